From an optimization exercise on the open Yosys and OpenROAD flow, aimed at small area, a short achievable clock period and few clock cycles per item; shortcuts taken in it are not production practice.
RTL that was checked went through simulation tests only; none was proved equivalent to the original.
Order is by start time. A run may have started before the one above it ended, and the first run may already hold edits.
Not every run is shown, and edits may drop behaviour that the tests do not exercise.
No functional check of the RTL was part of run 4.
Power figures rest on the tool's default switching activity, not on a simulated workload.

File: flow/design.v
module ex_stage_top
(
	input  logic        clk,
	input  logic        reset_i,
	input  logic        issue_valid_i,
	input  logic [31:0] issue_inst_i,
	input  logic [63:0] issue_op1_i,
	input  logic [63:0] issue_op2_i,
	input  logic [63:0] issue_base_i,
	input  logic [63:0] issue_offset_i,
	input  logic [4:0]  issue_rd_i,
	output logic        wb_valid_o,
	output logic [4:0]  wb_rd_o,
	output logic [63:0] wb_data_o,
	output logic        redirect_valid_o,
	output logic [63:0] redirect_target_o,
	output logic        hold_o
);
	localparam int D     = 8;
	localparam int SB    = 2 * D;
	localparam int NSTEP = 64 / SB;
	localparam int NSW   = 32 / SB;
	localparam int CW    = (NSTEP > 1) ? $clog2(NSTEP) : 1;
	localparam int SW    = 65 + SB;
	logic [6:0] opc;
	logic [2:0] f3;
	logic [6:0] f7;
	logic       f7_zero;
	logic       f7_alt;
	logic       i6_zero;
	logic       i6_alt;
	assign opc     = issue_inst_i[6:0];
	assign f3      = issue_inst_i[14:12];
	assign f7      = issue_inst_i[31:25];
	assign f7_zero = f7 == 7'b0000000;
	assign f7_alt  = f7 == 7'b0100000;
	assign i6_zero = issue_inst_i[31:26] == 6'b000000;
	assign i6_alt  = issue_inst_i[31:26] == 6'b010000;
	logic op_op;
	logic op_imm;
	logic op_32;
	logic op_imm32;
	logic op_br;
	logic op_jal;
	logic op_jalr;
	logic op_lui;
	logic op_auipc;
	assign op_op    = opc == 7'b0110011;
	assign op_imm   = opc == 7'b0010011;
	assign op_32    = opc == 7'b0111011;
	assign op_imm32 = opc == 7'b0011011;
	assign op_br    = opc == 7'b1100011;
	assign op_jal   = opc == 7'b1101111;
	assign op_jalr  = opc == 7'b1100111;
	assign op_lui   = opc == 7'b0110111;
	assign op_auipc = opc == 7'b0010111;
	logic legal;
	logic is_mul;
	always_comb begin
		legal = op_jal || op_jalr || op_lui || op_auipc;
		if (op_op) begin
			legal = f7_zero || (f7_alt && (f3 == 3'd0 || f3 == 3'd5));
		end
		if (op_imm) begin
			case (f3)
				3'd1:    legal = i6_zero;
				3'd5:    legal = i6_zero || i6_alt;
				default: legal = 1'b1;
			endcase
		end
		if (op_32) begin
			case (f3)
				3'd0, 3'd5: legal = f7_zero || f7_alt;
				3'd1:       legal = f7_zero;
				default:    legal = 1'b0;
			endcase
		end
		if (op_imm32) begin
			case (f3)
				3'd0:    legal = 1'b1;
				3'd1:    legal = f7_zero;
				3'd5:    legal = f7_zero || f7_alt;
				default: legal = 1'b0;
			endcase
		end
	end
	assign is_mul = f7 == 7'b0000001 &&
		((op_op && !f3[2]) || (op_32 && f3 == 3'd0));
	logic i6;
	logic i5;
	logic i3;
	logic i2;
	logic alt;
	logic cls;
	logic word;
	logic sub;
	assign i6   = issue_inst_i[6];
	assign i5   = issue_inst_i[5];
	assign i3   = issue_inst_i[3];
	assign i2   = issue_inst_i[2];
	assign alt  = issue_inst_i[30];
	assign cls  = !i6 && !i2;
	assign word = !i6 && i3;
	assign sub  = !i2 && (i6 || ((f3 == 3'd0) ? (alt && i5) : (f3[2:1] == 2'b01)));
	logic [63:0] op1;
	logic [63:0] op2;
	logic [64:0] addsub;
	logic [63:0] sum;
	logic        ltu;
	logic        lt;
	logic        eq;
	assign op1 = issue_op1_i;
	assign op2 = issue_op2_i;
	assign addsub = {1'b0, op1} + {1'b0, op2 ^ {64{sub}}} + {64'd0, sub};
	assign sum    = addsub[63:0];
	assign ltu    = !addsub[64];
	assign lt     = (op1[63] ^ op2[63]) ? op1[63] : sum[63];
	assign eq     = op1 == op2;
	logic        sh_left;
	logic        sh_fill;
	logic [5:0]  shamt;
	logic [63:0] sh_in;
	logic [63:0] sh_out;
	logic [63:0] op1_rev;
	logic [63:0] sh_out_rev;
	always_comb begin
		for (int i = 0; i < 64; i++) begin
			op1_rev[i]    = op1[63 - i];
			sh_out_rev[i] = sh_out[63 - i];
		end
	end
	assign sh_left = !f3[2];
	assign sh_fill = alt && (word ? op1[31] : op1[63]);
	assign shamt   = {op2[5] && !word, op2[4:0]};
	assign sh_in   = sh_left ? op1_rev :
		word ? {{32{sh_fill}}, op1[31:0]} : op1;
	assign sh_out  = 64'($signed({sh_fill, sh_in}) >>> shamt);
	logic        s_add;
	logic        s_shl;
	logic        s_shr;
	logic        s_slt;
	logic        s_xor;
	logic        s_or;
	logic        s_and;
	logic        s_lui;
	logic [63:0] res;
	logic [63:0] alu_res;
	assign s_add = (cls && f3 == 3'd0) || (i2 && (i6 || !i5));
	assign s_shl = cls && f3 == 3'd1;
	assign s_shr = cls && f3 == 3'd5;
	assign s_slt = cls && f3[2:1] == 2'b01;
	assign s_xor = cls && f3 == 3'd4;
	assign s_or  = cls && f3 == 3'd6;
	assign s_and = cls && f3 == 3'd7;
	assign s_lui = !i6 && i2 && i5;
	assign res =
		({64{s_add}} & sum) |
		({64{s_shl}} & sh_out_rev) |
		({64{s_shr}} & sh_out) |
		{63'd0, s_slt && (f3[0] ? ltu : lt)} |
		({64{s_xor}} & (op1 ^ op2)) |
		({64{s_or}}  & (op1 | op2)) |
		({64{s_and}} & (op1 & op2)) |
		({64{s_lui}} & op1);
	assign alu_res = word ? {{32{res[31]}}, res[31:0]} : res;
	logic br_cond;
	logic redirect;
	assign br_cond  = f3[2] ? (f3[1] ? ltu : lt) : eq;
	assign redirect = (op_br && f3[2:1] != 2'b01 && (br_cond ^ f3[0])) ||
		op_jal || op_jalr;
	logic          busy_q;
	logic [CW-1:0] cnt_q;
	logic          w_q;
	logic          hi_q;
	logic          a_hi_q;
	logic          ext_q;
	logic          bprev_q;
	logic [64:0]   acc_q;
	logic          wb_valid_q;
	logic [4:0]    wb_rd_q;
	logic [63:0]   wb_data_q;
	logic          redirect_valid_q;
	logic [63:0]   redirect_target_q;
	logic          accept;
	logic          last;
	logic [64:0]   mcand;
	logic [SB:0]   mbits;
	assign accept = issue_valid_i && !busy_q;
	assign last   = w_q ? (cnt_q == CW'(NSW - 1)) : (cnt_q == CW'(NSTEP - 1));
	assign mcand  = {a_hi_q, redirect_target_q};
	assign mbits  = {wb_data_q[SB-1:0], bprev_q};
	logic [SW-1:0] rows [D];
	logic [SW-1:0] negs;
	always_comb begin
		negs = '0;
		for (int j = 0; j < D; j++) begin
			logic b2;
			logic b1;
			logic b0;
			logic neg;
			logic one;
			logic two;
			logic [65:0] mag;
			logic [65:0] r;
			b2  = mbits[2 * j + 2];
			b1  = mbits[2 * j + 1];
			b0  = mbits[2 * j];
			neg = b2 && !(b1 && b0);
			one = b1 ^ b0;
			two = b2 ? (!b1 && !b0) : (b1 && b0);
			mag = ({66{one}} & {mcand[64], mcand}) | ({66{two}} & {mcand, 1'b0});
			r   = mag ^ {66{neg}};
			rows[j] = SW'({!r[65], r[64:0]}) << (2 * j);
			negs[2 * j] = neg;
		end
	end
	function automatic logic [SW-1:0] sign_const();
		logic [SW-1:0] k;
		k = (SW'(1) << 64) + (SW'(1) << (SW - 1));
		for (int j = 0; j < D; j++) begin
			k = k + (SW'(1) << (65 + 2 * j));
		end
		sign_const = -k;
	endfunction
	logic [64:0]   ext_val;
	logic [SW-1:0] ext_row;
	logic [SW-1:0] acc_row;
	assign ext_val = (ext_q && last) ? mcand : 65'd0;
	assign ext_row = {!ext_val[64], ext_val[63:0], {SB{1'b0}}};
	assign acc_row = SW'({!acc_q[64], acc_q[63:0]});
	localparam int NR = D + 3;
	function automatic int next_rows(input int n);
		next_rows = 2 * (n / 3) + (n % 3);
	endfunction
	function automatic int tree_levels(input int n);
		int l;
		int m;
		l = 0;
		m = n;
		while (m > 2) begin
			m = next_rows(m);
			l++;
		end
		tree_levels = l;
	endfunction
	function automatic int rows_at(input int n, input int level);
		int m;
		m = n;
		for (int l = 0; l < level; l++) begin
			m = next_rows(m);
		end
		rows_at = m;
	endfunction
	localparam int NL = tree_levels(NR);
	logic [(NL + 1) * NR * SW - 1:0] tree;
	assign tree[0 * SW +: SW] = acc_row;
	assign tree[1 * SW +: SW] = ext_row;
	assign tree[2 * SW +: SW] = sign_const() | negs;
	genvar gj;
	generate
		for (gj = 0; gj < D; gj++) begin : g_rows
			assign tree[(3 + gj) * SW +: SW] = rows[gj];
		end
	endgenerate
	genvar gl;
	genvar gt;
	generate
		for (gl = 0; gl < NL; gl++) begin : g_level
			localparam int N  = rows_at(NR, gl);
			localparam int N3 = N / 3;
			localparam int IB = gl * NR * SW;
			localparam int OB = (gl + 1) * NR * SW;
			for (gt = 0; gt < N3; gt++) begin : g_csa
				logic [SW-1:0] x;
				logic [SW-1:0] y;
				logic [SW-1:0] z;
				assign x = tree[IB + (3 * gt) * SW +: SW];
				assign y = tree[IB + (3 * gt + 1) * SW +: SW];
				assign z = tree[IB + (3 * gt + 2) * SW +: SW];
				assign tree[OB + (2 * gt) * SW +: SW]     = x ^ y ^ z;
				assign tree[OB + (2 * gt + 1) * SW +: SW] =
					{((x & y) | (x & z) | (y & z)), 1'b0};
			end
			for (gt = 3 * N3; gt < N; gt++) begin : g_pass
				assign tree[OB + (gt - N3) * SW +: SW] = tree[IB + gt * SW +: SW];
			end
			for (gt = N - N3; gt < NR; gt++) begin : g_zero
				assign tree[OB + gt * SW +: SW] = '0;
			end
		end
	endgenerate
	logic [SW-1:0] step_sum;
	logic [63:0]   low_next;
	logic [63:0]   mul_res;
	assign step_sum = tree[NL * NR * SW +: SW] + tree[NL * NR * SW + SW +: SW];
	assign low_next = {step_sum[SB-1:0], wb_data_q[63:SB]};
	always_comb begin
		if (w_q) begin
			mul_res = {{32{low_next[63]}}, low_next[63:32]};
		end else if (hi_q) begin
			mul_res = step_sum[SW-2:SB];
		end else begin
			mul_res = low_next;
		end
	end
	always_ff @(posedge clk) begin
		if (reset_i) begin
			busy_q           <= 1'b0;
			wb_valid_q       <= 1'b0;
			redirect_valid_q <= 1'b0;
		end else if (busy_q) begin
			busy_q           <= !last;
			wb_valid_q       <= last;
			redirect_valid_q <= 1'b0;
		end else begin
			busy_q           <= accept && is_mul;
			wb_valid_q       <= accept && !is_mul && legal;
			redirect_valid_q <= accept && !is_mul && redirect;
		end
	end
	always_ff @(posedge clk) begin
		if (busy_q) begin
			cnt_q     <= cnt_q + 1'b1;
			bprev_q   <= wb_data_q[SB-1];
			acc_q     <= step_sum[SW-1:SB];
			wb_data_q <= last ? mul_res : low_next;
		end else begin
			cnt_q             <= '0;
			bprev_q           <= 1'b0;
			acc_q             <= '0;
			w_q               <= i3;
			hi_q              <= f3 != 3'd0;
			a_hi_q            <= op1[63] && (f3 == 3'd1 || f3 == 3'd2);
			ext_q             <= op2[63] && f3[1] && !i3;
			wb_rd_q           <= issue_rd_i;
			wb_data_q         <= is_mul ? op2 : alu_res;
			redirect_target_q <= is_mul ? op1 : issue_base_i + issue_offset_i;
		end
	end
	assign wb_valid_o        = wb_valid_q;
	assign wb_rd_o           = wb_rd_q;
	assign wb_data_o         = wb_data_q;
	assign redirect_valid_o  = redirect_valid_q;
	assign redirect_target_o = redirect_target_q;
	assign hold_o            = busy_q;
endmodule
File: flow/run.sh
#!/bin/bash
# synth_recipe.tcl (not shown) runs the flow's synth.tcl, then flattens the netlist and writes it again
# the make line also repeats each setting of config.mk as NAME=value (left out here)
make -C /OpenROAD-flow-scripts/flow DESIGN_CONFIG=/design/flow/config.mk WORK_HOME=/design/flow/orfs CLKGATE_MAP_FILE= SYNTH_SCRIPT=/design/flow/synth_recipe.tcl finish
File: flow/config.mk
export PLATFORM = sky130hd
export DESIGN_NAME = ex_stage_top
export DESIGN_NICKNAME = ex_stage_top
export VERILOG_FILES = /design/flow/design.v
export SDC_FILE = /design/flow/constraint.sdc
export NUM_CORES = 4
export LEC_CHECK = 0
export CAP_MARGIN = 20
export CORE_MARGIN = 2
export CORE_UTILIZATION = 40
export SLEW_MARGIN = 20
File: flow/constraint.sdc
create_clock -name core_clock -period 9.0 [get_ports {clk}]
set_input_delay 1.8000 -clock core_clock [delete_from_list [all_inputs] [get_ports {clk}]]
set_output_delay 1.8000 -clock core_clock [all_outputs]
set_load 0.01 [all_outputs]
==> results list, run 1 <==
- The flow ran to the end and the layout has no timing, DRC or antenna violations.
- All-layer global routing usage: 41.9%
- Cell occurring most often along the worst timing path: fa_1
* Row count: 137
- Layout net count: 8428
- For this run, the leading register cell type out of synthesis is dfxtp_1.
* Maximum number of pins on one net before global-route repair: 70
- The worst setup path is captured at a flop.
- For the worst setup path, the data required time is 9.50 ns.
* Number of CTS-inserted buffers: 29
- The share of synthesized area in the top cell type comes to 18.3%.
- Crit path DAT: 8.78 ns
- After detailed routing, the number of vias per cell comes to 6.48.
* Proportion of layout cells with a drive suffix above 1: 7.53%
- Sorting the synthesized cells by area gives the leading types as fa_1 (18%), xnor2_1 (11%), ha_1 (10%).
* Worst path max stage delay: 0.65 ns
- Final ANT Viol Nets: 0
- Of all cell types, the one taking the most synthesized area is fa_1.
- Maximum clock frequency: 121 MHz
- Setup repair after global routing left no endpoint under its margin.
* Detailed-route wire length: 308000 um
* Cell Area, Synth: 56400 um^2
- The clock reaches the later pin of the worst-skew pair after 0.64 ns.
- At the pin with the least slew margin, the transition time is 1.27 ns.
- Final critical delay including setup and external delays: 8.28 ns
- After layout, the worst path uses 91.9% of the clock period.
- The worst setup path is of the reg2reg kind.
- In this run, the number of DRC markers left after iteration 0 of detailed routing was 7831.
* Detailed-route DRC error count: 0
- Clock Root Buffer: clkbuf_16
* Via count of the first global-routing pass: 56742
- Share of the core filled with cells in the final layout: 46.0%
- The initial utilization of the core area, before any placement, comes to 40.3%.
* TritonCTS clock tree: built
- Number of instances resized during post-cts repair: 0
- Met2 routed WL: 130000 um
- The number of endpoints with negative hold slack in the final report is 0.
- Wire length of the first global-routing pass: 430000 um
* Final weighted congestion in routability-driven placement: 1.11
* Number of standard cells after synthesis: 7007
- For this run, the register share of the synthesized area comes to 8.68%.
* Max Root-Sink Buffers: 3
* Highest routed metal layer: met5
- The detailed router placed 58734 vias in this run.
* Count of buffers inserted at the top-level ports: 416
- The total overflow left after global routing is 0.
* Die span in y: 379 um
* Mean instance size in the synthesized netlist: 8.04 um^2
- Total iterations of the first detailed-routing run: 7
* Crit path max-delay cell type: mux2_2
- Number of antenna violations at the first check in global routing: 25
* Crit-path max FO: 41
* Largest delay contributor family on the critical path: adder cells
- In this run, synthesis produced a sequential element count of 208.
* Worst hold path class: reg2reg
* Die width: 379 um
- EDFF count, synth: 73
* CTS H-Tree Depth: 1
* Met1 Routed Length: 118000 um
- In this run the count of I/O pins placed on the die edge is 432.
* Setup TNS: 0 ns
- The HPWL after detailed placement is 248000 um.
- After clock tree synthesis, the clock-pin slew on the worst setup and hold paths is 0.07 ns.
* Critical Path Source Type: flop
- The area growth from synthesis to layout is 13.9%.
- MaxCap Viol Count: 0
* Cell with the most instances after synthesis: inv_1
- Cell variety after synth: 96
- Counting flops with an async set or reset pin after synthesis yields a share of 0%.
* Average detailed-routed wire length per instance: 34.0 um
* Hold_buf cts: 0
- The worst pin sits at a relative slew slack of 14.4%.
- The clock arrives with 0.0714 ns of skew.
- Together, buffers and inverters on the worst path number 4.
- Post-CTS Repair Setup Buffers: 0
- Final number of max-transition violations: 0
* Total die area: 144000 um^2
- The tree built by TritonCTS fans out to 208 sinks.
- In the detailed route, the total length drawn on met3 is 34600 um.
- Count of final setup violators: 0
- Synth warn: 2
- Standard cell core area: 140000 um^2
* Most frequent cells after synthesis: inv_1 (753), xnor2_1 (687), a22oi_1 (566)
==> sequential cells by signal, indices dropped and copies added, names as in the netlist <==
signal             flops
hi_q                   1
redirect_target_q     64
cnt_q                  2
wb_valid_q             1
w_q                    1
wb_data_q             64
redirect_valid_q       1
a_hi_q                 1
busy_q                 1
wb_rd_q                5
ext_q                  1
bprev_q                1
acc_q                 65
==> path summary, 6_finish.rpt <==
check / cells past startpoint / startpoint / to / slack, ns
hold / removal: 1 / cnt_q[0] / cnt_q[0] / 0.48
hold reg to reg: 1 / cnt_q[0] / cnt_q[0] / 0.48
setup reg to reg: 26 / wb_data_q[1] / wb_data_q[55] / 0.72
setup / recovery: 26 / wb_data_q[1] / wb_data_q[55] / 0.72
==> cell families (layout without fill, tap and decap cells) <==
logic type	after synthesis	in the layout	synth area share (%)
xor+xnor	778	778	12.1
mux	166	166	4.15
buf+inv	1372	1540	9.40
simple gates	1335	1335	11.2
compound gates	2168	2168	25.9
fa+ha+maj	980	980	28.6
flops	208	208	8.68
other cells	0	9	0
==> cells in the final DEF (no fill, tap or decap), types with 25 or more instances in the layout <==
master	n
a211oi_1	57
a21o_1	133
a21oi_1	404
a221o_1	29
a221oi_1	78
a22oi_1	566
a31oi_1	51
and2_1	130
and3_1	26
buf_4	290
clkbuf_16	33
clkdlybuf4s50_1	410
dfxtp_1	134
edfxtp_1	73
fa_1	516
ha_1	456
inv_1	752
mux2_2	39
mux2i_1	75
mux4_2	50
nand2_1	443
nand2b_1	27
nand3_1	86
nand4_1	69
nor2_1	307
nor2b_1	27
nor3_1	95
nor4_1	30
o211ai_1	69
o21ai_0	399
o21ai_1	29
o21bai_1	48
o221ai_1	25
o22ai_1	45
xnor2_1	687
xor2_1	91
==> stage by stage <==
step                cell area, um^2  instances  setup WS, ns  hold WS, ns
CTS                           64200       9051         0.827        0.481
global placement              63200       8997         0.742        0.459
detailed placement            63200       8997         0.812        0.467
global route                  64200       9051         0.362        0.513
floorplan                     56400       7007          1.85        0.440
finish                        64200       9060         0.725        0.476
==> layer usage <==
metal / vias to the layer above / global-route usage (%)
met4: 14 / 27.7
met1: 29078 / 53.0
li1: 24869 / -
met2: 3921 / 62.8
met5: - / 0
met3: 852 / 10.6
==> final cells by class <==
class	count	area, um^2
clock inverters	16	131
inverters	759	2850
diodes	9	22.5
fillers	13931	75500
repair buffers	727	6750
clock buffers	38	855
flip-flops and latches	208	4900
multi-input cells	5427	46300
well taps	1876	2350
==> worst reg2reg max path: cells and delay by family (launching register included) <==
family,cells,cell delay (ns)
AOI/OAI and AO/OA,5,1.52
buffers and inverters,4,0.61
adders and majority gates,7,3.17
DFF,1,0.41
and+or+nand+nor,7,1.37
xor gates and xnor gates,2,0.41
muxes,1,0.65
Testbench counts, summed over its fixed seeds: cycles 11,057, instructions 8,000.
Power of run 1 is left out: the tool's default activity adds up to more than one toggle a clock period on the data nets, which glitch-free logic cannot reach.
==> run 2, diff against run 1 <==
--- a/flow/design.v
+++ b/flow/design.v
@@ -104,16 +104,16 @@
 	assign sub  = !i2 && (i6 || ((f3 == 3'd0) ? (alt && i5) : (f3[2:1] == 2'b01)));
 	logic [63:0] op1;
 	logic [63:0] op2;
-	logic [64:0] addsub;
+	logic [65:0] addsub;
 	logic [63:0] sum;
 	logic        ltu;
 	logic        lt;
 	logic        eq;
 	assign op1 = issue_op1_i;
 	assign op2 = issue_op2_i;
-	assign addsub = {1'b0, op1} + {1'b0, op2 ^ {64{sub}}} + {64'd0, sub};
-	assign sum    = addsub[63:0];
-	assign ltu    = !addsub[64];
+	assign addsub = {1'b0, op1, 1'b1} + {1'b0, op2 ^ {64{sub}}, sub};
+	assign sum    = addsub[64:1];
+	assign ltu    = !addsub[65];
 	assign lt     = (op1[63] ^ op2[63]) ? op1[63] : sum[63];
 	assign eq     = op1 == op2;
 	logic        sh_left;
@@ -168,14 +168,19 @@
 	assign br_cond  = f3[2] ? (f3[1] ? ltu : lt) : eq;
 	assign redirect = (op_br && f3[2:1] != 2'b01 && (br_cond ^ f3[0])) ||
 		op_jal || op_jalr;
+	localparam int AW = 66;
+	localparam int TW = AW + SB;
 	logic          busy_q;
+	logic          fin_q;
 	logic [CW-1:0] cnt_q;
 	logic          w_q;
 	logic          hi_q;
 	logic          a_hi_q;
 	logic          ext_q;
 	logic          bprev_q;
-	logic [64:0]   acc_q;
+	logic          cin_q;
+	logic [AW-1:0] acc_s_q;
+	logic [63:0]   acc_c_q;
 	logic          wb_valid_q;
 	logic [4:0]    wb_rd_q;
 	logic [63:0]   wb_data_q;
@@ -183,21 +188,29 @@
 	logic [63:0]   redirect_target_q;
 	logic          accept;
 	logic          last;
+	logic          done;
 	logic [64:0]   mcand;
 	logic [SB:0]   mbits;
 	assign accept = issue_valid_i && !busy_q;
 	assign last   = w_q ? (cnt_q == CW'(NSW - 1)) : (cnt_q == CW'(NSTEP - 1));
+	assign done   = fin_q || (last && !hi_q);
 	assign mcand  = {a_hi_q, redirect_target_q};
 	assign mbits  = {wb_data_q[SB-1:0], bprev_q};
-	logic [SW-1:0] rows [D];
-	logic [SW-1:0] negs;
+	function automatic logic [TW-1:0] sign_const();
+		logic [TW-1:0] k;
+		k = (TW'(1) << (AW - 1)) + (TW'(1) << (64 + SB));
+		for (int j = 0; j < D; j++) begin
+			k = k + (TW'(1) << (65 + 2 * j));
+		end
+		sign_const = -k;
+	endfunction
+	logic [TW-1:0] rows [D];
+	logic [D-1:0]  negs;
 	always_comb begin
-		negs = '0;
 		for (int j = 0; j < D; j++) begin
 			logic b2;
 			logic b1;
 			logic b0;
-			logic neg;
 			logic one;
 			logic two;
 			logic [65:0] mag;
@@ -205,29 +218,27 @@
 			b2  = mbits[2 * j + 2];
 			b1  = mbits[2 * j + 1];
 			b0  = mbits[2 * j];
-			neg = b2 && !(b1 && b0);
 			one = b1 ^ b0;
 			two = b2 ? (!b1 && !b0) : (b1 && b0);
+			negs[j] = b2 && !(b1 && b0);
 			mag = ({66{one}} & {mcand[64], mcand}) | ({66{two}} & {mcand, 1'b0});
-			r   = mag ^ {66{neg}};
-			rows[j] = SW'({!r[65], r[64:0]}) << (2 * j);
-			negs[2 * j] = neg;
+			r   = mag ^ {66{negs[j]}};
+			rows[j] = TW'({!r[65], r[64:0]}) << (2 * j);
+			if (j == 0) begin
+				rows[j] = rows[j] | sign_const();
+			end else begin
+				rows[j][2 * j - 2] = negs[j - 1];
+			end
 		end
 	end
-	function automatic logic [SW-1:0] sign_const();
-		logic [SW-1:0] k;
-		k = (SW'(1) << 64) + (SW'(1) << (SW - 1));
-		for (int j = 0; j < D; j++) begin
-			k = k + (SW'(1) << (65 + 2 * j));
-		end
-		sign_const = -k;
-	endfunction
 	logic [64:0]   ext_val;
-	logic [SW-1:0] ext_row;
-	logic [SW-1:0] acc_row;
+	logic [TW-1:0] ext_row;
+	logic [TW-1:0] s_row;
+	logic [TW-1:0] c_row;
 	assign ext_val = (ext_q && last) ? mcand : 65'd0;
-	assign ext_row = {!ext_val[64], ext_val[63:0], {SB{1'b0}}};
-	assign acc_row = SW'({!acc_q[64], acc_q[63:0]});
+	assign ext_row = {!ext_val[64], ext_val[63:0], SB'(negs[D-1]) << (SB - 2)};
+	assign s_row   = TW'({!acc_s_q[AW-1], acc_s_q[AW-2:0]});
+	assign c_row   = TW'(acc_c_q);
 	localparam int NR = D + 3;
 	function automatic int next_rows(input int n);
 		next_rows = 2 * (n / 3) + (n % 3);
@@ -252,14 +263,14 @@
 		rows_at = m;
 	endfunction
 	localparam int NL = tree_levels(NR);
-	logic [(NL + 1) * NR * SW - 1:0] tree;
-	assign tree[0 * SW +: SW] = acc_row;
-	assign tree[1 * SW +: SW] = ext_row;
-	assign tree[2 * SW +: SW] = sign_const() | negs;
+	logic [(NL + 1) * NR * TW - 1:0] tree;
+	assign tree[0 * TW +: TW] = s_row;
+	assign tree[1 * TW +: TW] = c_row;
+	assign tree[2 * TW +: TW] = ext_row;
 	genvar gj;
 	generate
 		for (gj = 0; gj < D; gj++) begin : g_rows
-			assign tree[(3 + gj) * SW +: SW] = rows[gj];
+			assign tree[(3 + gj) * TW +: TW] = rows[gj];
 		end
 	endgenerate
 	genvar gl;
@@ -268,49 +279,53 @@
 		for (gl = 0; gl < NL; gl++) begin : g_level
 			localparam int N  = rows_at(NR, gl);
 			localparam int N3 = N / 3;
-			localparam int IB = gl * NR * SW;
-			localparam int OB = (gl + 1) * NR * SW;
+			localparam int IB = gl * NR * TW;
+			localparam int OB = (gl + 1) * NR * TW;
 			for (gt = 0; gt < N3; gt++) begin : g_csa
-				logic [SW-1:0] x;
-				logic [SW-1:0] y;
-				logic [SW-1:0] z;
-				assign x = tree[IB + (3 * gt) * SW +: SW];
-				assign y = tree[IB + (3 * gt + 1) * SW +: SW];
-				assign z = tree[IB + (3 * gt + 2) * SW +: SW];
-				assign tree[OB + (2 * gt) * SW +: SW]     = x ^ y ^ z;
-				assign tree[OB + (2 * gt + 1) * SW +: SW] =
+				logic [TW-1:0] x;
+				logic [TW-1:0] y;
+				logic [TW-1:0] z;
+				assign x = tree[IB + (3 * gt) * TW +: TW];
+				assign y = tree[IB + (3 * gt + 1) * TW +: TW];
+				assign z = tree[IB + (3 * gt + 2) * TW +: TW];
+				assign tree[OB + (2 * gt) * TW +: TW]     = x ^ y ^ z;
+				assign tree[OB + (2 * gt + 1) * TW +: TW] =
 					{((x & y) | (x & z) | (y & z)), 1'b0};
 			end
 			for (gt = 3 * N3; gt < N; gt++) begin : g_pass
-				assign tree[OB + (gt - N3) * SW +: SW] = tree[IB + gt * SW +: SW];
+				assign tree[OB + (gt - N3) * TW +: TW] = tree[IB + gt * TW +: TW];
 			end
 			for (gt = N - N3; gt < NR; gt++) begin : g_zero
-				assign tree[OB + gt * SW +: SW] = '0;
+				assign tree[OB + gt * TW +: TW] = '0;
 			end
 		end
 	endgenerate
-	logic [SW-1:0] step_sum;
+	logic [TW-1:0] ts;
+	logic [TW-1:0] tc;
+	logic [1:0]    top;
+	logic [SB+1:0] low;
 	logic [63:0]   low_next;
-	logic [63:0]   mul_res;
-	assign step_sum = tree[NL * NR * SW +: SW] + tree[NL * NR * SW + SW +: SW];
-	assign low_next = {step_sum[SB-1:0], wb_data_q[63:SB]};
-	always_comb begin
-		if (w_q) begin
-			mul_res = {{32{low_next[63]}}, low_next[63:32]};
-		end else if (hi_q) begin
-			mul_res = step_sum[SW-2:SB];
-		end else begin
-			mul_res = low_next;
-		end
-	end
+	assign top      = tree[NL * NR * TW + TW - 2 +: 2] + tree[NL * NR * TW + TW + TW - 2 +: 2];
+	assign ts       = {top, tree[NL * NR * TW +: TW - 2]};
+	assign tc       = {2'b00, tree[NL * NR * TW + TW +: TW - 2]};
+	assign low      = {1'b0, ts[SB-1:0], 1'b1} + {1'b0, tc[SB-1:0], cin_q};
+	assign low_next = {low[SB:1], wb_data_q[63:SB]};
+	logic [63:0] tgt_a;
+	logic [63:0] tgt_b;
+	logic [64:0] tgt_sum;
+	logic [63:0] tgt;
+	assign tgt_a = busy_q ? acc_s_q[63:0] : issue_base_i;
+	assign tgt_b = busy_q ? acc_c_q : issue_offset_i;
+	assign tgt_sum = {tgt_a, 1'b1} + {tgt_b, busy_q && cin_q};
+	assign tgt     = tgt_sum[64:1];
 	always_ff @(posedge clk) begin
 		if (reset_i) begin
 			busy_q           <= 1'b0;
 			wb_valid_q       <= 1'b0;
 			redirect_valid_q <= 1'b0;
 		end else if (busy_q) begin
-			busy_q           <= !last;
-			wb_valid_q       <= last;
+			busy_q           <= !done;
+			wb_valid_q       <= done;
 			redirect_valid_q <= 1'b0;
 		end else begin
 			busy_q           <= accept && is_mul;
@@ -320,21 +335,33 @@
 	end
 	always_ff @(posedge clk) begin
 		if (busy_q) begin
+			fin_q     <= last && hi_q;
 			cnt_q     <= cnt_q + 1'b1;
 			bprev_q   <= wb_data_q[SB-1];
-			acc_q     <= step_sum[SW-1:SB];
-			wb_data_q <= last ? mul_res : low_next;
+			cin_q     <= low[SB+1];
+			acc_s_q   <= ts[TW-1:SB];
+			acc_c_q   <= tc[TW-3:SB];
+			if (fin_q) begin
+				wb_data_q <= tgt;
+			end else if (last && w_q) begin
+				wb_data_q <= {{32{low_next[63]}}, low_next[63:32]};
+			end else begin
+				wb_data_q <= low_next;
+			end
 		end else begin
+			fin_q             <= 1'b0;
 			cnt_q             <= '0;
 			bprev_q           <= 1'b0;
-			acc_q             <= '0;
+			cin_q             <= 1'b0;
+			acc_s_q           <= '0;
+			acc_c_q           <= '0;
 			w_q               <= i3;
 			hi_q              <= f3 != 3'd0;
 			a_hi_q            <= op1[63] && (f3 == 3'd1 || f3 == 3'd2);
 			ext_q             <= op2[63] && f3[1] && !i3;
 			wb_rd_q           <= issue_rd_i;
 			wb_data_q         <= is_mul ? op2 : alu_res;
-			redirect_target_q <= is_mul ? op1 : issue_base_i + issue_offset_i;
+			redirect_target_q <= is_mul ? op1 : tgt;
 		end
 	end
 	assign wb_valid_o        = wb_valid_q;
--- a/flow/config.mk
+++ b/flow/config.mk
@@ -8,4 +8,5 @@
 export CAP_MARGIN = 20
 export CORE_MARGIN = 2
 export CORE_UTILIZATION = 40
+export SETUP_SLACK_MARGIN = 3
 export SLEW_MARGIN = 20
==> run 2 against run 1 <==
Via count is 0.60% higher. Clock-buffer cell count is 6 higher. First-iteration DRC count up 2.9%. Non-clock buffer count grew 20. Critical endpoint is now wb_data_q[37]. Wire length is 3.0% higher. Critical path depth fell by 4. Synthesized cell count is 0.70% lower. Sequential share of layout area rose by 1.7 points. Fmax is 33% higher. Register-to-register slack better by 2.1 ns.
==> results list, run 2 <==
- The footprint of the multi-input gates came to 47100 um^2 (+1.6%).
- The setup path with the least slack is of type reg2reg.
- The detailed-routing iteration count for the pre-antenna-repair pass came to 12 (+5).
- Critical Path End Type: flop
- Leaving out fill and tap cells, the most frequent cell in the layout is inv_1.
- Signal routing reaches up to met5.
- HPWL reported at the end of detailed placement: 238000 um (-3.9%)
- Sequential fraction of the synthesis area: 10.9% (+2.2 points)
- The number of enable flip-flop cells after synthesis is 73 (unchanged).
- Final number of max-transition violations: 0 (unchanged)
- The register-to-register path setup slack is 2.79 ns (+2.07 ns).
- Fillers: 13916 (-0.11%)
- Cell Area, Synth: 57500 um^2 (+2.0%)
- The detailed-route wire length on metal 1 came to 114000 um (-2.9%).
- The final setup violation count was 0 (unchanged).
* Average detailed-routed wire length per instance: 35.0 um (+2.9%)
- Cell taking the most area after synthesis: fa_1
* Wire length of the first global-routing pass: 440000 um (+2.1%)
- Among all flip-flop cells after synthesis, the most frequent one is dfxtp_1.
- The total negative setup slack was 0 ns (unchanged).
- Row count: 139 (+1.5%)
- The sequential standard cell area came to 6280 um^2 (+28%).
- The transition at the pin with the smallest max-transition slack came to 1.28 ns (+0.00607 ns).
* IO Pins: 432 (unchanged)
- Top register by number of flip-flops: acc_s_q
* Worst-case clock skew: 0.0476 ns (-0.0238 ns)
- Max Root-Sink Buffers: 3 (unchanged)
- The height of the die is 383 um (+0.97%).
- The number of DRC markers after the initial detailed-route iteration is 8057 (+2.9%).
* Length of routed met3 wiring: 39200 um (+13%)
- The global route total overflow was 0 (unchanged).
- Area grow syn2layout: 17.2%
- Critical Path Source Type: flop
* Number of antenna violations at the first check in global routing: 36 (+44%)
* Flip-flop count of the largest register, all copies and words added: 66 (+1.5%)
- The relative slew slack was 14.6% (+0.22 points).
- Layout net count: 8340 (-1.0%)
- The count of clock tree sinks was 275 (+32%).
- The number of endpoints with negative hold slack in the final report is 0 (unchanged).
* Portion of synthesized cell area occupied by the leading cell type: 20.1% (+1.7 points)
- Synth warn: 2 (unchanged)
- The cell count after synthesis came to 6958 (-0.70%).
- The proportion of layout cells with a drive suffix above 1 came to 12.7% (+5.1 points).
* Maximum number of pins on one net before global-route repair: 123 (+76%)
- All-layer global routing usage: 41.9% (+0.074 points)
- Cell variety after synth: 98 (+2.1%)
- The top achievable clock speed was 161 MHz (+33%).
- Average via count per standard cell: 6.52 (+0.50%)
- Via count of the first global-routing pass: 57223 (+0.85%)
- In this run the clock root is driven by a clkbuf_16.
- In the layout the commonest cells are inv_1 (820), xnor2_1 (625), fa_1 (575), a22oi_1 (522), nand2_1 (463).
- By count the netlist is led by inv_1 (831), xnor2_1 (628), fa_1 (576).
- Worst Path Required: 9.54 ns (+0.04 ns)
* Met2 routed WL: 134000 um (+3.3%)
- Crit path DAT: 6.75 ns (-2.03 ns)
- In the post-synthesis netlist, the biggest area contributors are fa_1 (20%), xnor2_1 (9.6%), ha_1 (7.6%).
* Async set or reset register ratio after synthesis: 0% (unchanged)
* Detailed-route wire length: 317000 um (+3.0%)
- TritonCTS built the clock tree.
* Count of buffers inserted at the top-level ports: 416 (unchanged)
* Status: complete, no violations
* Final ANT Viol Nets: 0 (unchanged)
* Standard cell core area: 143000 um^2 (+2.5%)
- The tightest min-delay check is of the reg2reg type.
- CTS H-Tree Depth: 2 (+1)
* Mean instance size in the synthesized netlist: 8.26 um^2 (+2.7%)
- The number of violations of the max-capacitance limit was 0 (unchanged).
* Crit-path max FO: 7 (-83%)
- Total via count after detailed routing: 59089 (+0.60%)
* Clock insertion delay at the later pin of the skew report: 0.61 ns (-0.03 ns)
- Hold_buf cts: 0 (unchanged)
* Cell with the most instances after synthesis: inv_1
* Final critical delay including setup and external delays: 6.21 ns (-2.07 ns)
- The initial standard-cell utilization of the core is 40.2% (-0.19 points).
- The area of the die was 147000 um^2 (+1.9%).
- The weighted congestion reported at the end of routability-driven placement came to 1.13 (+2.1%).
- Setup repair after global routing could not meet its margin everywhere.
* Total of flip-flops plus latches after synthesis: 275 (+32%)
* Number of CTS-inserted buffers: 37 (+28%)
- Detailed-route DRC error count: 0 (unchanged)
- Period Utilization, post-route: 69.0% (-23 points)
- The horizontal extent of the die came to 383 um (+0.97%).
- The CTS clock-pin slew for the worst setup and hold paths is 0.07 ns (about the same).
## run 2: stage by stage
stage / std cells / setup slack, ns / area, um^2 / hold slack, ns / util [%]
after CTS: 9023 / 2.80 / 66500 / 0.485 / 46.5
final: 9069 / 2.79 / 67400 / 0.491 / 47.1
after detailed placement: 8830 / 1.04 / 63300 / 0.472 / 44.2
after floorplan: 6958 / 3.01 / 57700 / 0.437 / -
after global routing: 9051 / 2.66 / 67300 / 0.524 / 47.0
after global placement: 8828 / 1.06 / 63200 / 0.453 / 44.2
## run 2: path summary, 6_finish.rpt
check | startpoint | endpoint | cells past startpoint
worst max-delay path | wb_data_q[3] | wb_data_q[37] | 22
worst min-delay path | cnt_q[0] | cnt_q[0] | 1
worst min register to register | cnt_q[0] | cnt_q[0] | 1
worst max register to register | wb_data_q[3] | wb_data_q[37] | 22
## run 2: metal layers
| layer | vias up | track usage [%] |
|---|---|---|
| met3 | 1117 | 12.8 |
| met2 | 4439 | 63.4 |
| met5 | - | 0 |
| li1 | 24328 | - |
| met1 | 29177 | 50.7 |
| met4 | 28 | 29.6 |
## run 2: layout make-up
cell class	count	share of cell area (%)
Antenna cell	18	0.0669
Timing Repair Buffer	747	10.5
Tap cell	1903	3.54
Sequential cell	275	9.33
Clock inverter	22	0.485
Multi-Input combinational cell	5225	69.9
Inverter	835	4.67
Clock buffer	44	1.52
## run 2: kinds of logic (layout without fill, tap and decap cells)
kind of cell / Yosys count / count (layout) / synth area share (%)
simple gates: 1331 / 1335 / 11.0
mux: 292 / 297 / 6.87
xor+xnor: 722 / 722 / 11.0
compound gates: 1947 / 1948 / 22.9
flops: 275 / 275 / 10.9
fa+ha+maj: 923 / 923 / 27.6
other cells: 0 / 18 / 0
buf+inv: 1468 / 1648 / 9.74
## run 2: repair_timing
item / in CTS / in global routing
setup buffers: 116 / 27
pin swaps: 59 / 41
cloned: 11 / 1
endpoints found under the setup margin: 61 / 73
gates resized for setup: 189 / 108
## run 2: critical path: stages, from the launching register on
cell,delay [ns]
dfxtp_4,0.36
buf_6,0.13
ha_4,0.15
buf_4,0.15
mux2_4,0.33
buf_4,0.17
a22oi_1,0.18
xor2_1,0.24
fa_1,0.50
fa_1,0.61
fa_1,0.45
fa_1,0.48
fa_1,0.55
inv_1,0.07
ha_1,0.30
o21ai_2,0.08
a31oi_4,0.23
buf_12,0.16
o311ai_4,0.09
buf_12,0.19
buf_8,0.14
a221o_2,0.47
o21ai_0,0.11
Testbench counts for the RTL of run 2, summed over its fixed seeds: cycles 11,373, instructions 8,000.
Power of run 2 is left out for the same reason.
==> run 3, diff against run 2 <==
--- a/flow/design.v
+++ b/flow/design.v
@@ -143,7 +143,6 @@
 	logic        s_or;
 	logic        s_and;
 	logic        s_lui;
-	logic [63:0] res;
 	logic [63:0] alu_res;
 	assign s_add = (cls && f3 == 3'd0) || (i2 && (i6 || !i5));
 	assign s_shl = cls && f3 == 3'd1;
@@ -153,7 +152,7 @@
 	assign s_or  = cls && f3 == 3'd6;
 	assign s_and = cls && f3 == 3'd7;
 	assign s_lui = !i6 && i2 && i5;
-	assign res =
+	assign alu_res =
 		({64{s_add}} & sum) |
 		({64{s_shl}} & sh_out_rev) |
 		({64{s_shr}} & sh_out) |
@@ -162,7 +161,6 @@
 		({64{s_or}}  & (op1 | op2)) |
 		({64{s_and}} & (op1 & op2)) |
 		({64{s_lui}} & op1);
-	assign alu_res = word ? {{32{res[31]}}, res[31:0]} : res;
 	logic br_cond;
 	logic redirect;
 	assign br_cond  = f3[2] ? (f3[1] ? ltu : lt) : eq;
@@ -170,6 +168,10 @@
 		op_jal || op_jalr;
 	localparam int AW = 66;
 	localparam int TW = AW + SB;
+	localparam logic [1:0] OM_PLAIN = 2'd0;
+	localparam logic [1:0] OM_W     = 2'd1;
+	localparam logic [1:0] OM_MUL   = 2'd2;
+	localparam logic [1:0] OM_MULW  = 2'd3;
 	logic          busy_q;
 	logic          fin_q;
 	logic [CW-1:0] cnt_q;
@@ -181,6 +183,9 @@
 	logic          cin_q;
 	logic [AW-1:0] acc_s_q;
 	logic [63:0]   acc_c_q;
+	logic [SB-1:0] low_s_q;
+	logic [SB-1:0] low_c_q;
+	logic [1:0]    omode_q;
 	logic          wb_valid_q;
 	logic [4:0]    wb_rd_q;
 	logic [63:0]   wb_data_q;
@@ -303,20 +308,22 @@
 	logic [TW-1:0] ts;
 	logic [TW-1:0] tc;
 	logic [1:0]    top;
-	logic [SB+1:0] low;
-	logic [63:0]   low_next;
-	assign top      = tree[NL * NR * TW + TW - 2 +: 2] + tree[NL * NR * TW + TW + TW - 2 +: 2];
-	assign ts       = {top, tree[NL * NR * TW +: TW - 2]};
-	assign tc       = {2'b00, tree[NL * NR * TW + TW +: TW - 2]};
-	assign low      = {1'b0, ts[SB-1:0], 1'b1} + {1'b0, tc[SB-1:0], cin_q};
-	assign low_next = {low[SB:1], wb_data_q[63:SB]};
+	assign top = tree[NL * NR * TW + TW - 2 +: 2] + tree[NL * NR * TW + TW + TW - 2 +: 2];
+	assign ts  = {top, tree[NL * NR * TW +: TW - 2]};
+	assign tc  = {2'b00, tree[NL * NR * TW + TW +: TW - 2]};
+	logic [SB+1:0] low_sum;
+	logic [SB-1:0] low;
+	logic          low_co;
+	assign low_sum = {1'b0, low_s_q, 1'b1} + {1'b0, low_c_q, cin_q};
+	assign low     = low_sum[SB:1];
+	assign low_co  = low_sum[SB+1];
 	logic [63:0] tgt_a;
 	logic [63:0] tgt_b;
 	logic [64:0] tgt_sum;
 	logic [63:0] tgt;
-	assign tgt_a = busy_q ? acc_s_q[63:0] : issue_base_i;
-	assign tgt_b = busy_q ? acc_c_q : issue_offset_i;
-	assign tgt_sum = {tgt_a, 1'b1} + {tgt_b, busy_q && cin_q};
+	assign tgt_a   = busy_q ? acc_s_q[63:0] : issue_base_i;
+	assign tgt_b   = busy_q ? acc_c_q : issue_offset_i;
+	assign tgt_sum = {tgt_a, 1'b1} + {tgt_b, busy_q && low_co};
 	assign tgt     = tgt_sum[64:1];
 	always_ff @(posedge clk) begin
 		if (reset_i) begin
@@ -338,15 +345,20 @@
 			fin_q     <= last && hi_q;
 			cnt_q     <= cnt_q + 1'b1;
 			bprev_q   <= wb_data_q[SB-1];
-			cin_q     <= low[SB+1];
+			cin_q     <= low_co;
 			acc_s_q   <= ts[TW-1:SB];
 			acc_c_q   <= tc[TW-3:SB];
+			low_s_q   <= ts[SB-1:0];
+			low_c_q   <= tc[SB-1:0];
+			omode_q   <= OM_PLAIN;
 			if (fin_q) begin
 				wb_data_q <= tgt;
-			end else if (last && w_q) begin
-				wb_data_q <= {{32{low_next[63]}}, low_next[63:32]};
+			end else if (last && !hi_q) begin
+				omode_q   <= w_q ? OM_MULW : OM_MUL;
+				wb_data_q <= {low, low, w_q ? wb_data_q[47:32] : wb_data_q[63:48],
+					w_q ? low : wb_data_q[47:32]};
 			end else begin
-				wb_data_q <= low_next;
+				wb_data_q <= {low, wb_data_q[63:SB]};
 			end
 		end else begin
 			fin_q             <= 1'b0;
@@ -355,6 +367,9 @@
 			cin_q             <= 1'b0;
 			acc_s_q           <= '0;
 			acc_c_q           <= '0;
+			low_s_q           <= '0;
+			low_c_q           <= '0;
+			omode_q           <= word ? OM_W : OM_PLAIN;
 			w_q               <= i3;
 			hi_q              <= f3 != 3'd0;
 			a_hi_q            <= op1[63] && (f3 == 3'd1 || f3 == 3'd2);
@@ -364,9 +379,19 @@
 			redirect_target_q <= is_mul ? op1 : tgt;
 		end
 	end
+	logic [63:0] wb_out;
+	always_comb begin
+		wb_out = wb_data_q;
+		case (omode_q)
+			OM_W:    wb_out[63:32] = {32{wb_data_q[31]}};
+			OM_MUL:  wb_out[63:48] = low;
+			OM_MULW: wb_out[63:16] = {{32{low[SB-1]}}, low};
+			default: ;
+		endcase
+	end
 	assign wb_valid_o        = wb_valid_q;
 	assign wb_rd_o           = wb_rd_q;
-	assign wb_data_o         = wb_data_q;
+	assign wb_data_o         = wb_out;
 	assign redirect_valid_o  = redirect_valid_q;
 	assign redirect_target_o = redirect_target_q;
 	assign hold_o            = busy_q;
--- a/flow/config.mk
+++ b/flow/config.mk
@@ -5,8 +5,9 @@
 export SDC_FILE = /design/flow/constraint.sdc
 export NUM_CORES = 4
 export LEC_CHECK = 0
+export ABC_AREA = 1
 export CAP_MARGIN = 20
 export CORE_MARGIN = 2
 export CORE_UTILIZATION = 40
-export SETUP_SLACK_MARGIN = 3
+export SETUP_SLACK_MARGIN = 4
 export SLEW_MARGIN = 20
==> run 3 against run 2 <==
First-iteration DRC count is 4.8% higher. Global-route usage is 0.65 points higher. Non-clock buffer count is 129 lower. Fmax is 20% higher. Worst setup slack better by 1.0 ns. Core utilization hardly changed. Via count is 6.7% higher. Register-to-register slack better by 1.2 ns. Critical path depth is 1 lower. Critical endpoint is now wb_data_o[61].
==> results list, run 3 <==
- The simple-gate area share of the yosys netlist is 20.4% (+9.4 points).
- The count of different cell masters after synthesis was 58 (-41%).
* Most used flip-flop cell after synthesis: dfxtp_1
* Top register by number of flip-flops: acc_s_q
* Highest routed metal layer: met5
- The number of nets still failing antenna checks after routing came to 0 (unchanged).
* Power density normalized to cell area: 437 nW/um^2
- Layout net count: 9761 (+17%)
- After synthesis, the largest family of logic cells by area is adder cells.
- Cell with the most instances after synthesis: nand2_1
- The global route total overflow is 0 (unchanged).
- The total negative setup slack came to 0 ns (unchanged).
- The half-perimeter wire length of the detailed placement result came to 251000 um (+5.7%).
- The detailed-routing iteration count for the pre-antenna-repair pass is 25 (+13).
* Starting density of the core: 40.3% (+0.16 points)
* Total of flip-flops plus latches after synthesis: 305 (+11%)
* Share of the synthesized area in compound gates (AO/OA/AOI/OAI): 17.1% (-5.8 points)
- The total I/O pin count came to 432 (unchanged).
- Clock net sink count: 305 (+11%)
- The detailed-route wire length on metal 1 was 120000 um (+4.5%).
* Maximum number of pins on one net before global-route repair: 134 (+8.9%)
- The top cell types in the final layout, fill and taps aside, are nand2_1 (1667), inv_1 (1321), xor2_1 (621), fa_1 (576), o22ai_1 (525).
* Mean instance size in the synthesized netlist: 6.91 um^2 (-16%)
- The count of vias placed by the detailed router came to 63054 (+6.7%).
- Synth warn: 2 (unchanged)
* MaxCap Viol Count: 0 (unchanged)
- The total non-filler cell area in the finished layout was 67600 um^2 (+0.43%).
* Worst Max-Slew Pin Slew: 1.21 ns (-0.0695 ns)
- Cell taking the most area after synthesis: fa_1
- Clock insertion delay at the later pin of the skew report: 0.63 ns (+0.02 ns)
* Area grow syn2layout: 16.8%
* Row count: 139 (unchanged)
- Share of the core filled with cells in the final layout: 47.1% (about the same)
- The area of the die came to 148000 um^2 (+0.75%).
- The CTS clock-pin slew for the worst setup and hold paths was 0.06 ns (about the same).
* Top cells by area in the synthesized netlist: fa_1 (20%), nand2_1 (11%), xor2_1 (9.6%)
- Number of CTS-inserted buffers: 41 (+11%)
* Portion of synthesized cell area occupied by the leading cell type: 19.9% (-0.15 points)
- The top achievable clock speed was 194 MHz (+20%).
* Switching part of the total: 56.6%
* Worst Path Required: 7.20 ns (-2.34 ns)
* Status: complete, no violations
- Final critical delay including setup and external delays: 5.17 ns (-1.04 ns)
- The overall fraction of global-route tracks in use is 42.6% (+0.65 points).
* Filler-free cell count of the finished design: 10484 (+16%)
- Proportion of layout cells with a drive suffix above 1: 8.16% (-4.5 points)
- Number of hold-slack violations in the final timing report: 0 (unchanged)
* Worst hold path class: reg2reg
- The adder-cell share of the synthesized area came to 27.4% (-0.18 points).
- Final weighted congestion in routability-driven placement: 1.10 (-2.7%)
* Cells on Worst Hold Path: 1 (unchanged)
- Placed instance area: 63400 um^2 (+0.23%)
* Final number of max-transition violations: 0 (unchanged)
* Met2 routed WL: 138000 um (+2.9%)
- Critical Path End Type: output pin
* Async set or reset register ratio after synthesis: 0% (unchanged)
- Via count of the first global-routing pass: 61139 (+6.8%)
- Remaining max-slew budget at the tightest pin: 19.4% (+4.7 points)
- The placed instance count was 10298 (+17%).
- The sequential area share after synthesis is 11.8% (+0.96 points).
* Count of buffers inserted at the top-level ports: 416 (unchanged)
* Post-Place Setup Slack: 1.72 ns (+0.678 ns)
* Crit path DAT: 3.37 ns (-3.38 ns)
* Max Root-Sink Buffers: 3 (unchanged)
- The global-route wire length before repair came to 450000 um (+2.4%).
- Mux cell area share after synthesis: 0.590% (-6.3 points)
- Clock network power share: 6.0%
- Worst-case vdd ir drop: 353 uV
- Die width: 384 um (+0.37%)
- Cell Area, Synth: 57900 um^2 (+0.75%)
* TritonCTS clock tree: built
- The mean number of vias per cell was 6.01 (-7.7%).
* Length of routed met3 wiring: 34100 um (-13%)
- The routed wire length is 325000 um (+2.5%).
- Most common library cell in the layout ignoring fill and taps: nand2_1
* Period Utilization, post-route: 57.4% (-12 points)
- After synthesis, the most frequently instantiated cells are nand2_1 (1711), inv_1 (1346), xor2_1 (632).
- The flip-flop count of the largest register, all copies and words added came to 66 (unchanged).
- The height of the die came to 384 um (+0.37%).
* RSZ-0062 raised after global routing: true
* Number of antenna violations at the first check in global routing: 23 (-36%)
- Worst reg-to-reg path cell count: 14 (-36%)
- Worst-case clock skew: 0.0304 ns (-0.0172 ns)
* Clock Root Buffer: clkbuf_16
- The worst-path maximum fanout was 3 (-4).
- Sequential cells account for 6.0% of the total power.
* Static power due to leakage: 32.0 nW
* Critical Path Source Type: flop
- Count of final setup violators: 0 (unchanged)
- Share of total power in combinational logic: 88.0%
- The least setup slack across all paths after layout was 3.83 ns (+1.04 ns).
* Critical path class: reg2out
- CTS H-Tree Depth: 2 (unchanged)
* Internal power of the cells: 0.0128 W
- EDFF count, synth: 73 (unchanged)
- Number of standard cells after synthesis: 8386 (+21%)
* Switching power summed over all nets: 0.0167 W
- The xor and xnor fraction of the mapped netlist area came to 9.83% (-1.2 points).
- The average wire per standard cell is 31.0 um (-11%).
- The number of DRC markers after the initial detailed-route iteration was 8446 (+4.8%).
* Hold_buf cts: 0 (unchanged)
* Detailed-route DRC error count: 0 (unchanged)
- Standard cell core area: 144000 um^2 (+0.36%)
==> run 3: cell types whose count changed after synthesis, sizes merged, moves of 102 or more <==
| cell | change |
|---|---|
| a22oi | -499 |
| and2 | -209 |
| inv | +531 |
| mux2 | -169 |
| nand2 | +1257 |
| nand3 | +454 |
| nor2 | +102 |
| o21ai | +158 |
| o22ai | +483 |
| xnor2 | -610 |
| xor2 | +538 |
==> run 3: repair_timing <==
item / 4_1_cts / 5_1_grt
cloned: 5 / 6
pin swaps: 61 / 63
endpoints found under the setup margin: 242 / 199
setup buffers: 57 / 35
gates resized for setup: 390 / 205
==> run 3: worst paths after layout <==
kind                      from       endpoint  slack (ns)
setup / recovery    low_s_q[4]  wb_data_o[61]        3.83
setup reg to reg  wb_data_q[0]    acc_s_q[38]        4.04
hold / removal        cnt_q[0]       cnt_q[0]        0.46
hold reg to reg       cnt_q[0]       cnt_q[0]        0.46
==> run 3: area by class of cell <==
type	count	area, um^2
tap	1903	2380
antenna	7	17.5
clock inverter	25	295
multi-input combinational	6142	45400
inverter	1432	5460
timing repair buffer	618	6140
fill	14874	76000
clock buffer	51	1110
timing repair inverter	1	5.00
sequential	305	6860
==> run 3: metal layers <==
layer / up-vias / global-route usage (%)
li1: 27393 / -
met1: 30429 / 51.7
met2: 4136 / 65.2
met3: 1082 / 9.75
met4: 14 / 33.0
met5: - / 0
==> run 3: stage by stage <==
stage	total power [W]	hold slack, ns
after floorplan	0.0193	0.425
after global placement	0.0266	0.435
after detailed placement	0.0267	0.446
after CTS	0.0291	0.459
after global routing	0.0334	0.471
final	0.0296	0.456
==> run 3: power groups by stage <==
stage | Clock, W | Sequential, W | Combinational, W
6_report | 0.00177 | 0.00177 | 0.0260
5_1_grt | 0.00182 | 0.00176 | 0.0298
4_1_cts | 0.00178 | 0.00174 | 0.0255
3_5_place_dp | 0 | 0.00177 | 0.0250
3_3_place_gp | 0 | 0.00177 | 0.0248
2_1_floorplan | 0 | 0.00166 | 0.0177
==> run 3: logic make-up (layout without fill, tap and decap cells) <==
| kind of cell | Yosys count | after routing |
|---|---|---|
| adder cells (fa/ha/maj) | 924 | 924 |
| other | 0 | 7 |
| multiplexers | 34 | 34 |
| buffers and inverters | 1944 | 2127 |
| AO/OA/AOI/OAI | 1679 | 1679 |
| XOR/XNOR | 650 | 650 |
| AND/OR/NAND/NOR | 2850 | 2855 |
| flip-flops | 305 | 305 |
==> run 3: critical path, cell delays in order, from the launching register on <==
cell,delay [ns]
dfxtp_2,0.33
ha_4,0.27
inv_2,0.04
nor3_2,0.14
nand2_1,0.08
nand3_2,0.12
nand2_2,0.08
nand2_2,0.07
a21oi_2,0.05
or2_4,0.23
nand2_1,0.06
nand2_1,0.06
nand2_1,0.08
nand2_2,0.06
nand2_2,0.06
nand2_2,0.06
nand3_2,0.08
nand2_4,0.09
inv_2,0.06
nand2_1,0.06
a22oi_2,0.43
buf_2,0.23
Testbench counts for the RTL of run 3, summed over its fixed seeds: cycles 11,373, instructions 8,000.
==> run 4, diff against run 3 <==
--- a/flow/design.v
+++ b/flow/design.v
@@ -319,12 +319,17 @@
 	assign low_co  = low_sum[SB+1];
 	logic [63:0] tgt_a;
 	logic [63:0] tgt_b;
-	logic [64:0] tgt_sum;
 	logic [63:0] tgt;
-	assign tgt_a   = busy_q ? acc_s_q[63:0] : issue_base_i;
-	assign tgt_b   = busy_q ? acc_c_q : issue_offset_i;
-	assign tgt_sum = {tgt_a, 1'b1} + {tgt_b, busy_q && low_co};
-	assign tgt     = tgt_sum[64:1];
+	logic        tgt_co;
+	assign tgt_a = busy_q ? acc_s_q[63:0] : issue_base_i;
+	assign tgt_b = busy_q ? acc_c_q : issue_offset_i;
+	ex_pfx_add #(.W(64), .ARCH(0)) i_tgt_add (
+		.a  (tgt_a),
+		.b  (tgt_b),
+		.ci (busy_q && low_co),
+		.s  (tgt),
+		.co (tgt_co)
+	);
 	always_ff @(posedge clk) begin
 		if (reset_i) begin
 			busy_q           <= 1'b0;
@@ -396,3 +401,53 @@
 	assign redirect_target_o = redirect_target_q;
 	assign hold_o            = busy_q;
 endmodule
+module ex_pfx_add #(
+	parameter int W    = 64,
+	parameter int ARCH = 0
+) (
+	input  logic [W-1:0] a,
+	input  logic [W-1:0] b,
+	input  logic         ci,
+	output logic [W-1:0] s,
+	output logic         co
+);
+	localparam int L  = (W > 1) ? $clog2(W) : 1;
+	localparam int NS = (ARCH == 1) ? (2 * L - 1) : L;
+	logic [W-1:0]            p0;
+	logic [(NS + 1) * W - 1:0] gg;
+	logic [(NS + 1) * W - 1:0] pp;
+	assign p0 = a ^ b;
+	assign gg[W-1:0] = (a & b) | {{(W - 1){1'b0}}, p0[0] & ci};
+	assign pp[W-1:0] = p0;
+	genvar st;
+	genvar i;
+	generate
+		for (st = 0; st < NS; st++) begin : g_st
+			for (i = 0; i < W; i++) begin : g_bit
+				localparam int LV = (ARCH == 1 && st >= L) ? (2 * L - 2 - st) : st;
+				localparam int D2 = 1 << LV;
+				localparam bit UP = (ARCH == 1) && (st < L);
+				localparam bit DN = (ARCH == 1) && (st >= L);
+				localparam int J  =
+					(ARCH == 0) ? (((i >> LV) << LV) - 1) :
+					(ARCH == 2) ? (i - D2) : (i - D2);
+				localparam bit CMB =
+					(ARCH == 0) ? (((i >> LV) & 1) == 1) :
+					(ARCH == 2) ? (i >= D2) :
+					UP ? (((i + 1) % (2 * D2)) == 0) :
+					(((i + 1) % (2 * D2)) == D2 && i >= 2 * D2);
+				if (CMB) begin : g_c
+					assign gg[(st + 1) * W + i] = gg[st * W + i] | (pp[st * W + i] & gg[st * W + J]);
+					assign pp[(st + 1) * W + i] = pp[st * W + i] & pp[st * W + J];
+				end else begin : g_p
+					assign gg[(st + 1) * W + i] = gg[st * W + i];
+					assign pp[(st + 1) * W + i] = pp[st * W + i];
+				end
+			end
+		end
+	endgenerate
+	logic [W-1:0] gfin;
+	assign gfin = gg[NS * W +: W];
+	assign s    = p0 ^ {gfin[W-2:0], ci};
+	assign co   = gfin[W-1];
+endmodule
==> flow/flow/run.sh (new file) <==
#!/bin/bash
# Layout flow: the standard flow (standard.sh) with two changes that help
# timing and area on sky130hd:
#  - the input and output port buffers are buf_4 cells; by default
#    buffer_ports picks the smallest buffer, a clkdlybuf4s50 delay cell, and
#    footprint-matched sizing can then only swap it for other delay cells;
#  - sizing may pick any equivalent cell, not only one of the same footprint.
# Synthesis is the standard synthesis, unchanged. Each step logs to its own
# file in the folder this runs in.
set -euo pipefail
bash standard.sh synth > synth.log 2>&1
sed 's|"\${@:-finish}"|"BUFFER_PORTS_ARGS=-buffer_cell sky130_fd_sc_hd__buf_4" MATCH_CELL_FOOTPRINT=0 "${@:-finish}"|' \
	standard.sh > standard_tuned.sh
grep -q MATCH_CELL_FOOTPRINT=0 standard_tuned.sh
bash standard_tuned.sh finish > layout.log 2>&1
test -s out/final.def
==> flow/standard.sh (new file) <==
#!/bin/bash
# synth_recipe.tcl (not shown) runs the flow's synth.tcl, then flattens the netlist and writes it again
# the make line also repeats each setting of config.mk as NAME=value (left out here)
make -C /OpenROAD-flow-scripts/flow DESIGN_CONFIG=/design/flow/config.mk WORK_HOME=/design/flow/orfs CLKGATE_MAP_FILE= SYNTH_SCRIPT=/design/flow/synth_recipe.tcl "${@:-finish}"
removed: flow/run.sh
==> run 4 against run 3 <==
Still clean. Global-route usage grew 1.4 points. Clock skew grew 0.015 ns. Register-to-register slack lost 0.43 ns. Via count shrank 2.8%. Critical path depth shrank 5. Clock-buffer cell count shrank 5. Die area shrank 1.9%. Cell count shrank 3.1%. Critical path type unchanged.
==> results list, run 4 <==
* Clock Root Buffer: clkbuf_16
- Number of stages on the worst setup path: 16 (-24%)
- RSZ-0062 raised after global routing: true
* All-layer global routing usage: 43.9% (+1.4 points)
* TritonCTS clock tree: built
- Total of flip-flops plus latches after synthesis: 305 (unchanged)
* Crit-path max FO: 4 (+1)
- EDFF count, synth: 73 (unchanged)
- The critical path goes through ha_4 > buf_4 > a21oi_2 > inv_2 > a31oi_4 > o21ai_2 > inv_1 > nor2_2 > nor2_2 > buf_6 > o21ai_4 > buf_4 > buf_4 > xnor2_2 > o21ai_1 > buf_4.
- Die span in y: 381 um (-0.96%)
* Most frequent cells in the layout: nand2_1 (1547), inv_1 (1269), xor2_1 (599), fa_1 (578), buf_4 (557)
- The global-route track usage on met2 is 67.9% (+2.7 points).
- Die width: 381 um (-0.96%)
* Clock net sink count: 305 (unchanged)
- HPWL reported at the end of detailed placement: 255000 um (+1.2%)
- The final-stage net count came to 9453 (-3.2%).
- The number of synthesis warnings came to 2 (unchanged).
* Detailed Route Iter0 Violations: 7970 (-5.6%)
* CTS H-Tree Depth: 2 (unchanged)
* CP Buf/Inv Count: 7 (+4)
- The detailed-routing iteration count for the pre-antenna-repair pass is 9 (-64%).
- Top cells by area in the synthesized netlist: fa_1 (21%), nand2_1 (11%), xor2_1 (9.5%)
* Status: complete, no violations
* Final critical delay including setup and external delays: 5.43 ns (+0.268 ns)
- The met3 track demand over resource in global routing is 10.2% (+0.44 points).
* Cell occurring most often along the worst timing path: buf_4
* Count of placed standard cells including taps: 9941 (-3.5%)
* Post-Place Setup Slack: 1.72 ns (-0.00530 ns)
* IO Pins: 432 (unchanged)
- By count the netlist is led by nand2_1 (1650), inv_1 (1289), xor2_1 (616).
* Area grow syn2layout: 17.9%
- The sequential area share after synthesis was 12.0% (+0.23 points).
- Row count: 138 (-0.72%)
- The top achievable clock speed is 184 MHz (-4.9%).
* Average detailed-routed wire length per instance: 32.7 um (+5.5%)
- The core area is 141000 um^2 (-1.7%).
* Final number of max-transition violations: 0 (unchanged)
- The DRC violations left was 0 (unchanged).
* Maximum number of pins on one net before global-route repair: 173 (+29%)
- Worst Path Required: 7.20 ns (about the same)
* Max Root-Sink Buffers: 3 (unchanged)
* Average via count per standard cell: 6.03 (+0.32%)
- Critical Path End Type: output pin
* Critical Path Source Type: flop
* Fillers: 14474 (-2.7%)
- Hold_buf cts: 0 (unchanged)
- Reg-to-reg critical path startpoint: low_c_q[5]
- The transition at the pin with the smallest max-transition slack came to 1.24 ns (+0.0291 ns).
- The relative slew slack is 17.6% (-1.8 points).
- Number of antenna violations at the first check in global routing: 18 (-22%)
- The count of vias placed by the detailed router came to 61281 (-2.8%).
- The top-area cell type share of the netlist area is 20.5% (+0.61 points).
* Proportion of layout cells with a drive suffix above 1: 15.5% (+7.3 points)
- The worst-skew pair later-pin latency came to 0.63 ns (about the same).
* Fin worst setup slack: 3.57 ns (-0.268 ns)
* Top register by number of flip-flops: acc_s_q
* Worst hold path class: reg2reg
- The total negative setup slack came to 0 ns (unchanged).
- Final weighted congestion in routability-driven placement: 1.07 (-2.3%)
- The final setup violation count came to 0 (unchanged).
* Starting density of the core: 40.2% (-0.11 points)
- Of all cell types, the one taking the most synthesized area is fa_1.
* MaxCap Viol Count: 0 (unchanged)
- Most common library cell in the layout ignoring fill and taps: nand2_1
- Busiest layer in global routing: met2
- Cell with the most instances after synthesis: nand2_1
- The setup path with the least slack is of type reg2out.
* Crit path DAT: 3.63 ns (+0.26 ns)
- Worst-case clock skew: 0.0452 ns (+0.0148 ns)
- The port buffer count is 416 (unchanged).
- Worst-case register-to-register setup slack: 3.61 ns (-0.43 ns)
* Largest delay contributor family on the critical path: compound AO/OA/AOI/OAI gates
- Via count of the first global-routing pass: 59366 (-2.9%)
- The number of endpoints with negative hold slack in the final report is 0 (unchanged).
- Among all flip-flop cells after synthesis, the most frequent one is dfxtp_1.
- The count of different cell masters after synthesis is 65 (+12%).
- The share of the cycle needed by the critical path after routing came to 60.4% (+3.0 points).
* Global-route congestion overflow total: 0 (unchanged)
- Crit path max-delay cell type: o21ai_1
* Worst setup path endpoint: wb_data_o[28]
- Register clock-pin slew on the reported worst setup and hold paths: 0.06 ns (about the same)
- The area of the die came to 145000 um^2 (-1.9%).
- Async set or reset register ratio after synthesis: 0% (unchanged)
* Fraction of met1 tracks used by global routing: 54.2% (+2.4 points)
- Number of CTS-inserted buffers: 39 (-4.9%)
* Cell Area, Synth: 56800 um^2 (-1.9%)
* Wire length of the first global-routing pass: 455000 um (+1.0%)
* Worst path max stage delay: 0.69 ns (+0.26 ns)
- The routed wire length was 332000 um (+2.2%).
- Reg-to-reg critical path endpoint: wb_data_q[15]
- Number of standard cells after synthesis: 8056 (-3.9%)
- Flip-flop count of the largest register, all copies and words added: 66 (unchanged)
* Filler-free cell count of the finished design: 10157 (-3.1%)
* Worst reg-to-reg path cell count: 38 (+24)
- The number of nets still failing antenna checks after routing came to 0 (unchanged).
- Mean instance size in the synthesized netlist: 7.05 um^2 (+2.1%)
* Launching instance or port of the critical path: low_c_q[5]
[run 4: changes by cell type in the layout (fill, tap and decap cells not counted), moves of 22 or more]
cell             delta
a21oi_1            -64
buf_4             +400
buf_6              +26
clkdlybuf4s50_1   -362
inv_1              -52
nand2_1           -120
nand2_2            +38
nand2_4            +26
nand3_1            -54
nand3_2            +34
nor2_1             -96
o21ai_0            -97
o21ai_1            +32
xor2_1             -22
[run 4: cell families after synthesis]
kind of cell               after synthesis  share of synthesized area, %
DFF                                    305                          12.0
buffers and inverters                 1892                          12.8
muxes                                   46                         0.815
adders and majority gates              928                          28.1
xor gates and xnor gates               636                          9.81
and+or+nand+nor                       2692                          20.0
AOI/OAI and AO/OA                     1557                          16.4
[run 4: worst register-to-register path, delay by kind of cell (launching register included)]
family / cells / cell delay [ns]
buffers and inverters: 9 / 0.91
and+or+nand+nor: 16 / 1.44
AOI/OAI and AO/OA: 9 / 1.47
DFF: 1 / 0.33
adders and majority gates: 3 / 0.96
xor gates and xnor gates: 1 / 0.16
[run 4: stage by stage]
step | util, % | hold WS [ns] | area [um^2]
3_5_place_dp | 43.3 | 0.453 | 61100
5_1_grt | 47.4 | 0.485 | 66900
6_report | 47.4 | 0.463 | 67000
3_3_place_gp | 43.3 | 0.435 | 61100
2_1_floorplan | - | 0.425 | 56800
4_1_cts | 46.0 | 0.466 | 64900
[run 4: area by class of cell]
class,count,area (um^2),area share (%)
Clock inverter,26,294,0.439
Sequential cell,305,6860,10.2
Tap cell,1890,2360,3.53
Inverter,1376,5240,7.82
Antenna cell,7,17.5,0.0262
Multi-Input combinational cell,5863,45500,68.0
Timing Repair Buffer,644,5650,8.43
Clock buffer,46,1020,1.53
[run 4: layer usage]
| metal | vias up | share of wire [%] | wire length [um] |
|---|---|---|---|
| li1 | 26337 | - | - |
| met1 | 30000 | 37 | 124000 |
| met2 | 4037 | 43 | 144000 |
| met3 | 893 | 10 | 33900 |
| met4 | 14 | 9.0 | 29900 |
| met5 | - | 0.029 | 96 |
[run 4: worst min-delay path by stage]
stage | cells past startpoint | end | slack [ns] | startpoint
5_1_grt | 1 | cnt_q[0] | 0.49 | cnt_q[0]
3_3_place_gp | 1 | cnt_q[0] | 0.44 | cnt_q[0]
2_1_floorplan | 1 | cnt_q[0] | 0.43 | cnt_q[0]
4_1_cts | 1 | cnt_q[0] | 0.47 | cnt_q[0]
6_report | 1 | cnt_q[0] | 0.46 | cnt_q[0]
3_5_place_dp | 1 | cnt_q[0] | 0.45 | cnt_q[0]
[run 4: what timing repair did]
action / 4_1_cts / 5_1_grt
setup buffers: 58 / 67
resized for setup: 495 / 306
pin swaps: 113 / 103
cloned: 6 / 6
endpoints found under the setup margin: 300 / 250
Power of run 4 is not shown: the default activity estimate is doubtful for this run.
==> run 5, diff against run 4 <==
--- a/flow/design.v
+++ b/flow/design.v
@@ -101,7 +101,7 @@
 	assign alt  = issue_inst_i[30];
 	assign cls  = !i6 && !i2;
 	assign word = !i6 && i3;
-	assign sub  = !i2 && (i6 || ((f3 == 3'd0) ? (alt && i5) : (f3[2:1] == 2'b01)));
+	assign sub  = !i2 && (i6 || f3[1] || (alt && i5));
 	logic [63:0] op1;
 	logic [63:0] op2;
 	logic [65:0] addsub;
@@ -143,6 +143,7 @@
 	logic        s_or;
 	logic        s_and;
 	logic        s_lui;
+	logic [63:0] alu_early;
 	logic [63:0] alu_res;
 	assign s_add = (cls && f3 == 3'd0) || (i2 && (i6 || !i5));
 	assign s_shl = cls && f3 == 3'd1;
@@ -152,15 +153,16 @@
 	assign s_or  = cls && f3 == 3'd6;
 	assign s_and = cls && f3 == 3'd7;
 	assign s_lui = !i6 && i2 && i5;
-	assign alu_res =
-		({64{s_add}} & sum) |
+	assign alu_early = is_mul ? op2 :
 		({64{s_shl}} & sh_out_rev) |
 		({64{s_shr}} & sh_out) |
-		{63'd0, s_slt && (f3[0] ? ltu : lt)} |
 		({64{s_xor}} & (op1 ^ op2)) |
 		({64{s_or}}  & (op1 | op2)) |
 		({64{s_and}} & (op1 & op2)) |
 		({64{s_lui}} & op1);
+	assign alu_res = alu_early |
+		({64{s_add && !is_mul}} & sum) |
+		{63'd0, s_slt && !is_mul && (f3[0] ? ltu : lt)};
 	logic br_cond;
 	logic redirect;
 	assign br_cond  = f3[2] ? (f3[1] ? ltu : lt) : eq;
@@ -380,7 +382,7 @@
 			a_hi_q            <= op1[63] && (f3 == 3'd1 || f3 == 3'd2);
 			ext_q             <= op2[63] && f3[1] && !i3;
 			wb_rd_q           <= issue_rd_i;
-			wb_data_q         <= is_mul ? op2 : alu_res;
+			wb_data_q         <= alu_res;
 			redirect_target_q <= is_mul ? op1 : tgt;
 		end
 	end
==> flow/run.sh (new file) <==
#!/bin/bash
# synth_recipe.tcl (not shown) runs the flow's synth.tcl, then flattens the netlist and writes it again
# the make line also repeats each setting of config.mk as NAME=value (left out here)
make -C /OpenROAD-flow-scripts/flow DESIGN_CONFIG=/design/flow/config.mk WORK_HOME=/design/flow/orfs CLKGATE_MAP_FILE= SYNTH_SCRIPT=/design/flow/synth_recipe.tcl finish
removed: flow/flow/run.sh
removed: flow/standard.sh
==> run 5 against run 4 <==
Wire length increased by 0.43%. Critical path depth shrank 5. Final area grew 0.40%. Critical endpoint is now redirect_valid_q. Largest cell class unchanged.
==> results list, run 5 <==
- Number of stages on the worst setup path: 11 (-5)
* Area grow syn2layout: 17.2%
* Count of buffers inserted at the top-level ports: 416 (unchanged)
- Hold_buf cts: 0 (unchanged)
- Cell taking the most area after synthesis: fa_1
* Top cells by area in the synthesized netlist: fa_1 (20%), nand2_1 (11%), xor2_1 (9.4%)
- Final ANT Viol Nets: 0 (unchanged)
- Die width: 383 um (+0.52%)
- Most common library cell in the layout ignoring fill and taps: nand2_1
- Filler-free cell count of the finished design: 10301 (+1.4%)
- Worst-case register-to-register setup slack: 3.98 ns (+0.37 ns)
- The data arrival at the endpoint of the critical path was 5.67 ns (+2.04 ns).
- The pre-CTS worst setup slack was 2.02 ns (+0.305 ns).
- All-layer global routing usage: 44.1% (+0.10 points)
* Detailed Route Iter0 Violations: 7817 (-1.9%)
- Row count: 138 (unchanged)
- Register clock-pin slew on the reported worst setup and hold paths: 0.06 ns (about the same)
* Final critical delay including setup and external delays: 5.15 ns (-0.287 ns)
- The sequential area share after synthesis was 11.9% (-0.12 points).
* Async set or reset register ratio after synthesis: 0% (unchanged)
* Worst path max stage delay: 0.89 ns (+0.20 ns)
- Total iterations of the first detailed-routing run: 10 (+1)
* Layout net count: 9582 (+1.4%)
- Starting density of the core: 40.4% (+0.22 points)
* Most frequent cells in the layout: nand2_1 (1687), inv_1 (1233), nand3_1 (646), xor2_1 (605), fa_1 (578)
* Crit-path max FO: 5 (+1)
- Clock insertion delay at the later pin of the skew report: 0.62 ns (about the same)
- Portion of synthesized cell area occupied by the leading cell type: 20.3% (-0.21 points)
- The weighted congestion reported at the end of routability-driven placement came to 1.08 (+0.78%).
* Fin worst setup slack: 3.85 ns (+0.287 ns)
- The count of clock tree sinks came to 305 (unchanged).
- Cell with the most instances after synthesis: nand2_1
- acc_s_q holds more flip-flops than any other register.
- The number of synthesized register bits is 305 (unchanged).
* MaxCap Viol Count: 0 (unchanged)
- The count of vias placed by the detailed router came to 62653 (+2.2%).
- CP Buf/Inv Count: 3 (-4)
- The final setup violation count was 0 (unchanged).
- The maximum number of pins on one net before global-route repair came to 108 (-38%).
- The number of enable flip-flop cells after synthesis is 73 (unchanged).
* Standard cell core area: 142000 um^2 (+0.49%)
- Cell Chain, Critical Path: clkdlybuf4s50_1 > inv_1 > ha_1 > nor4_1 > nand4_1 > o41ai_1 > buf_4 > nand2_1 > nand2_1 > nand3_1 > a21oi_1
- Cell Area, Synth: 57400 um^2 (+1.0%)
* Hold Worst Slack: 0.455 ns (-0.00811 ns)
- The total negative setup slack was 0 ns (unchanged).
- Detailed-route wire length: 334000 um (+0.43%)
* Global-route congestion overflow total: 0 (unchanged)
- Clock tree synthesis selected as its root buffer the cell clkbuf_16.
- The via count of the first global-routing pass was 60466 (+1.9%).
* Worst reg-to-reg path cell count: 15 (-61%)
* Worst hold path class: reg2reg
- The proportion of layout cells with a drive suffix above 1 was 9.22% (-6.2 points).
* Launching instance or port of the critical path: issue_op1_i[10]
* Cell variety after synth: 66 (+1.5%)
- HPWL reported at the end of detailed placement: 260000 um (+2.3%)
- Critical Path Source Type: primary input
* Remaining max-slew budget at the tightest pin: 21.1% (+3.6 points)
* Reg-to-reg critical path endpoint: acc_s_q[38]
- Reg-to-reg critical path startpoint: wb_data_q[1]
* Synth warn: 2 (unchanged)
- CTS H-Tree Depth: 2 (unchanged)
* Most frequent cells after synthesis: nand2_1 (1750), inv_1 (1256), nand3_1 (683)
- Total die area: 146000 um^2 (+1.0%)
- Maximum clock frequency: 194 MHz (+5.6%)
- Max Root-Sink Buffers: 3 (unchanged)
- Average detailed-routed wire length per instance: 32.4 um (-0.98%)
- Critical Path End Type: flop
* Worst setup path endpoint: redirect_valid_q
- Among all flip-flop cells after synthesis, the most frequent one is dfxtp_1.
- Worst Path Required: 9.52 ns (+2.32 ns)
- The total I/O pin count was 432 (unchanged).
- Die span in y: 383 um (+0.52%)
* Cell occurring most often along the worst timing path: nand2_1
* Status: complete, no violations
* Detailed-route DRC error count: 0 (unchanged)
- The number of endpoints with negative hold slack in the final report came to 0 (unchanged).
- Count of placed standard cells including taps: 10115 (+1.8%)
- Critical path class: in2reg
- Crit path max-delay cell type: clkdlybuf4s50_1
- The transition at the pin with the smallest max-transition slack is 1.18 ns (-0.0535 ns).
- The average instance area after synthesis came to 6.99 um^2 (-0.86%).
- The total count of max-transition violations in the final report came to 0 (unchanged).
- Flip-flop count of the largest register, all copies and words added: 66 (unchanged)
- The initial antenna violation count was 33 (+15).
* Cells on Worst Hold Path: 1 (unchanged)
- The worst-case clock skew is 0.0337 ns (-0.0115 ns).
- Setup repair after global routing could not meet its margin everywhere.
- TritonCTS built the clock tree.
- Wire length of the first global-routing pass: 458000 um (+0.73%)
* Average via count per standard cell: 6.08 (+0.81%)
- The cell count after synthesis is 8211 (+1.9%).
- Number of CTS-inserted buffers: 39 (unchanged)
- Among cell families on the critical path, the largest total delay comes from buffers and inverters.
- Period Utilization, post-route: 57.2% (-3.2 points)
[run 5: cell count changes in the layout (fill, tap and decap cells not counted), moves of 26 or more]
cell,change
a2111oi_0,-26
buf_4,-393
clkdlybuf4s50_1,+346
inv_1,-36
nand2_1,+140
nand3_1,+218
nand4_1,-48
o211ai_1,+47
o21ai_0,-27
o21ai_1,-30
o21ai_2,-32
[run 5: metrics by stage]
step	utilization (%)	area (um^2)
2_1_floorplan	-	57400
3_3_place_gp	44.2	62800
3_5_place_dp	44.2	62800
4_1_cts	46.4	65900
5_1_grt	47.3	67200
6_report	47.4	67200
[run 5: timing repair]
item,4_1_cts,5_1_grt
cloned,10,5
gates resized for setup,454,260
endpoints found under the setup margin,298,215
setup buffers,43,37
hold endpoints to repair,0,0
pin swaps,60,57
[run 5: final cells by class]
cell class / instances / area (um^2)
Antenna cell: 19 / 47.5
Clock buffer: 51 / 1060
Clock inverter: 21 / 238
Fill cell: 14571 / 74700
Inverter: 1345 / 5160
Multi-Input combinational cell: 6041 / 45200
Sequential cell: 305 / 6870
Tap cell: 1890 / 2360
Timing Repair Buffer: 629 / 6300
[run 5: worst min-delay path by stage]
| stage | to | startpoint | slack, ns |
|---|---|---|---|
| 2_1_floorplan | cnt_q[0] | cnt_q[0] | 0.43 |
| 3_3_place_gp | cnt_q[0] | cnt_q[0] | 0.44 |
| 3_5_place_dp | cnt_q[0] | cnt_q[0] | 0.45 |
| 4_1_cts | cnt_q[0] | cnt_q[0] | 0.46 |
| 5_1_grt | cnt_q[0] | cnt_q[0] | 0.48 |
| 6_report | cnt_q[0] | cnt_q[0] | 0.46 |
[run 5: logic make-up (layout without fill, tap and decap cells)]
group	after synthesis	after routing	synth area share (%)
fa+ha+maj	925	925	27.8
other cells	0	19	0
flops	305	305	11.9
mux	26	27	0.458
simple gates	2944	2948	21.5
buf+inv	1871	2046	12.8
compound gates	1514	1515	16.0
xor+xnor	626	626	9.56
[run 5: metal layers]
| metal | GRT usage (%) | wire (um) | vias up |
|---|---|---|---|
| met1 | 53.8 | 124000 | 30695 |
| met4 | 31.0 | 30000 | 16 |
| met5 | 0 | 108 | - |
| met2 | 67.8 | 144000 | 4136 |
| met3 | 11.0 | 35300 | 953 |
| li1 | - | - | 26853 |
Testbench counts for the RTL of run 5, summed over its fixed seeds: cycles 11,373, instructions 8,000.
Power of run 5 is not shown: the default activity estimate is doubtful for this run.
==> run 6, diff against run 5 <==
==> flow/flow/run.sh (new file) <==
#!/bin/bash
# Layout flow: the standard flow (standard.sh) with two changes that help
# timing and area on sky130hd:
#  - the input and output port buffers are buf_4 cells; by default
#    buffer_ports picks the smallest buffer, a clkdlybuf4s50 delay cell, and
#    footprint-matched sizing can then only swap it for other delay cells;
#  - sizing may pick any equivalent cell, not only one of the same footprint.
# Synthesis is the standard synthesis, unchanged. Each step logs to its own
# file in the folder this runs in.
set -euo pipefail
bash standard.sh synth > synth.log 2>&1
sed 's|"\${@:-finish}"|"BUFFER_PORTS_ARGS=-buffer_cell sky130_fd_sc_hd__buf_4" MATCH_CELL_FOOTPRINT=0 "${@:-finish}"|' \
	standard.sh > standard_tuned.sh
grep -q MATCH_CELL_FOOTPRINT=0 standard_tuned.sh
bash standard_tuned.sh finish > layout.log 2>&1
test -s out/final.def
==> flow/standard.sh (new file) <==
#!/bin/bash
# synth_recipe.tcl (not shown) runs the flow's synth.tcl, then flattens the netlist and writes it again
# the make line also repeats each setting of config.mk as NAME=value (left out here)
make -C /OpenROAD-flow-scripts/flow DESIGN_CONFIG=/design/flow/config.mk WORK_HOME=/design/flow/orfs CLKGATE_MAP_FILE= SYNTH_SCRIPT=/design/flow/synth_recipe.tcl "${@:-finish}"
removed: flow/run.sh
==> run 6 against run 5 <==
Synthesized cell count unchanged. Still clean on timing, DRC and antenna. First-iteration DRC count increased by 7.6%. Highest routed layer unchanged. Non-clock buffer count decreased by 11. Clock-buffer cell count decreased by 5. Largest cell class unchanged. Synthesized area unchanged. Core utilization decreased by 0.77 points.
==> results list, run 6 <==
* Clock Root Buffer: clkbuf_16
- Hold_buf cts: 0 (unchanged)
* Crit path DAT: 3.44 ns (-2.23 ns)
* Post-synthesis adder-cell area fraction: 27.8% (unchanged)
* Worst Path Required: 7.20 ns (-2.32 ns)
* Die width: 383 um (unchanged)
* Total of flip-flops plus latches after synthesis: 305 (unchanged)
- In the post-synthesis netlist, the cell with the most instances is nand2_1.
- Total die area: 146000 um^2 (unchanged)
* Starting density of the core: 40.4% (unchanged)
* Mux cell area share after synthesis: 0.458% (unchanged)
- Worst hold path class: reg2reg
- The number of enable flip-flop cells after synthesis is 73 (unchanged).
* Clock insertion delay at the later pin of the skew report: 0.60 ns (-0.02 ns)
- Most used flip-flop cell after synthesis: dfxtp_1
- Average via count per standard cell: 6.03 (-0.86%)
* Fillers: 14725 (+1.1%)
- MaxCap Viol Count: 0 (unchanged)
- The height of the die is 383 um (unchanged).
- Final critical delay including setup and external delays: 5.24 ns (+0.0910 ns)
- The total negative setup slack is 0 ns (unchanged).
* Top register by number of flip-flops: acc_s_q
* Total via count after detailed routing: 61993 (-1.1%)
* Area grow syn2layout: 15.2%
* Cell Area, Synth: 57400 um^2 (unchanged)
- The weighted congestion reported at the end of routability-driven placement was 1.09 (+0.66%).
- Maximum clock frequency: 191 MHz (-1.7%)
- Remaining max-slew budget at the tightest pin: 16.9% (-4.2 points)
- The final-stage net count was 9567 (-0.16%).
- Max Root-Sink Buffers: 3 (unchanged)
- Portion of synthesized cell area occupied by the leading cell type: 20.3% (unchanged)
- The worst-path maximum fanout is 3 (-2).
* Detailed-route wire length: 334000 um (-0.10%)
- Global-route congestion overflow total: 0 (unchanged)
- Worst Max-Slew Pin Slew: 1.25 ns (+0.0632 ns)
- Top cells by area in the synthesized netlist: fa_1 (20%), nand2_1 (11%), xor2_1 (9.4%)
- TritonCTS built the clock tree.
* Cell variety after synth: 66 (unchanged)
- The final setup violation count came to 0 (unchanged).
* Via count of the first global-routing pass: 59810 (-1.1%)
* Critical path class: reg2out
* Async set or reset register ratio after synthesis: 0% (unchanged)
* Sequential fraction of the synthesis area: 11.9% (unchanged)
- The worst-case clock skew was 0.0204 ns (-0.0133 ns).
* HPWL reported at the end of detailed placement: 258000 um (-0.72%)
* Most common library cell in the layout ignoring fill and taps: nand2_1
- Number of antenna violations at the first check in global routing: 51 (+55%)
- Final number of max-transition violations: 0 (unchanged)
- IO Pins: 432 (unchanged)
- Status: complete, no violations
* Post-synthesis share of cell area spent on and, or, nand and nor gates: 21.5% (unchanged)
- The worst setup path is launched from a flop.
- Synth warn: 2 (unchanged)
- The port buffer count is 416 (unchanged).
- The H-tree depth came to 2 (unchanged).
* Number of CTS-inserted buffers: 37 (-5.1%)
- Number of hold-slack violations in the final timing report: 0 (unchanged)
* Register clock-pin slew on the reported worst setup and hold paths: 0.07 ns (about the same)
- The synthesized design spends more area on one cell type than any other, namely fa_1.
- Leaving out fill and tap cells, the most frequent cells in the layout are nand2_1 (1689), inv_1 (1236), nand3_1 (663), xor2_1 (607), fa_1 (577).
- The number of nets still failing antenna checks after routing is 0 (unchanged).
- The maximum number of pins on one net before global-route repair is 125 (+16%).
* Average detailed-routed wire length per instance: 32.4 um (about the same)
- The global-route wire length before repair was 459000 um (+0.11%).
- The cell count after synthesis is 8211 (unchanged).
- The detailed-routing iteration count for the pre-antenna-repair pass was 10 (unchanged).
* Critical Path End Type: output pin
- The share of the cycle needed by the critical path after routing is 58.2% (+1.0 points).
- Synthesized-area fraction occupied by xor and xnor cells: 9.56% (unchanged)
- The overall fraction of global-route tracks in use is 44.2% (+0.16 points).
* Multi-input gate area in the final layout: 45100 um^2 (-0.26%)
- By count the netlist is led by nand2_1 (1750), inv_1 (1256), nand3_1 (683).
- The synthesized-area fraction occupied by ao, oa, aoi and oai cells is 16.0% (unchanged).
* Detailed Route Iter0 Violations: 8409 (+7.6%)
* Proportion of layout cells with a drive suffix above 1: 13.3% (+4.1 points)
- RSZ-0062 raised after global routing: true
- Detailed-route DRC error count: 0 (unchanged)
- The flip-flop count of the largest register, all copies and words added was 66 (unchanged).
* Clock net sink count: 305 (unchanged)
- Row count: 138 (unchanged)
* Mean instance size in the synthesized netlist: 6.99 um^2 (unchanged)
- The sequential standard cell area came to 6860 um^2 (-0.11%).
* Standard cell core area: 142000 um^2 (unchanged)
- Combinational family with the most area after synthesis: adder cells
[run 6: cell count changes in the layout (fill, tap and decap cells not counted), moves of 10 or more]
cell / change
buf_12: +10
buf_2: -21
buf_4: +398
clkdlybuf4s50_1: -346
dlygate4sd2_1: -14
dlymetal6s2s_1: -14
ha_4: +10
nand3_1: +17
nand3_2: -14
nor2_1: -10
nor2_2: +12
o21ai_4: -15
[run 6: cell type report]
cell class | count | area share, %
multi-input cells | 6039 | 68.1
flip-flops and latches | 305 | 10.4
clock inverters | 22 | 0.479
well taps | 1890 | 3.58
diodes | 16 | 0.0606
clock buffers | 46 | 1.54
repair buffers | 618 | 8.05
inverters | 1345 | 7.77
[run 6: logic make-up after synthesis]
kind of cell,Yosys count
and+or+nand+nor,2944
buffers and inverters,1871
AOI/OAI and AO/OA,1514
adders and majority gates,925
xor gates and xnor gates,626
DFF,305
muxes,26
[run 6: path summary, 6_finish.rpt]
| check | startpoint | to | slack [ns] | depth (start not counted) |
|---|---|---|---|---|
| worst max-delay path | cin_q | wb_data_o[22] | 3.76 | 8 |
| worst min-delay path | cnt_q[0] | cnt_q[0] | 0.46 | 1 |
| worst max register to register | redirect_target_q[28] | acc_s_q[23] | 4.03 | 13 |
| worst min register to register | cnt_q[0] | cnt_q[0] | 0.46 | 1 |
[run 6: per-stage QoR]
stage | std cells | hold slack [ns] | instance area (um^2) | util [%] | worst slack, ns
2_1_floorplan | 8211 | 0.425 | 57400 | - | 4.12
5_1_grt | 10267 | 0.503 | 66100 | 46.6 | 3.80
4_1_cts | 10204 | 0.460 | 64400 | 45.4 | 3.85
3_3_place_gp | 10093 | 0.433 | 61600 | 43.4 | 2.16
6_report | 10281 | 0.463 | 66100 | 46.6 | 3.76
3_5_place_dp | 10094 | 0.443 | 61700 | 43.4 | 2.20
[run 6: metal layers]
layer	share of wire, %	track usage [%]	routed length [um]	vias to the layer above
met1	37	54.6	125000	30184
li1	-	-	-	26819
met3	11	11.5	36500	910
met2	43	67.4	142000	4050
met5	0.060	0	200	-
met4	9.0	30.2	30000	30
[run 6: critical path, stage by stage (launching register included)]
cell,delay [ns]
dfxtp_4,0.35
buf_4,0.11
nand4_1,0.14
nor2_2,0.21
a31oi_4,0.12
xnor2_1,0.41
inv_1,0.22
o21ai_0,0.99
buf_4,0.28
[run 6: timing repair]
item	CTS	global route
setup buffers	35	58
gates cloned	7	3
gates resized for setup	246	277
pin swaps	26	84
endpoints found under the setup margin	274	183
Power of run 6 is not shown: the default activity estimate is doubtful for this run.
==> run 7, diff against run 6 <==
--- a/flow/config.mk
+++ b/flow/config.mk
@@ -8,6 +8,7 @@
 export ABC_AREA = 1
 export CAP_MARGIN = 20
 export CORE_MARGIN = 2
-export CORE_UTILIZATION = 40
+export CORE_UTILIZATION = 70
+export PLACE_DENSITY = 0.75
 export SETUP_SLACK_MARGIN = 4
 export SLEW_MARGIN = 20
==> run 7 against run 6 <==
The run now fails in global routing (5_1_grt). Synthesized area is the same. Synthesized cell count stayed put.
==> results list, run 7 <==
- The flow did not finish.
- Progress stopped at global routing (5_1_grt).
- Stop err: [ERROR GRT-0232] Routing congestion too high. Check the congestion heatmap in the GUI.
* Die span in y: 290 um (-24%)
* Die width: 290 um (-24%)
- The top-area cell type share of the netlist area came to 20.3% (unchanged).
- The count of different cell masters after synthesis was 66 (unchanged).
- Clock Root Buffer: clkbuf_16
- The port buffer count came to 416 (unchanged).
- The count of clock tree sinks was 305 (unchanged).
- Synth warn: 2 (unchanged)
- The total CTS buffers is 38 (+2.7%).
* Post-GRT worst EP: wb_data_o[60]
* EDFF count, synth: 73 (unchanged)
- The number of rows created at floorplan was 104 (-25%).
* Global-route congestion overflow total: 61
- The synthesized design spends more area on one cell type than any other, namely fa_1.
* Max Root-Sink Buffers: 3 (unchanged)
- The post-synthesis async set-or-reset flop share came to 0% (unchanged).
- Sequential fraction of the synthesis area: 11.9% (unchanged)
* HPWL reported at the end of detailed placement: 201000 um (-22%)
- Top cells by area in the synthesized netlist: fa_1 (20%), nand2_1 (11%), xor2_1 (9.4%)
- Mean instance size in the synthesized netlist: 6.99 um^2 (unchanged)
* Starting density of the core: 71.0% (+31 points)
* Worst_ep kind: output port
- The netlist area before placement was 57400 um^2 (unchanged).
- Cell with the most instances after synthesis: nand2_1
- Most used flip-flop cell after synthesis: dfxtp_1
* Final weighted congestion in routability-driven placement: 1.27 (+16%)
- The cell count after synthesis came to 8211 (unchanged).
* CTS H-Tree Depth: 2 (unchanged)
- Global routing consumed, over all layers together, 79.0% of the routing resources.
* IO Pins: 432 (unchanged)
* Most frequent cells after synthesis: nand2_1 (1750), inv_1 (1256), nand3_1 (683)
- Entering global routing, the biggest net connects 140 pins.
- The number of synthesized register bits was 305 (unchanged).
-- run 7: cell counts after synthesis --
Identical to the previous run, type by type.
-- run 7: routing by layer --
| layer | GRT overflow | track usage [%] |
|---|---|---|
| met1 | 1 | 78.2 |
| met2 | 26 | 92.8 |
| met5 | 0 | 36.2 |
| met3 | 4 | 67.5 |
| met4 | 30 | 79.6 |
-- run 7: what timing repair did --
action / CTS
hold buffers: 0
hold endpoints to repair: 0
pin swaps: 13
gates resized for setup: 138
endpoints found under the setup margin: 246
setup buffers: 22
gates cloned: 2
-- run 7: through the flow --
| stage | utilization (%) | hold slack (ns) | worst slack [ns] | cell area (um^2) | cells |
|---|---|---|---|---|---|
| floorplan | - | 0.425 | 4.12 | 57400 | 8211 |
| global placement | 74.6 | 0.435 | 2.65 | 60200 | 9225 |
| detailed placement | 74.6 | 0.450 | 2.62 | 60200 | 9225 |
| CTS | 77.0 | 0.464 | 3.95 | 62200 | 9318 |
-- run 7: worst max-delay path by stage --
| stage | startpoint | endpoint | cells after the start |
|---|---|---|---|
| global placement | issue_inst_i[6] | wb_data_q[52] | 20 |
| floorplan | issue_inst_i[6] | wb_data_q[60] | 26 |
| CTS | issue_inst_i[6] | wb_data_q[52] | 22 |
| detailed placement | issue_inst_i[6] | wb_data_q[52] | 21 |
-- run 7: cell families after synthesis --
group | after synthesis | share of synthesized area (%)
mux | 26 | 0.458
buf+inv | 1871 | 12.8
flops | 305 | 11.9
fa+ha+maj | 925 | 27.8
xor+xnor | 626 | 9.56
simple gates | 2944 | 21.5
compound gates | 1514 | 16.0
==> run 8, diff against run 7 <==
--- a/flow/design.v
+++ b/flow/design.v
@@ -244,8 +244,10 @@
 	logic [TW-1:0] c_row;
 	assign ext_val = (ext_q && last) ? mcand : 65'd0;
 	assign ext_row = {!ext_val[64], ext_val[63:0], SB'(negs[D-1]) << (SB - 2)};
-	assign s_row   = TW'({!acc_s_q[AW-1], acc_s_q[AW-2:0]});
-	assign c_row   = TW'(acc_c_q);
+	logic first;
+	assign first   = cnt_q == '0;
+	assign s_row   = first ? TW'(1) << (AW - 1) : TW'({!acc_s_q[AW-1], acc_s_q[AW-2:0]});
+	assign c_row   = first ? '0 : TW'(acc_c_q);
 	localparam int NR = D + 3;
 	function automatic int next_rows(input int n);
 		next_rows = 2 * (n / 3) + (n % 3);
@@ -348,15 +350,17 @@
 		end
 	end
 	always_ff @(posedge clk) begin
+		acc_s_q <= ts[TW-1:SB];
+		acc_c_q <= tc[TW-3:SB];
+		low_s_q <= ts[SB-1:0];
+		low_c_q <= tc[SB-1:0];
+	end
+	always_ff @(posedge clk) begin
 		if (busy_q) begin
 			fin_q     <= last && hi_q;
 			cnt_q     <= cnt_q + 1'b1;
 			bprev_q   <= wb_data_q[SB-1];
-			cin_q     <= low_co;
-			acc_s_q   <= ts[TW-1:SB];
-			acc_c_q   <= tc[TW-3:SB];
-			low_s_q   <= ts[SB-1:0];
-			low_c_q   <= tc[SB-1:0];
+			cin_q     <= low_co && !first;
 			omode_q   <= OM_PLAIN;
 			if (fin_q) begin
 				wb_data_q <= tgt;
@@ -371,11 +375,6 @@
 			fin_q             <= 1'b0;
 			cnt_q             <= '0;
 			bprev_q           <= 1'b0;
-			cin_q             <= 1'b0;
-			acc_s_q           <= '0;
-			acc_c_q           <= '0;
-			low_s_q           <= '0;
-			low_c_q           <= '0;
 			omode_q           <= word ? OM_W : OM_PLAIN;
 			w_q               <= i3;
 			hi_q              <= f3 != 3'd0;
--- a/flow/config.mk
+++ b/flow/config.mk
@@ -8,7 +8,6 @@
 export ABC_AREA = 1
 export CAP_MARGIN = 20
 export CORE_MARGIN = 2
-export CORE_UTILIZATION = 70
-export PLACE_DENSITY = 0.75
+export CORE_UTILIZATION = 40
 export SETUP_SLACK_MARGIN = 4
 export SLEW_MARGIN = 20
==> run 8 against run 7 <==
The run now finishes clean. Synthesized area fell by 1.1%. Synthesized cell count fell by 2.8%.
==> results list, run 8 <==
- Synth warn: 2 (unchanged)
- Data arrives at the worst endpoint at 3.48 ns.
- Global-route congestion overflow total: 0
* Number of standard cells after synthesis: 7983 (-2.8%)
* Final critical delay including setup and external delays: 5.28 ns
* Final ANT Viol Nets: 0
- The half-perimeter wire length of the detailed placement result came to 236000 um (+18%).
* Clock insertion delay at the later pin of the skew report: 0.64 ns
- Share of the synthesized area in compound gates (AO/OA/AOI/OAI): 17.5% (+1.6 points)
- Cell occurring most often along the worst timing path: nand2_2
* Post-synthesis adder-cell area fraction: 28.1% (+0.33 points)
* Detailed Route Iter0 Violations: 8361
* Largest delay contributor family on the critical path: compound AO/OA/AOI/OAI gates
- The number of enable flip-flop cells after synthesis was 74 (+1.4%).
- The top-area cell type share of the netlist area came to 20.5% (+0.23 points).
* Share of the core filled with cells in the final layout: 45.9%
* Critical Path End Type: output pin
* Count of buffers inserted at the top-level ports: 416 (unchanged)
* Most common library cell in the layout ignoring fill and taps: inv_1
* Count of final setup violators: 0
* Maximum number of pins on one net before global-route repair: 192
- Final weighted congestion in routability-driven placement: 1.10 (-14%)
- Area grow syn2layout: 14.3%
* Status: complete, no violations
* Mean instance size in the synthesized netlist: 7.11 um^2 (+1.7%)
* Clock net sink count: 305 (unchanged)
- Detailed routing inserted a total of 60715 vias.
* Cell taking the most area after synthesis: fa_1
- Yosys attributes the largest share of cell area to fa_1 (21%), xor2_1 (9.5%), nand2_1 (8.6%).
- Total iterations of the first detailed-routing run: 6
- Maximum clock frequency: 189 MHz
- For the worst setup path, the data required time is 7.20 ns.
- In this run the worst path has a maximum fanout of 4.
* Standard cell core area: 141000 um^2
* Worst hold path class: reg2reg
- On the final layout, the worst clock skew is 0.0543 ns.
- Critical Path Source Type: flop
* RSZ-0062 raised after global routing: true
* Most used flip-flop cell after synthesis: dfxtp_1
- Clock Root Buffer: clkbuf_16
- After synthesis, the largest family of logic cells by area is adder cells.
- By instance count, the leading cell after synthesis is nand2_1.
- Total die area: 145000 um^2
* Starting density of the core: 40.2% (-31 points)
- The register with the most flip-flops in the layout has 66 of them.
* CTS H-Tree Depth: 2 (unchanged)
- After clock tree synthesis, the clock-pin slew on the worst setup and hold paths is 0.06 ns.
- Max-cap violations in this run came to 0.
- Proportion of layout cells with a drive suffix above 1: 12.9%
- The final critical path takes up 58.7% of the cycle.
- For this design, the slowest cell found on the critical path is o211ai_1.
- Die width: 381 um (+31%)
* Remaining max-slew budget at the tightest pin: 18.5%
- Counting flops per register, the top entry is acc_s_q.
- Most frequent cells after synthesis: nand2_1 (1303), inv_1 (1277), nand3_1 (626)
* TritonCTS clock tree: built
* Placed instance area: 60700 um^2 (+0.83%)
- The total I/O pin count is 432 (unchanged).
* Hold Worst Slack: 0.420 ns
* Row count: 138 (+33%)
- Via count of the first global-routing pass: 58405
- The total CTS buffers is 39 (+2.6%).
* Average detailed-routed wire length per instance: 31.1 um
- The number of endpoints with negative hold slack in the final report is 0.
- The critical path crosses 15 cells after its start point.
- Async set or reset register ratio after synthesis: 0% (unchanged)
- Detailed-route wire length: 311000 um
- Sequential fraction of the synthesis area: 12.1% (+0.15 points)
* Die span in y: 381 um (+31%)
- Max Root-Sink Buffers: 3 (unchanged)
* All-layer global routing usage: 41.1%
- The netlist area before placement was 56700 um^2 (-1.1%).
- Dividing the detail-routed via count by the number of cells gives 6.08.
- The initial antenna violation count is 24.
* Detailed-route DRC error count: 0
- The total count of max-transition violations in the final report was 0.
- The first global-routing pass estimated 429000 um of wire.
- Critical path class: reg2out
- For the pin with the worst max-slew slack, the measured transition is 1.19 ns.
- Layout net count: 9279
- CP Buf/Inv Count: 2
- Leaving out fill and tap cells, the most frequent cells in the layout are inv_1 (1263), nand2_1 (1242), xor2_1 (609), fa_1 (579), nand3_1 (554).
* Cell Chain, Critical Path: ha_4 > nand2_4 > nor2_4 > nand2_2 > o21ai_2 > nand3_2 > o2111ai_4 > nand2_2 > a21oi_2 > nor2_1 > nand2_2 > buf_6 > nand2_4 > o211ai_1 > buf_4
- Total of flip-flops plus latches after synthesis: 305 (unchanged)
- For this run, the slowest stage of the critical path takes 0.81 ns.
- Worst reg-to-reg path cell count: 33
* Synthesized-area fraction occupied by xor and xnor cells: 9.76% (+0.20 points)
- Setup TNS: 0 ns
- Summing all non-filler instances in the final layout gives an area of 64800 um^2.
- The multiplexer share of the synthesized area is 0.498% (+0.040 points).
- The simple-gate area share of the yosys netlist came to 18.9% (-2.6 points).
* Cell variety after synth: 67 (+1.5%)
- Cells on Worst Hold Path: 1
run 8: cell types whose count changed after synthesis, moves of 18 or more:
cell / change
a2111oi_0: +22
a211oi_1: -30
a21oi_1: +24
a22oi_2: +18
inv_1: +21
nand2_1: -447
nand3_1: -57
nor2_1: +127
o211ai_1: -32
o21ai_0: +117
o21ai_1: +24
o22ai_1: +26
run 8: kinds of logic after synthesis:
logic type      count (synthesis)
fa+ha+maj                     926
flops                         305
simple gates                 2544
xor+xnor                      632
mux                            28
compound gates               1663
buf+inv                      1885
run 8: area by class of cell:
type,count,area (um^2)
sequential,305,6860
antenna,11,27.5
clock buffer,54,1100
tap,1890,2360
timing repair buffer,554,4800
multi-input combinational,5795,44400
clock inverter,18,158
inverter,1362,5160
fill,14606,76400
run 8: through the flow:
| step | worst slack (ns) | instances |
|---|---|---|
| 2_1_floorplan | 4.01 | 7983 |
| 3_3_place_gp | 2.37 | 9845 |
| 3_5_place_dp | 2.38 | 9846 |
| 4_1_cts | 3.82 | 9945 |
| 5_1_grt | 3.72 | 9978 |
| 6_report | 3.72 | 9989 |
run 8: worst register-to-register path: cells and delay by family (launching register included):
family	cells	cell delay, ns
compound gates	9	1.55
fa+ha+maj	3	1.02
xor+xnor	1	0.11
simple gates	17	1.45
flops	1	0.44
buf+inv	3	0.38
run 8: what timing repair did:
item,4_1_cts,5_1_grt
cloned,4,7
resized for setup,218,350
endpoints found under the setup margin,281,200
setup buffers,23,26
hold buffers,0,0
pin swaps,34,93
run 8: worst paths after layout:
kind | from | to | slack, ns
setup reg to reg | cin_q | wb_data_q[33] | 3.95
hold reg to reg | cnt_q[0] | cnt_q[0] | 0.42
hold / removal | cnt_q[0] | cnt_q[0] | 0.42
setup / recovery | cin_q | wb_data_o[63] | 3.72
run 8: metal layers:
metal / wire length (um) / track usage, %
met4: 29100 / 29.2
met3: 37400 / 12.2
met5: 178 / 0
met1: 114000 / 50.4
met2: 130000 / 61.4
Testbench counts for the RTL of run 8, summed over its fixed seeds: cycles 11,373, instructions 8,000.
Power of run 8 is not shown: the default activity estimate is doubtful for this run.
==> run 9, diff against run 8 <==
--- a/flow/design.v
+++ b/flow/design.v
@@ -101,10 +101,11 @@
 	assign alt  = issue_inst_i[30];
 	assign cls  = !i6 && !i2;
 	assign word = !i6 && i3;
-	assign sub  = !i2 && (i6 || f3[1] || (alt && i5));
+	assign sub  = alt && i5 && !i2;
 	logic [63:0] op1;
 	logic [63:0] op2;
 	logic [65:0] addsub;
+	logic [64:0] cmp;
 	logic [63:0] sum;
 	logic        ltu;
 	logic        lt;
@@ -113,8 +114,9 @@
 	assign op2 = issue_op2_i;
 	assign addsub = {1'b0, op1, 1'b1} + {1'b0, op2 ^ {64{sub}}, sub};
 	assign sum    = addsub[64:1];
-	assign ltu    = !addsub[65];
-	assign lt     = (op1[63] ^ op2[63]) ? op1[63] : sum[63];
+	assign cmp    = {1'b0, op1} - {1'b0, op2};
+	assign ltu    = cmp[64];
+	assign lt     = (op1[63] ^ op2[63]) ? op1[63] : ltu;
 	assign eq     = op1 == op2;
 	logic        sh_left;
 	logic        sh_fill;
@@ -315,12 +317,15 @@
 	assign top = tree[NL * NR * TW + TW - 2 +: 2] + tree[NL * NR * TW + TW + TW - 2 +: 2];
 	assign ts  = {top, tree[NL * NR * TW +: TW - 2]};
 	assign tc  = {2'b00, tree[NL * NR * TW + TW +: TW - 2]};
-	logic [SB+1:0] low_sum;
 	logic [SB-1:0] low;
 	logic          low_co;
-	assign low_sum = {1'b0, low_s_q, 1'b1} + {1'b0, low_c_q, cin_q};
-	assign low     = low_sum[SB:1];
-	assign low_co  = low_sum[SB+1];
+	ex_add #(.W(SB)) i_low_add (
+		.a  (low_s_q),
+		.b  (low_c_q),
+		.ci (cin_q),
+		.s  (low),
+		.co (low_co)
+	);
 	logic [63:0] tgt_a;
 	logic [63:0] tgt_b;
 	logic [63:0] tgt;
@@ -452,3 +457,17 @@
 	assign s    = p0 ^ {gfin[W-2:0], ci};
 	assign co   = gfin[W-1];
 endmodule
+module ex_add #(
+	parameter int W = 64
+) (
+	input  logic [W-1:0] a,
+	input  logic [W-1:0] b,
+	input  logic         ci,
+	output logic [W-1:0] s,
+	output logic         co
+);
+	logic [W+1:0] t;
+	assign t  = {1'b0, a, 1'b1} + {1'b0, b, ci};
+	assign s  = t[W:1];
+	assign co = t[W+1];
+endmodule
==> run 9 against run 8 <==
Highest routed layer unchanged. Wire length increased by 0.58%. Still clean. Synthesized area increased by 2.2%. Register-to-register slack improved by 0.06 ns. Worst setup slack improved by 0.093 ns. Hold slack about the same. Non-clock buffer count decreased by 15. Core utilization decreased by 0.62 points. Die area increased by 2.2%.
==> results list, run 9 <==
* EDFF count, synth: 74 (unchanged)
- The total count of max-transition violations in the final report is 0 (unchanged).
- Flip-flop count of the largest register, all copies and words added: 66 (unchanged)
- The worst setup path is launched from a flop.
* Clock net sink count: 305 (unchanged)
* Total iterations of the first detailed-routing run: 7 (+1)
- Mean instance size in the synthesized netlist: 7.03 um^2 (-1.1%)
- Launching instance or port of the critical path: low_s_q[11]
- Standard cell core area: 144000 um^2 (+1.8%)
* Cells on Worst Hold Path: 1 (unchanged)
- Crit-path max FO: 4 (unchanged)
- Worst-case register-to-register setup slack: 4.01 ns (+0.06 ns)
- Number of CTS-inserted buffers: 40 (+2.6%)
- Setup repair after global routing could not meet its margin everywhere.
- The global-route wire length before repair was 434000 um (+1.2%).
- Portion of synthesized cell area occupied by the leading cell type: 20.1% (-0.44 points)
* Worst Max-Slew Pin Slew: 1.26 ns (+0.0720 ns)
- Worst reg-to-reg path cell count: 11 (-67%)
- Average via count per standard cell: 6.08 (about the same)
* Worst Path Required: 7.20 ns (about the same)
* Setup TNS: 0 ns (unchanged)
* Reg-to-reg critical path endpoint: acc_s_q[37]
* Area grow syn2layout: 12.3%
- The half-perimeter wire length of the detailed placement result was 238000 um (+0.78%).
* Period Utilization, post-route: 57.7% (-1.0 points)
- Most used flip-flop cell after synthesis: dfxtp_1
* Remaining max-slew budget at the tightest pin: 13.6% (-4.9 points)
- The largest individual stage delay along the critical path comes from the cell a22oi_2.
- Among all cell types in the netlist, the one instantiated most often is nand2_1.
- The final worst hold slack was 0.419 ns (-0.000100 ns).
* Fillers: 14875 (+1.8%)
* Detailed-route DRC error count: 0 (unchanged)
* Die span in y: 385 um (+1.1%)
- Via count of the first global-routing pass: 60152 (+3.0%)
- The cell sitting at the root of the clock tree is a clkbuf_16.
- The data arrival at the endpoint of the critical path was 3.39 ns (-0.09 ns).
* Critical Path End Type: output pin
- The area of the die came to 148000 um^2 (+2.2%).
- Cell area after layout: 65100 um^2 (+0.46%)
- The post-synthesis async set-or-reset flop share is 0% (unchanged).
* Number of antenna violations at the first check in global routing: 30 (+25%)
- Final critical delay including setup and external delays: 5.19 ns (-0.0933 ns)
- The initial standard-cell utilization of the core was 40.3% (+0.15 points).
- The count of vias placed by the detailed router was 62389 (+2.8%).
- The port buffer count is 416 (unchanged).
* Clock insertion delay at the later pin of the skew report: 0.65 ns (about the same)
- The least setup slack across all paths after layout is 3.81 ns (+0.0933 ns).
- The overall fraction of global-route tracks in use is 40.9% (-0.16 points).
- After synthesis, the cell types taking the most area are fa_1 (20%), xor2_1 (9.2%), nand2_1 (9.2%).
- The count of different cell masters after synthesis came to 63 (-6.0%).
- Final weighted congestion in routability-driven placement: 1.10 (+0.18%)
* Proportion of layout cells with a drive suffix above 1: 10.3% (-2.7 points)
- The global route total overflow is 0 (unchanged).
- Most common library cell in the layout ignoring fill and taps: nand2_1
* Top register by number of flip-flops: acc_s_q
* Final ANT Viol Nets: 0 (unchanged)
* Post-Place Setup Slack: 2.40 ns (+0.0202 ns)
- The critical path is of the reg2out type.
- The number of synthesis warnings is 2 (unchanged).
- The sequential area share after synthesis is 11.8% (-0.26 points).
- Maximum clock frequency: 193 MHz (+1.8%)
* Average detailed-routed wire length per instance: 30.5 um (-2.0%)
* Reg-to-reg critical path startpoint: wb_data_q[1]
- The worst-case clock skew came to 0.0547 ns (+0.000412 ns).
- Register clock-pin slew on the reported worst setup and hold paths: 0.07 ns (about the same)
- End of the worst hold path: cnt_q[0]
* Most frequent cells after synthesis: nand2_1 (1420), inv_1 (1263), nand3_1 (781)
* Row count: 139 (+0.72%)
- Summed over all instances, the cell type with the most area after synthesis is fa_1.
- The final setup violation count was 0 (unchanged).
- IO Pins: 432 (unchanged)
- The cell count after synthesis is 8246 (+3.3%).
- Status: complete, no violations
* Max Root-Sink Buffers: 3 (unchanged)
* Placed instance area: 62100 um^2 (+2.2%)
- Detailed Route Iter0 Violations: 8295 (-0.79%)
* Min-delay src: cnt_q[0]
* Worst path max stage delay: 0.44 ns (-0.37 ns)
* Worst hold path class: reg2reg
- The horizontal extent of the die came to 385 um (+1.1%).
- MaxCap Viol Count: 0 (unchanged)
* Detailed-route wire length: 312000 um (+0.58%)
* TritonCTS clock tree: built
- Most frequent cells in the layout: nand2_1 (1405), inv_1 (1247), nand3_1 (771), xor2_1 (607), fa_1 (579)
- Number of hold-slack violations in the final timing report: 0 (unchanged)
- The final-stage net count is 9598 (+3.4%).
- CTS H-Tree Depth: 2 (unchanged)
* Total of flip-flops plus latches after synthesis: 305 (unchanged)
* Cell Area, Synth: 58000 um^2 (+2.2%)
- Maximum number of pins on one net before global-route repair: 121 (-37%)
- Cell Chain, Critical Path: ha_1 > nand2_1 > nor2_2 > nand2_1 > nand3_2 > nand2_4 > a21boi_4 > nor2_1 > nand2_1 > nand2_2 > inv_2 > nand2_2 > nand2_2 > nor2_4 > buf_12 > buf_12 > a22oi_2 > buf_4
run 9: worst max-delay path by stage:
stage,endpoint,slack (ns),cells past startpoint
3_5_place_dp,wb_data_q[45],2.40,18
6_report,wb_data_o[57],3.81,18
4_1_cts,wb_data_o[57],3.85,18
2_1_floorplan,wb_data_q[32],4.21,23
5_1_grt,wb_data_o[52],3.73,18
3_3_place_gp,wb_data_q[45],2.36,18
run 9: final cells by class:
type,instances,area [um^2],area share [%]
Multi-Input combinational cell,6078,44800,68.7
Sequential cell,305,6860,10.5
Inverter,1349,5110,7.84
Timing Repair Buffer,539,4620,7.09
Tap cell,1903,2380,3.66
Clock buffer,55,1140,1.75
Clock inverter,19,253,0.388
Antenna cell,8,20.0,0.0307
run 9: routing by layer:
metal  up-vias  track usage, %  share of wire, %
li1      26888               -                 -
met1     30079            50.2                37
met2      4443            62.0                42
met3       957            11.3                12
met4        22            28.7               8.9
met5         -           0.487             0.072
run 9: repair_timing:
item | CTS | global route
pin swaps | 23 | 32
gates cloned | 4 | 4
hold buffers | 0 | 0
setup buffers | 27 | 20
gates resized for setup | 150 | 139
setup endpoints to repair | 279 | 189
run 9: kinds of logic (layout without fill, tap and decap cells):
kind of cell	after synthesis	count (layout)	share of synthesized area (%)
and+or+nand+nor	2834	2837	20.8
buffers and inverters	1867	1962	12.5
AOI/OAI and AO/OA	1617	1618	16.4
adders and majority gates	989	989	28.9
xor gates and xnor gates	622	622	9.39
DFF	305	305	11.8
muxes	12	12	0.211
other	0	8	0
run 9: worst max-delay path: cells and delay by family (launching register included):
kind                       cells  cell delay, ns
adders and majority gates      1            0.34
buffers and inverters          4            0.55
DFF                            1            0.32
and+or+nand+nor               11            0.92
AOI/OAI and AO/OA              2            0.60
run 9: metrics by stage:
| stage | std cells | utilization, % |
|---|---|---|
| finish | 10256 | 45.3 |
| global route | 10248 | 45.3 |
| CTS | 10224 | 44.8 |
| detailed placement | 10119 | 43.2 |
| global placement | 10119 | 43.2 |
| floorplan | 8246 | - |
Testbench counts for the RTL of run 9, summed over its fixed seeds: cycles 11,373, instructions 8,000.
Power of run 9 is not shown: the default activity estimate is doubtful for this run.
==> run 10, diff against run 9 <==
==> flow/run.sh (new file) <==
#!/bin/bash
# synth_recipe.tcl (not shown) runs the flow's synth.tcl, then flattens the netlist and writes it again
# the make line also repeats each setting of config.mk as NAME=value (left out here)
make -C /OpenROAD-flow-scripts/flow DESIGN_CONFIG=/design/flow/config.mk WORK_HOME=/design/flow/orfs CLKGATE_MAP_FILE= SYNTH_SCRIPT=/design/flow/synth_recipe.tcl finish
--- a/flow/config.mk
+++ b/flow/config.mk
@@ -9,5 +9,6 @@
 export CAP_MARGIN = 20
 export CORE_MARGIN = 2
 export CORE_UTILIZATION = 40
-export SETUP_SLACK_MARGIN = 4
+export SETUP_SLACK_MARGIN = 4.5
 export SLEW_MARGIN = 20
+export SYNTH_HIERARCHICAL = 1
removed: flow/flow/run.sh
removed: flow/standard.sh
==> run 10 against run 9 <==
Cell count up 5.1%. Register-to-register slack better by 0.48 ns. Largest cell class unchanged. Flip-flop and latch count unchanged. Non-clock buffer count up 206. Final area up 11%. Critical path depth down 3. Sequential share of layout area down 0.97 points. Wire length up 6.4%. Synthesized area up 2.3%. Hold slack better by 0.0030 ns. Fmax up 4.5%.
==> results list, run 10 <==
- On the critical path the largest part of the delay comes from simple AND/OR/NAND/NOR gates.
- Critical path class: reg2out
- Number of antenna violations at the first check in global routing: 24 (-20%)
- Leaving out fill and tap cells, the most frequent cell in the layout is nand2_1.
- Clock net sink count: 305 (unchanged)
- CTS placed an instance of clkbuf_16 at the clock tree root.
- The final setup violation count was 0 (unchanged).
- Worst path max stage delay: 0.44 ns (about the same)
- Critical Path Source Type: flop
* Total iterations of the first detailed-routing run: 11 (+4)
- The shortest clock period the worst path allows after layout was 4.97 ns (-0.224 ns).
- TritonCTS built the clock tree.
- Sequential group share of total power: 9.6%
- The initial standard-cell utilization of the core came to 40.2% (-0.077 points).
- Global-route congestion overflow total: 0 (unchanged)
* Detailed Route Iter0 Violations: 9701 (+17%)
- Maximum number of pins on one net before global-route repair: 113 (-6.6%)
- The worst-case IR drop observed on VDD is 378 uV.
* Top register by number of flip-flops: acc_s_q
- Share of total power in combinational logic: 85.3%
- CP Buf/Inv Count: 4 (unchanged)
* Row count: 141 (+1.4%)
* Count of buffers inserted at the top-level ports: 416 (unchanged)
* Number of hold-slack violations in the final timing report: 0 (unchanged)
- The transition at the pin with the smallest max-transition slack is 1.15 ns (-0.115 ns).
- The least setup slack across all paths after layout came to 4.03 ns (+0.224 ns).
* Final ANT Viol Nets: 0 (unchanged)
- The global-route wire length before repair was 448000 um (+3.2%).
- The final-stage net count was 10097 (+5.2%).
* CTS H-Tree Depth: 2 (unchanged)
* Detailed-route wire length: 333000 um (+6.4%)
- The worst-skew pair later-pin latency was 0.63 ns (-0.02 ns).
- Leaving out fill and tap cells, the most frequent cells in the layout are nand2_1 (1477), inv_1 (1320), nand3_1 (652), xor2_1 (597), fa_1 (578).
- The worst-case clock skew came to 0.0478 ns (-0.00698 ns).
* Crit-path max FO: 6 (+2)
- Status: complete, no violations
- The area of the die came to 151000 um^2 (+2.3%).
- The proportion of layout cells with a drive suffix above 1 was 13.6% (+3.3 points).
* Cell Chain, Critical Path: fa_2 > nand2_2 > nand2_2 > nand3_2 > nand2_4 > nand2_4 > nand3_4 > nand2_4 > inv_4 > nor2_4 > nor3_4 > buf_12 > buf_6 > a22oi_2 > buf_2
- Mean instance size in the synthesized netlist: 6.96 um^2 (-1.0%)
- Of the total power, the share spent switching nets is 55.4%.
- The count of vias placed by the detailed router was 65437 (+4.9%).
- Static power due to leakage: 34.3 nW
- The clock network burns 5.1% of the power.
- Average via count per standard cell: 6.07 (-0.16%)
- The half-perimeter wire length of the detailed placement result is 243000 um (+2.2%).
- Remaining max-slew budget at the tightest pin: 23.5% (+9.9 points)
- Area grow syn2layout: 21.4%
* Average detailed-routed wire length per instance: 30.9 um (+1.3%)
- The cell depth of the worst flop-to-flop path was 14 (+3).
* Post-Place Setup Slack: 2.01 ns (-0.389 ns)
* Internal power of the cells: 0.0142 W
- Power density normalized to cell area: 441 nW/um^2
- MaxCap Viol Count: 0 (unchanged)
- Cells on Worst Hold Path: 1 (unchanged)
* All-layer global routing usage: 41.1% (+0.20 points)
- Cell occurring most often along the worst timing path: nand2_4
- The share of the cycle needed by the critical path after routing was 55.2% (-2.5 points).
- Critical Path End Type: output pin
- The CTS clock-pin slew for the worst setup and hold paths is 0.07 ns (about the same).
- Flip-flop count of the largest register, all copies and words added: 66 (unchanged)
* Switching power summed over all nets: 0.0176 W
* Crit path DAT: 3.17 ns (-0.22 ns)
- Hold_buf cts: 0 (unchanged)
- IO Pins: 432 (unchanged)
- Synth warn: 8 (+6)
* Number of CTS-inserted buffers: 38 (-5.0%)
- Die width: 389 um (+1.2%)
- The worst-case clock buffer depth is 3 (unchanged).
* Fillers: 14859 (-0.11%)
- Via count of the first global-routing pass: 61800 (+2.7%)
- Die span in y: 389 um (+1.2%)
* RSZ-0062 raised after global routing: true
- The largest individual stage delay along the critical path comes from the cell a22oi_2.
- Worst hold path class: reg2reg
- Final number of max-transition violations: 0 (unchanged)
- The critical path data required time came to 7.20 ns (about the same).
- Cell Area, Synth: 59400 um^2 (+2.3%)
- Number of standard cells after synthesis: 8525 (+3.4%)
* Number of stages on the worst setup path: 15 (-3)
- The total negative setup slack is 0 ns (unchanged).
* Maximum clock frequency: 201 MHz (+4.5%)
- Power comes to 0.0318 W.
- Final weighted congestion in routability-driven placement: 1.09 (-0.49%)
- Detailed-route DRC error count: 0 (unchanged)
- Standard cell core area: 147000 um^2 (+2.5%)
## run 10: area by class of cell
class / count / area [um^2] / share of cell area (%)
Timing Repair Buffer: 745 / 7940 / 11.0
Antenna cell: 12 / 30.0 / 0.0417
Clock buffer: 47 / 995 / 1.38
Sequential cell: 305 / 6890 / 9.56
Timing Repair inverter: 2 / 22.5 / 0.0312
Inverter: 1501 / 6060 / 8.41
Clock inverter: 18 / 218 / 0.302
Multi-Input combinational cell: 6214 / 47500 / 65.9
Tap cell: 1930 / 2410 / 3.35
## run 10: final timing paths
check                                    from       endpoint  slack [ns]
worst max-delay path                    cin_q  wb_data_o[60]        4.03
worst min-delay path                 cnt_q[0]       cnt_q[0]        0.42
worst max register to register  wb_data_q[10]    acc_s_q[19]        4.49
worst min register to register       cnt_q[0]       cnt_q[0]        0.42
## run 10: power by group through the flow
stage / Clock, W / Combinational (W) / Sequential [W]
6_report: 0.00162 / 0.0271 / 0.00304
5_1_grt: 0.00167 / 0.0306 / 0.00305
4_1_cts: 0.00163 / 0.0261 / 0.00299
3_5_place_dp: 0 / 0.0251 / 0.00299
3_3_place_gp: 0 / 0.0246 / 0.00299
2_1_floorplan: 0 / 0.0169 / 0.00281
## run 10: metal layers
metal	vias to the layer above	share of wire, %	track usage, %
li1	28014	-	-
met1	31423	37	52.1
met2	4775	41	60.9
met3	1213	12	10.3
met4	12	10	29.0
met5	-	0.049	0
## run 10: metrics by stage
| step | hold slack (ns) | utilization, % | std cells | area (um^2) |
|---|---|---|---|---|
| 2_1_floorplan | 0.393 | - | 8529 | 59400 |
| 3_3_place_gp | 0.404 | 43.7 | 10443 | 64500 |
| 3_5_place_dp | 0.411 | 43.7 | 10443 | 64500 |
| 4_1_cts | 0.422 | 46.6 | 10647 | 68800 |
| 5_1_grt | 0.435 | 48.9 | 10765 | 72100 |
| 6_report | 0.423 | 48.9 | 10774 | 72100 |
## run 10: repair_timing
item | CTS | global route
setup buffers | 124 | 88
setup endpoints to repair | 295 | 259
pin swaps | 101 | 152
cloned | 15 | 27
gates resized for setup | 741 | 538
==> run 11, diff against run 10 <==
==> flow/flow/run.sh (new file) <==
#!/bin/bash
# Layout flow: the standard flow (standard.sh) with two changes that help
# timing and area on sky130hd:
#  - the input and output port buffers are buf_4 cells; by default
#    buffer_ports picks the smallest buffer, a clkdlybuf4s50 delay cell, and
#    footprint-matched sizing can then only swap it for other delay cells;
#  - sizing may pick any equivalent cell, not only one of the same footprint.
# Synthesis is the standard synthesis, unchanged. Each step logs to its own
# file in the folder this runs in.
set -euo pipefail
bash standard.sh synth > synth.log 2>&1
sed 's|"\${@:-finish}"|"BUFFER_PORTS_ARGS=-buffer_cell sky130_fd_sc_hd__buf_4" MATCH_CELL_FOOTPRINT=0 "${@:-finish}"|' \
	standard.sh > standard_tuned.sh
grep -q MATCH_CELL_FOOTPRINT=0 standard_tuned.sh
bash standard_tuned.sh finish > layout.log 2>&1
test -s out/final.def
==> flow/standard.sh (new file) <==
#!/bin/bash
# synth_recipe.tcl (not shown) runs the flow's synth.tcl, then flattens the netlist and writes it again
# the make line also repeats each setting of config.mk as NAME=value (left out here)
make -C /OpenROAD-flow-scripts/flow DESIGN_CONFIG=/design/flow/config.mk WORK_HOME=/design/flow/orfs CLKGATE_MAP_FILE= SYNTH_SCRIPT=/design/flow/synth_recipe.tcl "${@:-finish}"
removed: flow/run.sh
==> run 11 against run 10 <==
Worst setup slack improved by 0.012 ns. Die area unchanged. Critical path type unchanged. Largest cell class unchanged. Critical path depth did not move.
==> results list, run 11 <==
- The run finished with no timing, DRC or antenna violations.
- The routed wire length was 342000 um (+2.9%).
- Total die area: 151000 um^2 (unchanged)
* Worst path max stage delay: 0.41 ns (-0.03 ns)
* Maximum number of pins on one net before global-route repair: 143 (+27%)
- Wire length of the first global-routing pass: 458000 um (+2.3%)
* Layout net count: 10141 (+0.44%)
- Worst-case register-to-register setup slack: 4.49 ns (about the same)
- The placed instance count was 10435 (-0.077%).
- Final ANT Viol Nets: 0 (unchanged)
* Max Root-Sink Buffers: 3 (unchanged)
- The DRC violations left came to 0 (unchanged).
- Critical Path Source Type: flop
* IO Pins: 432 (unchanged)
* Crit path max-delay cell type: edfxtp_1
- The half-perimeter wire length of the detailed placement result is 247000 um (+1.6%).
- The weighted congestion reported at the end of routability-driven placement is 1.08 (-0.79%).
- The average instance area after synthesis came to 6.96 um^2 (unchanged).
- Clock net sink count: 305 (unchanged)
* Proportion of layout cells with a drive suffix above 1: 17.4% (+3.8 points)
- Count of final setup violators: 0 (unchanged)
* Standard cell core area: 147000 um^2 (unchanged)
- The transition at the pin with the smallest max-transition slack came to 1.23 ns (+0.0834 ns).
- The post-layout utilization of the core is 48.4% (-0.49 points).
- The worst setup path is of the reg2out kind.
* Hold Worst Slack: 0.429 ns (+0.00667 ns)
* Remaining max-slew budget at the tightest pin: 17.9% (-5.6 points)
- The top achievable clock speed is 202 MHz (+0.24%).
* Total via count after detailed routing: 65740 (+0.46%)
* Register clock-pin slew on the reported worst setup and hold paths: 0.06 ns (about the same)
- The data arrival at the endpoint of the critical path is 3.16 ns (about the same).
- The H-tree depth came to 2 (unchanged).
- Total iterations of the first detailed-routing run: 13 (+2)
- Row count: 141 (unchanged)
- Final number of max-transition violations: 0 (unchanged)
- Clock Root Buffer: clkbuf_16
- The height of the die was 389 um (unchanged).
- The worst setup path is captured at an output pin.
- Worst-case clock skew: 0.0400 ns (-0.00779 ns)
- The cell count after synthesis came to 8525 (unchanged).
* Min-delay src: cnt_q[0]
- Most frequent cells in the layout: nand2_1 (1475), inv_1 (1363), nand3_1 (681), buf_4 (663), xor2_1 (604)
* Worst Path Required: 7.20 ns (about the same)
- Number of hold-slack violations in the final timing report: 0 (unchanged)
- More flip-flops sit in one register than any other, and that register is acc_s_q.
- The post-layout instance count excluding filler cells came to 10828 (+0.50%).
* Most common library cell in the layout ignoring fill and taps: nand2_1
- The number of DRC markers after the initial detailed-route iteration came to 9343 (-3.7%).
* Area grow syn2layout: 20.2%
- The shortest clock period the worst path allows after layout came to 4.96 ns (-0.0120 ns).
- Crit-path max FO: 16 (+10)
- The port buffer count is 416 (unchanged).
- The mean number of vias per cell was 6.07 (about the same).
- Cell Chain, Critical Path: fa_2 > nand2_2 > nand2_2 > nand3_2 > nand2_4 > nand2_4 > nand3_4 > nand2_4 > inv_4 > nor2_4 > buf_4 > nor2_4 > buf_12 > o21ai_1 > buf_4
- In this run the critical register-to-register path is launched from redirect_target_q[26].
- The flip-flop count of the largest register, all copies and words added was 66 (unchanged).
- The horizontal extent of the die came to 389 um (unchanged).
* Worst hold path class: reg2reg
- The initial antenna violation count came to 17 (-29%).
* Starting density of the core: 40.2% (unchanged)
- All-layer global routing usage: 42.3% (+1.2 points)
* Setup TNS: 0 ns (unchanged)
- The share of the cycle needed by the critical path after routing came to 55.1% (-0.13 points).
- TritonCTS clock tree: built
- The worst-skew pair later-pin latency was 0.62 ns (about the same).
- Number of CTS-inserted buffers: 38 (unchanged)
* Launching instance or port of the critical path: cin_q
- The number of synthesis warnings came to 8 (unchanged).
- Average detailed-routed wire length per instance: 31.6 um (+2.4%)
- Cell Area, Synth: 59400 um^2 (unchanged)
- The global route total overflow is 0 (unchanged).
- The number of violations of the max-capacitance limit came to 0 (unchanged).
- Via count of the first global-routing pass: 61854 (+0.087%)
- Cell occurring most often along the worst timing path: nand2_4
- RSZ-0062 raised after global routing: true
-- run 11: timing repair --
action / in CTS / in global routing
setup buffers: 82 / 173
hold buffers: 0 / 0
gates cloned: 23 / 27
pin swaps: 97 / 189
gates resized for setup: 510 / 446
endpoints found under the setup margin: 276 / 256
endpoints found under the hold margin: 0 / 0
-- run 11: worst max-delay path, delay by kind of cell (launching register included) --
kind	cells	cell delay, ns
AO/OA/AOI/OAI	1	0.39
adder cells (fa/ha/maj)	1	0.37
buffers and inverters	4	0.63
flip-flops	1	0.41
AND/OR/NAND/NOR	9	0.75
-- run 11: path summary, 6_finish.rpt --
kind,end,cells past startpoint
max reg2reg,acc_s_q[21],11
min,cnt_q[0],1
min reg2reg,cnt_q[0],1
max,wb_data_o[43],15
-- run 11: area by class of cell --
cell class | instances | area [um^2]
Antenna cell | 17 | 42.5
Clock buffer | 49 | 1110
Clock inverter | 21 | 204
Fill cell | 14945 | 76100
Inverter | 1501 | 5970
Multi-Input combinational cell | 6208 | 47200
Sequential cell | 305 | 6890
Tap cell | 1930 | 2410
Timing Repair Buffer | 796 | 7490
Timing Repair inverter | 1 | 11.3
-- run 11: layer usage --
layer / vias to the layer above / global-route usage (%) / routed length (um)
met5: - / 0 / 125
met4: 10 / 29.6 / 33300
met3: 1230 / 10.6 / 40500
met2: 4731 / 62.5 / 141000
met1: 31689 / 53.8 / 127000
li1: 28080 / - / -
-- run 11: through the flow --
| stage | setup WS [ns] | cell area [um^2] |
|---|---|---|
| final | 4.04 | 71400 |
| after global routing | 3.97 | 71300 |
| after CTS | 4.18 | 67700 |
| after detailed placement | 2.41 | 63400 |
| after global placement | 2.42 | 63400 |
| after floorplan | 4.57 | 59400 |
Power of run 11 is not shown: the default activity estimate is doubtful for this run.
==> run 12, diff against run 11 <==
--- a/flow/design.v
+++ b/flow/design.v
@@ -390,13 +390,25 @@
 			redirect_target_q <= is_mul ? op1 : tgt;
 		end
 	end
+	logic [1:0]  mulw_sign;
 	logic [63:0] wb_out;
+	genvar gs;
+	generate
+		for (gs = 0; gs < 2; gs++) begin : g_sign
+			ex_add_msb #(.W(SB)) i_sign (
+				.a   (low_s_q),
+				.b   (low_c_q),
+				.ci  (cin_q),
+				.msb (mulw_sign[gs])
+			);
+		end
+	endgenerate
 	always_comb begin
 		wb_out = wb_data_q;
 		case (omode_q)
 			OM_W:    wb_out[63:32] = {32{wb_data_q[31]}};
 			OM_MUL:  wb_out[63:48] = low;
-			OM_MULW: wb_out[63:16] = {{32{low[SB-1]}}, low};
+			OM_MULW: wb_out[63:16] = {{16{mulw_sign[1]}}, {16{mulw_sign[0]}}, low};
 			default: ;
 		endcase
 	end
@@ -471,3 +483,15 @@
 	assign s  = t[W:1];
 	assign co = t[W+1];
 endmodule
+module ex_add_msb #(
+	parameter int W = 16
+) (
+	input  logic [W-1:0] a,
+	input  logic [W-1:0] b,
+	input  logic         ci,
+	output logic         msb
+);
+	logic [W:0] t;
+	assign t   = {a, 1'b1} + {b, ci};
+	assign msb = t[W];
+endmodule
--- a/flow/config.mk
+++ b/flow/config.mk
@@ -9,6 +9,5 @@
 export CAP_MARGIN = 20
 export CORE_MARGIN = 2
 export CORE_UTILIZATION = 40
-export SETUP_SLACK_MARGIN = 4.5
+export SETUP_SLACK_MARGIN = 4
 export SLEW_MARGIN = 20
-export SYNTH_HIERARCHICAL = 1
==> run 12 against run 11 <==
Die area is 2.2% lower. Hold slack worse by 0.013 ns. Final area shrank 7.9%.
==> results list, run 12 <==
- Row count: 139 (-1.4%)
- Starting density of the core: 40.3% (+0.095 points)
* Top register by number of flip-flops: acc_s_q
- The startpoint identified for the worst register-to-register timing path is wb_data_q[3].
* Average via count per standard cell: 6.06 (-0.17%)
- Final ANT Viol Nets: 0 (unchanged)
- The half-perimeter wire length of the detailed placement result was 255000 um (+3.3%).
- Setup TNS: 0 ns (unchanged)
- The number of endpoints with negative hold slack in the final report came to 0 (unchanged).
- The total CTS buffers came to 41 (+7.9%).
- Filler-free cell count of the finished design: 10308 (-4.8%)
* Most frequent cells after synthesis: nand2_1 (1386), inv_1 (1297), nand3_1 (815)
* Worst Path Required: 7.20 ns (about the same)
* Final number of max-transition violations: 0 (unchanged)
- The transition at the pin with the smallest max-transition slack is 1.35 ns (+0.123 ns).
- The routed wire length is 332000 um (-3.0%).
- After synthesis, the netlist uses 62 different library cells.
- Post-Place Setup Slack: 2.25 ns (-0.161 ns)
* Async set or reset register ratio after synthesis: 0%
* RSZ-0062 raised after global routing: true
* Worst reg-to-reg path cell count: 14 (+3)
* Cell Area, Synth: 58000 um^2 (-2.2%)
- The average wire per standard cell is 32.2 um (+1.8%).
- The horizontal extent of the die is 385 um (-1.1%).
- Number of standard cells after synthesis: 8273 (-3.0%)
- The core area is 144000 um^2 (-2.5%).
* Synth warn: 2 (-6)
- Final weighted congestion in routability-driven placement: 1.06 (-2.3%)
- Die span in y: 385 um (-1.1%)
* Maximum number of pins on one net before global-route repair: 125 (-13%)
- Wire length of the first global-routing pass: 457000 um (-0.41%)
- Cell occurring most often along the worst timing path: buf_4
- Proportion of layout cells with a drive suffix above 1: 10.9% (-6.6 points)
- Among all flip-flop cells after synthesis, the most frequent one is dfxtp_1.
* Crit-path max FO: 3 (-13)
- Total die area: 148000 um^2 (-2.2%)
* CTS H-Tree Depth: 2 (unchanged)
- Via count of the first global-routing pass: 60476 (-2.2%)
- The biggest area contributor in the post-synthesis netlist is fa_1.
- Critical path class: reg2out
- In the layout the commonest cells are nand2_1 (1354), inv_1 (1278), nand3_1 (795), xor2_1 (604), fa_1 (578).
- After synthesis, the cell types taking the most area are fa_1 (20%), xor2_1 (9.2%), nand2_1 (9.0%).
* Sequential fraction of the synthesis area: 11.8%
- The final setup violation count came to 0 (unchanged).
- Traced cell by cell, the critical path runs through ha_4 > nand4_1 > o21bai_2 > buf_4 > buf_4 > xor2_1 > inv_1 > o21ai_1 > buf_4.
- IO Pins: 432 (unchanged)
- EDFF count, synth: 74
- Maximum clock frequency: 195 MHz (-3.3%)
- Critical Path Source Type: flop
* Worst-case clock skew: 0.0290 ns (-0.0110 ns)
- The initial antenna violation count came to 35 (+18).
* Clock Root Buffer: clkbuf_16
* Total via count after detailed routing: 62476 (-5.0%)
- The average instance area after synthesis came to 7.01 um^2 (+0.73%).
- Worst path max stage delay: 0.64 ns (+0.23 ns)
- The detailed-routing iteration count for the pre-antenna-repair pass is 7 (-6).
- Hold Worst Slack: 0.417 ns (-0.0126 ns)
- The data arrival at the endpoint of the critical path is 3.33 ns (+0.17 ns).
- The least setup slack across all paths after layout is 3.87 ns (-0.171 ns).
* Area grow syn2layout: 13.3%
* Launching instance or port of the critical path: low_c_q[4]
- The worst-skew pair later-pin latency came to 0.61 ns (about the same).
* Remaining max-slew budget at the tightest pin: 8.75% (-9.1 points)
- Cells on Worst Hold Path: 1 (unchanged)
- Min-delay src: cnt_q[0]
- Count of placed standard cells including taps: 10160 (-2.6%)
* TritonCTS clock tree: built
* Status: complete, no violations
- Period Utilization, post-route: 57.0% (+1.9 points)
- Final critical delay including setup and external delays: 5.13 ns (+0.171 ns)
* Critical Path End Type: output pin
- The worst-case clock buffer depth came to 3 (unchanged).
- The port buffer count was 416 (unchanged).
- Layout net count: 9648 (-4.9%)
- After synthesis, the largest area contributor takes up 20.1% of total cell area.
* Register clock-pin slew on the reported worst setup and hold paths: 0.06 ns (about the same)
- The worst hold path belongs to the class reg2reg.
* Hold_buf cts: 0 (unchanged)
- In the post-synthesis netlist, the cell with the most instances is nand2_1.
* Detailed Route Iter0 Violations: 8134 (-13%)
- The number of violations of the max-capacitance limit was 0 (unchanged).
- Crit path max-delay cell type: o21ai_1
* Flip-flop count of the largest register, all copies and words added: 66 (unchanged)
- Total of flip-flops plus latches after synthesis: 305
- Detailed-route DRC error count: 0 (unchanged)
- Global-route congestion overflow total: 0 (unchanged)
- The overall fraction of global-route tracks in use came to 43.5% (+1.3 points).
* Clock net sink count: 305 (unchanged)
- Most common library cell in the layout ignoring fill and taps: nand2_1
-- run 12: changes by cell type in the layout (fill, tap and decap cells not counted), moves of 36 or more --
cell / before / now
a21oi_1: 248 / 290
o211ai_1: 76 / 29
a211oi_1: 44 / 8
inv_1: 1363 / 1278
o21ai_0: 266 / 432
nand2_2: 95 / 33
buf_4: 663 / 502
nand3_1: 681 / 795
clkinv_1: 11 / 70
a21oi_2: 81 / 14
clkinvlp_4: 57 / 12
nand2_1: 1475 / 1354
-- run 12: cells by family (layout without fill, tap and decap cells) --
| family | after synthesis | count (layout) | synth area share, % |
|---|---|---|---|
| compound gates | 1604 | 1605 | 16.3 |
| simple gates | 2837 | 2838 | 20.8 |
| flops | 305 | 305 | 11.8 |
| buf+inv | 1905 | 2026 | 12.7 |
| fa+ha+maj | 989 | 989 | 28.9 |
| xor+xnor | 620 | 620 | 9.36 |
| mux | 13 | 13 | 0.229 |
| other cells | 0 | 9 | 0 |
-- run 12: per-stage QoR --
stage	instance area (um^2)	utilization, %
global route	65700	45.7
finish	65800	45.7
CTS	64800	45.0
floorplan	58000	-
global placement	62200	43.3
detailed placement	62200	43.3
-- run 12: final cells by class --
cell class,instances,area (um^2)
inverters,1386,5280
fillers,14934,78100
flip-flops and latches,305,6860
clock buffers,50,1130
clock inverters,26,309
diodes,9,22.5
multi-input cells,6065,44900
well taps,1903,2380
repair buffers,564,4820
-- run 12: routing by layer --
| layer | track usage (%) | vias to the layer above | part of all wire, % |
|---|---|---|---|
| li1 | - | 27003 | - |
| met1 | 53.6 | 30459 | 38 |
| met2 | 66.7 | 4046 | 43 |
| met3 | 10.0 | 938 | 10 |
| met4 | 31.5 | 30 | 9.2 |
| met5 | 0 | - | 0.060 |
-- run 12: path summary, 6_finish.rpt --
path	to	slack, ns
setup / recovery	wb_data_o[21]	3.87
hold / removal	cnt_q[0]	0.42
setup reg to reg	acc_s_q[33]	4.07
hold reg to reg	cnt_q[0]	0.42
-- run 12: timing repair --
action	CTS	global route
resized for setup	208	144
setup buffers	29	27
pin swaps	21	31
cloned	4	3
endpoints found under the setup margin	274	181
-- run 12: worst max-delay path, delay by kind of cell, from the launching register on --
family / cells / cell delay (ns)
AO/OA/AOI/OAI: 2 / 0.81
XOR/XNOR: 1 / 0.50
adder cells (fa/ha/maj): 1 / 0.27
buffers and inverters: 4 / 0.67
flip-flops: 1 / 0.33
AND/OR/NAND/NOR: 1 / 0.14
Testbench counts for the RTL of run 12, summed over its fixed seeds: cycles 11,373, instructions 8,000.
Power of run 12 is not shown: the default activity estimate is doubtful for this run.
==> run 13, diff against run 12 <==
--- a/flow/config.mk
+++ b/flow/config.mk
@@ -11,3 +11,4 @@
 export CORE_UTILIZATION = 40
 export SETUP_SLACK_MARGIN = 4
 export SLEW_MARGIN = 20
+export SYNTH_HIERARCHICAL = 1
==> run 13 against run 12 <==
Still clean. Register-to-register slack lost 0.05 ns. Via count up 2.1%. Synthesized cell count increased by 5.2%. Clock skew is 0.022 ns higher. Global-route usage shrank 2.5 points. Die area grew 3.5%. Non-clock buffer count decreased by 49. Clock-buffer cell count decreased by 5.
==> results list, run 13 <==
* Crit path max-delay cell type: o21ai_0
- Average via count per standard cell: 5.90 (-2.7%)
- Crit path DAT: 5.61 ns (+2.28 ns)
- Maximum clock frequency: 196 MHz (+0.22%)
* Die span in y: 392 um (+1.7%)
* Die width: 392 um (+1.7%)
- Max Root-Sink Buffers: 3 (unchanged)
- Worst hold path class: reg2reg
* Total iterations of the first detailed-routing run: 7 (unchanged)
- The count of vias placed by the detailed router came to 63767 (+2.1%).
- The area of the die came to 153000 um^2 (+3.5%).
* TritonCTS clock tree: built
- Area of all sequential standard cells: 6850 um^2 (about the same)
* Final ANT Viol Nets: 0 (unchanged)
- In this design, the largest share of critical-path delay is due to compound AO/OA/AOI/OAI gates.
* Number of standard cells after synthesis: 8704 (+5.2%)
- The total negative setup slack is 0 ns (unchanged).
- The maximum number of pins on one net before global-route repair is 126 (+0.80%).
- The routed wire length is 322000 um (-2.8%).
* Status: complete, no violations
* Number of hold-slack violations in the final timing report: 0 (unchanged)
* HPWL reported at the end of detailed placement: 253000 um (-0.80%)
- The critical path data required time was 9.50 ns (+2.30 ns).
- Global-route congestion overflow total: 0 (unchanged)
- The endpoint identified for the worst register-to-register timing path is acc_s_q[35].
- Critical Path Source Type: primary input
- The number of buffer and inverter stages on the critical path was 5 (+1).
* Mean instance size in the synthesized netlist: 6.90 um^2 (-1.6%)
- The weighted congestion reported at the end of routability-driven placement came to 1.06 (+0.10%).
* End of the worst hold path: cnt_q[0]
* Flip-flop count of the largest register, all copies and words added: 66 (unchanged)
- Register clock-pin slew on the reported worst setup and hold paths: 0.06 ns (about the same)
* Starting density of the core: 40.2% (-0.14 points)
- The startpoint identified for the worst register-to-register timing path is wb_data_q[3].
- The worst-path maximum fanout came to 16 (+13).
- The initial antenna violation count came to 29 (-17%).
- The number of DRC markers after the initial detailed-route iteration was 8480 (+4.3%).
* Clock Root Buffer: clkbuf_16
* Count of final setup violators: 0 (unchanged)
- Final critical delay including setup and external delays: 5.11 ns (-0.0114 ns)
- Synth warn: 8 (+6)
* Worst path max stage delay: 0.72 ns (+0.08 ns)
- Top register by number of flip-flops: acc_s_q
- Setup repair after global routing could not meet its margin everywhere.
* Cell Chain, Critical Path: buf_4 > inv_4 > nand3_4 > xor2_1 > ha_1 > a21oi_1 > nor2_1 > nor2_1 > inv_1 > a21oi_1 > o21ai_0 > inv_1 > nand2_1 > o21ai_0 > nand2_1 > inv_1 > nand2_1 > nand2_1 > nand2_1
* Count of buffers inserted at the top-level ports: 416 (unchanged)
- The total count of max-transition violations in the final report was 0 (unchanged).
- Worst-case clock skew: 0.0509 ns (+0.0219 ns)
- The H-tree depth is 2 (unchanged).
- The number of violations of the max-capacitance limit is 0 (unchanged).
* Hold_buf cts: 0 (unchanged)
- The count of clock tree sinks is 305 (unchanged).
* Detailed-route DRC error count: 0 (unchanged)
- The worst hold path begins at cnt_q[0].
- Leaving out fill and tap cells, the most frequent cell in the layout is nand2_1.
- The total I/O pin count was 432 (unchanged).
- Worst Max-Slew Pin Slew: 1.16 ns (-0.196 ns)
- The global-route wire length before repair is 449000 um (-1.7%).
* Worst reg-to-reg path cell count: 13 (-1)
- The final-stage net count was 10078 (+4.5%).
- Most frequent cells in the layout: nand2_1 (1648), inv_1 (1422), nand3_1 (730), xor2_1 (611), fa_1 (583)
- Proportion of layout cells with a drive suffix above 1: 9.55% (-1.3 points)
- The worst setup path is captured at a flop.
- The total CTS buffers came to 39 (-4.9%).
- The number of rows created at floorplan is 142 (+2.2%).
* Worst-case register-to-register setup slack: 4.02 ns (-0.05 ns)
- Cell Area, Synth: 60100 um^2 (+3.5%)
* Cell occurring most often along the worst timing path: nand2_1
- Area grow syn2layout: 11.3%
- The relative slew slack was 21.9% (+13 points).
- Fillers: 15752 (+5.5%)
- Multi-input gate area in the final layout: 46200 um^2 (+2.7%)
- Via count of the first global-routing pass: 60624 (+0.24%)
- All-layer global routing usage: 41.0% (-2.5 points)
- Critical path class: in2reg
- Clock insertion delay at the later pin of the skew report: 0.63 ns (+0.02 ns)
* Standard cell core area: 149000 um^2 (+3.9%)
* Cells on Worst Hold Path: 1 (unchanged)
- The average wire per standard cell came to 29.8 um (-7.4%).
- Period Utilization, post-route: 56.8% (-0.13 points)
[run 13: changes by cell type in the layout (fill, tap and decap cells not counted), moves of 25 or more]
| cell | delta |
|---|---|
| o21ai_0 | -66 |
| a221oi_1 | -26 |
| inv_1 | +144 |
| a2111oi_0 | -27 |
| a211oi_1 | +31 |
| o211ai_1 | +32 |
| nor2_1 | +52 |
| a21oi_1 | +25 |
| ha_1 | +40 |
| nand2_1 | +294 |
| nand3_1 | -65 |
[run 13: worst max path at each step]
stage | start | to | slack [ns] | cells past startpoint
floorplan | issue_inst_i[2] | wb_data_q[56] | 4.48 | 22
global placement | issue_inst_i[2] | wb_data_q[44] | 2.41 | 19
detailed placement | issue_inst_i[2] | wb_data_q[44] | 2.35 | 19
CTS | low_s_q[1] | wb_data_o[20] | 3.98 | 8
global route | issue_inst_i[2] | wb_data_q[50] | 3.86 | 19
finish | issue_inst_i[2] | wb_data_q[31] | 3.89 | 19
[run 13: per-stage QoR]
| stage | hold slack (ns) | worst slack (ns) | std cells | utilization, % | instance area, um^2 |
|---|---|---|---|---|---|
| after floorplan | 0.393 | 4.48 | 8716 | - | 60100 |
| after global placement | 0.403 | 2.41 | 10709 | 43.1 | 64400 |
| after detailed placement | 0.411 | 2.35 | 10710 | 43.1 | 64400 |
| after CTS | 0.420 | 3.98 | 10798 | 44.4 | 66300 |
| after global routing | 0.446 | 3.86 | 10805 | 44.7 | 66900 |
| final | 0.423 | 3.89 | 10813 | 44.8 | 66900 |
[run 13: worst register-to-register path: cells and delay by family, from the launching register on]
family / cells / cell delay, ns
XOR/XNOR: 1 / 0.19
flip-flops: 1 / 0.52
AO/OA/AOI/OAI: 1 / 0.32
adder cells (fa/ha/maj): 6 / 3.03
buffers and inverters: 5 / 0.81
[run 13: cell type report]
class | count | area share [%]
clock inverter | 27 | 0.473
multi-input combinational | 6372 | 69.0
timing repair buffer | 515 | 6.25
antenna | 8 | 0.0299
clock buffer | 45 | 1.54
sequential | 305 | 10.2
inverter | 1525 | 8.65
tap | 2016 | 3.77
[run 13: layer usage]
metal  share of wire [%]  global-route usage (%)  routed length (um)  vias to the layer above
li1                    -                       -                   -                    28047
met1                  39                    53.1              125000                    30804
met2                  42                    61.0              135000                     4077
met3                  11                    9.93               36600                      819
met4                 8.1                    26.2               26000                       20
met5               0.039                       0                 125                        -
[run 13: repair_timing]
item / in CTS / in global routing
endpoints found under the setup margin: 227 / 142
resized for setup: 117 / 118
setup buffers: 13 / 6
pin swaps: 6 / 6
cloned: 3 / 1
Power of run 13 is not shown: the default activity estimate is doubtful for this run.
==> run 14, diff against run 13 <==
--- a/flow/config.mk
+++ b/flow/config.mk
@@ -9,6 +9,5 @@
 export CAP_MARGIN = 20
 export CORE_MARGIN = 2
 export CORE_UTILIZATION = 40
-export SETUP_SLACK_MARGIN = 4
+export SETUP_SLACK_MARGIN = 4.3
 export SLEW_MARGIN = 20
-export SYNTH_HIERARCHICAL = 1
==> run 14 against run 13 <==
Worst setup slack got worse by 0.0068 ns. Hold slack got worse by 0.0030 ns. Sequential share of layout area fell by 0.087 points. Flip-flop and latch count did not move. Final area rose by 1.4%. Clock skew fell by 0.0098 ns. Wire length rose by 4.2%. First-iteration DRC count rose by 9.1%. Die area fell by 3.4%.
==> results list, run 14 <==
- The synthesized design devotes to its leading area cell type 20.1% of total area.
* Area grow syn2layout: 16.8%
* Post-synthesis share of cell area spent on and, or, nand and nor gates: 20.8%
- The total negative setup slack was 0 ns (unchanged).
- The final setup violation count is 0 (unchanged).
* TritonCTS clock tree: built
* Count of buffers inserted at the top-level ports: 416 (unchanged)
* RSZ-0062 raised after global routing: true
* Layout net count: 9704 (-3.7%)
- The shortest clock period the worst path allows after layout was 5.12 ns (+0.00678 ns).
- Die span in y: 385 um (-1.7%)
- Row count: 139 (-2.1%)
- Counting flops per register, the top entry is acc_s_q.
- The count of clock tree sinks is 305 (unchanged).
* Max Root-Sink Buffers: 3 (unchanged)
- Average via count per standard cell: 6.15 (+4.3%)
* Critical path class: reg2out
- Via count of the first global-routing pass: 60749 (+0.21%)
* Standard cell core area: 144000 um^2 (-3.7%)
- The count of vias placed by the detailed router came to 63791 (+0.038%).
- The worst-case clock skew came to 0.0411 ns (-0.00976 ns).
- The CTS clock-pin slew for the worst setup and hold paths came to 0.06 ns (about the same).
* Total iterations of the first detailed-routing run: 8 (+1)
- Counting flops with an async set or reset pin after synthesis yields a share of 0%.
* All-layer global routing usage: 42.7% (+1.7 points)
- Final ANT Viol Nets: 0 (unchanged)
- Flip-flop count of the largest register, all copies and words added: 66 (unchanged)
- Cell taking the most area after synthesis: fa_1
* Crit path DAT: 3.32 ns (-2.29 ns)
- The global-route wire length before repair was 449000 um (+0.12%).
- Counting flops and latches in the post-synthesis netlist gives 305.
* Combinational family with the most area after synthesis: adder cells
- STA classifies the critical path endpoint as an output pin.
* Remaining max-slew budget at the tightest pin: 18.6% (-3.4 points)
* Fillers: 14624 (-7.2%)
* Crit-path max FO: 3 (-13)
* CTS H-Tree Depth: 2 (unchanged)
* Worst hold path class: reg2reg
* Most common library cell in the layout ignoring fill and taps: nand2_1
- Clock insertion delay at the later pin of the skew report: 0.64 ns (about the same)
- The top achievable clock speed was 195 MHz (-0.13%).
- In the synthesized netlist, the cells that appear most often are nand2_1 (1386), inv_1 (1297), nand3_1 (815).
* Clock Root Buffer: clkbuf_16
- The area of the die came to 148000 um^2 (-3.4%).
* Detailed-route DRC error count: 0 (unchanged)
* Mux cell area share after synthesis: 0.229%
* Maximum number of pins on one net before global-route repair: 124 (-1.6%)
- Summing the sequential cell areas from Yosys gives 11.8% of the chip area.
- The flow ran to the end and the layout has no timing, DRC or antenna violations.
- HPWL reported at the end of detailed placement: 247000 um (-2.6%)
* Detailed Route Iter0 Violations: 9249 (+9.1%)
- Summing the areas of all compound-gate instances in the mapped netlist gives 16.3% of the synthesized area.
* Top cells by area in the synthesized netlist: fa_1 (20%), xor2_1 (9.2%), nand2_1 (9.0%)
* Average detailed-routed wire length per instance: 32.4 um (+8.6%)
* Synthesized-area fraction occupied by xor and xnor cells: 9.36%
- Worst-case register-to-register setup slack: 4.25 ns (+0.23 ns)
- The transition at the pin with the smallest max-transition slack is 1.22 ns (+0.0628 ns).
- The proportion of layout cells with a drive suffix above 1 was 13.2% (+3.6 points).
- The synthesized netlist contains 62 unique library cells.
- Most frequent cells in the layout: nand2_1 (1328), inv_1 (1275), nand3_1 (782), xor2_1 (604), fa_1 (578)
- The number of endpoints with negative hold slack in the final report is 0 (unchanged).
- The total count of max-transition violations in the final report came to 0 (unchanged).
- The pre-CTS worst setup slack came to 2.60 ns (+0.258 ns).
* Final weighted congestion in routability-driven placement: 1.09 (+2.9%)
- Number of antenna violations at the first check in global routing: 32 (+10%)
- Among all flip-flop cells after synthesis, the most frequent one is dfxtp_1.
* Fin worst setup slack: 3.88 ns (-0.00678 ns)
- The global route total overflow came to 0 (unchanged).
- Period Utilization, post-route: 56.9% (+0.075 points)
- Detailed-route wire length: 336000 um (+4.2%)
- The netlist area before placement came to 58000 um^2 (-3.4%).
* Number of CTS-inserted buffers: 40 (+2.6%)
- IO Pins: 432 (unchanged)
- Starting density of the core: 40.3% (+0.14 points)
- The cell count after synthesis is 8273 (-5.0%).
* Mean instance size in the synthesized netlist: 7.01 um^2 (+1.6%)
- The total of hold buffers inserted after clock tree synthesis is 0 (unchanged).
* Cell with the most instances after synthesis: nand2_1
- Summing the areas of all fa, ha and maj instances in the mapped netlist gives 28.9% of the synthesized area.
- MaxCap Viol Count: 0 (unchanged)
- EDFF count, synth: 74
* Critical Path Source Type: flop
- The number of synthesis warnings is 2 (-6).
* Worst Path Required: 7.20 ns (-2.30 ns)
- The horizontal extent of the die was 385 um (-1.7%).
==> run 14: cell families after synthesis <==
group | Yosys count
XOR/XNOR | 620
AND/OR/NAND/NOR | 2837
AO/OA/AOI/OAI | 1604
multiplexers | 13
buffers and inverters | 1905
flip-flops | 305
adder cells (fa/ha/maj) | 989
==> run 14: repair_timing <==
item	4_1_cts	5_1_grt
setup buffers	46	45
endpoints found under the hold margin	0	0
resized for setup	372	275
setup endpoints to repair	299	213
pin swaps	44	60
cloned	9	21
==> run 14: metal layers <==
metal / global-route usage [%] / up-vias / routed length [um]
met5: 0 / - / 306
li1: - / 27160 / -
met2: 65.5 / 4568 / 141000
met4: 31.3 / 24 / 35800
met3: 10.6 / 1289 / 39100
met1: 51.9 / 30750 / 120000
==> run 14: stage by stage <==
step / cell area, um^2 / util [%] / hold slack (ns) / std cells
floorplan: 58000 / - / 0.393 / 8273
global placement: 62200 / 43.3 / 0.403 / 10158
detailed placement: 62200 / 43.3 / 0.414 / 10158
CTS: 65700 / 45.7 / 0.423 / 10285
global route: 67700 / 47.1 / 0.435 / 10353
finish: 67800 / 47.1 / 0.421 / 10373
==> run 14: final timing paths <==
path                                       startpoint            end  depth (start not counted)
worst max-delay path                       low_c_q[4]  wb_data_o[49]                         17
worst max register to register  redirect_target_q[42]    acc_s_q[34]                         11
worst min register to register               cnt_q[0]       cnt_q[0]                          1
worst min-delay path                         cnt_q[0]       cnt_q[0]                          1
==> run 14: critical path: stages, from the launching register on <==
cell	delay, ns
dfxtp_2	0.33
ha_4	0.25
nand4_1	0.12
o21bai_2	0.20
nand3_2	0.09
nand3_2	0.09
nand2_2	0.06
a21boi_2	0.14
nor2_1	0.07
nand2_1	0.07
nand2_2	0.09
inv_2	0.10
nand2_4	0.06
nand2_4	0.09
nor2_4	0.06
buf_6	0.16
a22oi_2	0.46
buf_4	0.22
==> run 14: cell type report <==
cell class	count	area (um^2)	area share, %
clock inverters	23	464	0.685
clock buffers	49	1110	1.63
repair buffers	621	5880	8.67
flip-flops and latches	305	6890	10.2
well taps	1903	2380	3.51
inverters	1386	5430	8.01
multi-input cells	6065	45600	67.3
diodes	21	52.6	0.0775
Power of run 14 is not shown: the default activity estimate is doubtful for this run.
==> run 15, diff against run 14 <==
--- a/flow/config.mk
+++ b/flow/config.mk
@@ -8,6 +8,6 @@
 export ABC_AREA = 1
 export CAP_MARGIN = 20
 export CORE_MARGIN = 2
-export CORE_UTILIZATION = 40
-export SETUP_SLACK_MARGIN = 4.3
+export CORE_UTILIZATION = 50
+export SETUP_SLACK_MARGIN = 4
 export SLEW_MARGIN = 20
==> run 15 against run 14 <==
Still clean. Final area shrank 4.8%. Cell count shrank 4.7%. Die area shrank 20%. Synthesized cell count is the same. Critical path depth shrank 5. Global-route usage grew 6.5 points. Worst setup slack gained 0.025 ns. Sequential share of layout area grew 0.46 points. Critical path type unchanged.
==> results list, run 15 <==
* Wire length of the first global-routing pass: 419000 um (-6.7%)
- Setup TNS: 0 ns (unchanged)
- Setup repair after global routing could not meet its margin everywhere.
* Row count: 124 (-11%)
- Flip-flop count of the largest register, all copies and words added: 66 (unchanged)
* EDFF count, synth: 74 (unchanged)
- The average instance area after synthesis came to 7.01 um^2 (unchanged).
* Cell variety after synth: 62 (unchanged)
* Total of flip-flops plus latches after synthesis: 305 (unchanged)
- Detailed-route DRC error count: 0 (unchanged)
- Via count of the first global-routing pass: 59859 (-1.5%)
- The transition at the pin with the smallest max-transition slack is 1.23 ns (+0.0123 ns).
* Number of CTS-inserted buffers: 40 (unchanged)
* Met2 routed WL: 124000 um (-12%)
* Share of the core filled with cells in the final layout: 56.3% (+9.2 points)
- Starting density of the core: 50.6% (+10 points)
- Worst-case register-to-register setup slack: 3.99 ns (-0.26 ns)
* HPWL reported at the end of detailed placement: 226000 um (-8.4%)
- The number of synthesis warnings was 2 (unchanged).
- The final setup violation count was 0 (unchanged).
* Final number of max-transition violations: 0 (unchanged)
- The count of clock tree sinks came to 305 (unchanged).
- Met1 Routed Length: 104000 um (-13%)
* IO Pins: 432 (unchanged)
- Min-delay src: cnt_q[0]
- The average wire per standard cell came to 30.3 um (-6.5%).
- Standard cell core area: 115000 um^2 (-20%)
- STA classifies the critical path startpoint as a flop.
* Cell Chain, Critical Path: ha_1 > nand2_1 > o21ai_2 > inv_2 > o21ai_2 > inv_2 > o21ai_2 > inv_1 > nand2_1 > nand2_1 > o21ai_1 > buf_4
- The worst-skew pair later-pin latency was 0.63 ns (about the same).
* Detailed Route Iter0 Violations: 8704 (-5.9%)
* Async set or reset register ratio after synthesis: 0% (unchanged)
- Critical path class: reg2out
* Period Utilization, post-route: 56.6% (-0.28 points)
- Highest routed metal layer: met5
- The maximum number of pins on one net before global-route repair came to 150 (+21%).
* Hold_buf cts: 0 (unchanged)
* Top cells by area in the synthesized netlist: fa_1 (20%), xor2_1 (9.2%), nand2_1 (9.0%)
* Most frequent cells in the layout: nand2_1 (1366), inv_1 (1280), nand3_1 (807), xor2_1 (610), fa_1 (579)
- In this run the clock root is driven by a clkbuf_16.
- Crit path max-delay cell type: o21ai_1
- STA classifies the critical path endpoint as an output pin.
- Worst Path Required: 7.20 ns (about the same)
- Proportion of layout cells with a drive suffix above 1: 10.0% (-3.2 points)
- Top register by number of flip-flops: acc_s_q
* Average via count per standard cell: 6.34 (+3.2%)
- The worst-case clock skew came to 0.0362 ns (-0.00491 ns).
* Max Root-Sink Buffers: 3 (unchanged)
- Status: complete, no violations
- In the synthesized netlist the dominant register cell turns out to be dfxtp_1.
- The library cell used most frequently in the layout, excluding fill and tap cells, is nand2_1.
- Total via count after detailed routing: 62728 (-1.7%)
* TritonCTS clock tree: built
- Final critical delay including setup and external delays: 5.10 ns (-0.0253 ns)
- Among all cell types in the netlist, the one instantiated most often is nand2_1.
* Most frequent cells after synthesis: nand2_1 (1386), inv_1 (1297), nand3_1 (815)
- Global-route congestion overflow total: 0 (unchanged)
- The detailed-routing iteration count for the pre-antenna-repair pass was 6 (-2).
- The total length of routed met3 wires came to 39100 um (-0.11%).
- Cell Area, Synth: 58000 um^2 (unchanged)
* Count of buffers inserted at the top-level ports: 416 (unchanged)
- Of all cell types, the one taking the most synthesized area is fa_1.
* Final ANT Viol Nets: 0 (unchanged)
* Launching instance or port of the critical path: low_c_q[5]
* Worst hold path class: reg2reg
* Crit-path max FO: 5 (+2)
- The H-tree depth came to 2 (unchanged).
- Area grow syn2layout: 11.2%
- The number of endpoints with negative hold slack in the final report was 0 (unchanged).
* All-layer global routing usage: 49.2% (+6.5 points)
* Sequential fraction of the synthesis area: 11.8% (unchanged)
* Fillers: 11283 (-23%)
* Crit path DAT: 3.30 ns (-0.02 ns)
* Number of standard cells after synthesis: 8273 (unchanged)
* Total die area: 119000 um^2 (-20%)
* Register clock-pin slew on the reported worst setup and hold paths: 0.06 ns (about the same)
- The weighted congestion reported at the end of routability-driven placement is 1.13 (+3.2%).
- MaxCap Viol Count: 0 (unchanged)
- Number of antenna violations at the first check in global routing: 21 (-34%)
- The top-area cell type share of the netlist area was 20.1% (unchanged).
- The horizontal extent of the die is 345 um (-10%).
* Detailed-route wire length: 299000 um (-11%)
* Remaining max-slew budget at the tightest pin: 17.7% (-0.82 points)
* Layout net count: 9622 (-0.85%)
- Worst path max stage delay: 0.69 ns (+0.23 ns)
* Maximum clock frequency: 196 MHz (+0.50%)
- Reg-to-reg critical path startpoint: wb_data_q[9]
* Die span in y: 345 um (-10%)
[run 15: cell counts after synthesis]
Identical to the previous run, type by type.
[run 15: cell families after synthesis]
kind of cell	share of synthesized area (%)
AO/OA/AOI/OAI	16.3
buffers and inverters	12.7
adder cells (fa/ha/maj)	28.9
AND/OR/NAND/NOR	20.8
flip-flops	11.8
XOR/XNOR	9.36
multiplexers	0.229
[run 15: worst max-delay path, delay by kind of cell, from the launching register on]
family / cells / cell delay, ns
AOI/OAI and AO/OA: 4 / 1.24
adders and majority gates: 1 / 0.38
buffers and inverters: 4 / 0.41
DFF: 1 / 0.30
and+or+nand+nor: 3 / 0.34
[run 15: what timing repair did]
item                       CTS  global route
gates cloned                 1             3
gates resized for setup    129           154
setup buffers               16            28
setup endpoints to repair  267           200
pin swaps                   12            28
[run 15: layout make-up]
class / count / area [um^2] / area share, %
diodes: 7 / 17.5 / 0.0271
clock buffers: 61 / 1180 / 1.83
clock inverters: 13 / 223 / 0.345
flip-flops and latches: 305 / 6860 / 10.6
inverters: 1386 / 5260 / 8.15
repair buffers: 540 / 4460 / 6.91
well taps: 1512 / 1890 / 2.93
multi-input cells: 6064 / 44700 / 69.2
[run 15: worst paths after layout]
check                                endpoint  depth (start not counted)
worst max-delay path            wb_data_o[26]                         12
worst min register to register       cnt_q[0]                          1
worst max register to register    low_s_q[14]                         14
worst min-delay path                 cnt_q[0]                          1
[run 15: through the flow]
step | instances | cell area, um^2 | setup WS (ns) | hold WS, ns
after global placement | 9758 | 61700 | 2.57 | 0.404
final | 9888 | 64500 | 3.90 | 0.414
after CTS | 9849 | 63700 | 3.98 | 0.412
after global routing | 9882 | 64500 | 3.82 | 0.442
after detailed placement | 9758 | 61700 | 2.52 | 0.403
after floorplan | 8273 | 58000 | 4.07 | 0.393
[run 15: metal layers]
| layer | global-route usage, % | vias up |
|---|---|---|
| met4 | 40.2 | 32 |
| met5 | 0.641 | - |
| met2 | 72.9 | 4875 |
| met3 | 15.4 | 1228 |
| met1 | 58.4 | 29611 |
| li1 | - | 26982 |
Power of run 15 is not shown: the default activity estimate is doubtful for this run.
==> run 16, diff against run 15 <==
--- a/flow/config.mk
+++ b/flow/config.mk
@@ -8,6 +8,6 @@
 export ABC_AREA = 1
 export CAP_MARGIN = 20
 export CORE_MARGIN = 2
-export CORE_UTILIZATION = 50
+export CORE_UTILIZATION = 55
 export SETUP_SLACK_MARGIN = 4
 export SLEW_MARGIN = 20
==> run 16 against run 15 <==
Wire length up 0.46%. Largest cell class unchanged. Flip-flop and latch count unchanged. Final area down 0.44%. Worst setup slack worse by 0.066 ns. Die area down 9.0%. Hold slack better by 0.0058 ns. Non-clock buffer count down 20. Sequential share of layout area about the same. Highest routed layer unchanged. Via count up 3.0%. Cell count down 1.4%.
==> results list, run 16 <==
* Maximum number of pins on one net before global-route repair: 105 (-30%)
- Critical Path End Type: output pin
- By startpoint and endpoint, the worst setup path is classified as reg2out.
* Final critical delay including setup and external delays: 5.16 ns (+0.0663 ns)
* Hold_buf cts: 0 (unchanged)
- The H-tree depth is 2 (unchanged).
* Average detailed-routed wire length per instance: 30.8 um (+1.9%)
* Launching instance or port of the critical path: cin_q
- EDFF count, synth: 74 (unchanged)
* Final number of max-transition violations: 0 (unchanged)
* Cell with the most instances after synthesis: nand2_1
- The worst-path maximum fanout came to 4 (-1).
* Count of placed standard cells including taps: 9635 (-1.3%)
- Filler-free cell count of the finished design: 9749 (-1.4%)
- The transition at the pin with the smallest max-transition slack was 1.20 ns (-0.0344 ns).
- The area of the die is 108000 um^2 (-9.0%).
* Flip-flop count of the largest register, all copies and words added: 66 (unchanged)
* Async set or reset register ratio after synthesis: 0% (unchanged)
- The DRC violations left came to 0 (unchanged).
* Status: complete, no violations
* Number of antenna violations at the first check in global routing: 33 (+57%)
- Period Utilization, post-route: 57.4% (+0.74 points)
- The overall fraction of global-route tracks in use came to 53.9% (+4.8 points).
- Clock insertion delay at the later pin of the skew report: 0.63 ns (about the same)
- Top register by number of flip-flops: acc_s_q
- Mean instance size in the synthesized netlist: 7.01 um^2 (unchanged)
* TritonCTS clock tree: built
* Count of buffers inserted at the top-level ports: 416 (unchanged)
- Synth warn: 2 (unchanged)
- Detailed-route wire length: 301000 um (+0.46%)
- The min-delay analysis places its worst path in the category reg2reg.
* Detailed Route Iter0 Violations: 10597 (+22%)
- Maximum clock frequency: 194 MHz (-1.3%)
* Final ANT Viol Nets: 0 (unchanged)
- The sequential area share after synthesis was 11.8% (unchanged).
- The initial standard-cell utilization of the core is 55.3% (+4.7 points).
* Top cells by area in the synthesized netlist: fa_1 (20%), xor2_1 (9.2%), nand2_1 (9.0%)
- Area grow syn2layout: 10.8%
- The biggest area contributor in the post-synthesis netlist is fa_1.
- Number of hold-slack violations in the final timing report: 0 (unchanged)
- Total via count after detailed routing: 64624 (+3.0%)
- The pre-CTS worst setup slack came to 2.54 ns (+0.0152 ns).
- The relative slew slack was 20.0% (+2.3 points).
* Layout net count: 9602 (-0.21%)
- Worst Path Required: 7.20 ns (about the same)
* Mux cell area share after synthesis: 0.229% (unchanged)
- Fin worst setup slack: 3.84 ns (-0.0663 ns)
- The adder-cell share of the synthesized area came to 28.9% (unchanged).
* Share of the core filled with cells in the final layout: 61.2% (+4.9 points)
* Via count of the first global-routing pass: 61885 (+3.4%)
- Wire length of the first global-routing pass: 422000 um (+0.66%)
* Min-delay src: cnt_q[0]
* RSZ-0062 raised after global routing: true
- For this run, the leading register cell type out of synthesis is dfxtp_1.
* Post-synthesis share of cell area spent on and, or, nand and nor gates: 20.8% (unchanged)
- Clock Root Buffer: clkbuf_16
* Die width: 329 um (-4.6%)
* Most frequent cells after synthesis: nand2_1 (1386), inv_1 (1297), nand3_1 (815)
- Setup TNS: 0 ns (unchanged)
* HPWL reported at the end of detailed placement: 224000 um (-0.93%)
- Share of the synthesized area in compound gates (AO/OA/AOI/OAI): 16.3% (unchanged)
- The top-area cell type share of the netlist area is 20.1% (unchanged).
- The height of the die is 329 um (-4.6%).
- Proportion of layout cells with a drive suffix above 1: 10.1% (+0.074 points)
- The library cell used most frequently in the layout, excluding fill and tap cells, is nand2_1.
- Number of CTS-inserted buffers: 39 (-2.5%)
- Number of standard cells after synthesis: 8273 (unchanged)
- The weighted congestion reported at the end of routability-driven placement came to 1.12 (-0.76%).
- The mean number of vias per cell came to 6.63 (+4.5%).
- The worst-case clock buffer depth is 3 (unchanged).
- MaxCap Viol Count: 0 (unchanged)
- The detailed-routing iteration count for the pre-antenna-repair pass is 13 (+7).
- Count of final setup violators: 0 (unchanged)
- Clock net sink count: 305 (unchanged)
- Global-route congestion overflow total: 0 (unchanged)
* Crit path DAT: 3.36 ns (+0.06 ns)
- Combinational family with the most area after synthesis: adder cells
* Synthesized-area fraction occupied by xor and xnor cells: 9.36% (unchanged)
- The total I/O pin count came to 432 (unchanged).
- The number of synthesized register bits was 305 (unchanged).
* Reg-to-reg critical path startpoint: low_s_q[8]
* Row count: 119 (-4.0%)
- Standard cell core area: 105000 um^2 (-8.4%)
- The worst-case clock skew was 0.0282 ns (-0.00803 ns).
* Cell Area, Synth: 58000 um^2 (unchanged)
- Critical Path Source Type: flop
* Cell variety after synth: 62 (unchanged)
* Most frequent cells in the layout: nand2_1 (1362), inv_1 (1280), nand3_1 (798), xor2_1 (610), fa_1 (579)
- Register clock-pin slew on the reported worst setup and hold paths: 0.07 ns (about the same)
-- run 16: cell types whose count changed in the layout (fill, tap and decap cells not counted), moves of 4 or more --
cell / delta
a21oi_2: +8
a21oi_4: -5
buf_4: -4
buf_6: -12
clkbuf_1: -5
clkbuf_8: -9
diode_2: +4
ha_4: +5
inv_2: +5
nand2_1: -4
nand2_2: +4
nand3_1: -9
nand3_2: +9
-- run 16: cell type report --
class	instances	area, um^2
Clock inverter	20	289
Multi-Input combinational cell	6065	44800
Fill cell	9442	40700
Tap cell	1391	1740
Timing Repair Buffer	520	4220
Inverter	1386	5250
Clock buffer	51	1120
Antenna cell	11	27.5
Sequential cell	305	6860
-- run 16: kinds of logic (layout without fill, tap and decap cells) --
kind of cell,after synthesis,after routing
compound gates,1604,1605
xor+xnor,620,620
fa+ha+maj,989,989
buf+inv,1905,1977
flops,305,305
mux,13,13
other cells,0,11
simple gates,2837,2838
-- run 16: metal layers --
| metal | vias up | global-route usage (%) | wire (um) |
|---|---|---|---|
| li1 | 26933 | - | - |
| met1 | 30194 | 62.8 | 99900 |
| met2 | 5683 | 78.6 | 122000 |
| met3 | 1786 | 17.5 | 41400 |
| met4 | 28 | 49.5 | 37400 |
| met5 | - | 0.355 | 263 |
-- run 16: stage by stage --
stage / hold slack [ns] / cell area [um^2]
finish: 0.419 / 64300
global route: 0.435 / 64200
CTS: 0.418 / 63500
detailed placement: 0.404 / 61500
global placement: 0.405 / 61500
floorplan: 0.393 / 58000
-- run 16: worst paths after layout --
| kind | end | slack, ns | cells past startpoint |
|---|---|---|---|
| setup / recovery | wb_data_o[24] | 3.84 | 9 |
| hold / removal | cnt_q[0] | 0.42 | 1 |
| setup reg to reg | redirect_target_q[15] | 3.94 | 27 |
| hold reg to reg | cnt_q[0] | 0.42 | 1 |
-- run 16: repair_timing --
item	in CTS	in global routing
gates resized for setup	143	148
pin swaps	13	30
setup buffers	15	14
endpoints found under the setup margin	262	201
gates cloned	1	2
-- run 16: worst max-delay path, stage by stage (launching register included) --
cell	delay [ns]
edfxtp_1	0.42
nand4_1	0.13
nor2_1	0.19
inv_1	0.07
o21ai_2	0.21
inv_2	0.06
o21ai_2	0.17
xnor2_1	0.25
o21ai_0	0.98
buf_4	0.27
Power of run 16 is not shown: the default activity estimate is doubtful for this run.
==> run 17, diff against run 16 <==
--- a/flow/config.mk
+++ b/flow/config.mk
@@ -6,8 +6,8 @@
 export NUM_CORES = 4
 export LEC_CHECK = 0
 export ABC_AREA = 1
-export CAP_MARGIN = 20
+export CAP_MARGIN = 10
 export CORE_MARGIN = 2
-export CORE_UTILIZATION = 55
+export CORE_UTILIZATION = 50
 export SETUP_SLACK_MARGIN = 4
-export SLEW_MARGIN = 20
+export SLEW_MARGIN = 10
==> run 17 against run 16 <==
Still clean on timing, DRC and antenna. Fmax grew 2.6%. Cell count grew 1.4%. Register-to-register slack gained 0.04 ns. Worst setup slack gained 0.13 ns. Die area grew 9.9%. Clock-buffer cell count grew 10. Wire length shrank 0.54%. Core utilization shrank 4.9 points. Synthesized cell count is the same. Global-route usage shrank 4.8 points. Flip-flop and latch count is the same. Clock skew grew 0.0091 ns.
==> results list, run 17 <==
- Global-route congestion overflow total: 0 (unchanged)
- Clock net sink count: 305 (unchanged)
* Status: complete, no violations
- The number of synthesis warnings is 2 (unchanged).
- The number of synthesized register bits is 305 (unchanged).
* Row count: 124 (+4.2%)
- Critical Path End Type: output pin
- The top-area cell type share of the netlist area is 20.1% (unchanged).
* Standard cell core area: 115000 um^2 (+9.2%)
* Detailed Route Iter0 Violations: 9130 (-14%)
* Final weighted congestion in routability-driven placement: 1.13 (+0.76%)
* Cell Area, Synth: 58000 um^2 (unchanged)
- The data arrival at the endpoint of the critical path was 3.23 ns (-0.13 ns).
- Cell taking the most area after synthesis: fa_1
- The cell count after synthesis came to 8273 (unchanged).
- The horizontal extent of the die is 345 um (+4.8%).
- The shortest clock period the worst path allows after layout is 5.03 ns (-0.132 ns).
- Leaving out fill and tap cells, the most frequent cell in the layout is nand2_1.
* Critical Path Source Type: flop
- The initial standard-cell utilization of the core is 50.6% (-4.7 points).
* Reg-to-reg critical path startpoint: wb_data_q[9]
- By area the synthesized netlist is led by fa_1 (20%), xor2_1 (9.2%), nand2_1 (9.0%).
- The number of nets still failing antenna checks after routing is 0 (unchanged).
* Layout net count: 9620 (+0.19%)
- The post-layout instance count excluding filler cells was 9889 (+1.4%).
- Min-delay src: cnt_q[0]
- The path class of the tightest hold or removal check is reg2reg.
- Die span in y: 345 um (+4.8%)
- CTS H-Tree Depth: 2 (unchanged)
- Fillers: 11284 (+20%)
- More flip-flops sit in one register than any other, and that register is acc_s_q.
- The worst-skew pair later-pin latency was 0.63 ns (about the same).
- Worst-case clock skew: 0.0372 ns (+0.00906 ns)
* Hold Worst Slack: 0.415 ns (-0.00400 ns)
- Total die area: 119000 um^2 (+9.9%)
- The proportion of layout cells with a drive suffix above 1 is 9.99% (-0.11 points).
- MaxCap Viol Count: 0 (unchanged)
* Cell variety after synth: 62 (unchanged)
* Number of hold-slack violations in the final timing report: 0 (unchanged)
- End of the worst hold path: cnt_q[0]
- Register clock-pin slew on the reported worst setup and hold paths: 0.06 ns (about the same)
* Worst Max-Slew Pin Slew: 1.25 ns (+0.0509 ns)
- Most frequent cells in the layout: nand2_1 (1364), inv_1 (1281), nand3_1 (807), xor2_1 (610), fa_1 (579)
* Final number of max-transition violations: 0 (unchanged)
- Most frequent cells after synthesis: nand2_1 (1386), inv_1 (1297), nand3_1 (815)
* Flip-flop count of the largest register, all copies and words added: 66 (unchanged)
- Count of placed standard cells including taps: 9758 (+1.3%)
- The critical path data required time is 7.20 ns (about the same).
* Async set or reset register ratio after synthesis: 0% (unchanged)
- The register-to-register path setup slack came to 3.98 ns (+0.04 ns).
- The global-route wire length before repair came to 419000 um (-0.66%).
- Number of CTS-inserted buffers: 40 (+2.6%)
- Average detailed-routed wire length per instance: 30.2 um (-2.0%)
- The cell depth of the worst flop-to-flop path is 14 (-48%).
- The sequential area share after synthesis is 11.8% (unchanged).
* Average via count per standard cell: 6.32 (-4.6%)
- Detailed-route DRC error count: 0 (unchanged)
- Compared with the post-synthesis result, the final layout area differs by 11.2%.
- The final setup violation count is 0 (unchanged).
- The relative slew slack came to 16.6% (-3.4 points).
- The initial antenna violation count is 20 (-39%).
- EDFF count, synth: 74 (unchanged)
- TritonCTS built the clock tree.
- The total negative setup slack is 0 ns (unchanged).
- Reg-to-reg critical path endpoint: low_s_q[14]
* Maximum number of pins on one net before global-route repair: 150 (+43%)
* HPWL reported at the end of detailed placement: 226000 um (+0.94%)
* Period Utilization, post-route: 55.9% (-1.5 points)
- Cell with the most instances after synthesis: nand2_1
- The via count of the first global-routing pass came to 59859 (-3.3%).
* Count of buffers inserted at the top-level ports: 416 (unchanged)
- Mean instance size in the synthesized netlist: 7.01 um^2 (unchanged)
- IO Pins: 432 (unchanged)
- Clock tree synthesis selected as its root buffer the cell clkbuf_16.
* Cells on Worst Hold Path: 1 (unchanged)
- The most used flip-flop cell after synthesis is dfxtp_1.
- Total iterations of the first detailed-routing run: 8 (-5)
- Setup repair after global routing could not meet its margin everywhere.
* Maximum clock frequency: 199 MHz (+2.6%)
* Hold_buf cts: 0 (unchanged)
- Critical path class: reg2out
* Total via count after detailed routing: 62527 (-3.2%)
* Crit-path max FO: 5 (+1)
* Detailed-route wire length: 299000 um (-0.54%)
- Max Root-Sink Buffers: 3 (unchanged)
- The overall fraction of global-route tracks in use is 49.2% (-4.8 points).
==> run 17: cell counts after synthesis <==
Identical to the previous run, type by type.
==> run 17: routing by layer <==
| layer | global-route usage (%) | routed length [um] | vias up |
|---|---|---|---|
| met5 | 0.641 | 278 | - |
| met4 | 40.2 | 31900 | 34 |
| met3 | 15.4 | 38900 | 1200 |
| met2 | 72.9 | 124000 | 4678 |
| met1 | 58.4 | 104000 | 29638 |
| li1 | - | - | 26977 |
==> run 17: worst max-delay path, stage by stage (launching register included) <==
cell     delay [ns]
dfxtp_1        0.42
nand4_1        0.17
nor2_2         0.14
inv_1          0.06
o21ai_2        0.20
inv_2          0.05
o21ai_2        0.16
xnor2_1        0.27
o21ai_0        0.87
buf_4          0.26
==> run 17: final cells by class <==
cell class	count	area, um^2	share of cell area, %
diodes	10	25.0	0.0388
clock inverters	13	223	0.345
flip-flops and latches	305	6860	10.6
multi-input cells	6064	44700	69.2
repair buffers	538	4440	6.88
well taps	1512	1890	2.93
clock buffers	61	1180	1.83
inverters	1386	5260	8.15
==> run 17: how the worst max path moves through the flow <==
stage | slack (ns) | from | to | depth (start not counted)
after floorplan | 4.07 | busy_q | wb_data_q[33] | 25
after global placement | 2.57 | issue_inst_i[2] | wb_data_q[60] | 19
after detailed placement | 2.52 | issue_inst_i[2] | wb_data_q[60] | 22
after CTS | 3.98 | issue_inst_i[2] | wb_data_q[60] | 23
after global routing | 3.85 | low_c_q[4] | wb_data_o[49] | 18
final | 3.97 | low_s_q[2] | wb_data_o[24] | 9
==> run 17: cell families (layout without fill, tap and decap cells) <==
| logic type | after synthesis | in the layout | share of synthesized area [%] |
|---|---|---|---|
| AOI/OAI and AO/OA | 1604 | 1605 | 16.3 |
| other | 0 | 10 | 0 |
| muxes | 13 | 13 | 0.229 |
| adders and majority gates | 989 | 989 | 28.9 |
| buffers and inverters | 1905 | 1998 | 12.7 |
| DFF | 305 | 305 | 11.8 |
| xor gates and xnor gates | 620 | 620 | 9.36 |
| and+or+nand+nor | 2837 | 2837 | 20.8 |
==> run 17: metrics by stage <==
step	setup slack, ns	util, %	cell area (um^2)
after floorplan	4.07	-	58000
after global placement	2.57	53.8	61700
after detailed placement	2.52	53.8	61700
after CTS	3.98	55.5	63700
after global routing	3.85	56.3	64500
final	3.97	56.3	64500
==> run 17: repair_timing <==
action                     in CTS  in global routing
resized for setup             129                159
setup endpoints to repair     267                201
setup buffers                  16                 27
gates cloned                    1                  3
pin swaps                      12                 29
Power of run 17 is not shown: the default activity estimate is doubtful for this run.
==> run 18, diff against run 17 <==
--- a/flow/config.mk
+++ b/flow/config.mk
@@ -6,8 +6,8 @@
 export NUM_CORES = 4
 export LEC_CHECK = 0
 export ABC_AREA = 1
-export CAP_MARGIN = 10
+export CAP_MARGIN = 0
 export CORE_MARGIN = 2
 export CORE_UTILIZATION = 50
 export SETUP_SLACK_MARGIN = 4
-export SLEW_MARGIN = 10
+export SLEW_MARGIN = 0
==> run 18 against run 17 <==
Global-route usage did not move. Core utilization did not move. Cell count did not move. Still clean. Highest routed layer unchanged. Largest cell class unchanged. Critical path type unchanged. Non-clock buffer count did not move. Final area did not move. Worst setup slack did not move. Critical endpoint unchanged.
==> results list, run 18 <==
* Async set or reset register ratio after synthesis: 0% (unchanged)
- The number of synthesized register bits was 305 (unchanged).
- Clock insertion delay at the later pin of the skew report: 0.63 ns (about the same)
* Crit-path max FO: 5 (unchanged)
- The global-route wire length before repair was 419000 um (unchanged).
* Maximum number of pins on one net before global-route repair: 150 (unchanged)
* TritonCTS clock tree: built
- Worst-case clock skew: 0.0372 ns (unchanged)
* Count of final setup violators: 0 (unchanged)
* Hold Worst Slack: 0.415 ns (unchanged)
- By instance count, the leading cell after synthesis is nand2_1.
- Most common library cell in the layout ignoring fill and taps: nand2_1
* Sequential fraction of the synthesis area: 11.8% (unchanged)
- End of the worst hold path: cnt_q[0]
- Detailed-route DRC error count: 0 (unchanged)
- EDFF count, synth: 74 (unchanged)
- Proportion of layout cells with a drive suffix above 1: 9.99% (unchanged)
* Critical path class: reg2out
- STA classifies the critical path startpoint as a flop.
* Filler-free cell count of the finished design: 9889 (unchanged)
- By count the netlist is led by nand2_1 (1386), inv_1 (1297), nand3_1 (815).
- Setup repair after global routing could not meet its margin everywhere.
- Top cells by area in the synthesized netlist: fa_1 (20%), xor2_1 (9.2%), nand2_1 (9.0%)
* Clock Root Buffer: clkbuf_16
- Top register by number of flip-flops: acc_s_q
* Register clock-pin slew on the reported worst setup and hold paths: 0.06 ns (about the same)
- The height of the die came to 345 um (unchanged).
- The core area was 115000 um^2 (unchanged).
* Number of hold-slack violations in the final timing report: 0 (unchanged)
- Critical Path End Type: output pin
* Most frequent cells in the layout: nand2_1 (1364), inv_1 (1281), nand3_1 (807), xor2_1 (610), fa_1 (579)
- Synth warn: 2 (unchanged)
* MaxCap Viol Count: 0 (unchanged)
* Period Utilization, post-route: 55.9% (unchanged)
- The H-tree depth was 2 (unchanged).
- IO Pins: 432 (unchanged)
* Remaining max-slew budget at the tightest pin: 16.6% (unchanged)
- Number of CTS-inserted buffers: 40 (unchanged)
- Average via count per standard cell: 6.32 (unchanged)
* Worst hold path class: reg2reg
- Crit path DAT: 3.23 ns (about the same)
- Status: complete, no violations
- Global-route congestion overflow total: 0 (unchanged)
- Worst reg-to-reg path cell count: 14 (unchanged)
- Clock net sink count: 305 (unchanged)
- The weighted congestion reported at the end of routability-driven placement came to 1.13 (unchanged).
* Setup TNS: 0 ns (unchanged)
- The initial antenna violation count was 20 (unchanged).
* Hold_buf cts: 0 (unchanged)
- Count of placed standard cells including taps: 9758 (unchanged)
- Total iterations of the first detailed-routing run: 8 (unchanged)
* Mean instance size in the synthesized netlist: 7.01 um^2 (unchanged)
- The endpoint identified for the worst register-to-register timing path is low_s_q[14].
- Worst-case register-to-register setup slack: 3.98 ns (about the same)
* Maximum clock frequency: 199 MHz (unchanged)
- The port buffer count is 416 (unchanged).
- The horizontal extent of the die came to 345 um (unchanged).
* Row count: 124 (unchanged)
* Worst Path Required: 7.20 ns (about the same)
* Most used flip-flop cell after synthesis: dfxtp_1
- The overall fraction of global-route tracks in use was 49.2% (unchanged).
* Min-delay src: cnt_q[0]
- Detailed Route Iter0 Violations: 9130 (unchanged)
- Detailed-route wire length: 299000 um (unchanged)
- The cell count of the worst hold path came to 1 (unchanged).
* Portion of synthesized cell area occupied by the leading cell type: 20.1% (unchanged)
- The final-stage net count is 9620 (unchanged).
- Worst Max-Slew Pin Slew: 1.25 ns (unchanged)
- Final number of max-transition violations: 0 (unchanged)
* Cell variety after synth: 62 (unchanged)
- The shortest clock period the worst path allows after layout is 5.03 ns (unchanged).
- The area of the die came to 119000 um^2 (unchanged).
* Area grow syn2layout: 11.2% (unchanged)
- The half-perimeter wire length of the detailed placement result was 226000 um (unchanged).
- Final ANT Viol Nets: 0 (unchanged)
- The largest total area in the synthesized netlist belongs to fa_1.
- Reg-to-reg critical path startpoint: wb_data_q[9]
* Via count of the first global-routing pass: 59859 (unchanged)
- The worst-case clock buffer depth was 3 (unchanged).
- Total via count after detailed routing: 62527 (unchanged)
- Starting density of the core: 50.6% (unchanged)
- Average detailed-routed wire length per instance: 30.2 um (unchanged)
* Number of standard cells after synthesis: 8273 (unchanged)
* Cell Area, Synth: 58000 um^2 (unchanged)
- Flip-flop count of the largest register, all copies and words added: 66 (unchanged)
-- run 18: cell counts in the layout (fill, tap and decap cells not counted) --
Identical to the previous run, type by type.
-- run 18: metrics by stage --
| stage | setup slack, ns | utilization [%] | cell area [um^2] |
|---|---|---|---|
| 6_report | 3.97 | 56.3 | 64500 |
| 4_1_cts | 3.98 | 55.5 | 63700 |
| 3_5_place_dp | 2.52 | 53.8 | 61700 |
| 3_3_place_gp | 2.57 | 53.8 | 61700 |
| 2_1_floorplan | 4.07 | - | 58000 |
| 5_1_grt | 3.85 | 56.3 | 64500 |
-- run 18: cells by family (layout without fill, tap and decap cells) --
group / Yosys count / in the layout / synth area share, %
AND/OR/NAND/NOR: 2837 / 2837 / 20.8
AO/OA/AOI/OAI: 1604 / 1605 / 16.3
buffers and inverters: 1905 / 1998 / 12.7
other: 0 / 10 / 0
flip-flops: 305 / 305 / 11.8
multiplexers: 13 / 13 / 0.229
XOR/XNOR: 620 / 620 / 9.36
adder cells (fa/ha/maj): 989 / 989 / 28.9
-- run 18: cell type report --
| cell class | instances | area (um^2) |
|---|---|---|
| diodes | 10 | 25.0 |
| clock buffers | 61 | 1180 |
| clock inverters | 13 | 223 |
| fillers | 11284 | 50100 |
| inverters | 1386 | 5260 |
| multi-input cells | 6064 | 44700 |
| flip-flops and latches | 305 | 6860 |
| well taps | 1512 | 1890 |
| repair buffers | 538 | 4440 |
-- run 18: critical path, cell delays in order, from the launching register on --
cell and delay [ns]:
dfxtp_1 0.42, nand4_1 0.17, nor2_2 0.14, inv_1 0.06, o21ai_2 0.20, inv_2 0.05, o21ai_2 0.16, xnor2_1 0.27
o21ai_0 0.87, buf_4 0.26
-- run 18: how the worst max path moves through the flow --
| stage | end | cells after the start | from | slack (ns) |
|---|---|---|---|---|
| 3_3_place_gp | wb_data_q[60] | 19 | issue_inst_i[2] | 2.57 |
| 3_5_place_dp | wb_data_q[60] | 22 | issue_inst_i[2] | 2.52 |
| 4_1_cts | wb_data_q[60] | 23 | issue_inst_i[2] | 3.98 |
| 2_1_floorplan | wb_data_q[33] | 25 | busy_q | 4.07 |
| 6_report | wb_data_o[24] | 9 | low_s_q[2] | 3.97 |
| 5_1_grt | wb_data_o[49] | 18 | low_c_q[4] | 3.85 |
-- run 18: what timing repair did --
action | 4_1_cts | 5_1_grt
endpoints found under the setup margin | 267 | 201
setup buffers | 16 | 27
gates resized for setup | 129 | 159
pin swaps | 12 | 29
cloned | 1 | 3
-- run 18: routing by layer --
| metal | track usage (%) | part of all wire, % |
|---|---|---|
| met3 | 15.4 | 13 |
| met5 | 0.641 | 0.093 |
| met2 | 72.9 | 41 |
| met1 | 58.4 | 35 |
| met4 | 40.2 | 11 |
Power of run 18 is not shown: the default activity estimate is doubtful for this run.
==> run 19, diff against run 18 <==
--- a/flow/config.mk
+++ b/flow/config.mk
@@ -6,8 +6,8 @@
 export NUM_CORES = 4
 export LEC_CHECK = 0
 export ABC_AREA = 1
-export CAP_MARGIN = 0
+export CAP_MARGIN = 10
 export CORE_MARGIN = 2
 export CORE_UTILIZATION = 50
-export SETUP_SLACK_MARGIN = 4
-export SLEW_MARGIN = 0
+export SETUP_SLACK_MARGIN = 4.15
+export SLEW_MARGIN = 10
==> run 19 against run 18 <==
Still clean. Fmax is 0.62% lower. Hold slack better by 0.026 ns. Sequential share of layout area is 0.090 points lower. Critical path type unchanged. Largest cell class unchanged.
==> results list, run 19 <==
* Detailed Route Iter0 Violations: 9434 (+3.3%)
- Worst path max stage delay: 1.00 ns (+0.13 ns)
* Cell with the most instances after synthesis: nand2_1
- Cell taking the most area after synthesis: fa_1
* Status: complete, no violations
- The global-route track usage on met2 is 75.7% (+2.9 points).
- The filler cell count in the final layout is 11007 (-2.5%).
- CTS placed an instance of clkbuf_16 at the clock tree root.
- The total non-filler cell area in the finished layout is 65100 um^2 (+0.89%).
* Setup TNS: 0 ns (unchanged)
- The tightest min-delay check is of the reg2reg type.
- Cell variety after synth: 62 (unchanged)
- The flip-flop count of the largest register, all copies and words added came to 66 (unchanged).
* Layout net count: 9648 (+0.29%)
- Detailed-route DRC error count: 0 (unchanged)
* Critical Path Source Type: flop
- Average detailed-routed wire length per instance: 31.1 um (+2.9%)
- The worst-skew pair later-pin latency is 0.63 ns (about the same).
- Final weighted congestion in routability-driven placement: 1.11 (-1.2%)
- Total die area: 119000 um^2 (unchanged)
* CTS H-Tree Depth: 2 (unchanged)
- Register clock-pin slew on the reported worst setup and hold paths: 0.06 ns (about the same)
- The top achievable clock speed was 198 MHz (-0.62%).
- Among cell families on the critical path, the largest total delay comes from compound AO/OA/AOI/OAI gates.
- The worst-case clock buffer depth was 3 (unchanged).
* Remaining max-slew budget at the tightest pin: 20.1% (+3.5 points)
- Critical path class: reg2out
* GR met3 Demand/Resource: 15.5% (+0.033 points)
- Worst Max-Slew Pin Slew: 1.20 ns (-0.0526 ns)
* Count of final setup violators: 0 (unchanged)
- Worst-case clock skew: 0.0251 ns (-0.0121 ns)
- The number of synthesized register bits was 305 (unchanged).
- Hold_buf cts: 0 (unchanged)
- Total via count after detailed routing: 63948 (+2.3%)
- CP Buf/Inv Count: 1 (-2)
* Die span in y: 345 um (unchanged)
* Final critical delay including setup and external delays: 5.06 ns (+0.0312 ns)
- After global routing, the most crowded layer is met2.
- Starting density of the core: 50.6% (unchanged)
* Die width: 345 um (unchanged)
- The global-route track usage on met1 is 59.0% (+0.63 points).
- MaxCap Viol Count: 0 (unchanged)
- Crit path max-delay cell type: o21ai_0
- The port buffer count came to 416 (unchanged).
- Placed instance area: 61700 um^2 (about the same)
- The detailed-routing iteration count for the pre-antenna-repair pass came to 9 (+1).
- Proportion of layout cells with a drive suffix above 1: 10.7% (+0.67 points)
- Via count of the first global-routing pass: 61193 (+2.2%)
- The number of enable flip-flop cells after synthesis came to 74 (unchanged).
- Sequential fraction of the synthesis area: 11.8% (unchanged)
- Most frequent cells after synthesis: nand2_1 (1386), inv_1 (1297), nand3_1 (815)
- Top register by number of flip-flops: acc_s_q
- Hold Worst Slack: 0.441 ns (+0.0258 ns)
- The netlist area before placement is 58000 um^2 (unchanged).
* Most frequent cells in the layout: nand2_1 (1357), inv_1 (1278), nand3_1 (802), xor2_1 (610), fa_1 (579)
* Detailed-route wire length: 308000 um (+3.2%)
- Period Utilization, post-route: 56.2% (+0.35 points)
* Portion of synthesized cell area occupied by the leading cell type: 20.1% (unchanged)
- Maximum number of pins on one net before global-route repair: 180 (+20%)
* Number of CTS-inserted buffers: 39 (-2.5%)
- The data arrival at the endpoint of the critical path came to 3.26 ns (+0.03 ns).
- The global route total overflow came to 0 (unchanged).
- RSZ-0062 raised after global routing: true
- Number of hold-slack violations in the final timing report: 0 (unchanged)
- Multi-input gate area in the final layout: 44900 um^2 (+0.47%)
- TritonCTS clock tree: built
* Area grow syn2layout: 12.2%
- The core area was 115000 um^2 (unchanged).
- Crit-path max FO: 31 (+26)
* Most common library cell in the layout ignoring fill and taps: nand2_1
- The total I/O pin count is 432 (unchanged).
- The half-perimeter wire length of the detailed placement result is 232000 um (+2.4%).
* Final ANT Viol Nets: 0 (unchanged)
- The mean number of vias per cell came to 6.45 (+2.0%).
- The sequential standard cell area was 6860 um^2 (about the same).
- Among all flip-flop cells after synthesis, the most frequent one is dfxtp_1.
- The signal on the critical path passes through nand2_4 > o21ai_0 > buf_4.
- The critical path data required time is 7.20 ns (about the same).
- The average instance area after synthesis was 7.01 um^2 (unchanged).
* Row count: 124 (unchanged)
- Wire length of the first global-routing pass: 428000 um (+2.0%)
- The worst setup path is captured at an output pin.
- Number of standard cells after synthesis: 8273 (unchanged)
- Async set or reset register ratio after synthesis: 0% (unchanged)
- Final number of max-transition violations: 0 (unchanged)
- Number of antenna violations at the first check in global routing: 32 (+60%)
- Clock net sink count: 305 (unchanged)
- Ranked by total cell area, the synthesized netlist is headed by fa_1 (20%), xor2_1 (9.2%), nand2_1 (9.0%).
* Synth warn: 2 (unchanged)
- All-layer global routing usage: 50.1% (+0.98 points)
==> run 19: cell counts after synthesis <==
No cell type changed its count.
==> run 19: repair_timing <==
item                                    in CTS  in global routing
gates cloned                                 5                  4
pin swaps                                   23                 34
resized for setup                          226                131
endpoints found under the setup margin     279                199
setup buffers                               36                 29
==> run 19: per-layer routing <==
| layer | vias to the layer above | routed length [um] |
|---|---|---|
| met1 | 30286 | 105000 |
| li1 | 27032 | - |
| met3 | 1421 | 40700 |
| met5 | - | 179 |
| met4 | 28 | 33400 |
| met2 | 5181 | 129000 |
==> run 19: stage by stage <==
stage,utilization [%],std cells,setup WS (ns)
floorplan,-,8273,4.24
global placement,53.8,9760,2.71
detailed placement,53.8,9760,2.69
CTS,56.0,9873,4.05
global route,56.8,9908,3.96
finish,56.8,9917,3.94
==> run 19: logic make-up after synthesis <==
group | Yosys count | synth area share [%]
adder cells (fa/ha/maj) | 989 | 28.9
AO/OA/AOI/OAI | 1604 | 16.3
buffers and inverters | 1905 | 12.7
XOR/XNOR | 620 | 9.36
AND/OR/NAND/NOR | 2837 | 20.8
flip-flops | 305 | 11.8
multiplexers | 13 | 0.229
==> run 19: path summary, 6_finish.rpt <==
path | cells after the start | to | slack, ns | from
max | 3 | wb_data_o[16] | 3.94 | omode_q[0]
min reg2reg | 1 | cnt_q[0] | 0.44 | cnt_q[0]
max reg2reg | 10 | acc_s_q[35] | 4.12 | redirect_target_q[48]
min | 1 | cnt_q[0] | 0.44 | cnt_q[0]
==> run 19: cell type report <==
cell class / count / area share (%)
Inverter: 1386 / 8.09
Timing Repair inverter: 1 / 0.0115
Timing Repair Buffer: 566 / 7.47
Multi-Input combinational cell: 6064 / 68.9
Antenna cell: 11 / 0.0423
Sequential cell: 305 / 10.5
Clock inverter: 14 / 0.244
Clock buffer: 58 / 1.80
Tap cell: 1512 / 2.91
==> run 19: worst reg2reg max path: cells and delay by family (launching register included) <==
kind | cells | cell delay [ns]
fa+ha+maj | 5 | 2.66
buf+inv | 3 | 0.86
flops | 1 | 0.58
compound gates | 1 | 0.48
xor+xnor | 1 | 0.18
Power of run 19 is not shown: the default activity estimate is doubtful for this run.
==> run 20, diff against run 19 <==
--- a/flow/config.mk
+++ b/flow/config.mk
@@ -9,5 +9,6 @@
 export CAP_MARGIN = 10
 export CORE_MARGIN = 2
 export CORE_UTILIZATION = 50
-export SETUP_SLACK_MARGIN = 4.15
+export SETUP_SLACK_MARGIN = 4
 export SLEW_MARGIN = 10
+export SYNTH_HIERARCHICAL = 1
==> run 20 against run 19 <==
Fmax fell by 3.2%. Synthesized area rose by 3.5%. First-iteration DRC count grew 9.1%. Non-clock buffer count is 59 lower. Clock-buffer cell count decreased by 9. Clock skew up 0.0085 ns. Die area increased by 3.5%. Synthesized cell count rose by 5.2%. Critical endpoint is now wb_data_q[0].
==> results list, run 20 <==
- Status: complete, no violations
- The cell count of the worst hold path came to 1 (unchanged).
- Count of buffers inserted at the top-level ports: 416 (unchanged)
* Standard cell core area: 119000 um^2 (+4.2%)
* Average via count per standard cell: 6.31 (-2.1%)
- MaxCap Viol Count: 0 (unchanged)
- The number of rows created at floorplan was 127 (+2.4%).
- Die span in y: 351 um (+1.7%)
* Top register by number of flip-flops: acc_s_q
- The critical path data required time came to 9.53 ns (+2.33 ns).
- Proportion of layout cells with a drive suffix above 1: 8.90% (-1.8 points)
- The average instance area after synthesis was 6.90 um^2 (-1.6%).
- Detailed-route wire length: 312000 um (+1.0%)
- In this run the critical register-to-register path is launched from wb_data_q[1].
- The flip-flop count of the largest register, all copies and words added is 66 (unchanged).
* Crit path max-delay cell type: ha_1
* Worst-case clock skew: 0.0336 ns (+0.00847 ns)
- The total count of max-transition violations in the final report is 0 (unchanged).
- Cell occurring most often along the worst timing path: nand2_1
* Area grow syn2layout: 9.95%
- The total negative setup slack was 0 ns (unchanged).
- Clock net sink count: 305 (unchanged)
- The post-layout utilization of the core was 55.3% (-1.5 points).
- Final weighted congestion in routability-driven placement: 1.12 (+0.73%)
* End of the worst hold path: cnt_q[0]
* Crit-path max FO: 7 (-77%)
- The top achievable clock speed came to 191 MHz (-3.2%).
- Clock Root Buffer: clkbuf_16
- The total CTS buffers was 38 (-2.6%).
- The CTS clock-pin slew for the worst setup and hold paths is 0.07 ns (about the same).
- The critical path in this run is classified as in2reg.
- The total I/O pin count was 432 (unchanged).
- Worst path max stage delay: 0.93 ns (-0.07 ns)
- The worst-case clock buffer depth came to 3 (unchanged).
* Critical Path End Type: flop
- The post-place instance area was 63800 um^2 (+3.5%).
- The count of vias placed by the detailed router came to 65749 (+2.8%).
- Cell Area, Synth: 60100 um^2 (+3.5%)
- TritonCTS clock tree: built
* Layout net count: 10068 (+4.4%)
- The total non-filler cell area in the finished layout came to 66000 um^2 (+1.4%).
- Global-route congestion overflow total: 0 (unchanged)
- Setup repair after global routing could not meet its margin everywhere.
* Critical Path Source Type: primary input
* Count of final setup violators: 0 (unchanged)
- Die width: 351 um (+1.7%)
- Cell Chain, Critical Path: buf_4 > inv_1 > ha_1 > inv_1 > a21oi_1 > o31ai_1 > nor2_1 > nand2_1 > a21oi_2 > nand2_1 > a21oi_1 > a21oi_1 > nand3_1 > nand2_1 > nand2_1 > nand2_1 > nand2_1
* Reg-to-reg critical path endpoint: acc_s_q[37]
* All-layer global routing usage: 49.2% (-0.98 points)
- HPWL reported at the end of detailed placement: 239000 um (+2.9%)
- Period Utilization, post-route: 58.1% (+1.8 points)
- The top cell types in the final layout, fill and taps aside, are nand2_1 (1655), inv_1 (1424), nand3_1 (733), xor2_1 (611), fa_1 (583).
- Number of antenna violations at the first check in global routing: 19 (-41%)
- The maximum number of pins on one net before global-route repair came to 124 (-31%).
- The number of nets still failing antenna checks after routing is 0 (unchanged).
- The transition at the pin with the smallest max-transition slack was 1.17 ns (-0.0279 ns).
- The number of endpoints with negative hold slack in the final report is 0 (unchanged).
- Via count of the first global-routing pass: 62032 (+1.4%)
* Most common library cell in the layout ignoring fill and taps: nand2_1
- The min-delay analysis places its worst path in the category reg2reg.
- Crit path DAT: 5.76 ns (+2.50 ns)
- Starting density of the core: 50.3% (-0.34 points)
- The DRC violations left is 0 (unchanged).
- The average wire per standard cell was 29.9 um (-3.8%).
* Number of standard cells after synthesis: 8704 (+5.2%)
* Worst reg-to-reg path cell count: 12 (+2)
- Remaining max-slew budget at the tightest pin: 21.5% (+1.4 points)
- The H-tree depth was 2 (unchanged).
* Total iterations of the first detailed-routing run: 19 (+10)
* Final critical delay including setup and external delays: 5.23 ns (+0.165 ns)
* Min-delay src: cnt_q[0]
- Worst-case register-to-register setup slack: 3.99 ns (-0.13 ns)
- The number of synthesis warnings came to 8 (+6).
- Wire length of the first global-routing pass: 434000 um (+1.6%)
- The number of DRC markers after the initial detailed-route iteration is 10290 (+9.1%).
- The worst-skew pair later-pin latency is 0.62 ns (about the same).
* Total die area: 123000 um^2 (+3.5%)
- Hold_buf cts: 0 (unchanged)
==> run 20: how the worst max path moves through the flow <==
stage / from / endpoint / slack (ns) / cells past startpoint
2_1_floorplan: issue_inst_i[2] / wb_data_q[56] / 4.48 / 22
3_3_place_gp: issue_inst_i[2] / wb_data_q[50] / 2.56 / 21
3_5_place_dp: issue_inst_i[2] / wb_data_q[50] / 2.50 / 21
4_1_cts: low_s_q[0] / wb_data_o[43] / 3.87 / 14
5_1_grt: issue_op1_i[63] / wb_data_q[0] / 3.94 / 17
6_report: issue_op1_i[63] / wb_data_q[0] / 3.77 / 17
==> run 20: final cells by class <==
type	instances	area (um^2)
antenna	25	62.6
inverter	1525	5770
clock buffer	49	1090
timing repair buffer	507	4110
clock inverter	21	204
sequential	305	6850
tap	1612	2020
multi-input combinational	6371	45900
fill	11769	53500
==> run 20: what timing repair did <==
action,CTS,global route
endpoints found under the setup margin,215,203
pin swaps,3,4
gates resized for setup,88,106
setup buffers,9,6
cloned,2,2
==> run 20: stage by stage <==
step / cells / setup WS (ns) / hold slack (ns)
after global placement: 10301 / 2.56 / 0.403
after floorplan: 8716 / 4.48 / 0.393
after global routing: 10391 / 3.94 / 0.448
after CTS: 10382 / 3.87 / 0.421
final: 10415 / 3.77 / 0.421
after detailed placement: 10301 / 2.50 / 0.404
==> run 20: routing by layer <==
metal	part of all wire [%]	vias up	global-route usage [%]
li1	-	28026	-
met1	36	31117	60.3
met2	41	5301	71.6
met3	14	1301	15.3
met4	10	4	38.0
met5	0.012	-	0.118
==> run 20: critical path: cells and delay by family <==
family	cells	cell delay, ns
compound gates	5	1.21
buf+inv	3	0.94
fa+ha+maj	1	0.93
simple gates	8	0.86
Power of run 20 is not shown: the default activity estimate is doubtful for this run.

-- port drivers added, routing unchanged --
No port has a modelled driver above. Below, the same layouts with a new extraction and two added sets of constraints.
Step 1 assumes that a clkbuf_16 drives the clock port and a buf_2 every other input.
Step 2, shift: input delay + t, output delay - t, t = (earliest + latest rising clock arrival at the registers) / 2. This alone moves slack from input paths to output paths.
Three values: no drivers, after step 1, after step 2; two values: the first two.
| run | shift t [ns] | setup slack, ns | worst setup path after step 2 | worst register clock-pin slew, ns | worst slew at a driven data input, ns |
|---|---|---|---|---|---|
| run 1 | 0.655 | 0.725 / 0.725 / 0.529 | input to register | 0.07 / 0.07 | 0.12 |
| run 2 | 0.665 | 2.791 / 2.791 / 2.160 | input to register | 0.08 / 0.08 | 0.08 |
| run 3 | 0.682 | 3.834 / 3.768 / 3.254 | input to register | 0.07 / 0.07 | 0.12 |
| run 4 | 0.676 | 3.567 / 3.498 / 3.036 | input to register | 0.07 / 0.07 | 0.28 |
| run 5 | 0.668 | 3.854 / 3.869 / 3.228 | input to register | 0.07 / 0.07 | 0.21 |
| run 6 | 0.653 | 3.763 / 3.696 / 3.293 | input to register | 0.08 / 0.08 | 0.19 |
| run 8 | 0.680 | 3.715 / 3.649 / 3.146 | input to register | 0.07 / 0.07 | 0.20 |
| run 9 | 0.694 | 3.809 / 3.736 / 3.271 | input to register | 0.07 / 0.07 | 0.22 |
| run 10 | 0.679 | 4.033 / 3.958 / 3.678 | input to register | 0.07 / 0.07 | 0.11 |
| run 11 | 0.679 | 4.045 / 3.968 / 3.709 | input to register | 0.08 / 0.08 | 0.18 |
| run 12 | 0.663 | 3.874 / 3.809 / 3.380 | input to register | 0.07 / 0.07 | 0.18 |
| run 13 | 0.676 | 3.885 / 3.929 / 3.253 | input to register | 0.07 / 0.07 | 0.22 |
| run 14 | 0.689 | 3.879 / 3.810 / 3.429 | input to register | 0.07 / 0.07 | 0.22 |
| run 15 | 0.680 | 3.904 / 3.837 / 3.386 | input to register | 0.07 / 0.07 | 0.15 |
| run 16 | 0.690 | 3.838 / 3.759 / 3.241 | input to register | 0.07 / 0.07 | 0.10 |
| run 17 | 0.680 | 3.970 / 3.902 / 3.424 | input to register | 0.08 / 0.08 | 0.15 |
| run 18 | 0.680 | 3.970 / 3.902 / 3.424 | input to register | 0.08 / 0.08 | 0.15 |
| run 19 | 0.677 | 3.938 / 3.879 / 3.398 | input to register | 0.06 / 0.06 | 0.14 |
| run 20 | 0.677 | 3.773 / 3.822 / 3.145 | input to register | 0.07 / 0.07 | 0.07 |
After both steps every run listed still meets setup and hold. The setup slack of run 13, which loses most, moves by +0.044 ns with the drivers and by -0.632 ns with both steps.
